This design comes from an exercise in tuning for small area, a short achievable clock period and few clock cycles per item on the open sky130 flow, not from production work.
RTL that was checked went through simulation tests only; none was proved equivalent to the original.
Runs are listed by start time; runs that overlapped did not see each other's results, and the first one shown may already differ from the original design.
Not every run is shown, and edits may drop behaviour that the tests do not exercise.
No functional check of the RTL was part of run 4.
No activity file was given, so power comes from the tool's default toggle rates.

==> flow/constraint.sdc <==
create_clock -name core_clock -period 9.0 [get_ports {CLOCK}]
set_input_delay 1.8000 -clock core_clock [delete_from_list [all_inputs] [get_ports {CLOCK}]]
set_output_delay 1.8000 -clock core_clock [all_outputs]
set_load 0.01 [all_outputs]
==> flow/design.v <==
package wave_gen_pkg;
   localparam logic [1:0] WAVE_SINE  = 2'd0;
   localparam logic [1:0] WAVE_PULSE = 2'd1;
   localparam logic [1:0] WAVE_TRI   = 2'd2;
   localparam logic [1:0] WAVE_SAW   = 2'd3;
   typedef enum logic [1:0] {
      ST_IDLE  = 2'd0,
      ST_ISSUE = 2'd1,
      ST_DRAIN = 2'd2,
      ST_DONE  = 2'd3
   } wg_state_t;
   localparam logic [1:0] RST_WAVE = WAVE_SINE;
   localparam int         RST_STEP = 0;
   localparam int         RST_MIN  = 0;
   localparam logic [6:0] RST_DUTY = 7'd50;
   localparam logic [6:0] DUTY_MAX = 7'd100;
endpackage
module sine_lut #(
   parameter int DW = 12
) (
   input  logic          CLOCK,
   input  logic          RESET,
   input  logic [9:0]    phase_i,
   output logic [DW-1:0] u_o
);
   localparam logic signed [63:0] PI_Q30 = 64'sd3373259426;
   function automatic logic [DW-2:0] entry(input int k);
      logic signed [63:0] x;
      logic signed [63:0] x2;
      logic signed [63:0] term;
      logic signed [63:0] s;
      logic signed [63:0] e;
      x    = (PI_Q30 * 64'(2 * k + 1)) / 64'sd1024;
      x2   = (x * x) >>> 30;
      term = x;
      s    = x;
      for (int n = 1; n <= 7; n++) begin
         term = -((term * x2) >>> 30) / 64'((2 * n) * (2 * n + 1));
         s    = s + term;
      end
      e = (64'((1 << (DW - 1)) - 1) * s + (64'sd1 <<< 29)) >>> 30;
      entry = e[DW-2:0];
   endfunction
   logic [DW-2:0] rom [256];
   for (genvar g = 0; g < 256; g++) begin : g_rom
      localparam logic [DW-2:0] ENTRY = entry(g);
      assign rom[g] = ENTRY;
   end
   logic [7:0]    idx;
   logic [DW-2:0] e_sel;
   logic [DW-1:0] u_d;
   logic [DW-1:0] u_q;
   always_comb begin
      idx   = phase_i[8] ? ~phase_i[7:0] : phase_i[7:0];
      e_sel = rom[idx];
      if (phase_i[9]) begin
         u_d = {1'b0, {(DW-1){1'b1}}} - {1'b0, e_sel};
      end else begin
         u_d = {1'b1, {(DW-1){1'b0}}} + {1'b0, e_sel};
      end
   end
   always_ff @(posedge CLOCK or posedge RESET) begin
      if (RESET) begin
         u_q <= '0;
      end else begin
         u_q <= u_d;
      end
   end
   assign u_o = u_q;
endmodule
module wave_gen_multi #(
   parameter int NCH = 2,
   parameter int DW  = 12,
   parameter int PW  = 24,
   localparam int CHW = (NCH > 1) ? $clog2(NCH) : 1
) (
   input  logic              CLOCK,
   input  logic              RESET,
   input  logic              tick,
   input  logic [NCH-1:0]    enable,
   input  logic              cfg_valid,
   output logic              cfg_ready,
   input  logic [CHW-1:0]    cfg_ch,
   input  logic [1:0]        cfg_wave,
   input  logic [PW-1:0]     cfg_step,
   input  logic [DW-1:0]     cfg_min,
   input  logic [DW-1:0]     cfg_max,
   input  logic [6:0]        cfg_duty,
   output logic              cfg_err,
   output logic [NCH*DW-1:0] sample,
   output logic              sample_valid,
   output logic              overrun,
   output wave_gen_pkg::wg_state_t state_o
);
   wave_gen_pkg::wg_state_t      state_q, state_d;
   logic [CHW-1:0] ch_q, ch_d;
   logic           drain_q, drain_d;
   logic [PW-1:0]  phase_q    [NCH];
   logic [1:0]     act_wave_q [NCH];
   logic [PW-1:0]  act_step_q [NCH];
   logic [DW-1:0]  act_min_q  [NCH];
   logic [DW-1:0]  act_max_q  [NCH];
   logic [6:0]     act_duty_q [NCH];
   logic [1:0]     sh_wave_q  [NCH];
   logic [PW-1:0]  sh_step_q  [NCH];
   logic [DW-1:0]  sh_min_q   [NCH];
   logic [DW-1:0]  sh_max_q   [NCH];
   logic [6:0]     sh_duty_q  [NCH];
   logic [DW-1:0]  stage_q    [NCH];
   logic [NCH*DW-1:0] sample_q;
   logic           sample_valid_q;
   logic           cfg_err_q;
   logic           overrun_q;
   always_comb begin
      state_d = state_q;
      ch_d    = ch_q;
      drain_d = drain_q;
      case (state_q)
         wave_gen_pkg::ST_IDLE: begin
            if (tick) begin
               state_d = wave_gen_pkg::ST_ISSUE;
               ch_d    = '0;
            end
         end
         wave_gen_pkg::ST_ISSUE: begin
            if (ch_q == CHW'(NCH - 1)) begin
               state_d = wave_gen_pkg::ST_DRAIN;
               ch_d    = '0;
               drain_d = 1'b0;
            end else begin
               ch_d = ch_q + CHW'(1);
            end
         end
         wave_gen_pkg::ST_DRAIN: begin
            drain_d = 1'b1;
            if (drain_q) begin
               state_d = wave_gen_pkg::ST_DONE;
            end
         end
         wave_gen_pkg::ST_DONE: begin
            state_d = wave_gen_pkg::ST_IDLE;
         end
         default: begin
            state_d = wave_gen_pkg::ST_IDLE;
         end
      endcase
   end
   always_ff @(posedge CLOCK or posedge RESET) begin
      if (RESET) begin
         state_q <= wave_gen_pkg::ST_IDLE;
         ch_q    <= '0;
         drain_q <= 1'b0;
      end else begin
         state_q <= state_d;
         ch_q    <= ch_d;
         drain_q <= drain_d;
      end
   end
   logic cfg_acc;
   logic cfg_bad;
   logic cfg_wr;
   assign cfg_ready = (state_q == wave_gen_pkg::ST_IDLE);
   assign cfg_acc   = cfg_valid && cfg_ready;
   assign cfg_bad   = (cfg_min > cfg_max) || (cfg_duty > wave_gen_pkg::DUTY_MAX) ||
                      (int'(cfg_ch) >= NCH);
   assign cfg_wr    = cfg_acc && !cfg_bad;
   logic [PW-1:0] p_cur;
   logic [1:0]    w_cur;
   logic [6:0]    duty_cur;
   logic [DW-1:0] tri_t;
   logic          pulse_hi;
   logic [DW-1:0] u_raw;
   logic [PW:0]   sum_w;
   logic          issue;
   assign issue = (state_q == wave_gen_pkg::ST_ISSUE);
   assign sum_w = {1'b0, phase_q[ch_q]} + {1'b0, act_step_q[ch_q]};
   always_comb begin
      p_cur    = phase_q[ch_q];
      w_cur    = act_wave_q[ch_q];
      duty_cur = act_duty_q[ch_q];
      tri_t    = p_cur[PW-2 -: DW];
      pulse_hi = (17'(p_cur[PW-1 -: 10]) * 17'd100) < (17'(duty_cur) * 17'd1024);
      u_raw    = '0;
      case (w_cur)
         wave_gen_pkg::WAVE_SAW:   u_raw = p_cur[PW-1 -: DW];
         wave_gen_pkg::WAVE_TRI:   u_raw = p_cur[PW-1] ? ~tri_t : tri_t;
         wave_gen_pkg::WAVE_PULSE: u_raw = pulse_hi ? '1 : '0;
         default:    u_raw = '0;
      endcase
   end
   logic [DW-1:0] lut_u;
   sine_lut #(.DW(DW)) u_sine_lut (
      .CLOCK   (CLOCK),
      .RESET   (RESET),
      .phase_i (p_cur[PW-1 -: 10]),
      .u_o     (lut_u)
   );
   logic           s0_valid_q;
   logic [CHW-1:0] s0_ch_q;
   logic [1:0]     s0_wave_q;
   logic [DW-1:0]  s0_u_q;
   logic [DW-1:0]  s0_min_q;
   logic [DW-1:0]  s0_max_q;
   logic           s0_en_q;
   logic [DW-1:0] u_sel;
   logic [DW:0]   span;
   logic [DW-1:0] out_d;
   always_comb begin
      u_sel = (s0_wave_q == wave_gen_pkg::WAVE_SINE) ? lut_u : s0_u_q;
      if (!s0_en_q) begin
         u_sel = '0;
      end
      span  = {1'b0, s0_max_q} - {1'b0, s0_min_q} + {{DW{1'b0}}, 1'b1};
      out_d = s0_min_q +
              DW'(((2*DW+1)'(span) * (2*DW+1)'(u_sel)) >> DW);
   end
   logic           s1_valid_q;
   logic [CHW-1:0] s1_ch_q;
   logic [DW-1:0]  s1_out_q;
   always_ff @(posedge CLOCK or posedge RESET) begin
      if (RESET) begin
         s0_valid_q <= 1'b0;
         s0_ch_q    <= '0;
         s0_wave_q  <= wave_gen_pkg::RST_WAVE;
         s0_u_q     <= '0;
         s0_min_q   <= '0;
         s0_max_q   <= '0;
         s0_en_q    <= 1'b0;
         s1_valid_q <= 1'b0;
         s1_ch_q    <= '0;
         s1_out_q   <= '0;
      end else begin
         s0_valid_q <= issue;
         s0_ch_q    <= ch_q;
         s0_wave_q  <= w_cur;
         s0_u_q     <= u_raw;
         s0_min_q   <= act_min_q[ch_q];
         s0_max_q   <= act_max_q[ch_q];
         s0_en_q    <= enable[ch_q];
         s1_valid_q <= s0_valid_q;
         s1_ch_q    <= s0_ch_q;
         s1_out_q   <= out_d;
      end
   end
   always_ff @(posedge CLOCK or posedge RESET) begin
      if (RESET) begin
         for (int c = 0; c < NCH; c++) begin
            phase_q[c]    <= '0;
            act_wave_q[c] <= wave_gen_pkg::RST_WAVE;
            act_step_q[c] <= PW'(wave_gen_pkg::RST_STEP);
            act_min_q[c]  <= DW'(wave_gen_pkg::RST_MIN);
            act_max_q[c]  <= '1;
            act_duty_q[c] <= wave_gen_pkg::RST_DUTY;
            sh_wave_q[c]  <= wave_gen_pkg::RST_WAVE;
            sh_step_q[c]  <= PW'(wave_gen_pkg::RST_STEP);
            sh_min_q[c]   <= DW'(wave_gen_pkg::RST_MIN);
            sh_max_q[c]   <= '1;
            sh_duty_q[c]  <= wave_gen_pkg::RST_DUTY;
            stage_q[c]    <= '0;
         end
         sample_q       <= '0;
         sample_valid_q <= 1'b0;
         cfg_err_q      <= 1'b0;
         overrun_q      <= 1'b0;
      end else begin
         for (int c = 0; c < NCH; c++) begin
            if (issue && (ch_q == CHW'(c))) begin
               if (enable[c]) begin
                  phase_q[c] <= sum_w[PW-1:0];
                  if (sum_w[PW]) begin
                     act_wave_q[c] <= sh_wave_q[c];
                     act_step_q[c] <= sh_step_q[c];
                     act_min_q[c]  <= sh_min_q[c];
                     act_max_q[c]  <= sh_max_q[c];
                     act_duty_q[c] <= sh_duty_q[c];
                  end
               end else begin
                  phase_q[c] <= '0;
               end
            end
            if (cfg_wr && (cfg_ch == CHW'(c))) begin
               sh_wave_q[c] <= cfg_wave;
               sh_step_q[c] <= cfg_step;
               sh_min_q[c]  <= cfg_min;
               sh_max_q[c]  <= cfg_max;
               sh_duty_q[c] <= cfg_duty;
               if (!enable[c]) begin
                  act_wave_q[c] <= cfg_wave;
                  act_step_q[c] <= cfg_step;
                  act_min_q[c]  <= cfg_min;
                  act_max_q[c]  <= cfg_max;
                  act_duty_q[c] <= cfg_duty;
               end
            end
            if (s1_valid_q && (s1_ch_q == CHW'(c))) begin
               stage_q[c] <= s1_out_q;
            end
            if (state_q == wave_gen_pkg::ST_DONE) begin
               sample_q[c*DW +: DW] <= stage_q[c];
            end
         end
         sample_valid_q <= (state_q == wave_gen_pkg::ST_DONE);
         cfg_err_q      <= cfg_acc && cfg_bad;
         if (tick && (state_q != wave_gen_pkg::ST_IDLE)) begin
            overrun_q <= 1'b1;
         end
      end
   end
   assign sample       = sample_q;
   assign sample_valid = sample_valid_q;
   assign cfg_err      = cfg_err_q;
   assign overrun      = overrun_q;
   assign state_o      = state_q;
endmodule
module wave_gen_top (
   input  logic         CLOCK,
   input  logic         RESET,
   input  logic         tick,
   input  logic [5:0]   enable,
   input  logic         cfg_valid,
   output logic         cfg_ready,
   input  logic [2:0]   cfg_ch,
   input  logic [1:0]   cfg_wave,
   input  logic [23:0]  cfg_step,
   input  logic [11:0]  cfg_min,
   input  logic [11:0]  cfg_max,
   input  logic [6:0]   cfg_duty,
   output logic         cfg_err,
   output logic [71:0]  sample,
   output logic         sample_valid,
   output logic         overrun
);
   wave_gen_pkg::wg_state_t state_unused;
   wave_gen_multi #(.NCH(6), .DW(12), .PW(24)) u_gen (
      .CLOCK        (CLOCK),
      .RESET        (RESET),
      .tick         (tick),
      .enable       (enable),
      .cfg_valid    (cfg_valid),
      .cfg_ready    (cfg_ready),
      .cfg_ch       (cfg_ch),
      .cfg_wave     (cfg_wave),
      .cfg_step     (cfg_step),
      .cfg_min      (cfg_min),
      .cfg_max      (cfg_max),
      .cfg_duty     (cfg_duty),
      .cfg_err      (cfg_err),
      .sample       (sample),
      .sample_valid (sample_valid),
      .overrun      (overrun),
      .state_o      (state_unused)
   );
endmodule
==> flow/config.mk <==
export PLATFORM = sky130hd
export DESIGN_NAME = wave_gen_top
export DESIGN_NICKNAME = wave_gen_top
export VERILOG_FILES = /design/flow/design.v
export SDC_FILE = /design/flow/constraint.sdc
export NUM_CORES = 4
export LEC_CHECK = 0
export CAP_MARGIN = 20
export CORE_MARGIN = 2
export CORE_UTILIZATION = 40
export SLEW_MARGIN = 20
==> flow/run.sh <==
#!/bin/bash
# synth_recipe.tcl (not shown) runs the flow's synth.tcl, then flattens the netlist and writes it again
# the make line also repeats each setting of config.mk as NAME=value (left out here)
make -C /OpenROAD-flow-scripts/flow DESIGN_CONFIG=/design/flow/config.mk WORK_HOME=/design/flow/orfs CLKGATE_MAP_FILE= SYNTH_SCRIPT=/design/flow/synth_recipe.tcl finish
==> results of run 1 <==
[worst max-delay path: cells and delay by family (launching register included)]
| family | cells | cell delay, ns |
|---|---|---|
| fa+ha+maj | 9 | 3.80 |
| compound gates | 15 | 2.44 |
| xor+xnor | 5 | 0.92 |
| simple gates | 6 | 0.68 |
| flops | 1 | 0.35 |
| buf+inv | 4 | 0.21 |
[layer usage]
layer / share of wire / track usage / wire, µm
met1: 0.44 / 0.361 / 81300
met2: 0.45 / 0.399 / 84100
met3: 0.076 / 0.0471 / 14000
met4: 0.031 / 0.0827 / 5760
met5: 0.00079 / 0 / 146
[path summary, 6_finish.rpt]
check	end	start	slack, ns	depth (start not counted)
max	u_gen.s1_out_q[11]$_DFF_PP0_	u_gen.s0_min_q[2]$_DFF_PP0_	0.53	39
min in group asynchronous	u_gen.sample_q[44]$_DFFE_PP0P_	RESET	1.61	2
max in group asynchronous	u_gen.phase_q[0][18]$_DFFE_PP0P_	RESET	5.38	4
max reg2reg	u_gen.s1_out_q[11]$_DFF_PP0_	u_gen.s0_min_q[2]$_DFF_PP0_	0.53	39
min	u_gen.s1_ch_q[1]$_DFF_PP0_	u_gen.s0_ch_q[1]$_DFF_PP0_	0.34	0
min reg2reg	u_gen.s1_ch_q[1]$_DFF_PP0_	u_gen.s0_ch_q[1]$_DFF_PP0_	0.34	0
[cell type report]
cell class | instances | area (µm²)
Clock buffer | 157 | 3170
Multi-Input combinational cell | 3739 | 27700
Inverter | 185 | 701
Tap cell | 1876 | 2350
Fill cell | 13151 | 75400
Timing Repair Buffer | 321 | 2970
Antenna cell | 5 | 12.5
Sequential cell | 1052 | 26600
Clock inverter | 45 | 669
[timing repair]
| item | in CTS | in global routing |
|---|---|---|
| gates resized for setup | 1 | 19 |
| setup endpoints to repair | 1 | 3 |
| hold buffers | 0 | 0 |
| setup buffers | 0 | 1 |
| pin swaps | 0 | 6 |
[stage by stage]
stage               cell area (µm²)  instances  setup WS, ns  hold WS (ns)  utilization
global route                  64100       7375      -0.00650         0.356        0.459
CTS                           64000       7373        0.0165         0.348        0.458
finish                        64100       7380         0.535         0.343        0.459
detailed placement            60100       7171      -0.00945         0.335        0.431
global placement              60100       7171         0.175         0.334        0.431
floorplan                     56300       5411         -7.16         0.331            -
[cell usage in the layout, fill, tap and decap left out, types with 107 or more instances in the layout]
cell	netlist	final
a21oi_1	169	153
a22o_1	119	119
a22oi_1	409	409
buf_4	9	160
clkbuf_16	0	107
clkdlybuf4s50_1	0	145
dfrtp_1	872	870
dfstp_2	180	180
fa_1	115	114
ha_1	171	167
inv_1	173	171
mux2_2	480	480
nand2_1	987	987
nor2_1	223	211
o21ai_0	201	200
[logic make-up (layout without fill, tap and decap cells)]
group / count (synthesis) / count (layout) / share of synthesized area
xor+xnor: 97 / 97 / 0.0152
fa+ha+maj: 287 / 287 / 0.0791
compound gates: 1306 / 1306 / 0.168
buf+inv: 620 / 708 / 0.0447
other cells: 0 / 5 / 0
flops: 1052 / 1052 / 0.472
simple gates: 1501 / 1501 / 0.113
mux: 548 / 548 / 0.108
[flip-flops by register name, indices dropped and copies added, names as in the netlist, 72 cells and up]
register	cells
u_gen.act_max_q	72
u_gen.act_min_q	72
u_gen.act_step_q	144
u_gen.phase_q	144
u_gen.sample_q	72
u_gen.sh_max_q	72
u_gen.sh_min_q	72
u_gen.sh_step_q	144
u_gen.stage_q	72
==> flow_metrics.tcl, run 1 <==
set metrics [dict create \
    status "finished clean" \
    place_hpwl_um 118000 \
    synthCells 5411 \
    ys_seq_area_frac 0.472 \
    synth_area_mm2 0.0563 \
    start_util 0.403 \
    max_slew_margin 0.204 \
    grt_use_total 0.257 \
    fp.dieArea_mm2 0.144 \
    grt_max_degree 156 \
    synth-main-ff-cell "dfrtp_1" \
    drtIter0Drc 4612 \
    grt_pass1_vias 43349 \
    drive_above_1_share 0.207 \
    fp.dieW_um 379 \
    setup_viol 0 \
    yosysMostFrequentCell "nand2_1" \
    htreeDepth 3 \
    arrival_ns 9.11 \
    area_growth_pct 13.9 \
    path_common_cell "fa_1" \
    coreArea_mm2 0.140 \
    synth_async_sr_flop_share 1.00 \
    fin_tns_setup_ns 0 \
    critical_path_required_ns 9.65 \
    vias_per_cell 5.93 \
    slowest_stage "fa_1" \
    yosys.area.top_type_share 0.388 \
    port_buffers 145 \
    cp-end-kind "flop" \
    die_h_um 379 \
    cpPeakStageDelay_ns 0.54 \
    clk_pin_slew_ns 0.06 \
    antenna_found_initial 22 \
    first_pass_iters 6 \
    yosys.area.top_type "dfrtp_1" \
    tightest_slew_ns 1.18 \
    ys_ff_latch 1052 \
    fin_nets 5762 \
    min_period_ns 8.47 \
    routedWlPerCell_um 25.1 \
    routed_wl_um 185000 \
    row_count 137 \
    ys_types 101 \
    ctsLongestPathBuffers 3 \
    yosys-top-cells-area "dfrtp_1, mux2_2, dfstp_2" \
    crit_path_max_fanout 8 \
    startpoint_type "flop" \
    criticalPathCategory "reg2reg" \
    skew_ns 0.0758 \
    synth_edf_count 0 \
    routabilityCongestion 0.969 \
    hold_violations 0 \
    synth_nets 5767 \
    clockRootBuffer "clkbuf_16" \
    maxSlewViolCount 0 \
    pin_count 146 \
    hp-class "reg2reg" \
    cts_tree "done" \
    grt_overflow 0 \
    grt_first_pass_wirelength_um 281000 \
    cts.sinks 1052 \
    cap_violations 0 \
    cts_buffers 107 \
    clock_latency_ns 0.75 \
    ant_nets 0 \
    yosys_warnings 15 \
    max_freq_mhz 118 \
    fin_crit_sh 0.941 \
    syn_area_per_cell_um2 10.4 \
    vias 43743 \
    ys_top_cells_by_count "nand2_1, dfrtp_1, mux2_2" \
    drcViolationCount 0 \
]
Testbench counts, summed over its fixed seeds: cycles 56,754, items 5,628.
Power of run 1 is left out: the tool's default activity adds up to more than one toggle a clock period on the data nets, which glitch-free logic cannot reach.
==> inputs of run 2 (changes only) <==
==> flow/design.v (replaced) <==
package wave_gen_pkg;
   localparam logic [1:0] WAVE_SINE  = 2'd0;
   localparam logic [1:0] WAVE_PULSE = 2'd1;
   localparam logic [1:0] WAVE_TRI   = 2'd2;
   localparam logic [1:0] WAVE_SAW   = 2'd3;
   typedef enum logic [1:0] {
      ST_IDLE  = 2'd0,
      ST_ISSUE = 2'd1,
      ST_DRAIN = 2'd2,
      ST_DONE  = 2'd3
   } wg_state_t;
   localparam logic [1:0] RST_WAVE = WAVE_SINE;
   localparam int         RST_STEP = 0;
   localparam int         RST_MIN  = 0;
   localparam logic [6:0] RST_DUTY = 7'd50;
   localparam logic [6:0] DUTY_MAX = 7'd100;
endpackage
module sine_lut #(
   parameter int DW = 12
) (
   input  logic [9:0]    phase_i,
   output logic [DW-1:0] u_o
);
   localparam logic signed [63:0] PI_Q30 = 64'sd3373259426;
   function automatic logic [DW-2:0] entry(input int k);
      logic signed [63:0] x;
      logic signed [63:0] x2;
      logic signed [63:0] term;
      logic signed [63:0] s;
      logic signed [63:0] e;
      x    = (PI_Q30 * 64'(2 * k + 1)) / 64'sd1024;
      x2   = (x * x) >>> 30;
      term = x;
      s    = x;
      for (int n = 1; n <= 7; n++) begin
         term = -((term * x2) >>> 30) / 64'((2 * n) * (2 * n + 1));
         s    = s + term;
      end
      e = (64'((1 << (DW - 1)) - 1) * s + (64'sd1 <<< 29)) >>> 30;
      entry = e[DW-2:0];
   endfunction
   logic [DW-2:0] rom [256];
   for (genvar g = 0; g < 256; g++) begin : g_rom
      localparam logic [DW-2:0] ENTRY = entry(g);
      assign rom[g] = ENTRY;
   end
   logic [7:0]    idx;
   logic [DW-2:0] e_sel;
   always_comb begin
      idx   = phase_i[8] ? ~phase_i[7:0] : phase_i[7:0];
      e_sel = rom[idx];
      u_o   = {~phase_i[9], e_sel ^ {(DW-1){phase_i[9]}}};
   end
endmodule
module wave_gen_multi #(
   parameter int NCH = 2,
   parameter int DW  = 12,
   parameter int PW  = 24,
   localparam int CHW = (NCH > 1) ? $clog2(NCH) : 1
) (
   input  logic              CLOCK,
   input  logic              RESET,
   input  logic              tick,
   input  logic [NCH-1:0]    enable,
   input  logic              cfg_valid,
   output logic              cfg_ready,
   input  logic [CHW-1:0]    cfg_ch,
   input  logic [1:0]        cfg_wave,
   input  logic [PW-1:0]     cfg_step,
   input  logic [DW-1:0]     cfg_min,
   input  logic [DW-1:0]     cfg_max,
   input  logic [6:0]        cfg_duty,
   output logic              cfg_err,
   output logic [NCH*DW-1:0] sample,
   output logic              sample_valid,
   output logic              overrun
);
   assign cfg_ready = 1'b1;
   logic [PW-1:0]  phase_q    [NCH];
   logic [1:0]     act_wave_q [NCH];
   logic [PW-1:0]  act_step_q [NCH];
   logic [DW-1:0]  act_min_q  [NCH];
   logic [DW-1:0]  act_rng_q  [NCH];
   logic [6:0]     act_duty_q [NCH];
   logic [1:0]     sh_wave_q  [NCH];
   logic [PW-1:0]  sh_step_q  [NCH];
   logic [DW-1:0]  sh_min_q   [NCH];
   logic [DW-1:0]  sh_rng_q   [NCH];
   logic [6:0]     sh_duty_q  [NCH];
   logic          cfg_acc;
   logic          cfg_bad;
   logic          cfg_wr;
   logic [DW:0]   cfg_diff;
   assign cfg_acc  = cfg_valid && cfg_ready;
   assign cfg_diff = {1'b0, cfg_max} - {1'b0, cfg_min};
   assign cfg_bad  = cfg_diff[DW] || (cfg_duty > wave_gen_pkg::DUTY_MAX) ||
                     (int'(cfg_ch) >= NCH);
   assign cfg_wr   = cfg_acc && !cfg_bad;
   logic tick_acc;
   assign tick_acc = tick && cfg_ready;
   logic [DW-1:0]  u_d    [NCH];
   logic [PW:0]    sum_w  [NCH];
   for (genvar c = 0; c < NCH; c++) begin : g_lane
      logic [PW-1:0] p;
      logic [DW-1:0] tri_t;
      logic          pulse_hi;
      logic [DW-1:0] lut_u;
      assign p     = phase_q[c];
      assign tri_t = p[PW-2 -: DW];
      assign sum_w[c] = {1'b0, p} + {1'b0, act_step_q[c]};
      sine_lut #(.DW(DW)) u_sine_lut (
         .phase_i (p[PW-1 -: 10]),
         .u_o     (lut_u)
      );
      always_comb begin
         pulse_hi = (17'(p[PW-1 -: 10]) * 17'd100) < (17'(act_duty_q[c]) * 17'd1024);
         case (act_wave_q[c])
            wave_gen_pkg::WAVE_SAW:   u_d[c] = p[PW-1 -: DW];
            wave_gen_pkg::WAVE_TRI:   u_d[c] = p[PW-1] ? ~tri_t : tri_t;
            wave_gen_pkg::WAVE_PULSE: u_d[c] = pulse_hi ? '1 : '0;
            default:                  u_d[c] = lut_u;
         endcase
         if (!enable[c]) begin
            u_d[c] = '0;
         end
      end
   end
   logic [DW-1:0]  s1_u_q   [NCH];
   logic [DW-1:0]  s1_min_q [NCH];
   logic [DW-1:0]  s1_rng_q [NCH];
   logic           s1_valid_q;
   always_ff @(posedge CLOCK) begin
      for (int c = 0; c < NCH; c++) begin
         s1_u_q[c]   <= u_d[c];
         s1_min_q[c] <= act_min_q[c];
         s1_rng_q[c] <= act_rng_q[c];
      end
   end
   logic [NCH*DW-1:0] out_d;
   always_comb begin
      for (int c = 0; c < NCH; c++) begin
         out_d[c*DW +: DW] = DW'(((2*DW+1)'(s1_min_q[c]) << DW) +
                                 (2*DW+1)'(s1_rng_q[c]) * (2*DW+1)'(s1_u_q[c]) +
                                 (2*DW+1)'(s1_u_q[c]) >> DW);
      end
   end
   logic [NCH*DW-1:0] sample_q;
   always_ff @(posedge CLOCK) begin
      sample_q <= out_d;
   end
   logic sample_valid_q;
   logic cfg_err_q;
   logic overrun_q;
   always_ff @(posedge CLOCK or posedge RESET) begin
      if (RESET) begin
         for (int c = 0; c < NCH; c++) begin
            phase_q[c]    <= '0;
            act_wave_q[c] <= wave_gen_pkg::RST_WAVE;
            act_step_q[c] <= PW'(wave_gen_pkg::RST_STEP);
            act_min_q[c]  <= DW'(wave_gen_pkg::RST_MIN);
            act_rng_q[c]  <= '1;
            act_duty_q[c] <= wave_gen_pkg::RST_DUTY;
            sh_wave_q[c]  <= wave_gen_pkg::RST_WAVE;
            sh_step_q[c]  <= PW'(wave_gen_pkg::RST_STEP);
            sh_min_q[c]   <= DW'(wave_gen_pkg::RST_MIN);
            sh_rng_q[c]   <= '1;
            sh_duty_q[c]  <= wave_gen_pkg::RST_DUTY;
         end
         s1_valid_q     <= 1'b0;
         sample_valid_q <= 1'b0;
         cfg_err_q      <= 1'b0;
         overrun_q      <= 1'b0;
      end else begin
         for (int c = 0; c < NCH; c++) begin
            if (tick_acc) begin
               if (enable[c]) begin
                  phase_q[c] <= sum_w[c][PW-1:0];
                  if (sum_w[c][PW]) begin
                     act_wave_q[c] <= sh_wave_q[c];
                     act_step_q[c] <= sh_step_q[c];
                     act_min_q[c]  <= sh_min_q[c];
                     act_rng_q[c]  <= sh_rng_q[c];
                     act_duty_q[c] <= sh_duty_q[c];
                  end
               end else begin
                  phase_q[c] <= '0;
               end
            end
            if (cfg_wr && (cfg_ch == CHW'(c))) begin
               sh_wave_q[c] <= cfg_wave;
               sh_step_q[c] <= cfg_step;
               sh_min_q[c]  <= cfg_min;
               sh_rng_q[c]  <= cfg_diff[DW-1:0];
               sh_duty_q[c] <= cfg_duty;
               if (!enable[c]) begin
                  act_wave_q[c] <= cfg_wave;
                  act_step_q[c] <= cfg_step;
                  act_min_q[c]  <= cfg_min;
                  act_rng_q[c]  <= cfg_diff[DW-1:0];
                  act_duty_q[c] <= cfg_duty;
               end
            end
         end
         s1_valid_q     <= tick_acc;
         sample_valid_q <= s1_valid_q;
         cfg_err_q      <= cfg_acc && cfg_bad;
         if (tick && !cfg_ready) begin
            overrun_q <= 1'b1;
         end
      end
   end
   assign sample       = sample_q;
   assign sample_valid = sample_valid_q;
   assign cfg_err      = cfg_err_q;
   assign overrun      = overrun_q;
endmodule
module wave_gen_top (
   input  logic         CLOCK,
   input  logic         RESET,
   input  logic         tick,
   input  logic [5:0]   enable,
   input  logic         cfg_valid,
   output logic         cfg_ready,
   input  logic [2:0]   cfg_ch,
   input  logic [1:0]   cfg_wave,
   input  logic [23:0]  cfg_step,
   input  logic [11:0]  cfg_min,
   input  logic [11:0]  cfg_max,
   input  logic [6:0]   cfg_duty,
   output logic         cfg_err,
   output logic [71:0]  sample,
   output logic         sample_valid,
   output logic         overrun
);
   wave_gen_multi #(.NCH(6), .DW(12), .PW(24)) u_gen (
      .CLOCK        (CLOCK),
      .RESET        (RESET),
      .tick         (tick),
      .enable       (enable),
      .cfg_valid    (cfg_valid),
      .cfg_ready    (cfg_ready),
      .cfg_ch       (cfg_ch),
      .cfg_wave     (cfg_wave),
      .cfg_step     (cfg_step),
      .cfg_min      (cfg_min),
      .cfg_max      (cfg_max),
      .cfg_duty     (cfg_duty),
      .cfg_err      (cfg_err),
      .sample       (sample),
      .sample_valid (sample_valid),
      .overrun      (overrun)
   );
endmodule
==> run 2 against run 1 <==
  * Critical path type is now in2reg
  * Final cell count increased by 130%
  * Still clean on timing, DRC and antenna
  * Global-route usage increased by 4.4 points
  * Maximum frequency grew 22%
==> flow_metrics.tcl, run 2 <==
set metrics [dict create \
    clk_pin_slew_ns 0.06 \
    status "finished clean" \
    crit_chain "clkdlybuf4s50_1 -> clkinv_1 -> ha_1 -> nor2b_1 -> o21ai_0 -> a21boi_0 -> o31ai_1 -> a31oi_1 -> nand4_1 -> buf_4 -> nand2b_4 -> buf_4 -> nor2_1 -> a21oi_1" \
    htreeDepth 3 \
    first_pass_iters 7 \
    slowest_stage "clkdlybuf4s50_1" \
    max_slew_margin 0.137 \
    synth-main-ff-cell "dfrtp_1" \
    fp.dieW_um 531 \
    cts_resized 0 \
    start_util 0.402 \
    arrival_ns 7.58 \
    drcViolationCount 0 \
    hold_violations 0 \
    yosys-top-cells-area "dfrtp_1, fa_1, ha_1" \
    min_period_ns 6.93 \
    row_count 193 \
    fp.dieArea_mm2 0.282 \
    synthCells 13391 \
    critical_path_required_ns 9.65 \
    startpoint_type "input pin" \
    dp.cells 16623 \
    place_hpwl_um 311000 \
    cts_buffers 119 \
    yosys_warnings 19 \
    drtIter0Drc 12007 \
    reg.largest.list "u_gen.act_step_q (144), u_gen.phase_q (144), u_gen.sh_step_q (144)" \
    area_growth_pct 8.57 \
    pin_count 146 \
    port_buffers 143 \
    placed_area_mm2 0.116 \
    final_cell_mix "nand2_1, inv_1, a21oi_1, fa_1, nor2_1" \
    synth_edf_count 0 \
    ys_seq_area_frac 0.241 \
    vias 102785 \
    path_common_cell "buf_4" \
    ys_types 113 \
    tightest_slew_ns 1.28 \
    yosysMostFrequentCell "nand2_1" \
    ant_nets 0 \
    stdcell_count 16876 \
    routabilityCongestion 1.03 \
    fin_nets 14595 \
    drive_above_1_share 0.0852 \
    clock_latency_ns 0.76 \
    grt_pass1_vias 98773 \
    die_h_um 531 \
    powerDensity_mw_per_mm2 301 \
    ctsLongestPathBuffers 3 \
    synth_async_sr_flop_share 0.743 \
    cts_hold_buf 0 \
    setup_viol 0 \
    clockRootBuffer "clkbuf_16" \
    grt_first_pass_wirelength_um 650000 \
    power.leakage_nw 54.8 \
    holdCritStartpoint "u_gen.act_min_q[2][8]$_DFF_PP0_" \
    final_common_cell "nand2_1" \
    maxSlewViolCount 0 \
    nFillCells 27751 \
    ys_top_cells_by_count "nand2_1, inv_1, a21oi_1" \
    cts.sinks 1119 \
    antenna_found_initial 45 \
    finalInstanceArea_mm2 0.121 \
    grt_overflow 0 \
    skew_ns 0.0419 \
    yosys.area.top_type_share 0.147 \
    grt_use_total 0.300 \
    routedWlPerCell_um 25.7 \
    grt_max_degree 117 \
    fin_crit_sh 0.770 \
    cap_violations 0 \
    synth_nets 14946 \
    crit_path_max_fanout 81 \
    criticalPathCategory "in2reg" \
    fin_tns_setup_ns 0 \
    rsz0062_at_grt "false" \
    peakVddDrop_uv 199 \
    cts_tree "done" \
    routed_wl_um 433000 \
    postCtsSetupRepairBufs 0 \
    cpPeakStageDelay_ns 0.76 \
    synth_area_mm2 0.111 \
    yosys.area.top_type "dfrtp_1" \
    crit_start "cfg_min[2]" \
    hp-class "reg2reg" \
    max_freq_mhz 144 \
    coreArea_mm2 0.276 \
    vias_per_cell 6.09 \
    syn_area_per_cell_um2 8.30 \
    cp-end-kind "flop" \
    ys_ff_latch 1119 \
    reg2reg_from "u_gen.s1_rng_q[4][7]$_DFF_P_" \
]
## run 2: final cells by class
type / count / area [µm²] / area share
clock inverters: 63 / 729 / 0.00605
clock buffers: 165 / 3390 / 0.0281
well taps: 3705 / 4640 / 0.0384
multi-input cells: 9838 / 75200 / 0.624
repair buffers: 531 / 4370 / 0.0363
diodes: 24 / 60.1 / 0.000498
inverters: 1431 / 5380 / 0.0446
flip-flops and latches: 1119 / 26800 / 0.222
## run 2: report_power, final
| group | internal (mW) | total (mW) | switching [mW] |
|---|---|---|---|
| logic | 8.17 | 22.5 | 14.4 |
| registers | 6.68 | 8.58 | 1.90 |
| clock network | 2.93 | 5.22 | 2.29 |
## run 2: metrics by stage
step | hold WS (ns) | worst slack [ns] | total power [mW] | util
final | 0.329 | 2.07 | 36.3 | 0.437
after global routing | 0.346 | 1.64 | 39.1 | 0.436
after CTS | 0.333 | 2.13 | 36.0 | 0.436
after detailed placement | 0.336 | 1.37 | 30.7 | 0.421
after global placement | 0.333 | 1.45 | 30.6 | 0.421
after floorplan | 0.331 | -4.07 | 23.0 | -
## run 2: final timing paths
check                                               endpoint  slack (ns)  cells past startpoint
setup / recovery           u_gen.act_step_q[2][14]$_DFF_PP0_        2.07                     14
hold / removal                  u_gen.s1_min_q[2][8]$_DFF_P_        0.33                      0
setup reg to reg                  u_gen.sample_q[59]$_DFF_P_        2.28                     19
hold reg to reg                 u_gen.s1_min_q[2][8]$_DFF_P_        0.33                      0
max in group asynchronous   u_gen.phase_q[4][11]$_DFFE_PP0P_        5.49                      4
min in group asynchronous   u_gen.phase_q[0][21]$_DFFE_PP0P_        1.51                      2
## run 2: worst max-delay path, delay by kind of cell
family / cells / cell delay [ns]
buffers and inverters: 4 / 2.82
AO/OA/AOI/OAI: 5 / 1.23
AND/OR/NAND/NOR: 4 / 1.05
adder cells (fa/ha/maj): 1 / 0.60
## run 2: cells by family (layout without fill, tap and decap cells)
family / after synthesis / in the layout / synth area share
compound gates: 3697 / 3697 / 0.216
xor+xnor: 349 / 349 / 0.0275
fa+ha+maj: 1487 / 1487 / 0.219
buf+inv: 2434 / 2190 / 0.0851
flops: 1119 / 1119 / 0.241
mux: 338 / 338 / 0.0318
other cells: 2 / 26 / 0.0000676
simple gates: 3965 / 3965 / 0.179
## run 2: layer usage
layer  GRT usage  up-vias  routed length [µm]
li1            -    46214                   -
met1       0.398    50585              179000
met4       0.158       22               26400
met5           0        -                 138
met2       0.469     4741              193000
met3      0.0495     1223               34000
Testbench counts for the RTL of run 2, summed over its fixed seeds: cycles 6,422, items 5,628.
==> inputs of run 3 (changes only) <==
--- a/flow/config.mk
+++ b/flow/config.mk
@@ -5,7 +5,9 @@
 export SDC_FILE = /design/flow/constraint.sdc
 export NUM_CORES = 4
 export LEC_CHECK = 0
+export ABC_CLOCK_PERIOD_IN_PS = 3000
 export CAP_MARGIN = 20
 export CORE_MARGIN = 2
 export CORE_UTILIZATION = 40
+export SETUP_SLACK_MARGIN = 5
 export SLEW_MARGIN = 20
==> run 3 against run 2 <==
  * Still clean
  * Combinational power increased by 19%
  * Clock power increased by about 10%
  * Sequential power about the same
  * Final cell count increased by 2.9%
  * Largest cell class unchanged
  * Setup slack improved by 1.5 ns
==> flow_metrics.tcl, run 3 <==
set metrics [dict create \
    ys_seq_area_frac 0.241 \
    vias 106413 \
    drive_above_1_share 0.167 \
    hold_violations 0 \
    max_freq_mhz 184 \
    startpoint_type "flop" \
    fp.dieArea_mm2 0.282 \
    ctsLongestPathBuffers 4 \
    vias_per_cell 6.13 \
    ys_ff_latch 1119 \
    skew_ns 0.0690 \
    htreeDepth 4 \
    yosys.area.top_type_share 0.147 \
    coreArea_mm2 0.276 \
    routed_wl_um 457000 \
    cts_buffers 138 \
    synth_async_sr_flop_share 0.743 \
    final_common_cell "nand2_1" \
    synthCells 13391 \
    grt_overflow 0 \
    holdCritStartpoint "u_gen.s1_valid_q$_DFF_PP0_" \
    ys_top_cells_by_count "nand2_1, inv_1, a21oi_1" \
    finalPower_mw 41.0 \
    row_count 193 \
    min_period_ns 5.44 \
    crit_start "u_gen.s1_u_q[1][5]$_SDFF_PN0_" \
    yosys_warnings 19 \
    synth_nets 14946 \
    tightest_slew_ns 1.32 \
    stdcell_count 17369 \
    clock_latency_ns 0.82 \
    hp-class "reg2reg" \
    synth_edf_count 0 \
    fin_nets 15091 \
    first_pass_iters 9 \
    start_util 0.402 \
    setup_viol 0 \
    cts.sinks 1119 \
    peakVddDrop_uv 225 \
    syn_area_per_cell_um2 8.30 \
    dp.cells 16611 \
    yosysMostFrequentCell "nand2_1" \
    grt_first_pass_wirelength_um 677000 \
    drtIter0Drc 12160 \
    pin_count 146 \
    yosys.area.top_type "dfrtp_1" \
    grt_pass1_vias 102872 \
    ys_types 113 \
    grt_use_total 0.314 \
    powerDensity_mw_per_mm2 313 \
    power.leakage_nw 58.8 \
    grt_max_degree 174 \
    arrival_ns 6.08 \
    cap_violations 0 \
    die_h_um 531 \
    fin_util 0.473 \
    synth-main-ff-cell "dfrtp_1" \
    yosys-top-cells-area "dfrtp_1, fa_1, ha_1" \
    reg.largest.list "u_gen.act_step_q (144), u_gen.phase_q (144), u_gen.sh_step_q (144)" \
    cp-end-kind "flop" \
    ant_nets 0 \
    maxSlewViolCount 0 \
    drcViolationCount 0 \
    crit_path_max_fanout 8 \
    status "finished clean" \
    fin_crit_sh 0.605 \
    routedWlPerCell_um 26.3 \
    critical_path_required_ns 9.64 \
    synth_area_mm2 0.111 \
    clockRootBuffer "clkbuf_16" \
    cts_tree "done" \
    port_buffers 143 \
    clk_pin_slew_ns 0.06 \
    area_growth_pct 17.7 \
    place_hpwl_um 308000 \
    nFillCells 26561 \
    antenna_found_initial 47 \
    fp.dieW_um 531 \
    max_slew_margin 0.122 \
    rsz0062_at_grt "true" \
    routabilityCongestion 1.04 \
    final_cell_mix "nand2_1, inv_1, a21oi_1, fa_1, nor2_1" \
    criticalPathCategory "reg2reg" \
    reg2reg_from "u_gen.s1_u_q[1][5]$_SDFF_PN0_" \
]
## run 3: changes by cell type in the layout (fill, tap and decap cells not counted), moves of 50 or more
cell     before  now
a21oi_1     920  867
buf_4       384  623
buf_6         0  126
dfxtp_1     288  153
dfxtp_4       0  104
ha_1        727  647
ha_4          1   71
o21ai_0     707  657
## run 3: kinds of logic after synthesis
kind of cell,synth area share
AND/OR/NAND/NOR,0.179
other,0.0000676
multiplexers,0.0318
AO/OA/AOI/OAI,0.216
adder cells (fa/ha/maj),0.219
XOR/XNOR,0.0275
buffers and inverters,0.0851
flip-flops,0.241
## run 3: power breakdown
part	switching [mW]	leakage, nW	total [mW]	internal, mW
Sequential	1.79	12.8	8.58	6.78
Combinational	16.2	43.7	26.7	10.4
Clock	2.35	2.24	5.75	3.40
Total	20.4	58.8	41.0	20.6
## run 3: final cells by class
cell class                 instances  area [µm²]  share of cell area
tap                             3705        4640              0.0354
sequential                      1119       27300               0.208
clock inverter                    59         723             0.00553
timing repair inverter             2        12.5           0.0000957
clock buffer                     181        3840              0.0293
inverter                        1431        5480              0.0419
multi-input combinational       9863       79200               0.606
timing repair buffer             981        9510              0.0727
antenna                           28        70.1            0.000536
## run 3: critical path: stages (launching register included)
cell	delay, ns
dfxtp_4	0.42
buf_4	0.15
nand2_1	0.08
fa_1	0.53
fa_1	0.41
inv_1	0.09
fa_1	0.43
fa_1	0.49
inv_1	0.05
fa_1	0.47
inv_1	0.04
ha_1	0.26
o21a_1	0.16
o21a_1	0.19
o21ai_2	0.16
o31ai_4	0.11
and4_4	0.20
o21a_1	0.20
o31a_1	0.34
buf_4	0.15
buf_6	0.12
nor2_4	0.14
o311ai_4	0.11
## run 3: what timing repair did
action                     CTS  global route
setup buffers              320           111
resized for setup          944           336
cloned                      45            14
pin swaps                  321           269
hold buffers                 0             0
setup endpoints to repair  830           717
## run 3: worst paths after layout
path / to / slack, ns / depth (start not counted)
worst min register to register: u_gen.sample_valid_q$_DFF_PP0_ / 0.36 / 0
worst max register to register: u_gen.sample_q[22]$_DFF_P_ / 3.56 / 22
worst min-delay path: u_gen.sample_valid_q$_DFF_PP0_ / 0.36 / 0
worst max-delay path: u_gen.sample_q[22]$_DFF_P_ / 3.56 / 22
min in group asynchronous: u_gen.phase_q[0][14]$_DFFE_PP0P_ / 1.45 / 2
max in group asynchronous: u_gen.act_step_q[2][4]$_DFF_PP0_ / 5.52 / 4
## run 3: layer usage
metal	vias up	part of all wire	track usage
li1	47327	-	-
met1	52462	0.41	0.413
met2	5222	0.45	0.489
met3	1392	0.081	0.0491
met4	10	0.064	0.178
met5	-	0.00015	0
## run 3: stage by stage
stage	setup WS (ns)	hold slack, ns	TNS (ns)	area [µm²]
finish	3.56	0.361	0	131000
global route	3.37	0.374	0	131000
CTS	3.53	0.360	0	128000
detailed placement	1.84	0.343	0	117000
global placement	1.90	0.336	0	117000
floorplan	-4.07	0.331	-2801.80	112000
==> inputs of run 4 (changes only) <==
--- a/flow/design.v
+++ b/flow/design.v
@@ -81,21 +81,32 @@
    logic [PW-1:0]  act_step_q [NCH];
    logic [DW-1:0]  act_min_q  [NCH];
    logic [DW-1:0]  act_rng_q  [NCH];
-   logic [6:0]     act_duty_q [NCH];
+   logic [10:0]    act_thr_q  [NCH];
    logic [1:0]     sh_wave_q  [NCH];
    logic [PW-1:0]  sh_step_q  [NCH];
    logic [DW-1:0]  sh_min_q   [NCH];
    logic [DW-1:0]  sh_rng_q   [NCH];
-   logic [6:0]     sh_duty_q  [NCH];
+   logic [10:0]    sh_thr_q   [NCH];
+   logic [NCH-1:0] sh_set_q;
    logic          cfg_acc;
    logic          cfg_bad;
    logic          cfg_wr;
-   logic [DW:0]   cfg_diff;
+   logic [DW-1:0] cfg_rng;
+   logic [10:0]   cfg_thr;
    assign cfg_acc  = cfg_valid && cfg_ready;
-   assign cfg_diff = {1'b0, cfg_max} - {1'b0, cfg_min};
-   assign cfg_bad  = cfg_diff[DW] || (cfg_duty > wave_gen_pkg::DUTY_MAX) ||
+   assign cfg_rng  = cfg_max - cfg_min;
+   assign cfg_bad  = (cfg_min > cfg_max) || (cfg_duty > wave_gen_pkg::DUTY_MAX) ||
                      (int'(cfg_ch) >= NCH);
    assign cfg_wr   = cfg_acc && !cfg_bad;
+   function automatic logic [10:0] duty_thr(input int d);
+      duty_thr = 11'((d * 1024 + 99) / 100);
+   endfunction
+   logic [10:0] thr_rom [128];
+   for (genvar g = 0; g < 128; g++) begin : g_thr
+      localparam logic [10:0] THR = duty_thr(g);
+      assign thr_rom[g] = THR;
+   end
+   assign cfg_thr = thr_rom[cfg_duty];
    logic tick_acc;
    assign tick_acc = tick && cfg_ready;
    logic [DW-1:0]  u_d    [NCH];
@@ -113,7 +124,7 @@
          .u_o     (lut_u)
       );
       always_comb begin
-         pulse_hi = (17'(p[PW-1 -: 10]) * 17'd100) < (17'(act_duty_q[c]) * 17'd1024);
+         pulse_hi = 11'(p[PW-1 -: 10]) < act_thr_q[c];
          case (act_wave_q[c])
             wave_gen_pkg::WAVE_SAW:   u_d[c] = p[PW-1 -: DW];
             wave_gen_pkg::WAVE_TRI:   u_d[c] = p[PW-1] ? ~tri_t : tri_t;
@@ -129,6 +140,7 @@
    logic [DW-1:0]  s1_min_q [NCH];
    logic [DW-1:0]  s1_rng_q [NCH];
    logic           s1_valid_q;
+   logic           s2_valid_q;
    always_ff @(posedge CLOCK) begin
       for (int c = 0; c < NCH; c++) begin
          s1_u_q[c]   <= u_d[c];
@@ -136,17 +148,40 @@
          s1_rng_q[c] <= act_rng_q[c];
       end
    end
-   logic [NCH*DW-1:0] out_d;
-   always_comb begin
-      for (int c = 0; c < NCH; c++) begin
-         out_d[c*DW +: DW] = DW'(((2*DW+1)'(s1_min_q[c]) << DW) +
-                                 (2*DW+1)'(s1_rng_q[c]) * (2*DW+1)'(s1_u_q[c]) +
-                                 (2*DW+1)'(s1_u_q[c]) >> DW);
+   logic [2*DW-1:0] s2_s_q   [NCH];
+   logic [2*DW-1:0] s2_c_q   [NCH];
+   logic [DW-1:0]   s2_min_q [NCH];
+   for (genvar c = 0; c < NCH; c++) begin : g_mul
+      logic [2*DW-1:0] ms;
+      logic [2*DW-1:0] mc;
+      csa_mul u_mul (
+         .a (s1_rng_q[c]),
+         .b (s1_u_q[c]),
+         .s (ms),
+         .c (mc)
+      );
+      always_ff @(posedge CLOCK) begin
+         s2_s_q[c]   <= ms;
+         s2_c_q[c]   <= mc;
+         s2_min_q[c] <= s1_min_q[c];
       end
    end
    logic [NCH*DW-1:0] sample_q;
    always_ff @(posedge CLOCK) begin
-      sample_q <= out_d;
+      for (int c = 0; c < NCH; c++) begin
+         sample_q[c*DW +: DW] <= DW'(({s2_min_q[c], {DW{1'b0}}} + s2_s_q[c] + s2_c_q[c]) >> DW);
+      end
+   end
+   always_ff @(posedge CLOCK) begin
+      for (int c = 0; c < NCH; c++) begin
+         if (cfg_wr && (cfg_ch == CHW'(c))) begin
+            sh_wave_q[c] <= cfg_wave;
+            sh_step_q[c] <= cfg_step;
+            sh_min_q[c]  <= cfg_min;
+            sh_rng_q[c]  <= cfg_rng;
+            sh_thr_q[c]  <= cfg_thr;
+         end
+      end
    end
    logic sample_valid_q;
    logic cfg_err_q;
@@ -159,14 +194,11 @@
             act_step_q[c] <= PW'(wave_gen_pkg::RST_STEP);
             act_min_q[c]  <= DW'(wave_gen_pkg::RST_MIN);
             act_rng_q[c]  <= '1;
-            act_duty_q[c] <= wave_gen_pkg::RST_DUTY;
-            sh_wave_q[c]  <= wave_gen_pkg::RST_WAVE;
-            sh_step_q[c]  <= PW'(wave_gen_pkg::RST_STEP);
-            sh_min_q[c]   <= DW'(wave_gen_pkg::RST_MIN);
-            sh_rng_q[c]   <= '1;
-            sh_duty_q[c]  <= wave_gen_pkg::RST_DUTY;
+            act_thr_q[c]  <= duty_thr(int'(wave_gen_pkg::RST_DUTY));
          end
+         sh_set_q       <= '0;
          s1_valid_q     <= 1'b0;
+         s2_valid_q     <= 1'b0;
          sample_valid_q <= 1'b0;
          cfg_err_q      <= 1'b0;
          overrun_q      <= 1'b0;
@@ -175,34 +207,31 @@
             if (tick_acc) begin
                if (enable[c]) begin
                   phase_q[c] <= sum_w[c][PW-1:0];
-                  if (sum_w[c][PW]) begin
+                  if (sum_w[c][PW] && sh_set_q[c]) begin
                      act_wave_q[c] <= sh_wave_q[c];
                      act_step_q[c] <= sh_step_q[c];
                      act_min_q[c]  <= sh_min_q[c];
                      act_rng_q[c]  <= sh_rng_q[c];
-                     act_duty_q[c] <= sh_duty_q[c];
+                     act_thr_q[c]  <= sh_thr_q[c];
                   end
                end else begin
                   phase_q[c] <= '0;
                end
             end
             if (cfg_wr && (cfg_ch == CHW'(c))) begin
-               sh_wave_q[c] <= cfg_wave;
-               sh_step_q[c] <= cfg_step;
-               sh_min_q[c]  <= cfg_min;
-               sh_rng_q[c]  <= cfg_diff[DW-1:0];
-               sh_duty_q[c] <= cfg_duty;
+               sh_set_q[c] <= 1'b1;
                if (!enable[c]) begin
                   act_wave_q[c] <= cfg_wave;
                   act_step_q[c] <= cfg_step;
                   act_min_q[c]  <= cfg_min;
-                  act_rng_q[c]  <= cfg_diff[DW-1:0];
-                  act_duty_q[c] <= cfg_duty;
+                  act_rng_q[c]  <= cfg_rng;
+                  act_thr_q[c]  <= cfg_thr;
                end
             end
          end
          s1_valid_q     <= tick_acc;
-         sample_valid_q <= s1_valid_q;
+         s2_valid_q     <= s1_valid_q;
+         sample_valid_q <= s2_valid_q;
          cfg_err_q      <= cfg_acc && cfg_bad;
          if (tick && !cfg_ready) begin
             overrun_q <= 1'b1;
@@ -214,6 +243,833 @@
    assign cfg_err      = cfg_err_q;
    assign overrun      = overrun_q;
 endmodule
+module csa_mul (
+   input  logic [11:0] a,
+   input  logic [11:0] b,
+   output logic [23:0] s,
+   output logic [23:0] c
+);
+   logic pp1;
+   logic pp2;
+   logic pp3;
+   logic pp4;
+   logic pp5;
+   logic pp6;
+   logic pp7;
+   logic pp8;
+   logic pp9;
+   logic pp10;
+   logic pp11;
+   logic pp12;
+   logic pp13;
+   logic pp14;
+   logic pp15;
+   logic pp16;
+   logic pp17;
+   logic pp18;
+   logic pp19;
+   logic pp20;
+   logic pp21;
+   logic pp22;
+   logic pp23;
+   logic pp24;
+   logic pp25;
+   logic pp26;
+   logic pp27;
+   logic pp28;
+   logic pp29;
+   logic pp30;
+   logic pp31;
+   logic pp32;
+   logic pp33;
+   logic pp34;
+   logic pp35;
+   logic pp36;
+   logic pp37;
+   logic pp38;
+   logic pp39;
+   logic pp40;
+   logic pp41;
+   logic pp42;
+   logic pp43;
+   logic pp44;
+   logic pp45;
+   logic pp46;
+   logic pp47;
+   logic pp48;
+   logic pp49;
+   logic pp50;
+   logic pp51;
+   logic pp52;
+   logic pp53;
+   logic pp54;
+   logic pp55;
+   logic pp56;
+   logic pp57;
+   logic pp58;
+   logic pp59;
+   logic pp60;
+   logic pp61;
+   logic pp62;
+   logic pp63;
+   logic pp64;
+   logic pp65;
+   logic pp66;
+   logic pp67;
+   logic pp68;
+   logic pp69;
+   logic pp70;
+   logic pp71;
+   logic pp72;
+   logic pp73;
+   logic pp74;
+   logic pp75;
+   logic pp76;
+   logic pp77;
+   logic pp78;
+   logic pp79;
+   logic pp80;
+   logic pp81;
+   logic pp82;
+   logic pp83;
+   logic pp84;
+   logic pp85;
+   logic pp86;
+   logic pp87;
+   logic pp88;
+   logic pp89;
+   logic pp90;
+   logic pp91;
+   logic pp92;
+   logic pp93;
+   logic pp94;
+   logic pp95;
+   logic pp96;
+   logic pp97;
+   logic pp98;
+   logic pp99;
+   logic pp100;
+   logic pp101;
+   logic pp102;
+   logic pp103;
+   logic pp104;
+   logic pp105;
+   logic pp106;
+   logic pp107;
+   logic pp108;
+   logic pp109;
+   logic pp110;
+   logic pp111;
+   logic pp112;
+   logic pp113;
+   logic pp114;
+   logic pp115;
+   logic pp116;
+   logic pp117;
+   logic pp118;
+   logic pp119;
+   logic pp120;
+   logic pp121;
+   logic pp122;
+   logic pp123;
+   logic pp124;
+   logic pp125;
+   logic pp126;
+   logic pp127;
+   logic pp128;
+   logic pp129;
+   logic pp130;
+   logic pp131;
+   logic pp132;
+   logic pp133;
+   logic pp134;
+   logic pp135;
+   logic pp136;
+   logic pp137;
+   logic pp138;
+   logic pp139;
+   logic pp140;
+   logic pp141;
+   logic pp142;
+   logic pp143;
+   logic pp144;
+   logic s145;
+   logic c146;
+   logic s147;
+   logic c148;
+   logic s149;
+   logic c150;
+   logic s151;
+   logic c152;
+   logic s153;
+   logic c154;
+   logic s155;
+   logic c156;
+   logic s157;
+   logic c158;
+   logic s159;
+   logic c160;
+   logic s161;
+   logic c162;
+   logic s163;
+   logic c164;
+   logic s165;
+   logic c166;
+   logic s167;
+   logic c168;
+   logic s169;
+   logic c170;
+   logic s171;
+   logic c172;
+   logic s173;
+   logic c174;
+   logic s175;
+   logic c176;
+   logic s177;
+   logic c178;
+   logic s179;
+   logic c180;
+   logic s181;
+   logic c182;
+   logic s183;
+   logic c184;
+   logic s185;
+   logic c186;
+   logic s187;
+   logic c188;
+   logic s189;
+   logic c190;
+   logic s191;
+   logic c192;
+   logic s193;
+   logic c194;
+   logic s195;
+   logic c196;
+   logic s197;
+   logic c198;
+   logic s199;
+   logic c200;
+   logic s201;
+   logic c202;
+   logic s203;
+   logic c204;
+   logic s205;
+   logic c206;
+   logic s207;
+   logic c208;
+   logic s209;
+   logic c210;
+   logic s211;
+   logic c212;
+   logic s213;
+   logic c214;
+   logic s215;
+   logic c216;
+   logic s217;
+   logic c218;
+   logic s219;
+   logic c220;
+   logic s221;
+   logic c222;
+   logic s223;
+   logic c224;
+   logic s225;
+   logic c226;
+   logic s227;
+   logic c228;
+   logic s229;
+   logic c230;
+   logic s231;
+   logic c232;
+   logic s233;
+   logic c234;
+   logic s235;
+   logic c236;
+   logic s237;
+   logic c238;
+   logic s239;
+   logic c240;
+   logic s241;
+   logic c242;
+   logic s243;
+   logic c244;
+   logic s245;
+   logic c246;
+   logic s247;
+   logic c248;
+   logic s249;
+   logic c250;
+   logic s251;
+   logic c252;
+   logic s253;
+   logic c254;
+   logic s255;
+   logic c256;
+   logic s257;
+   logic c258;
+   logic s259;
+   logic c260;
+   logic s261;
+   logic c262;
+   logic s263;
+   logic c264;
+   logic s265;
+   logic c266;
+   logic s267;
+   logic c268;
+   logic s269;
+   logic c270;
+   logic s271;
+   logic c272;
+   logic s273;
+   logic c274;
+   logic s275;
+   logic c276;
+   logic s277;
+   logic c278;
+   logic s279;
+   logic c280;
+   logic s281;
+   logic c282;
+   logic s283;
+   logic c284;
+   logic s285;
+   logic c286;
+   logic s287;
+   logic c288;
+   logic s289;
+   logic c290;
+   logic s291;
+   logic c292;
+   logic s293;
+   logic c294;
+   logic s295;
+   logic c296;
+   logic s297;
+   logic c298;
+   logic s299;
+   logic c300;
+   logic s301;
+   logic c302;
+   logic s303;
+   logic c304;
+   logic s305;
+   logic c306;
+   logic s307;
+   logic c308;
+   logic s309;
+   logic c310;
+   logic s311;
+   logic c312;
+   logic s313;
+   logic c314;
+   logic s315;
+   logic c316;
+   logic s317;
+   logic c318;
+   logic s319;
+   logic c320;
+   logic s321;
+   logic c322;
+   logic s323;
+   logic c324;
+   logic s325;
+   logic c326;
+   logic s327;
+   logic c328;
+   logic s329;
+   logic c330;
+   logic s331;
+   logic c332;
+   logic s333;
+   logic c334;
+   logic s335;
+   logic c336;
+   logic s337;
+   logic c338;
+   logic s339;
+   logic c340;
+   logic s341;
+   logic c342;
+   logic s343;
+   logic c344;
+   logic s345;
+   logic c346;
+   logic s347;
+   logic c348;
+   logic s349;
+   logic c350;
+   logic s351;
+   logic c352;
+   logic s353;
+   logic c354;
+   logic s355;
+   logic c356;
+   logic s357;
+   logic c358;
+   logic s359;
+   logic c360;
+   logic s361;
+   logic c362;
+   logic s363;
+   logic c364;
+   logic s365;
+   logic c366;
+   logic s367;
+   logic c368;
+   logic s369;
+   logic c370;
+   logic s371;
+   logic c372;
+   logic s373;
+   logic c374;
+   logic s375;
+   logic c376;
+   logic s377;
+   logic c378;
+   logic s379;
+   logic c380;
+   logic s381;
+   logic c382;
+   logic s383;
+   logic c384;
+   logic s385;
+   logic c386;
+   assign pp1 = a[0] & b[0];
+   assign pp2 = a[0] & b[1];
+   assign pp3 = a[0] & b[2];
+   assign pp4 = a[0] & b[3];
+   assign pp5 = a[0] & b[4];
+   assign pp6 = a[0] & b[5];
+   assign pp7 = a[0] & b[6];
+   assign pp8 = a[0] & b[7];
+   assign pp9 = a[0] & b[8];
+   assign pp10 = a[0] & b[9];
+   assign pp11 = a[0] & b[10];
+   assign pp12 = a[0] & b[11];
+   assign pp13 = a[1] & b[0];
+   assign pp14 = a[1] & b[1];
+   assign pp15 = a[1] & b[2];
+   assign pp16 = a[1] & b[3];
+   assign pp17 = a[1] & b[4];
+   assign pp18 = a[1] & b[5];
+   assign pp19 = a[1] & b[6];
+   assign pp20 = a[1] & b[7];
+   assign pp21 = a[1] & b[8];
+   assign pp22 = a[1] & b[9];
+   assign pp23 = a[1] & b[10];
+   assign pp24 = a[1] & b[11];
+   assign pp25 = a[2] & b[0];
+   assign pp26 = a[2] & b[1];
+   assign pp27 = a[2] & b[2];
+   assign pp28 = a[2] & b[3];
+   assign pp29 = a[2] & b[4];
+   assign pp30 = a[2] & b[5];
+   assign pp31 = a[2] & b[6];
+   assign pp32 = a[2] & b[7];
+   assign pp33 = a[2] & b[8];
+   assign pp34 = a[2] & b[9];
+   assign pp35 = a[2] & b[10];
+   assign pp36 = a[2] & b[11];
+   assign pp37 = a[3] & b[0];
+   assign pp38 = a[3] & b[1];
+   assign pp39 = a[3] & b[2];
+   assign pp40 = a[3] & b[3];
+   assign pp41 = a[3] & b[4];
+   assign pp42 = a[3] & b[5];
+   assign pp43 = a[3] & b[6];
+   assign pp44 = a[3] & b[7];
+   assign pp45 = a[3] & b[8];
+   assign pp46 = a[3] & b[9];
+   assign pp47 = a[3] & b[10];
+   assign pp48 = a[3] & b[11];
+   assign pp49 = a[4] & b[0];
+   assign pp50 = a[4] & b[1];
+   assign pp51 = a[4] & b[2];
+   assign pp52 = a[4] & b[3];
+   assign pp53 = a[4] & b[4];
+   assign pp54 = a[4] & b[5];
+   assign pp55 = a[4] & b[6];
+   assign pp56 = a[4] & b[7];
+   assign pp57 = a[4] & b[8];
+   assign pp58 = a[4] & b[9];
+   assign pp59 = a[4] & b[10];
+   assign pp60 = a[4] & b[11];
+   assign pp61 = a[5] & b[0];
+   assign pp62 = a[5] & b[1];
+   assign pp63 = a[5] & b[2];
+   assign pp64 = a[5] & b[3];
+   assign pp65 = a[5] & b[4];
+   assign pp66 = a[5] & b[5];
+   assign pp67 = a[5] & b[6];
+   assign pp68 = a[5] & b[7];
+   assign pp69 = a[5] & b[8];
+   assign pp70 = a[5] & b[9];
+   assign pp71 = a[5] & b[10];
+   assign pp72 = a[5] & b[11];
+   assign pp73 = a[6] & b[0];
+   assign pp74 = a[6] & b[1];
+   assign pp75 = a[6] & b[2];
+   assign pp76 = a[6] & b[3];
+   assign pp77 = a[6] & b[4];
+   assign pp78 = a[6] & b[5];
+   assign pp79 = a[6] & b[6];
+   assign pp80 = a[6] & b[7];
+   assign pp81 = a[6] & b[8];
+   assign pp82 = a[6] & b[9];
+   assign pp83 = a[6] & b[10];
+   assign pp84 = a[6] & b[11];
+   assign pp85 = a[7] & b[0];
+   assign pp86 = a[7] & b[1];
+   assign pp87 = a[7] & b[2];
+   assign pp88 = a[7] & b[3];
+   assign pp89 = a[7] & b[4];
+   assign pp90 = a[7] & b[5];
+   assign pp91 = a[7] & b[6];
+   assign pp92 = a[7] & b[7];
+   assign pp93 = a[7] & b[8];
+   assign pp94 = a[7] & b[9];
+   assign pp95 = a[7] & b[10];
+   assign pp96 = a[7] & b[11];
+   assign pp97 = a[8] & b[0];
+   assign pp98 = a[8] & b[1];
+   assign pp99 = a[8] & b[2];
+   assign pp100 = a[8] & b[3];
+   assign pp101 = a[8] & b[4];
+   assign pp102 = a[8] & b[5];
+   assign pp103 = a[8] & b[6];
+   assign pp104 = a[8] & b[7];
+   assign pp105 = a[8] & b[8];
+   assign pp106 = a[8] & b[9];
+   assign pp107 = a[8] & b[10];
+   assign pp108 = a[8] & b[11];
+   assign pp109 = a[9] & b[0];
+   assign pp110 = a[9] & b[1];
+   assign pp111 = a[9] & b[2];
+   assign pp112 = a[9] & b[3];
+   assign pp113 = a[9] & b[4];
+   assign pp114 = a[9] & b[5];
+   assign pp115 = a[9] & b[6];
+   assign pp116 = a[9] & b[7];
+   assign pp117 = a[9] & b[8];
+   assign pp118 = a[9] & b[9];
+   assign pp119 = a[9] & b[10];
+   assign pp120 = a[9] & b[11];
+   assign pp121 = a[10] & b[0];
+   assign pp122 = a[10] & b[1];
+   assign pp123 = a[10] & b[2];
+   assign pp124 = a[10] & b[3];
+   assign pp125 = a[10] & b[4];
+   assign pp126 = a[10] & b[5];
+   assign pp127 = a[10] & b[6];
+   assign pp128 = a[10] & b[7];
+   assign pp129 = a[10] & b[8];
+   assign pp130 = a[10] & b[9];
+   assign pp131 = a[10] & b[10];
+   assign pp132 = a[10] & b[11];
+   assign pp133 = a[11] & b[0];
+   assign pp134 = a[11] & b[1];
+   assign pp135 = a[11] & b[2];
+   assign pp136 = a[11] & b[3];
+   assign pp137 = a[11] & b[4];
+   assign pp138 = a[11] & b[5];
+   assign pp139 = a[11] & b[6];
+   assign pp140 = a[11] & b[7];
+   assign pp141 = a[11] & b[8];
+   assign pp142 = a[11] & b[9];
+   assign pp143 = a[11] & b[10];
+   assign pp144 = a[11] & b[11];
+   assign s145 = pp9 ^ pp20;
+   assign c146 = pp9 & pp20;
+   assign s147 = pp10 ^ pp21 ^ pp32;
+   assign c148 = (pp10 & pp21) | (pp10 & pp32) | (pp21 & pp32);
+   assign s149 = pp43 ^ pp54;
+   assign c150 = pp43 & pp54;
+   assign s151 = pp11 ^ pp22 ^ pp33;
+   assign c152 = (pp11 & pp22) | (pp11 & pp33) | (pp22 & pp33);
+   assign s153 = pp44 ^ pp55 ^ pp66;
+   assign c154 = (pp44 & pp55) | (pp44 & pp66) | (pp55 & pp66);
+   assign s155 = pp77 ^ pp88;
+   assign c156 = pp77 & pp88;
+   assign s157 = pp12 ^ pp23 ^ pp34;
+   assign c158 = (pp12 & pp23) | (pp12 & pp34) | (pp23 & pp34);
+   assign s159 = pp45 ^ pp56 ^ pp67;
+   assign c160 = (pp45 & pp56) | (pp45 & pp67) | (pp56 & pp67);
+   assign s161 = pp78 ^ pp89 ^ pp100;
+   assign c162 = (pp78 & pp89) | (pp78 & pp100) | (pp89 & pp100);
+   assign s163 = pp111 ^ pp122;
+   assign c164 = pp111 & pp122;
+   assign s165 = pp24 ^ pp35 ^ pp46;
+   assign c166 = (pp24 & pp35) | (pp24 & pp46) | (pp35 & pp46);
+   assign s167 = pp57 ^ pp68 ^ pp79;
+   assign c168 = (pp57 & pp68) | (pp57 & pp79) | (pp68 & pp79);
+   assign s169 = pp90 ^ pp101 ^ pp112;
+   assign c170 = (pp90 & pp101) | (pp90 & pp112) | (pp101 & pp112);
+   assign s171 = pp36 ^ pp47 ^ pp58;
+   assign c172 = (pp36 & pp47) | (pp36 & pp58) | (pp47 & pp58);
+   assign s173 = pp69 ^ pp80 ^ pp91;
+   assign c174 = (pp69 & pp80) | (pp69 & pp91) | (pp80 & pp91);
+   assign s175 = pp48 ^ pp59 ^ pp70;
+   assign c176 = (pp48 & pp59) | (pp48 & pp70) | (pp59 & pp70);
+   assign s177 = pp6 ^ pp17;
+   assign c178 = pp6 & pp17;
+   assign s179 = pp7 ^ pp18 ^ pp29;
+   assign c180 = (pp7 & pp18) | (pp7 & pp29) | (pp18 & pp29);
+   assign s181 = pp40 ^ pp51;
+   assign c182 = pp40 & pp51;
+   assign s183 = pp8 ^ pp19 ^ pp30;
+   assign c184 = (pp8 & pp19) | (pp8 & pp30) | (pp19 & pp30);
+   assign s185 = pp41 ^ pp52 ^ pp63;
+   assign c186 = (pp41 & pp52) | (pp41 & pp63) | (pp52 & pp63);
+   assign s187 = pp74 ^ pp85;
+   assign c188 = pp74 & pp85;
+   assign s189 = s145 ^ pp31 ^ pp42;
+   assign c190 = (s145 & pp31) | (s145 & pp42) | (pp31 & pp42);
+   assign s191 = pp53 ^ pp64 ^ pp75;
+   assign c192 = (pp53 & pp64) | (pp53 & pp75) | (pp64 & pp75);
+   assign s193 = pp86 ^ pp97 ^ b[8];
+   assign c194 = (pp86 & pp97) | (pp86 & b[8]) | (pp97 & b[8]);
+   assign s195 = s147 ^ s149 ^ pp65;
+   assign c196 = (s147 & s149) | (s147 & pp65) | (s149 & pp65);
+   assign s197 = pp76 ^ pp87 ^ pp98;
+   assign c198 = (pp76 & pp87) | (pp76 & pp98) | (pp87 & pp98);
+   assign s199 = pp109 ^ b[9] ^ c146;
+   assign c200 = (pp109 & b[9]) | (pp109 & c146) | (b[9] & c146);
+   assign s201 = s151 ^ s153 ^ s155;
+   assign c202 = (s151 & s153) | (s151 & s155) | (s153 & s155);
+   assign s203 = pp99 ^ pp110 ^ pp121;
+   assign c204 = (pp99 & pp110) | (pp99 & pp121) | (pp110 & pp121);
+   assign s205 = b[10] ^ c148 ^ c150;
+   assign c206 = (b[10] & c148) | (b[10] & c150) | (c148 & c150);
+   assign s207 = s157 ^ s159 ^ s161;
+   assign c208 = (s157 & s159) | (s157 & s161) | (s159 & s161);
+   assign s209 = s163 ^ pp133 ^ b[11];
+   assign c210 = (s163 & pp133) | (s163 & b[11]) | (pp133 & b[11]);
+   assign s211 = c152 ^ c154 ^ c156;
+   assign c212 = (c152 & c154) | (c152 & c156) | (c154 & c156);
+   assign s213 = s165 ^ s167 ^ s169;
+   assign c214 = (s165 & s167) | (s165 & s169) | (s167 & s169);
+   assign s215 = pp123 ^ pp134 ^ c158;
+   assign c216 = (pp123 & pp134) | (pp123 & c158) | (pp134 & c158);
+   assign s217 = c160 ^ c162 ^ c164;
+   assign c218 = (c160 & c162) | (c160 & c164) | (c162 & c164);
+   assign s219 = s171 ^ s173 ^ pp102;
+   assign c220 = (s171 & s173) | (s171 & pp102) | (s173 & pp102);
+   assign s221 = pp113 ^ pp124 ^ pp135;
+   assign c222 = (pp113 & pp124) | (pp113 & pp135) | (pp124 & pp135);
+   assign s223 = c166 ^ c168 ^ c170;
+   assign c224 = (c166 & c168) | (c166 & c170) | (c168 & c170);
+   assign s225 = s175 ^ pp81 ^ pp92;
+   assign c226 = (s175 & pp81) | (s175 & pp92) | (pp81 & pp92);
+   assign s227 = pp103 ^ pp114 ^ pp125;
+   assign c228 = (pp103 & pp114) | (pp103 & pp125) | (pp114 & pp125);
+   assign s229 = pp136 ^ c172 ^ c174;
+   assign c230 = (pp136 & c172) | (pp136 & c174) | (c172 & c174);
+   assign s231 = pp60 ^ pp71 ^ pp82;
+   assign c232 = (pp60 & pp71) | (pp60 & pp82) | (pp71 & pp82);
+   assign s233 = pp93 ^ pp104 ^ pp115;
+   assign c234 = (pp93 & pp104) | (pp93 & pp115) | (pp104 & pp115);
+   assign s235 = pp126 ^ pp137 ^ c176;
+   assign c236 = (pp126 & pp137) | (pp126 & c176) | (pp137 & c176);
+   assign s237 = pp72 ^ pp83 ^ pp94;
+   assign c238 = (pp72 & pp83) | (pp72 & pp94) | (pp83 & pp94);
+   assign s239 = pp105 ^ pp116 ^ pp127;
+   assign c240 = (pp105 & pp116) | (pp105 & pp127) | (pp116 & pp127);
+   assign s241 = pp84 ^ pp95 ^ pp106;
+   assign c242 = (pp84 & pp95) | (pp84 & pp106) | (pp95 & pp106);
+   assign s243 = pp4 ^ pp15;
+   assign c244 = pp4 & pp15;
+   assign s245 = pp5 ^ pp16 ^ pp27;
+   assign c246 = (pp5 & pp16) | (pp5 & pp27) | (pp16 & pp27);
+   assign s247 = pp38 ^ pp49;
+   assign c248 = pp38 & pp49;
+   assign s249 = s177 ^ pp28 ^ pp39;
+   assign c250 = (s177 & pp28) | (s177 & pp39) | (pp28 & pp39);
+   assign s251 = pp50 ^ pp61 ^ b[5];
+   assign c252 = (pp50 & pp61) | (pp50 & b[5]) | (pp61 & b[5]);
+   assign s253 = s179 ^ s181 ^ pp62;
+   assign c254 = (s179 & s181) | (s179 & pp62) | (s181 & pp62);
+   assign s255 = pp73 ^ b[6] ^ c178;
+   assign c256 = (pp73 & b[6]) | (pp73 & c178) | (b[6] & c178);
+   assign s257 = s183 ^ s185 ^ s187;
+   assign c258 = (s183 & s185) | (s183 & s187) | (s185 & s187);
+   assign s259 = b[7] ^ c180 ^ c182;
+   assign c260 = (b[7] & c180) | (b[7] & c182) | (c180 & c182);
+   assign s261 = s189 ^ s191 ^ s193;
+   assign c262 = (s189 & s191) | (s189 & s193) | (s191 & s193);
+   assign s263 = c184 ^ c186 ^ c188;
+   assign c264 = (c184 & c186) | (c184 & c188) | (c186 & c188);
+   assign s265 = s195 ^ s197 ^ s199;
+   assign c266 = (s195 & s197) | (s195 & s199) | (s197 & s199);
+   assign s267 = c190 ^ c192 ^ c194;
+   assign c268 = (c190 & c192) | (c190 & c194) | (c192 & c194);
+   assign s269 = s201 ^ s203 ^ s205;
+   assign c270 = (s201 & s203) | (s201 & s205) | (s203 & s205);
+   assign s271 = c196 ^ c198 ^ c200;
+   assign c272 = (c196 & c198) | (c196 & c200) | (c198 & c200);
+   assign s273 = s207 ^ s209 ^ s211;
+   assign c274 = (s207 & s209) | (s207 & s211) | (s209 & s211);
+   assign s275 = c202 ^ c204 ^ c206;
+   assign c276 = (c202 & c204) | (c202 & c206) | (c204 & c206);
+   assign s277 = s213 ^ s215 ^ s217;
+   assign c278 = (s213 & s215) | (s213 & s217) | (s215 & s217);
+   assign s279 = c208 ^ c210 ^ c212;
+   assign c280 = (c208 & c210) | (c208 & c212) | (c210 & c212);
+   assign s281 = s219 ^ s221 ^ s223;
+   assign c282 = (s219 & s221) | (s219 & s223) | (s221 & s223);
+   assign s283 = c214 ^ c216 ^ c218;
+   assign c284 = (c214 & c216) | (c214 & c218) | (c216 & c218);
+   assign s285 = s225 ^ s227 ^ s229;
+   assign c286 = (s225 & s227) | (s225 & s229) | (s227 & s229);
+   assign s287 = c220 ^ c222 ^ c224;
+   assign c288 = (c220 & c222) | (c220 & c224) | (c222 & c224);
+   assign s289 = s231 ^ s233 ^ s235;
+   assign c290 = (s231 & s233) | (s231 & s235) | (s233 & s235);
+   assign s291 = c226 ^ c228 ^ c230;
+   assign c292 = (c226 & c228) | (c226 & c230) | (c228 & c230);
+   assign s293 = s237 ^ s239 ^ pp138;
+   assign c294 = (s237 & s239) | (s237 & pp138) | (s239 & pp138);
+   assign s295 = c232 ^ c234 ^ c236;
+   assign c296 = (c232 & c234) | (c232 & c236) | (c234 & c236);
+   assign s297 = s241 ^ pp117 ^ pp128;
+   assign c298 = (s241 & pp117) | (s241 & pp128) | (pp117 & pp128);
+   assign s299 = pp139 ^ c238 ^ c240;
+   assign c300 = (pp139 & c238) | (pp139 & c240) | (c238 & c240);
+   assign s301 = pp96 ^ pp107 ^ pp118;
+   assign c302 = (pp96 & pp107) | (pp96 & pp118) | (pp107 & pp118);
+   assign s303 = pp129 ^ pp140 ^ c242;
+   assign c304 = (pp129 & pp140) | (pp129 & c242) | (pp140 & c242);
+   assign s305 = pp108 ^ pp119 ^ pp130;
+   assign c306 = (pp108 & pp119) | (pp108 & pp130) | (pp119 & pp130);
+   assign s307 = pp3 ^ pp14;
+   assign c308 = pp3 & pp14;
+   assign s309 = s243 ^ pp26 ^ pp37;
+   assign c310 = (s243 & pp26) | (s243 & pp37) | (pp26 & pp37);
+   assign s311 = s245 ^ s247 ^ b[4];
+   assign c312 = (s245 & s247) | (s245 & b[4]) | (s247 & b[4]);
+   assign s313 = s249 ^ s251 ^ c246;
+   assign c314 = (s249 & s251) | (s249 & c246) | (s251 & c246);
+   assign s315 = s253 ^ s255 ^ c250;
+   assign c316 = (s253 & s255) | (s253 & c250) | (s255 & c250);
+   assign s317 = s257 ^ s259 ^ c254;
+   assign c318 = (s257 & s259) | (s257 & c254) | (s259 & c254);
+   assign s319 = s261 ^ s263 ^ c258;
+   assign c320 = (s261 & s263) | (s261 & c258) | (s263 & c258);
+   assign s321 = s265 ^ s267 ^ c262;
+   assign c322 = (s265 & s267) | (s265 & c262) | (s267 & c262);
+   assign s323 = s269 ^ s271 ^ c266;
+   assign c324 = (s269 & s271) | (s269 & c266) | (s271 & c266);
+   assign s325 = s273 ^ s275 ^ c270;
+   assign c326 = (s273 & s275) | (s273 & c270) | (s275 & c270);
+   assign s327 = s277 ^ s279 ^ c274;
+   assign c328 = (s277 & s279) | (s277 & c274) | (s279 & c274);
+   assign s329 = s281 ^ s283 ^ c278;
+   assign c330 = (s281 & s283) | (s281 & c278) | (s283 & c278);
+   assign s331 = s285 ^ s287 ^ c282;
+   assign c332 = (s285 & s287) | (s285 & c282) | (s287 & c282);
+   assign s333 = s289 ^ s291 ^ c286;
+   assign c334 = (s289 & s291) | (s289 & c286) | (s291 & c286);
+   assign s335 = s293 ^ s295 ^ c290;
+   assign c336 = (s293 & s295) | (s293 & c290) | (s295 & c290);
+   assign s337 = s297 ^ s299 ^ c294;
+   assign c338 = (s297 & s299) | (s297 & c294) | (s299 & c294);
+   assign s339 = s301 ^ s303 ^ c298;
+   assign c340 = (s301 & s303) | (s301 & c298) | (s303 & c298);
+   assign s341 = s305 ^ pp141 ^ c302;
+   assign c342 = (s305 & pp141) | (s305 & c302) | (pp141 & c302);
+   assign s343 = pp120 ^ pp131 ^ pp142;
+   assign c344 = (pp120 & pp131) | (pp120 & pp142) | (pp131 & pp142);
+   assign s345 = pp2 ^ pp13;
+   assign c346 = pp2 & pp13;
+   assign s347 = s307 ^ pp25 ^ b[2];
+   assign c348 = (s307 & pp25) | (s307 & b[2]) | (pp25 & b[2]);
+   assign s349 = s309 ^ b[3] ^ c308;
+   assign c350 = (s309 & b[3]) | (s309 & c308) | (b[3] & c308);
+   assign s351 = s311 ^ c244 ^ c310;
+   assign c352 = (s311 & c244) | (s311 & c310) | (c244 & c310);
+   assign s353 = s313 ^ c248 ^ c312;
+   assign c354 = (s313 & c248) | (s313 & c312) | (c248 & c312);
+   assign s355 = s315 ^ c252 ^ c314;
+   assign c356 = (s315 & c252) | (s315 & c314) | (c252 & c314);
+   assign s357 = s317 ^ c256 ^ c316;
+   assign c358 = (s317 & c256) | (s317 & c316) | (c256 & c316);
+   assign s359 = s319 ^ c260 ^ c318;
+   assign c360 = (s319 & c260) | (s319 & c318) | (c260 & c318);
+   assign s361 = s321 ^ c264 ^ c320;
+   assign c362 = (s321 & c264) | (s321 & c320) | (c264 & c320);
+   assign s363 = s323 ^ c268 ^ c322;
+   assign c364 = (s323 & c268) | (s323 & c322) | (c268 & c322);
+   assign s365 = s325 ^ c272 ^ c324;
+   assign c366 = (s325 & c272) | (s325 & c324) | (c272 & c324);
+   assign s367 = s327 ^ c276 ^ c326;
+   assign c368 = (s327 & c276) | (s327 & c326) | (c276 & c326);
+   assign s369 = s329 ^ c280 ^ c328;
+   assign c370 = (s329 & c280) | (s329 & c328) | (c280 & c328);
+   assign s371 = s331 ^ c284 ^ c330;
+   assign c372 = (s331 & c284) | (s331 & c330) | (c284 & c330);
+   assign s373 = s333 ^ c288 ^ c332;
+   assign c374 = (s333 & c288) | (s333 & c332) | (c288 & c332);
+   assign s375 = s335 ^ c292 ^ c334;
+   assign c376 = (s335 & c292) | (s335 & c334) | (c292 & c334);
+   assign s377 = s337 ^ c296 ^ c336;
+   assign c378 = (s337 & c296) | (s337 & c336) | (c296 & c336);
+   assign s379 = s339 ^ c300 ^ c338;
+   assign c380 = (s339 & c300) | (s339 & c338) | (c300 & c338);
+   assign s381 = s341 ^ c304 ^ c340;
+   assign c382 = (s341 & c304) | (s341 & c340) | (c304 & c340);
+   assign s383 = s343 ^ c306 ^ c342;
+   assign c384 = (s343 & c306) | (s343 & c342) | (c306 & c342);
+   assign s385 = pp132 ^ pp143 ^ c344;
+   assign c386 = (pp132 & pp143) | (pp132 & c344) | (pp143 & c344);
+   assign s[0] = pp1;
+   assign c[0] = b[0];
+   assign s[1] = s345;
+   assign c[1] = b[1];
+   assign s[2] = s347;
+   assign c[2] = c346;
+   assign s[3] = s349;
+   assign c[3] = c348;
+   assign s[4] = s351;
+   assign c[4] = c350;
+   assign s[5] = s353;
+   assign c[5] = c352;
+   assign s[6] = s355;
+   assign c[6] = c354;
+   assign s[7] = s357;
+   assign c[7] = c356;
+   assign s[8] = s359;
+   assign c[8] = c358;
+   assign s[9] = s361;
+   assign c[9] = c360;
+   assign s[10] = s363;
+   assign c[10] = c362;
+   assign s[11] = s365;
+   assign c[11] = c364;
+   assign s[12] = s367;
+   assign c[12] = c366;
+   assign s[13] = s369;
+   assign c[13] = c368;
+   assign s[14] = s371;
+   assign c[14] = c370;
+   assign s[15] = s373;
+   assign c[15] = c372;
+   assign s[16] = s375;
+   assign c[16] = c374;
+   assign s[17] = s377;
+   assign c[17] = c376;
+   assign s[18] = s379;
+   assign c[18] = c378;
+   assign s[19] = s381;
+   assign c[19] = c380;
+   assign s[20] = s383;
+   assign c[20] = c382;
+   assign s[21] = s385;
+   assign c[21] = c384;
+   assign s[22] = pp144;
+   assign c[22] = c386;
+   assign s[23] = 1'b0;
+   assign c[23] = 1'b0;
+endmodule
 module wave_gen_top (
    input  logic         CLOCK,
    input  logic         RESET,
--- a/flow/config.mk
+++ b/flow/config.mk
@@ -5,9 +5,8 @@
 export SDC_FILE = /design/flow/constraint.sdc
 export NUM_CORES = 4
 export LEC_CHECK = 0
-export ABC_CLOCK_PERIOD_IN_PS = 3000
 export CAP_MARGIN = 20
 export CORE_MARGIN = 2
-export CORE_UTILIZATION = 40
+export CORE_UTILIZATION = 55
 export SETUP_SLACK_MARGIN = 5
 export SLEW_MARGIN = 20
==> run 4 against run 3 <==
  * Utilization up 17 points
  * Critical endpoint is now u_gen.act_step_q[0][19]$_DFF_PP0_
  * Die area fell by 28%
  * Critical path depth fell by 4
  * Final cell count shrank 15%
  * The layout now fails its checks (capacitance limit, slew limit)
  * Clock power grew 24%
==> flow_metrics.tcl, run 4 <==
set metrics [dict create \
    criticalPathCategory "in2reg" \
    hp-class "reg2reg" \
    yosys_warnings 43 \
    ant_nets 0 \
    htreeDepth 4 \
    routedWlPerCell_um 32.9 \
    hold_violations 0 \
    routabilityCongestion 1.06 \
    port_buffers 143 \
    startpoint_type "input pin" \
    min_period_ns 4.58 \
    coreArea_mm2 0.197 \
    vias 106744 \
    ys_top_cells_by_count "nand2_1, inv_1, fa_1" \
    die_h_um 449 \
    whs_endpoint "u_gen.s2_min_q[5][2]$_DFF_P_" \
    check.faults "capacitance limit, slew limit" \
    grt_first_pass_wirelength_um 648000 \
    fin_tns_setup_ns 0 \
    grt_use_total 0.422 \
    cts_buffers 159 \
    drcViolationCount 0 \
    antenna_found_initial 51 \
    cts.sinks 1522 \
    area_growth_pct 17.1 \
    routed_wl_um 484000 \
    rsz0062_at_grt "true" \
    cp-end-kind "flop" \
    ys_ff_latch 1522 \
    fp.dieArea_mm2 0.202 \
    synth_nets 13040 \
    cap_violations 3 \
    holdCritStartpoint "u_gen.s1_min_q[5][2]$_DFF_P_" \
    powerDensity_mw_per_mm2 345 \
    maxSlewViolCount 47 \
    skew_ns 0.0875 \
    first_pass_iters 14 \
    holdPathStages 0 \
    drive_above_1_share 0.154 \
    clock_latency_ns 0.87 \
    yosys.area.top_type "fa_1" \
    multi_input_area_mm2 0.0693 \
    syn_area_per_cell_um2 9.26 \
    final_common_cell "nand2_1" \
    start_util 0.553 \
    status "finished with violations" \
    synthCells 11769 \
    r2r_setup_slack_ns 4.54 \
    synth-main-ff-cell "dfxtp_1" \
    power.leakage_nw 54.5 \
    nFillCells 14584 \
    reg2reg_from "u_gen.act_step_q[0][2]$_DFF_PP0_" \
    drtIter0Drc 17803 \
    arrival_ns 5.24 \
    seq_area_mm2 0.0369 \
    peakVddDrop_uv 230 \
    reg.largest.list "u_gen.act_step_q (144), u_gen.phase_q (144), u_gen.sh_step_q (144)" \
    ys_seq_area_frac 0.338 \
    synth_async_sr_flop_share 0.342 \
    row_count 163 \
    fin_nets 13172 \
    synth_area_mm2 0.109 \
    cts_hold_buf 0 \
    clk_pin_slew_ns 0.07 \
    grt_pass1_vias 99948 \
    final_cell_mix "nand2_1, inv_1, fa_1, dfxtp_1, and2_1" \
    yosys.area.top_type_share 0.135 \
    crit_path_max_fanout 7 \
    pin_count 146 \
    max_slew_margin -0.0917 \
    tightest_slew_ns 1.63 \
    grt_overflow 0 \
    max_freq_mhz 218 \
    clockRootBuffer "clkbuf_16" \
    critical_path_required_ns 9.66 \
    yosysMostFrequentCell "nand2_1" \
    ctsLongestPathBuffers 3 \
    hold_ws_ns 0.323 \
    fin_crit_sh 0.509 \
    grt_max_degree 145 \
    cts_tree "done" \
    ys_types 112 \
    place_hpwl_um 300000 \
    setup_viol 0 \
    synth_edf_count 366 \
    reg2reg_depth 12 \
    fp.dieW_um 449 \
    r2r_end "u_gen.act_step_q[0][19]$_DFF_PP0_" \
    yosys-top-cells-area "fa_1, dfxtp_1, dfrtp_1" \
    vias_per_cell 7.26 \
]
## run 4: cell types whose count changed in the layout (fill, tap and decap cells not counted), sizes merged, moves of 142 or more
cell / delta
dfrtp: -209
dfxtp: +348
edfxtp: +366
a21oi: -326
nor2: -247
ha: -260
nand2: -340
inv: -504
o22ai: +146
o21ai: -142
buf: -243
## run 4: worst max path at each step
stage | start | endpoint | slack, ns
3_5_place_dp | cfg_min[2] | u_gen.act_rng_q[4][7]$_DFF_PP1_ | 2.14
4_1_cts | cfg_min[0] | u_gen.act_thr_q[5][4]$_DFF_PP0_ | 4.95
3_3_place_gp | cfg_min[2] | u_gen.act_rng_q[4][8]$_DFF_PP1_ | 2.27
5_1_grt | cfg_min[2] | u_gen.act_step_q[0][19]$_DFF_PP0_ | 4.49
2_1_floorplan | RESET | u_gen.act_min_q[0][0]$_DFF_PP0_ | 0.20
6_report | cfg_min[2] | u_gen.act_step_q[0][19]$_DFF_PP0_ | 4.42
## run 4: kinds of logic after synthesis
group,count (synthesis),share of synthesized area
and+or+nand+nor,3505,0.164
AOI/OAI and AO/OA,3307,0.204
buffers and inverters,1751,0.0641
DFF,1522,0.338
adders and majority gates,1203,0.189
xor gates and xnor gates,280,0.0225
muxes,199,0.0186
other,2,0.0000689
## run 4: cell type report
class | instances | share of cell area
antenna | 35 | 0.000686
clock buffer | 209 | 0.0352
clock inverter | 89 | 0.00881
inverter | 929 | 0.0277
multi-input combinational | 8524 | 0.543
sequential | 1522 | 0.289
tap | 2640 | 0.0259
timing repair buffer | 765 | 0.0697
## run 4: repair_timing
action,in CTS,in global routing
pin swaps,42,272
setup endpoints to repair,889,805
setup buffers,63,101
gates resized for setup,323,916
cloned,34,100
## run 4: metal layers
metal  wire length (µm)  share of wire  global-route usage
met4              45800          0.095               0.260
met2             205000           0.42               0.646
met1             164000           0.34               0.534
met3              68700           0.14               0.114
met5                678         0.0014             0.00616
## run 4: critical path, cell delays in order
cell and delay, ns:
buf_16 0.11, clkinvlp_4 0.15, ha_4 0.25, nor2b_2 0.15
o21a_1 0.21, o21ai_2 0.27, a21oi_2 0.15, o211ai_1 0.23
buf_4 0.19, a21oi_4 0.07, buf_6 0.14, nor2_4 0.33
buf_6 0.16, nor4_4 0.04, buf_4 0.21, a21o_4 0.27
buf_12 0.17, o221a_2 0.32
## run 4: through the flow
stage                     instances  area [µm²]  power (mW)  setup slack, ns   util
after floorplan               11769      109000        26.0            0.199      -
after detailed placement      14082      113000        34.1             2.14  0.575
after global placement        14081      113000        33.4             2.27  0.575
after global routing          14696      128000        46.2             4.49  0.647
final                         14713      128000        44.0             4.42  0.647
after CTS                     14477      121000        41.7             4.95  0.616
## run 4: where the power goes
group	switching [mW]	internal, mW	total (mW)	leakage, nW
clock network	3.16	3.99	7.15	2.75
logic	15.5	9.27	24.8	36.8
registers	2.91	9.20	12.1	15.0
==> inputs of run 5 (changes only) <==
--- a/flow/design.v
+++ b/flow/design.v
@@ -21,35 +21,279 @@
    input  logic [9:0]    phase_i,
    output logic [DW-1:0] u_o
 );
-   localparam logic signed [63:0] PI_Q30 = 64'sd3373259426;
-   function automatic logic [DW-2:0] entry(input int k);
-      logic signed [63:0] x;
-      logic signed [63:0] x2;
-      logic signed [63:0] term;
-      logic signed [63:0] s;
-      logic signed [63:0] e;
-      x    = (PI_Q30 * 64'(2 * k + 1)) / 64'sd1024;
-      x2   = (x * x) >>> 30;
-      term = x;
-      s    = x;
-      for (int n = 1; n <= 7; n++) begin
-         term = -((term * x2) >>> 30) / 64'((2 * n) * (2 * n + 1));
-         s    = s + term;
-      end
-      e = (64'((1 << (DW - 1)) - 1) * s + (64'sd1 <<< 29)) >>> 30;
-      entry = e[DW-2:0];
-   endfunction
-   logic [DW-2:0] rom [256];
-   for (genvar g = 0; g < 256; g++) begin : g_rom
-      localparam logic [DW-2:0] ENTRY = entry(g);
-      assign rom[g] = ENTRY;
-   end
    logic [7:0]    idx;
    logic [DW-2:0] e_sel;
+   assign idx = phase_i[8] ? ~phase_i[7:0] : phase_i[7:0];
+   sine_rom u_rom (
+      .idx_i (idx),
+      .e_o   (e_sel)
+   );
+   assign u_o = {~phase_i[9], e_sel ^ {(DW-1){phase_i[9]}}};
+endmodule
+module sine_rom (
+   input  logic [7:0]  idx_i,
+   output logic [10:0] e_o
+);
    always_comb begin
-      idx   = phase_i[8] ? ~phase_i[7:0] : phase_i[7:0];
-      e_sel = rom[idx];
-      u_o   = {~phase_i[9], e_sel ^ {(DW-1){phase_i[9]}}};
+      case (idx_i)
+         8'd0: e_o = 11'd6;
+         8'd1: e_o = 11'd19;
+         8'd2: e_o = 11'd31;
+         8'd3: e_o = 11'd44;
+         8'd4: e_o = 11'd57;
+         8'd5: e_o = 11'd69;
+         8'd6: e_o = 11'd82;
+         8'd7: e_o = 11'd94;
+         8'd8: e_o = 11'd107;
+         8'd9: e_o = 11'd119;
+         8'd10: e_o = 11'd132;
+         8'd11: e_o = 11'd144;
+         8'd12: e_o = 11'd157;
+         8'd13: e_o = 11'd169;
+         8'd14: e_o = 11'd182;
+         8'd15: e_o = 11'd194;
+         8'd16: e_o = 11'd207;
+         8'd17: e_o = 11'd219;
+         8'd18: e_o = 11'd232;
+         8'd19: e_o = 11'd244;
+         8'd20: e_o = 11'd257;
+         8'd21: e_o = 11'd269;
+         8'd22: e_o = 11'd282;
+         8'd23: e_o = 11'd294;
+         8'd24: e_o = 11'd307;
+         8'd25: e_o = 11'd319;
+         8'd26: e_o = 11'd331;
+         8'd27: e_o = 11'd344;
+         8'd28: e_o = 11'd356;
+         8'd29: e_o = 11'd369;
+         8'd30: e_o = 11'd381;
+         8'd31: e_o = 11'd393;
+         8'd32: e_o = 11'd406;
+         8'd33: e_o = 11'd418;
+         8'd34: e_o = 11'd430;
+         8'd35: e_o = 11'd442;
+         8'd36: e_o = 11'd455;
+         8'd37: e_o = 11'd467;
+         8'd38: e_o = 11'd479;
+         8'd39: e_o = 11'd491;
+         8'd40: e_o = 11'd503;
+         8'd41: e_o = 11'd516;
+         8'd42: e_o = 11'd528;
+         8'd43: e_o = 11'd540;
+         8'd44: e_o = 11'd552;
+         8'd45: e_o = 11'd564;
+         8'd46: e_o = 11'd576;
+         8'd47: e_o = 11'd588;
+         8'd48: e_o = 11'd600;
+         8'd49: e_o = 11'd612;
+         8'd50: e_o = 11'd624;
+         8'd51: e_o = 11'd636;
+         8'd52: e_o = 11'd648;
+         8'd53: e_o = 11'd660;
+         8'd54: e_o = 11'd672;
+         8'd55: e_o = 11'd684;
+         8'd56: e_o = 11'd696;
+         8'd57: e_o = 11'd707;
+         8'd58: e_o = 11'd719;
+         8'd59: e_o = 11'd731;
+         8'd60: e_o = 11'd743;
+         8'd61: e_o = 11'd754;
+         8'd62: e_o = 11'd766;
+         8'd63: e_o = 11'd778;
+         8'd64: e_o = 11'd789;
+         8'd65: e_o = 11'd801;
+         8'd66: e_o = 11'd812;
+         8'd67: e_o = 11'd824;
+         8'd68: e_o = 11'd835;
+         8'd69: e_o = 11'd847;
+         8'd70: e_o = 11'd858;
+         8'd71: e_o = 11'd870;
+         8'd72: e_o = 11'd881;
+         8'd73: e_o = 11'd892;
+         8'd74: e_o = 11'd903;
+         8'd75: e_o = 11'd915;
+         8'd76: e_o = 11'd926;
+         8'd77: e_o = 11'd937;
+         8'd78: e_o = 11'd948;
+         8'd79: e_o = 11'd959;
+         8'd80: e_o = 11'd970;
+         8'd81: e_o = 11'd982;
+         8'd82: e_o = 11'd993;
+         8'd83: e_o = 11'd1003;
+         8'd84: e_o = 11'd1014;
+         8'd85: e_o = 11'd1025;
+         8'd86: e_o = 11'd1036;
+         8'd87: e_o = 11'd1047;
+         8'd88: e_o = 11'd1058;
+         8'd89: e_o = 11'd1068;
+         8'd90: e_o = 11'd1079;
+         8'd91: e_o = 11'd1090;
+         8'd92: e_o = 11'd1100;
+         8'd93: e_o = 11'd1111;
+         8'd94: e_o = 11'd1122;
+         8'd95: e_o = 11'd1132;
+         8'd96: e_o = 11'd1142;
+         8'd97: e_o = 11'd1153;
+         8'd98: e_o = 11'd1163;
+         8'd99: e_o = 11'd1174;
+         8'd100: e_o = 11'd1184;
+         8'd101: e_o = 11'd1194;
+         8'd102: e_o = 11'd1204;
+         8'd103: e_o = 11'd1214;
+         8'd104: e_o = 11'd1224;
+         8'd105: e_o = 11'd1234;
+         8'd106: e_o = 11'd1244;
+         8'd107: e_o = 11'd1254;
+         8'd108: e_o = 11'd1264;
+         8'd109: e_o = 11'd1274;
+         8'd110: e_o = 11'd1284;
+         8'd111: e_o = 11'd1294;
+         8'd112: e_o = 11'd1303;
+         8'd113: e_o = 11'd1313;
+         8'd114: e_o = 11'd1323;
+         8'd115: e_o = 11'd1332;
+         8'd116: e_o = 11'd1342;
+         8'd117: e_o = 11'd1351;
+         8'd118: e_o = 11'd1361;
+         8'd119: e_o = 11'd1370;
+         8'd120: e_o = 11'd1379;
+         8'd121: e_o = 11'd1389;
+         8'd122: e_o = 11'd1398;
+         8'd123: e_o = 11'd1407;
+         8'd124: e_o = 11'd1416;
+         8'd125: e_o = 11'd1425;
+         8'd126: e_o = 11'd1434;
+         8'd127: e_o = 11'd1443;
+         8'd128: e_o = 11'd1452;
+         8'd129: e_o = 11'd1461;
+         8'd130: e_o = 11'd1469;
+         8'd131: e_o = 11'd1478;
+         8'd132: e_o = 11'd1487;
+         8'd133: e_o = 11'd1495;
+         8'd134: e_o = 11'd1504;
+         8'd135: e_o = 11'd1513;
+         8'd136: e_o = 11'd1521;
+         8'd137: e_o = 11'd1529;
+         8'd138: e_o = 11'd1538;
+         8'd139: e_o = 11'd1546;
+         8'd140: e_o = 11'd1554;
+         8'd141: e_o = 11'd1562;
+         8'd142: e_o = 11'd1570;
+         8'd143: e_o = 11'd1578;
+         8'd144: e_o = 11'd1586;
+         8'd145: e_o = 11'd1594;
+         8'd146: e_o = 11'd1602;
+         8'd147: e_o = 11'd1610;
+         8'd148: e_o = 11'd1618;
+         8'd149: e_o = 11'd1625;
+         8'd150: e_o = 11'd1633;
+         8'd151: e_o = 11'd1640;
+         8'd152: e_o = 11'd1648;
+         8'd153: e_o = 11'd1655;
+         8'd154: e_o = 11'd1663;
+         8'd155: e_o = 11'd1670;
+         8'd156: e_o = 11'd1677;
+         8'd157: e_o = 11'd1684;
+         8'd158: e_o = 11'd1691;
+         8'd159: e_o = 11'd1699;
+         8'd160: e_o = 11'd1705;
+         8'd161: e_o = 11'd1712;
+         8'd162: e_o = 11'd1719;
+         8'd163: e_o = 11'd1726;
+         8'd164: e_o = 11'd1733;
+         8'd165: e_o = 11'd1739;
+         8'd166: e_o = 11'd1746;
+         8'd167: e_o = 11'd1753;
+         8'd168: e_o = 11'd1759;
+         8'd169: e_o = 11'd1765;
+         8'd170: e_o = 11'd1772;
+         8'd171: e_o = 11'd1778;
+         8'd172: e_o = 11'd1784;
+         8'd173: e_o = 11'd1790;
+         8'd174: e_o = 11'd1796;
+         8'd175: e_o = 11'd1802;
+         8'd176: e_o = 11'd1808;
+         8'd177: e_o = 11'd1814;
+         8'd178: e_o = 11'd1820;
+         8'd179: e_o = 11'd1826;
+         8'd180: e_o = 11'd1831;
+         8'd181: e_o = 11'd1837;
+         8'd182: e_o = 11'd1842;
+         8'd183: e_o = 11'd1848;
+         8'd184: e_o = 11'd1853;
+         8'd185: e_o = 11'd1858;
+         8'd186: e_o = 11'd1864;
+         8'd187: e_o = 11'd1869;
+         8'd188: e_o = 11'd1874;
+         8'd189: e_o = 11'd1879;
+         8'd190: e_o = 11'd1884;
+         8'd191: e_o = 11'd1889;
+         8'd192: e_o = 11'd1894;
+         8'd193: e_o = 11'd1898;
+         8'd194: e_o = 11'd1903;
+         8'd195: e_o = 11'd1908;
+         8'd196: e_o = 11'd1912;
+         8'd197: e_o = 11'd1917;
+         8'd198: e_o = 11'd1921;
+         8'd199: e_o = 11'd1925;
+         8'd200: e_o = 11'd1929;
+         8'd201: e_o = 11'd1934;
+         8'd202: e_o = 11'd1938;
+         8'd203: e_o = 11'd1942;
+         8'd204: e_o = 11'd1946;
+         8'd205: e_o = 11'd1950;
+         8'd206: e_o = 11'd1953;
+         8'd207: e_o = 11'd1957;
+         8'd208: e_o = 11'd1961;
+         8'd209: e_o = 11'd1964;
+         8'd210: e_o = 11'd1968;
+         8'd211: e_o = 11'd1971;
+         8'd212: e_o = 11'd1975;
+         8'd213: e_o = 11'd1978;
+         8'd214: e_o = 11'd1981;
+         8'd215: e_o = 11'd1984;
+         8'd216: e_o = 11'd1987;
+         8'd217: e_o = 11'd1990;
+         8'd218: e_o = 11'd1993;
+         8'd219: e_o = 11'd1996;
+         8'd220: e_o = 11'd1999;
+         8'd221: e_o = 11'd2001;
+         8'd222: e_o = 11'd2004;
+         8'd223: e_o = 11'd2006;
+         8'd224: e_o = 11'd2009;
+         8'd225: e_o = 11'd2011;
+         8'd226: e_o = 11'd2014;
+         8'd227: e_o = 11'd2016;
+         8'd228: e_o = 11'd2018;
+         8'd229: e_o = 11'd2020;
+         8'd230: e_o = 11'd2022;
+         8'd231: e_o = 11'd2024;
+         8'd232: e_o = 11'd2026;
+         8'd233: e_o = 11'd2028;
+         8'd234: e_o = 11'd2029;
+         8'd235: e_o = 11'd2031;
+         8'd236: e_o = 11'd2032;
+         8'd237: e_o = 11'd2034;
+         8'd238: e_o = 11'd2035;
+         8'd239: e_o = 11'd2037;
+         8'd240: e_o = 11'd2038;
+         8'd241: e_o = 11'd2039;
+         8'd242: e_o = 11'd2040;
+         8'd243: e_o = 11'd2041;
+         8'd244: e_o = 11'd2042;
+         8'd245: e_o = 11'd2043;
+         8'd246: e_o = 11'd2044;
+         8'd247: e_o = 11'd2044;
+         8'd248: e_o = 11'd2045;
+         8'd249: e_o = 11'd2045;
+         8'd250: e_o = 11'd2046;
+         8'd251: e_o = 11'd2046;
+         8'd252: e_o = 11'd2047;
+         8'd253: e_o = 11'd2047;
+         8'd254: e_o = 11'd2047;
+         8'd255: e_o = 11'd2047;
+         default: e_o = 11'd0;
+      endcase
    end
 endmodule
 module wave_gen_multi #(
@@ -150,26 +394,25 @@
    end
    logic [2*DW-1:0] s2_s_q   [NCH];
    logic [2*DW-1:0] s2_c_q   [NCH];
-   logic [DW-1:0]   s2_min_q [NCH];
    for (genvar c = 0; c < NCH; c++) begin : g_mul
       logic [2*DW-1:0] ms;
       logic [2*DW-1:0] mc;
       csa_mul u_mul (
          .a (s1_rng_q[c]),
          .b (s1_u_q[c]),
+         .m (s1_min_q[c]),
          .s (ms),
          .c (mc)
       );
       always_ff @(posedge CLOCK) begin
          s2_s_q[c]   <= ms;
          s2_c_q[c]   <= mc;
-         s2_min_q[c] <= s1_min_q[c];
       end
    end
    logic [NCH*DW-1:0] sample_q;
    always_ff @(posedge CLOCK) begin
       for (int c = 0; c < NCH; c++) begin
-         sample_q[c*DW +: DW] <= DW'(({s2_min_q[c], {DW{1'b0}}} + s2_s_q[c] + s2_c_q[c]) >> DW);
+         sample_q[c*DW +: DW] <= DW'((s2_s_q[c] + s2_c_q[c]) >> DW);
       end
    end
    always_ff @(posedge CLOCK) begin
@@ -246,6 +489,7 @@
 module csa_mul (
    input  logic [11:0] a,
    input  logic [11:0] b,
+   input  logic [11:0] m,
    output logic [23:0] s,
    output logic [23:0] c
 );
@@ -635,6 +879,28 @@
    logic c384;
    logic s385;
    logic c386;
+   logic s387;
+   logic c388;
+   logic s389;
+   logic c390;
+   logic s391;
+   logic c392;
+   logic s393;
+   logic c394;
+   logic s395;
+   logic c396;
+   logic s397;
+   logic c398;
+   logic s399;
+   logic c400;
+   logic s401;
+   logic c402;
+   logic s403;
+   logic c404;
+   logic s405;
+   logic c406;
+   logic s407;
+   logic c408;
    assign pp1 = a[0] & b[0];
    assign pp2 = a[0] & b[1];
    assign pp3 = a[0] & b[2];
@@ -805,270 +1071,292 @@
    assign c168 = (pp57 & pp68) | (pp57 & pp79) | (pp68 & pp79);
    assign s169 = pp90 ^ pp101 ^ pp112;
    assign c170 = (pp90 & pp101) | (pp90 & pp112) | (pp101 & pp112);
-   assign s171 = pp36 ^ pp47 ^ pp58;
-   assign c172 = (pp36 & pp47) | (pp36 & pp58) | (pp47 & pp58);
-   assign s173 = pp69 ^ pp80 ^ pp91;
-   assign c174 = (pp69 & pp80) | (pp69 & pp91) | (pp80 & pp91);
-   assign s175 = pp48 ^ pp59 ^ pp70;
-   assign c176 = (pp48 & pp59) | (pp48 & pp70) | (pp59 & pp70);
-   assign s177 = pp6 ^ pp17;
-   assign c178 = pp6 & pp17;
-   assign s179 = pp7 ^ pp18 ^ pp29;
-   assign c180 = (pp7 & pp18) | (pp7 & pp29) | (pp18 & pp29);
-   assign s181 = pp40 ^ pp51;
-   assign c182 = pp40 & pp51;
-   assign s183 = pp8 ^ pp19 ^ pp30;
-   assign c184 = (pp8 & pp19) | (pp8 & pp30) | (pp19 & pp30);
-   assign s185 = pp41 ^ pp52 ^ pp63;
-   assign c186 = (pp41 & pp52) | (pp41 & pp63) | (pp52 & pp63);
-   assign s187 = pp74 ^ pp85;
-   assign c188 = pp74 & pp85;
-   assign s189 = s145 ^ pp31 ^ pp42;
-   assign c190 = (s145 & pp31) | (s145 & pp42) | (pp31 & pp42);
-   assign s191 = pp53 ^ pp64 ^ pp75;
-   assign c192 = (pp53 & pp64) | (pp53 & pp75) | (pp64 & pp75);
-   assign s193 = pp86 ^ pp97 ^ b[8];
-   assign c194 = (pp86 & pp97) | (pp86 & b[8]) | (pp97 & b[8]);
-   assign s195 = s147 ^ s149 ^ pp65;
-   assign c196 = (s147 & s149) | (s147 & pp65) | (s149 & pp65);
-   assign s197 = pp76 ^ pp87 ^ pp98;
-   assign c198 = (pp76 & pp87) | (pp76 & pp98) | (pp87 & pp98);
-   assign s199 = pp109 ^ b[9] ^ c146;
-   assign c200 = (pp109 & b[9]) | (pp109 & c146) | (b[9] & c146);
-   assign s201 = s151 ^ s153 ^ s155;
-   assign c202 = (s151 & s153) | (s151 & s155) | (s153 & s155);
-   assign s203 = pp99 ^ pp110 ^ pp121;
-   assign c204 = (pp99 & pp110) | (pp99 & pp121) | (pp110 & pp121);
-   assign s205 = b[10] ^ c148 ^ c150;
-   assign c206 = (b[10] & c148) | (b[10] & c150) | (c148 & c150);
-   assign s207 = s157 ^ s159 ^ s161;
-   assign c208 = (s157 & s159) | (s157 & s161) | (s159 & s161);
-   assign s209 = s163 ^ pp133 ^ b[11];
-   assign c210 = (s163 & pp133) | (s163 & b[11]) | (pp133 & b[11]);
-   assign s211 = c152 ^ c154 ^ c156;
-   assign c212 = (c152 & c154) | (c152 & c156) | (c154 & c156);
-   assign s213 = s165 ^ s167 ^ s169;
-   assign c214 = (s165 & s167) | (s165 & s169) | (s167 & s169);
-   assign s215 = pp123 ^ pp134 ^ c158;
-   assign c216 = (pp123 & pp134) | (pp123 & c158) | (pp134 & c158);
-   assign s217 = c160 ^ c162 ^ c164;
-   assign c218 = (c160 & c162) | (c160 & c164) | (c162 & c164);
-   assign s219 = s171 ^ s173 ^ pp102;
-   assign c220 = (s171 & s173) | (s171 & pp102) | (s173 & pp102);
-   assign s221 = pp113 ^ pp124 ^ pp135;
-   assign c222 = (pp113 & pp124) | (pp113 & pp135) | (pp124 & pp135);
-   assign s223 = c166 ^ c168 ^ c170;
-   assign c224 = (c166 & c168) | (c166 & c170) | (c168 & c170);
-   assign s225 = s175 ^ pp81 ^ pp92;
-   assign c226 = (s175 & pp81) | (s175 & pp92) | (pp81 & pp92);
-   assign s227 = pp103 ^ pp114 ^ pp125;
-   assign c228 = (pp103 & pp114) | (pp103 & pp125) | (pp114 & pp125);
-   assign s229 = pp136 ^ c172 ^ c174;
-   assign c230 = (pp136 & c172) | (pp136 & c174) | (c172 & c174);
-   assign s231 = pp60 ^ pp71 ^ pp82;
-   assign c232 = (pp60 & pp71) | (pp60 & pp82) | (pp71 & pp82);
-   assign s233 = pp93 ^ pp104 ^ pp115;
-   assign c234 = (pp93 & pp104) | (pp93 & pp115) | (pp104 & pp115);
-   assign s235 = pp126 ^ pp137 ^ c176;
-   assign c236 = (pp126 & pp137) | (pp126 & c176) | (pp137 & c176);
-   assign s237 = pp72 ^ pp83 ^ pp94;
-   assign c238 = (pp72 & pp83) | (pp72 & pp94) | (pp83 & pp94);
-   assign s239 = pp105 ^ pp116 ^ pp127;
-   assign c240 = (pp105 & pp116) | (pp105 & pp127) | (pp116 & pp127);
-   assign s241 = pp84 ^ pp95 ^ pp106;
-   assign c242 = (pp84 & pp95) | (pp84 & pp106) | (pp95 & pp106);
-   assign s243 = pp4 ^ pp15;
-   assign c244 = pp4 & pp15;
-   assign s245 = pp5 ^ pp16 ^ pp27;
-   assign c246 = (pp5 & pp16) | (pp5 & pp27) | (pp16 & pp27);
-   assign s247 = pp38 ^ pp49;
-   assign c248 = pp38 & pp49;
-   assign s249 = s177 ^ pp28 ^ pp39;
-   assign c250 = (s177 & pp28) | (s177 & pp39) | (pp28 & pp39);
-   assign s251 = pp50 ^ pp61 ^ b[5];
-   assign c252 = (pp50 & pp61) | (pp50 & b[5]) | (pp61 & b[5]);
-   assign s253 = s179 ^ s181 ^ pp62;
-   assign c254 = (s179 & s181) | (s179 & pp62) | (s181 & pp62);
-   assign s255 = pp73 ^ b[6] ^ c178;
-   assign c256 = (pp73 & b[6]) | (pp73 & c178) | (b[6] & c178);
-   assign s257 = s183 ^ s185 ^ s187;
-   assign c258 = (s183 & s185) | (s183 & s187) | (s185 & s187);
-   assign s259 = b[7] ^ c180 ^ c182;
-   assign c260 = (b[7] & c180) | (b[7] & c182) | (c180 & c182);
-   assign s261 = s189 ^ s191 ^ s193;
-   assign c262 = (s189 & s191) | (s189 & s193) | (s191 & s193);
-   assign s263 = c184 ^ c186 ^ c188;
-   assign c264 = (c184 & c186) | (c184 & c188) | (c186 & c188);
-   assign s265 = s195 ^ s197 ^ s199;
-   assign c266 = (s195 & s197) | (s195 & s199) | (s197 & s199);
-   assign s267 = c190 ^ c192 ^ c194;
-   assign c268 = (c190 & c192) | (c190 & c194) | (c192 & c194);
-   assign s269 = s201 ^ s203 ^ s205;
-   assign c270 = (s201 & s203) | (s201 & s205) | (s203 & s205);
-   assign s271 = c196 ^ c198 ^ c200;
-   assign c272 = (c196 & c198) | (c196 & c200) | (c198 & c200);
-   assign s273 = s207 ^ s209 ^ s211;
-   assign c274 = (s207 & s209) | (s207 & s211) | (s209 & s211);
-   assign s275 = c202 ^ c204 ^ c206;
-   assign c276 = (c202 & c204) | (c202 & c206) | (c204 & c206);
-   assign s277 = s213 ^ s215 ^ s217;
-   assign c278 = (s213 & s215) | (s213 & s217) | (s215 & s217);
-   assign s279 = c208 ^ c210 ^ c212;
-   assign c280 = (c208 & c210) | (c208 & c212) | (c210 & c212);
-   assign s281 = s219 ^ s221 ^ s223;
-   assign c282 = (s219 & s221) | (s219 & s223) | (s221 & s223);
-   assign s283 = c214 ^ c216 ^ c218;
-   assign c284 = (c214 & c216) | (c214 & c218) | (c216 & c218);
-   assign s285 = s225 ^ s227 ^ s229;
-   assign c286 = (s225 & s227) | (s225 & s229) | (s227 & s229);
-   assign s287 = c220 ^ c222 ^ c224;
-   assign c288 = (c220 & c222) | (c220 & c224) | (c222 & c224);
-   assign s289 = s231 ^ s233 ^ s235;
-   assign c290 = (s231 & s233) | (s231 & s235) | (s233 & s235);
-   assign s291 = c226 ^ c228 ^ c230;
-   assign c292 = (c226 & c228) | (c226 & c230) | (c228 & c230);
-   assign s293 = s237 ^ s239 ^ pp138;
-   assign c294 = (s237 & s239) | (s237 & pp138) | (s239 & pp138);
-   assign s295 = c232 ^ c234 ^ c236;
-   assign c296 = (c232 & c234) | (c232 & c236) | (c234 & c236);
-   assign s297 = s241 ^ pp117 ^ pp128;
-   assign c298 = (s241 & pp117) | (s241 & pp128) | (pp117 & pp128);
-   assign s299 = pp139 ^ c238 ^ c240;
-   assign c300 = (pp139 & c238) | (pp139 & c240) | (c238 & c240);
-   assign s301 = pp96 ^ pp107 ^ pp118;
-   assign c302 = (pp96 & pp107) | (pp96 & pp118) | (pp107 & pp118);
-   assign s303 = pp129 ^ pp140 ^ c242;
-   assign c304 = (pp129 & pp140) | (pp129 & c242) | (pp140 & c242);
-   assign s305 = pp108 ^ pp119 ^ pp130;
-   assign c306 = (pp108 & pp119) | (pp108 & pp130) | (pp119 & pp130);
-   assign s307 = pp3 ^ pp14;
-   assign c308 = pp3 & pp14;
-   assign s309 = s243 ^ pp26 ^ pp37;
-   assign c310 = (s243 & pp26) | (s243 & pp37) | (pp26 & pp37);
-   assign s311 = s245 ^ s247 ^ b[4];
-   assign c312 = (s245 & s247) | (s245 & b[4]) | (s247 & b[4]);
-   assign s313 = s249 ^ s251 ^ c246;
-   assign c314 = (s249 & s251) | (s249 & c246) | (s251 & c246);
-   assign s315 = s253 ^ s255 ^ c250;
-   assign c316 = (s253 & s255) | (s253 & c250) | (s255 & c250);
-   assign s317 = s257 ^ s259 ^ c254;
-   assign c318 = (s257 & s259) | (s257 & c254) | (s259 & c254);
-   assign s319 = s261 ^ s263 ^ c258;
-   assign c320 = (s261 & s263) | (s261 & c258) | (s263 & c258);
-   assign s321 = s265 ^ s267 ^ c262;
-   assign c322 = (s265 & s267) | (s265 & c262) | (s267 & c262);
-   assign s323 = s269 ^ s271 ^ c266;
-   assign c324 = (s269 & s271) | (s269 & c266) | (s271 & c266);
-   assign s325 = s273 ^ s275 ^ c270;
-   assign c326 = (s273 & s275) | (s273 & c270) | (s275 & c270);
-   assign s327 = s277 ^ s279 ^ c274;
-   assign c328 = (s277 & s279) | (s277 & c274) | (s279 & c274);
-   assign s329 = s281 ^ s283 ^ c278;
-   assign c330 = (s281 & s283) | (s281 & c278) | (s283 & c278);
-   assign s331 = s285 ^ s287 ^ c282;
-   assign c332 = (s285 & s287) | (s285 & c282) | (s287 & c282);
-   assign s333 = s289 ^ s291 ^ c286;
-   assign c334 = (s289 & s291) | (s289 & c286) | (s291 & c286);
-   assign s335 = s293 ^ s295 ^ c290;
-   assign c336 = (s293 & s295) | (s293 & c290) | (s295 & c290);
-   assign s337 = s297 ^ s299 ^ c294;
-   assign c338 = (s297 & s299) | (s297 & c294) | (s299 & c294);
-   assign s339 = s301 ^ s303 ^ c298;
-   assign c340 = (s301 & s303) | (s301 & c298) | (s303 & c298);
-   assign s341 = s305 ^ pp141 ^ c302;
-   assign c342 = (s305 & pp141) | (s305 & c302) | (pp141 & c302);
-   assign s343 = pp120 ^ pp131 ^ pp142;
-   assign c344 = (pp120 & pp131) | (pp120 & pp142) | (pp131 & pp142);
-   assign s345 = pp2 ^ pp13;
-   assign c346 = pp2 & pp13;
-   assign s347 = s307 ^ pp25 ^ b[2];
-   assign c348 = (s307 & pp25) | (s307 & b[2]) | (pp25 & b[2]);
-   assign s349 = s309 ^ b[3] ^ c308;
-   assign c350 = (s309 & b[3]) | (s309 & c308) | (b[3] & c308);
-   assign s351 = s311 ^ c244 ^ c310;
-   assign c352 = (s311 & c244) | (s311 & c310) | (c244 & c310);
-   assign s353 = s313 ^ c248 ^ c312;
-   assign c354 = (s313 & c248) | (s313 & c312) | (c248 & c312);
-   assign s355 = s315 ^ c252 ^ c314;
-   assign c356 = (s315 & c252) | (s315 & c314) | (c252 & c314);
-   assign s357 = s317 ^ c256 ^ c316;
-   assign c358 = (s317 & c256) | (s317 & c316) | (c256 & c316);
-   assign s359 = s319 ^ c260 ^ c318;
-   assign c360 = (s319 & c260) | (s319 & c318) | (c260 & c318);
-   assign s361 = s321 ^ c264 ^ c320;
-   assign c362 = (s321 & c264) | (s321 & c320) | (c264 & c320);
-   assign s363 = s323 ^ c268 ^ c322;
-   assign c364 = (s323 & c268) | (s323 & c322) | (c268 & c322);
-   assign s365 = s325 ^ c272 ^ c324;
-   assign c366 = (s325 & c272) | (s325 & c324) | (c272 & c324);
-   assign s367 = s327 ^ c276 ^ c326;
-   assign c368 = (s327 & c276) | (s327 & c326) | (c276 & c326);
-   assign s369 = s329 ^ c280 ^ c328;
-   assign c370 = (s329 & c280) | (s329 & c328) | (c280 & c328);
-   assign s371 = s331 ^ c284 ^ c330;
-   assign c372 = (s331 & c284) | (s331 & c330) | (c284 & c330);
-   assign s373 = s333 ^ c288 ^ c332;
-   assign c374 = (s333 & c288) | (s333 & c332) | (c288 & c332);
-   assign s375 = s335 ^ c292 ^ c334;
-   assign c376 = (s335 & c292) | (s335 & c334) | (c292 & c334);
-   assign s377 = s337 ^ c296 ^ c336;
-   assign c378 = (s337 & c296) | (s337 & c336) | (c296 & c336);
-   assign s379 = s339 ^ c300 ^ c338;
-   assign c380 = (s339 & c300) | (s339 & c338) | (c300 & c338);
-   assign s381 = s341 ^ c304 ^ c340;
-   assign c382 = (s341 & c304) | (s341 & c340) | (c304 & c340);
-   assign s383 = s343 ^ c306 ^ c342;
-   assign c384 = (s343 & c306) | (s343 & c342) | (c306 & c342);
-   assign s385 = pp132 ^ pp143 ^ c344;
-   assign c386 = (pp132 & pp143) | (pp132 & c344) | (pp143 & c344);
+   assign s171 = pp123 ^ pp134;
+   assign c172 = pp123 & pp134;
+   assign s173 = pp36 ^ pp47 ^ pp58;
+   assign c174 = (pp36 & pp47) | (pp36 & pp58) | (pp47 & pp58);
+   assign s175 = pp69 ^ pp80 ^ pp91;
+   assign c176 = (pp69 & pp80) | (pp69 & pp91) | (pp80 & pp91);
+   assign s177 = pp102 ^ pp113 ^ pp124;
+   assign c178 = (pp102 & pp113) | (pp102 & pp124) | (pp113 & pp124);
+   assign s179 = pp48 ^ pp59 ^ pp70;
+   assign c180 = (pp48 & pp59) | (pp48 & pp70) | (pp59 & pp70);
+   assign s181 = pp81 ^ pp92 ^ pp103;
+   assign c182 = (pp81 & pp92) | (pp81 & pp103) | (pp92 & pp103);
+   assign s183 = pp60 ^ pp71 ^ pp82;
+   assign c184 = (pp60 & pp71) | (pp60 & pp82) | (pp71 & pp82);
+   assign s185 = pp6 ^ pp17;
+   assign c186 = pp6 & pp17;
+   assign s187 = pp7 ^ pp18 ^ pp29;
+   assign c188 = (pp7 & pp18) | (pp7 & pp29) | (pp18 & pp29);
+   assign s189 = pp40 ^ pp51;
+   assign c190 = pp40 & pp51;
+   assign s191 = pp8 ^ pp19 ^ pp30;
+   assign c192 = (pp8 & pp19) | (pp8 & pp30) | (pp19 & pp30);
+   assign s193 = pp41 ^ pp52 ^ pp63;
+   assign c194 = (pp41 & pp52) | (pp41 & pp63) | (pp52 & pp63);
+   assign s195 = pp74 ^ pp85;
+   assign c196 = pp74 & pp85;
+   assign s197 = s145 ^ pp31 ^ pp42;
+   assign c198 = (s145 & pp31) | (s145 & pp42) | (pp31 & pp42);
+   assign s199 = pp53 ^ pp64 ^ pp75;
+   assign c200 = (pp53 & pp64) | (pp53 & pp75) | (pp64 & pp75);
+   assign s201 = pp86 ^ pp97 ^ b[8];
+   assign c202 = (pp86 & pp97) | (pp86 & b[8]) | (pp97 & b[8]);
+   assign s203 = s147 ^ s149 ^ pp65;
+   assign c204 = (s147 & s149) | (s147 & pp65) | (s149 & pp65);
+   assign s205 = pp76 ^ pp87 ^ pp98;
+   assign c206 = (pp76 & pp87) | (pp76 & pp98) | (pp87 & pp98);
+   assign s207 = pp109 ^ b[9] ^ c146;
+   assign c208 = (pp109 & b[9]) | (pp109 & c146) | (b[9] & c146);
+   assign s209 = s151 ^ s153 ^ s155;
+   assign c210 = (s151 & s153) | (s151 & s155) | (s153 & s155);
+   assign s211 = pp99 ^ pp110 ^ pp121;
+   assign c212 = (pp99 & pp110) | (pp99 & pp121) | (pp110 & pp121);
+   assign s213 = b[10] ^ c148 ^ c150;
+   assign c214 = (b[10] & c148) | (b[10] & c150) | (c148 & c150);
+   assign s215 = s157 ^ s159 ^ s161;
+   assign c216 = (s157 & s159) | (s157 & s161) | (s159 & s161);
+   assign s217 = s163 ^ pp133 ^ b[11];
+   assign c218 = (s163 & pp133) | (s163 & b[11]) | (pp133 & b[11]);
+   assign s219 = c152 ^ c154 ^ c156;
+   assign c220 = (c152 & c154) | (c152 & c156) | (c154 & c156);
+   assign s221 = s165 ^ s167 ^ s169;
+   assign c222 = (s165 & s167) | (s165 & s169) | (s167 & s169);
+   assign s223 = s171 ^ m[0] ^ c158;
+   assign c224 = (s171 & m[0]) | (s171 & c158) | (m[0] & c158);
+   assign s225 = c160 ^ c162 ^ c164;
+   assign c226 = (c160 & c162) | (c160 & c164) | (c162 & c164);
+   assign s227 = s173 ^ s175 ^ s177;
+   assign c228 = (s173 & s175) | (s173 & s177) | (s175 & s177);
+   assign s229 = pp135 ^ m[1] ^ c166;
+   assign c230 = (pp135 & m[1]) | (pp135 & c166) | (m[1] & c166);
+   assign s231 = c168 ^ c170 ^ c172;
+   assign c232 = (c168 & c170) | (c168 & c172) | (c170 & c172);
+   assign s233 = s179 ^ s181 ^ pp114;
+   assign c234 = (s179 & s181) | (s179 & pp114) | (s181 & pp114);
+   assign s235 = pp125 ^ pp136 ^ m[2];
+   assign c236 = (pp125 & pp136) | (pp125 & m[2]) | (pp136 & m[2]);
+   assign s237 = c174 ^ c176 ^ c178;
+   assign c238 = (c174 & c176) | (c174 & c178) | (c176 & c178);
+   assign s239 = s183 ^ pp93 ^ pp104;
+   assign c240 = (s183 & pp93) | (s183 & pp104) | (pp93 & pp104);
+   assign s241 = pp115 ^ pp126 ^ pp137;
+   assign c242 = (pp115 & pp126) | (pp115 & pp137) | (pp126 & pp137);
+   assign s243 = m[3] ^ c180 ^ c182;
+   assign c244 = (m[3] & c180) | (m[3] & c182) | (c180 & c182);
+   assign s245 = pp72 ^ pp83 ^ pp94;
+   assign c246 = (pp72 & pp83) | (pp72 & pp94) | (pp83 & pp94);
+   assign s247 = pp105 ^ pp116 ^ pp127;
+   assign c248 = (pp105 & pp116) | (pp105 & pp127) | (pp116 & pp127);
+   assign s249 = pp138 ^ m[4] ^ c184;
+   assign c250 = (pp138 & m[4]) | (pp138 & c184) | (m[4] & c184);
+   assign s251 = pp84 ^ pp95 ^ pp106;
+   assign c252 = (pp84 & pp95) | (pp84 & pp106) | (pp95 & pp106);
+   assign s253 = pp117 ^ pp128 ^ pp139;
+   assign c254 = (pp117 & pp128) | (pp117 & pp139) | (pp128 & pp139);
+   assign s255 = pp96 ^ pp107 ^ pp118;
+   assign c256 = (pp96 & pp107) | (pp96 & pp118) | (pp107 & pp118);
+   assign s257 = pp4 ^ pp15;
+   assign c258 = pp4 & pp15;
+   assign s259 = pp5 ^ pp16 ^ pp27;
+   assign c260 = (pp5 & pp16) | (pp5 & pp27) | (pp16 & pp27);
+   assign s261 = pp38 ^ pp49;
+   assign c262 = pp38 & pp49;
+   assign s263 = s185 ^ pp28 ^ pp39;
+   assign c264 = (s185 & pp28) | (s185 & pp39) | (pp28 & pp39);
+   assign s265 = pp50 ^ pp61 ^ b[5];
+   assign c266 = (pp50 & pp61) | (pp50 & b[5]) | (pp61 & b[5]);
+   assign s267 = s187 ^ s189 ^ pp62;
+   assign c268 = (s187 & s189) | (s187 & pp62) | (s189 & pp62);
+   assign s269 = pp73 ^ b[6] ^ c186;
+   assign c270 = (pp73 & b[6]) | (pp73 & c186) | (b[6] & c186);
+   assign s271 = s191 ^ s193 ^ s195;
+   assign c272 = (s191 & s193) | (s191 & s195) | (s193 & s195);
+   assign s273 = b[7] ^ c188 ^ c190;
+   assign c274 = (b[7] & c188) | (b[7] & c190) | (c188 & c190);
+   assign s275 = s197 ^ s199 ^ s201;
+   assign c276 = (s197 & s199) | (s197 & s201) | (s199 & s201);
+   assign s277 = c192 ^ c194 ^ c196;
+   assign c278 = (c192 & c194) | (c192 & c196) | (c194 & c196);
+   assign s279 = s203 ^ s205 ^ s207;
+   assign c280 = (s203 & s205) | (s203 & s207) | (s205 & s207);
+   assign s281 = c198 ^ c200 ^ c202;
+   assign c282 = (c198 & c200) | (c198 & c202) | (c200 & c202);
+   assign s283 = s209 ^ s211 ^ s213;
+   assign c284 = (s209 & s211) | (s209 & s213) | (s211 & s213);
+   assign s285 = c204 ^ c206 ^ c208;
+   assign c286 = (c204 & c206) | (c204 & c208) | (c206 & c208);
+   assign s287 = s215 ^ s217 ^ s219;
+   assign c288 = (s215 & s217) | (s215 & s219) | (s217 & s219);
+   assign s289 = c210 ^ c212 ^ c214;
+   assign c290 = (c210 & c212) | (c210 & c214) | (c212 & c214);
+   assign s291 = s221 ^ s223 ^ s225;
+   assign c292 = (s221 & s223) | (s221 & s225) | (s223 & s225);
+   assign s293 = c216 ^ c218 ^ c220;
+   assign c294 = (c216 & c218) | (c216 & c220) | (c218 & c220);
+   assign s295 = s227 ^ s229 ^ s231;
+   assign c296 = (s227 & s229) | (s227 & s231) | (s229 & s231);
+   assign s297 = c222 ^ c224 ^ c226;
+   assign c298 = (c222 & c224) | (c222 & c226) | (c224 & c226);
+   assign s299 = s233 ^ s235 ^ s237;
+   assign c300 = (s233 & s235) | (s233 & s237) | (s235 & s237);
+   assign s301 = c228 ^ c230 ^ c232;
+   assign c302 = (c228 & c230) | (c228 & c232) | (c230 & c232);
+   assign s303 = s239 ^ s241 ^ s243;
+   assign c304 = (s239 & s241) | (s239 & s243) | (s241 & s243);
+   assign s305 = c234 ^ c236 ^ c238;
+   assign c306 = (c234 & c236) | (c234 & c238) | (c236 & c238);
+   assign s307 = s245 ^ s247 ^ s249;
+   assign c308 = (s245 & s247) | (s245 & s249) | (s247 & s249);
+   assign s309 = c240 ^ c242 ^ c244;
+   assign c310 = (c240 & c242) | (c240 & c244) | (c242 & c244);
+   assign s311 = s251 ^ s253 ^ m[5];
+   assign c312 = (s251 & s253) | (s251 & m[5]) | (s253 & m[5]);
+   assign s313 = c246 ^ c248 ^ c250;
+   assign c314 = (c246 & c248) | (c246 & c250) | (c248 & c250);
+   assign s315 = s255 ^ pp129 ^ pp140;
+   assign c316 = (s255 & pp129) | (s255 & pp140) | (pp129 & pp140);
+   assign s317 = m[6] ^ c252 ^ c254;
+   assign c318 = (m[6] & c252) | (m[6] & c254) | (c252 & c254);
+   assign s319 = pp108 ^ pp119 ^ pp130;
+   assign c320 = (pp108 & pp119) | (pp108 & pp130) | (pp119 & pp130);
+   assign s321 = pp141 ^ m[7] ^ c256;
+   assign c322 = (pp141 & m[7]) | (pp141 & c256) | (m[7] & c256);
+   assign s323 = pp120 ^ pp131 ^ pp142;
+   assign c324 = (pp120 & pp131) | (pp120 & pp142) | (pp131 & pp142);
+   assign s325 = pp3 ^ pp14;
+   assign c326 = pp3 & pp14;
+   assign s327 = s257 ^ pp26 ^ pp37;
+   assign c328 = (s257 & pp26) | (s257 & pp37) | (pp26 & pp37);
+   assign s329 = s259 ^ s261 ^ b[4];
+   assign c330 = (s259 & s261) | (s259 & b[4]) | (s261 & b[4]);
+   assign s331 = s263 ^ s265 ^ c260;
+   assign c332 = (s263 & s265) | (s263 & c260) | (s265 & c260);
+   assign s333 = s267 ^ s269 ^ c264;
+   assign c334 = (s267 & s269) | (s267 & c264) | (s269 & c264);
+   assign s335 = s271 ^ s273 ^ c268;
+   assign c336 = (s271 & s273) | (s271 & c268) | (s273 & c268);
+   assign s337 = s275 ^ s277 ^ c272;
+   assign c338 = (s275 & s277) | (s275 & c272) | (s277 & c272);
+   assign s339 = s279 ^ s281 ^ c276;
+   assign c340 = (s279 & s281) | (s279 & c276) | (s281 & c276);
+   assign s341 = s283 ^ s285 ^ c280;
+   assign c342 = (s283 & s285) | (s283 & c280) | (s285 & c280);
+   assign s343 = s287 ^ s289 ^ c284;
+   assign c344 = (s287 & s289) | (s287 & c284) | (s289 & c284);
+   assign s345 = s291 ^ s293 ^ c288;
+   assign c346 = (s291 & s293) | (s291 & c288) | (s293 & c288);
+   assign s347 = s295 ^ s297 ^ c292;
+   assign c348 = (s295 & s297) | (s295 & c292) | (s297 & c292);
+   assign s349 = s299 ^ s301 ^ c296;
+   assign c350 = (s299 & s301) | (s299 & c296) | (s301 & c296);
+   assign s351 = s303 ^ s305 ^ c300;
+   assign c352 = (s303 & s305) | (s303 & c300) | (s305 & c300);
+   assign s353 = s307 ^ s309 ^ c304;
+   assign c354 = (s307 & s309) | (s307 & c304) | (s309 & c304);
+   assign s355 = s311 ^ s313 ^ c308;
+   assign c356 = (s311 & s313) | (s311 & c308) | (s313 & c308);
+   assign s357 = s315 ^ s317 ^ c312;
+   assign c358 = (s315 & s317) | (s315 & c312) | (s317 & c312);
+   assign s359 = s319 ^ s321 ^ c316;
+   assign c360 = (s319 & s321) | (s319 & c316) | (s321 & c316);
+   assign s361 = s323 ^ m[8] ^ c320;
+   assign c362 = (s323 & m[8]) | (s323 & c320) | (m[8] & c320);
+   assign s363 = pp132 ^ pp143 ^ m[9];
+   assign c364 = (pp132 & pp143) | (pp132 & m[9]) | (pp143 & m[9]);
+   assign s365 = pp2 ^ pp13;
+   assign c366 = pp2 & pp13;
+   assign s367 = s325 ^ pp25 ^ b[2];
+   assign c368 = (s325 & pp25) | (s325 & b[2]) | (pp25 & b[2]);
+   assign s369 = s327 ^ b[3] ^ c326;
+   assign c370 = (s327 & b[3]) | (s327 & c326) | (b[3] & c326);
+   assign s371 = s329 ^ c258 ^ c328;
+   assign c372 = (s329 & c258) | (s329 & c328) | (c258 & c328);
+   assign s373 = s331 ^ c262 ^ c330;
+   assign c374 = (s331 & c262) | (s331 & c330) | (c262 & c330);
+   assign s375 = s333 ^ c266 ^ c332;
+   assign c376 = (s333 & c266) | (s333 & c332) | (c266 & c332);
+   assign s377 = s335 ^ c270 ^ c334;
+   assign c378 = (s335 & c270) | (s335 & c334) | (c270 & c334);
+   assign s379 = s337 ^ c274 ^ c336;
+   assign c380 = (s337 & c274) | (s337 & c336) | (c274 & c336);
+   assign s381 = s339 ^ c278 ^ c338;
+   assign c382 = (s339 & c278) | (s339 & c338) | (c278 & c338);
+   assign s383 = s341 ^ c282 ^ c340;
+   assign c384 = (s341 & c282) | (s341 & c340) | (c282 & c340);
+   assign s385 = s343 ^ c286 ^ c342;
+   assign c386 = (s343 & c286) | (s343 & c342) | (c286 & c342);
+   assign s387 = s345 ^ c290 ^ c344;
+   assign c388 = (s345 & c290) | (s345 & c344) | (c290 & c344);
+   assign s389 = s347 ^ c294 ^ c346;
+   assign c390 = (s347 & c294) | (s347 & c346) | (c294 & c346);
+   assign s391 = s349 ^ c298 ^ c348;
+   assign c392 = (s349 & c298) | (s349 & c348) | (c298 & c348);
+   assign s393 = s351 ^ c302 ^ c350;
+   assign c394 = (s351 & c302) | (s351 & c350) | (c302 & c350);
+   assign s395 = s353 ^ c306 ^ c352;
+   assign c396 = (s353 & c306) | (s353 & c352) | (c306 & c352);
+   assign s397 = s355 ^ c310 ^ c354;
+   assign c398 = (s355 & c310) | (s355 & c354) | (c310 & c354);
+   assign s399 = s357 ^ c314 ^ c356;
+   assign c400 = (s357 & c314) | (s357 & c356) | (c314 & c356);
+   assign s401 = s359 ^ c318 ^ c358;
+   assign c402 = (s359 & c318) | (s359 & c358) | (c318 & c358);
+   assign s403 = s361 ^ c322 ^ c360;
+   assign c404 = (s361 & c322) | (s361 & c360) | (c322 & c360);
+   assign s405 = s363 ^ c324 ^ c362;
+   assign c406 = (s363 & c324) | (s363 & c362) | (c324 & c362);
+   assign s407 = pp144 ^ m[10] ^ c364;
+   assign c408 = (pp144 & m[10]) | (pp144 & c364) | (m[10] & c364);
    assign s[0] = pp1;
    assign c[0] = b[0];
-   assign s[1] = s345;
+   assign s[1] = s365;
    assign c[1] = b[1];
-   assign s[2] = s347;
-   assign c[2] = c346;
-   assign s[3] = s349;
-   assign c[3] = c348;
-   assign s[4] = s351;
-   assign c[4] = c350;
-   assign s[5] = s353;
-   assign c[5] = c352;
-   assign s[6] = s355;
-   assign c[6] = c354;
-   assign s[7] = s357;
-   assign c[7] = c356;
-   assign s[8] = s359;
-   assign c[8] = c358;
-   assign s[9] = s361;
-   assign c[9] = c360;
-   assign s[10] = s363;
-   assign c[10] = c362;
-   assign s[11] = s365;
-   assign c[11] = c364;
-   assign s[12] = s367;
-   assign c[12] = c366;
-   assign s[13] = s369;
-   assign c[13] = c368;
-   assign s[14] = s371;
-   assign c[14] = c370;
-   assign s[15] = s373;
-   assign c[15] = c372;
-   assign s[16] = s375;
-   assign c[16] = c374;
-   assign s[17] = s377;
-   assign c[17] = c376;
-   assign s[18] = s379;
-   assign c[18] = c378;
-   assign s[19] = s381;
-   assign c[19] = c380;
-   assign s[20] = s383;
-   assign c[20] = c382;
-   assign s[21] = s385;
-   assign c[21] = c384;
-   assign s[22] = pp144;
-   assign c[22] = c386;
-   assign s[23] = 1'b0;
-   assign c[23] = 1'b0;
+   assign s[2] = s367;
+   assign c[2] = c366;
+   assign s[3] = s369;
+   assign c[3] = c368;
+   assign s[4] = s371;
+   assign c[4] = c370;
+   assign s[5] = s373;
+   assign c[5] = c372;
+   assign s[6] = s375;
+   assign c[6] = c374;
+   assign s[7] = s377;
+   assign c[7] = c376;
+   assign s[8] = s379;
+   assign c[8] = c378;
+   assign s[9] = s381;
+   assign c[9] = c380;
+   assign s[10] = s383;
+   assign c[10] = c382;
+   assign s[11] = s385;
+   assign c[11] = c384;
+   assign s[12] = s387;
+   assign c[12] = c386;
+   assign s[13] = s389;
+   assign c[13] = c388;
+   assign s[14] = s391;
+   assign c[14] = c390;
+   assign s[15] = s393;
+   assign c[15] = c392;
+   assign s[16] = s395;
+   assign c[16] = c394;
+   assign s[17] = s397;
+   assign c[17] = c396;
+   assign s[18] = s399;
+   assign c[18] = c398;
+   assign s[19] = s401;
+   assign c[19] = c400;
+   assign s[20] = s403;
+   assign c[20] = c402;
+   assign s[21] = s405;
+   assign c[21] = c404;
+   assign s[22] = s407;
+   assign c[22] = c406;
+   assign s[23] = m[11];
+   assign c[23] = c408;
 endmodule
 module wave_gen_top (
    input  logic         CLOCK,
--- a/flow/config.mk
+++ b/flow/config.mk
@@ -7,6 +7,6 @@
 export LEC_CHECK = 0
 export CAP_MARGIN = 20
 export CORE_MARGIN = 2
-export CORE_UTILIZATION = 55
+export CORE_UTILIZATION = 40
 export SETUP_SLACK_MARGIN = 5
 export SLEW_MARGIN = 20
==> run 5 against run 4 <==
  * The run now finishes clean
  * First-iteration DRC count down 43%
  * Hold slack better by 0.0051 ns
  * Die area up 32%
  * Area after synthesis down 3.6%
  * Via count down 16%
  * Maximum frequency up 9.8%
  * Highest routed layer unchanged
==> flow_metrics.tcl, run 5 <==
set metrics [dict create \
    cts.sinks 1462 \
    clock_latency_ns 0.85 \
    crit_path_max_fanout 5 \
    ant_nets 0 \
    tightest_slew_ns 1.21 \
    ys_types 104 \
    hold_ws_ns 0.328 \
    die_h_um 516 \
    holdCritStartpoint "u_gen.s1_min_q[5][11]$_DFF_P_" \
    arrival_ns 4.91 \
    critical_path_required_ns 9.74 \
    routedWlPerCell_um 24.5 \
    yosys.area.top_type "fa_1" \
    start_util 0.401 \
    cp-end-kind "flop" \
    grt_first_pass_wirelength_um 549000 \
    grt_use_total 0.265 \
    routed_wl_um 365000 \
    grt_use_met2 0.418 \
    final_cell_mix "nand2_1, inv_1, fa_1, a21oi_1, nor2_1" \
    reg2reg_from "u_gen.phase_q[2][22]$_DFFE_PP0P_" \
    seq_area_mm2 0.0357 \
    routabilityCongestion 0.969 \
    antenna_found_initial 41 \
    port_buffers 143 \
    min_period_ns 4.17 \
    cap_violations 0 \
    use_met1 0.353 \
    hp-class "reg2reg" \
    clockRootBuffer "clkbuf_16" \
    coreArea_mm2 0.262 \
    synth_edf_count 366 \
    ys_seq_area_frac 0.339 \
    fp.dieW_um 516 \
    holdPathStages 0 \
    cts_buffers 158 \
    synth-main-ff-cell "dfxtp_1" \
    synth_nets 12643 \
    status "finished clean" \
    yosysMostFrequentCell "nand2_1" \
    drcViolationCount 0 \
    yosys_warnings 40 \
    cts_hold_buf 0 \
    max_slew_margin 0.185 \
    grt_max_degree 160 \
    fin_nets 12508 \
    area_growth_pct 13.5 \
    synth_async_sr_flop_share 0.356 \
    vias_per_cell 5.99 \
    ctsLongestPathBuffers 3 \
    multi_input_area_mm2 0.0636 \
    first_pass_iters 8 \
    fin_crit_sh 0.463 \
    nFillCells 24526 \
    grt_overflow 0 \
    ys_ff_latch 1462 \
    place_hpwl_um 243000 \
    cts_tree "done" \
    r2r_end "u_gen.s1_u_q[2][0]$_SDFF_PN0_" \
    yosys.area.top_type_share 0.139 \
    syn_area_per_cell_um2 9.26 \
    synth_area_mm2 0.105 \
    ys_top_cells_by_count "nand2_1, inv_1, fa_1" \
    final_common_cell "nand2_1" \
    synthCells 11348 \
    grt-busiest-layer "met2" \
    hold_violations 0 \
    skew_ns 0.0591 \
    grt_use_met3 0.0465 \
    drive_above_1_share 0.0945 \
    criticalPathCategory "in2reg" \
    fin_tns_setup_ns 0 \
    rsz0062_at_grt "true" \
    setup_viol 0 \
    pin_count 146 \
    startpoint_type "input pin" \
    r2r_setup_slack_ns 5.07 \
    vias 89245 \
    clk_pin_slew_ns 0.07 \
    maxSlewViolCount 0 \
    htreeDepth 4 \
    fp.dieArea_mm2 0.267 \
    grt_pass1_vias 87721 \
    max_freq_mhz 240 \
    row_count 188 \
    yosys-top-cells-area "fa_1, dfxtp_1, dfrtp_1" \
    drtIter0Drc 10176 \
    reg2reg_depth 11 \
    whs_endpoint "u_gen.s2_s_q[5][23]$_DFF_P_" \
]
## run 5: changes by cell type after synthesis, sizes merged, moves of 66 or more
cell,delta
o22ai,-351
a22oi,-224
inv,+174
nor2,+163
and2,-138
a221o,+123
nand2,+99
nand3,-95
a21oi,+88
nand2b,-86
o221a,-66
## run 5: how the worst max path moves through the flow
stage / start / to / cells past startpoint
global route: cfg_max[0] / u_gen.act_step_q[1][15]$_DFF_PP0_ / 19
detailed placement: cfg_min[2] / u_gen.act_thr_q[4][8]$_DFF_PP0_ / 14
floorplan: RESET / u_gen.act_min_q[0][0]$_DFF_PP0_ / 1
finish: cfg_min[2] / u_gen.act_step_q[1][23]$_DFF_PP0_ / 19
global placement: cfg_min[2] / u_gen.act_step_q[4][2]$_DFF_PP0_ / 14
CTS: cfg_max[0] / u_gen.act_thr_q[1][1]$_DFF_PP0_ / 19
## run 5: logic make-up (layout without fill, tap and decap cells)
family	Yosys count	count (layout)	share of synthesized area
simple gates	3068	3081	0.135
compound gates	3049	3053	0.197
buf+inv	1915	1901	0.0723
flops	1462	1462	0.339
fa+ha+maj	1225	1225	0.198
xor+xnor	368	368	0.0321
mux	259	259	0.0262
other cells	2	29	0.0000715
## run 5: layer usage
layer  wire (µm)  vias up
met4       17900        6
met2      168000     4153
li1            -    39532
met5          41        -
met3       28800      827
met1      150000    44727
## run 5: final cells by class
| type | count | share of cell area |
|---|---|---|
| multi-input cells | 7988 | 0.533 |
| inverters | 1098 | 0.0354 |
| repair buffers | 505 | 0.0479 |
| well taps | 3515 | 0.0369 |
| diodes | 27 | 0.000566 |
| clock buffers | 217 | 0.0383 |
| flip-flops and latches | 1462 | 0.299 |
| clock inverters | 81 | 0.00850 |
## run 5: worst max-delay path, stage by stage
cell	delay [ns]
buf_6	0.08
buf_12	0.12
clkinvlp_4	0.13
ha_4	0.29
a21o_1	0.11
a21o_1	0.14
a21oi_2	0.07
o21ai_2	0.18
a41oi_4	0.21
buf_12	0.20
a211oi_4	0.31
buf_12	0.17
buf_12	0.11
buf_12	0.11
nor2_4	0.05
buf_6	0.15
a222oi_1	0.32
inv_1	0.07
a221o_1	0.27
## run 5: stage by stage
stage / utilization / cells / setup slack (ns) / cell area, µm²
floorplan: - / 11348 / 0.199 / 105000
global placement: 0.419 / 14393 / 2.54 / 110000
detailed placement: 0.419 / 14395 / 2.39 / 110000
CTS: 0.451 / 14816 / 4.84 / 118000
global route: 0.456 / 14885 / 4.75 / 119000
finish: 0.456 / 14893 / 4.83 / 119000
## run 5: timing repair
action                     CTS  global route
pin swaps                  110            79
setup buffers               85            37
setup endpoints to repair  858           664
hold endpoints to repair     0             0
resized for setup          370           181
gates cloned                38            13
Testbench counts for the RTL of run 5, summed over its fixed seeds: cycles 6,742, items 5,628.
Power of run 5 is not shown: the default activity estimate is doubtful for this run.
==> inputs of run 6 (changes only) <==
==> flow/config.mk (replaced) <==
export PLATFORM = sky130hd
export DESIGN_NAME = wave_gen_top
export DESIGN_NICKNAME = wave_gen_top
export VERILOG_FILES = /design/flow/design.v
export SDC_FILE = /design/flow/constraint.sdc
export NUM_CORES = 4
export LEC_CHECK = 0
export CAP_MARGIN = 30
export CORE_MARGIN = 2
export CORE_UTILIZATION = 30
export SETUP_SLACK_MARGIN = 5
export SLEW_MARGIN = 30
==> run 6 against run 5 <==
  * Via count is 2.3% lower
  * Hold slack lost 0.016 ns
  * Clock-buffer cell count shrank 5
  * Die area up 33%
  * Maximum frequency fell by 0.89%
  * Routed wire length shrank 4.7%
  * Critical path depth shrank 3
  * Utilization shrank 11 points
  * Final area up 0.45%
  * Highest routed layer unchanged
  * Area after synthesis unchanged
  * Final cell count grew 7.0%
  * Global-route usage fell by 7.5 points
==> flow_metrics.tcl, run 6 <==
set metrics [dict create \
    fin_tns_setup_ns 0 \
    die_h_um 596 \
    drcViolationCount 0 \
    final_cell_mix "nand2_1, inv_1, fa_1, a21oi_1, nor2_1" \
    synth_edf_count 366 \
    rsz0062_at_grt "true" \
    drive_above_1_share 0.0897 \
    hold_violations 0 \
    fin_crit_sh 0.467 \
    htreeDepth 4 \
    placed_area_mm2 0.111 \
    cts_buffers 162 \
    grt-busiest-layer "met2" \
    final_common_cell "nand2_1" \
    grt_first_pass_wirelength_um 530000 \
    first_pass_iters 7 \
    grt_use_total 0.190 \
    grt_pass1_vias 84810 \
    nFillCells 35273 \
    synth_area_mm2 0.105 \
    cts_tree "done" \
    max_slew_margin 0.312 \
    dp.cells 15483 \
    slowest_stage "dlygate4sd2_1" \
    pin_count 146 \
    vias 87198 \
    area_growth_pct 14.0 \
    ys_types 104 \
    tightest_slew_ns 1.03 \
    place_hpwl_um 230000 \
    yosys.area.top_type_share 0.139 \
    maxSlewViolCount 0 \
    path_common_cell "buf_12" \
    antenna_found_initial 33 \
    critical_path_required_ns 9.69 \
    row_count 217 \
    yosysMostFrequentCell "nand2_1" \
    routedWlPerCell_um 21.8 \
    r2r_end "u_gen.s1_u_q[3][0]$_SDFF_PN0_" \
    vias_per_cell 5.47 \
    fp.dieArea_mm2 0.355 \
    drtIter0Drc 10273 \
    clk_pin_slew_ns 0.06 \
    multi_input_area_mm2 0.0633 \
    routabilityCongestion 0.954 \
    grt_overflow 0 \
    yosys_warnings 40 \
    ys_top_cells_by_count "nand2_1, inv_1, fa_1" \
    startpoint_type "input pin" \
    coreArea_mm2 0.349 \
    cpPeakStageDelay_ns 0.38 \
    ys_seq_area_frac 0.339 \
    crit_start "cfg_min[5]" \
    clock_latency_ns 0.85 \
    r2r_setup_slack_ns 5.10 \
    clockRootBuffer "clkbuf_16" \
    crit_path_max_fanout 8 \
    fp.dieW_um 596 \
    ant_nets 0 \
    cp-end-kind "flop" \
    cp-endpoint "u_gen.act_step_q[4][4]$_DFF_PP0_" \
    max_freq_mhz 238 \
    setup_viol 0 \
    synth_async_sr_flop_share 0.356 \
    cap_violations 0 \
    layout_setup_ws_ns 4.80 \
    yosys-top-cells-area "fa_1, dfxtp_1, dfrtp_1" \
    min_period_ns 4.20 \
    synth-main-ff-cell "dfxtp_1" \
    skew_ns 0.0684 \
    grt_use_met2 0.302 \
    arrival_ns 4.90 \
    finalInstanceArea_mm2 0.120 \
    seq_area_mm2 0.0356 \
    start_util 0.301 \
    hp-class "reg2reg" \
    reg2reg_depth 13 \
    yosys.area.top_type "fa_1" \
    status "finished clean" \
    place_ws_ns 1.96 \
    syn_area_per_cell_um2 9.26 \
    reg2reg_from "u_gen.phase_q[3][22]$_DFFE_PP0P_" \
    port_buffers 143 \
    fin_nets 12488 \
    use_met1 0.255 \
    ctsLongestPathBuffers 4 \
    grt_max_degree 148 \
    criticalPathCategory "in2reg" \
    synthCells 11348 \
    crit_chain "dlygate4sd2_1 -> inv_2 -> ha_4 -> nand2_1 -> o21ai_2 -> a41oi_4 -> buf_12 -> buf_4 -> a2111oi_4 -> buf_4 -> or2_4 -> o221ai_4 -> buf_12 -> buf_6 -> buf_12 -> a221o_1" \
    stdcell_count 15934 \
    cts.sinks 1462 \
    grt_use_met3 0.0288 \
    synth_nets 12643 \
    ys_ff_latch 1462 \
    routed_wl_um 348000 \
]
[run 6: cell counts after synthesis]
No cell type changed its count.
[run 6: cells by family (layout without fill, tap and decap cells)]
group                    after synthesis  after routing  synth area share
AND/OR/NAND/NOR                     3068           3077             0.135
AO/OA/AOI/OAI                       3049           3050             0.197
buffers and inverters               1915           1876            0.0723
flip-flops                          1462           1462             0.339
adder cells (fa/ha/maj)             1225           1225             0.198
XOR/XNOR                             368            368            0.0321
multiplexers                         259            259            0.0262
other                                  2             18         0.0000715
[run 6: what timing repair did]
action | in CTS | in global routing
setup buffers | 48 | 44
hold buffers | 0 | 0
gates cloned | 35 | 17
resized for setup | 309 | 157
setup endpoints to repair | 881 | 490
pin swaps | 121 | 46
[run 6: worst min path at each step]
stage,depth (start not counted),slack (ns),endpoint,start
floorplan,0,0.31,u_gen.s2_s_q[0][23]$_DFF_P_,u_gen.s1_min_q[0][11]$_DFF_P_
global placement,0,0.31,u_gen.s2_s_q[4][23]$_DFF_P_,u_gen.s1_min_q[4][11]$_DFF_P_
detailed placement,0,0.31,u_gen.s2_s_q[4][23]$_DFF_P_,u_gen.s1_min_q[4][11]$_DFF_P_
CTS,0,0.30,u_gen.s2_s_q[4][23]$_DFF_P_,u_gen.s1_min_q[4][11]$_DFF_P_
global route,0,0.31,u_gen.s2_s_q[4][23]$_DFF_P_,u_gen.s1_min_q[4][11]$_DFF_P_
finish,0,0.31,u_gen.s2_s_q[2][23]$_DFF_P_,u_gen.s1_min_q[2][11]$_DFF_P_
[run 6: stage by stage]
stage	hold slack (ns)	utilization
5_1_grt	0.312	0.343
3_3_place_gp	0.311	0.318
3_5_place_dp	0.312	0.318
6_report	0.311	0.343
4_1_cts	0.303	0.340
2_1_floorplan	0.310	-
[run 6: routing by layer]
| metal | part of all wire | wire (µm) | vias up |
|---|---|---|---|
| li1 | - | - | 39438 |
| met1 | 0.42 | 146000 | 43038 |
| met2 | 0.46 | 160000 | 3965 |
| met3 | 0.077 | 27000 | 751 |
| met4 | 0.045 | 15700 | 6 |
| met5 | 0.000086 | 30 | - |
[run 6: area by class of cell]
| type | instances | area share |
|---|---|---|
| well taps | 4599 | 0.0480 |
| multi-input cells | 7981 | 0.528 |
| repair buffers | 487 | 0.0465 |
| diodes | 16 | 0.000334 |
| flip-flops and latches | 1462 | 0.298 |
| repair inverters | 1 | 0.0000418 |
| clock inverters | 78 | 0.00679 |
| inverters | 1098 | 0.0352 |
| clock buffers | 212 | 0.0371 |
[run 6: critical path: cells and delay by family]
kind            cells  cell delay [ns]
compound gates      5             1.04
fa+ha+maj           1             0.34
buf+inv             8             1.47
simple gates        2             0.21
Power of run 6 is not shown: the default activity estimate is doubtful for this run.
==> inputs of run 7 (changes only) <==
--- a/flow/design.v
+++ b/flow/design.v
@@ -334,14 +334,32 @@
    logic [NCH-1:0] sh_set_q;
    logic          cfg_acc;
    logic          cfg_bad;
-   logic          cfg_wr;
-   logic [DW-1:0] cfg_rng;
-   logic [10:0]   cfg_thr;
    assign cfg_acc  = cfg_valid && cfg_ready;
-   assign cfg_rng  = cfg_max - cfg_min;
    assign cfg_bad  = (cfg_min > cfg_max) || (cfg_duty > wave_gen_pkg::DUTY_MAX) ||
                      (int'(cfg_ch) >= NCH);
-   assign cfg_wr   = cfg_acc && !cfg_bad;
+   logic           in_tick_q;
+   logic           in_cfg_q;
+   logic [NCH-1:0] in_en_q;
+   logic [CHW-1:0] in_ch_q;
+   logic [1:0]     in_wave_q;
+   logic [PW-1:0]  in_step_q;
+   logic [DW-1:0]  in_min_q;
+   logic [DW-1:0]  in_rng_q;
+   logic [6:0]     in_duty_q;
+   always_ff @(posedge CLOCK) begin
+      in_en_q   <= enable;
+      in_ch_q   <= cfg_ch;
+      in_wave_q <= cfg_wave;
+      in_step_q <= cfg_step;
+      in_min_q  <= cfg_min;
+      in_rng_q  <= cfg_max - cfg_min;
+      in_duty_q <= cfg_duty;
+   end
+   logic          cfg_wr;
+   logic [DW-1:0] cfg_rng;
+   logic [10:0]   cfg_thr;
+   assign cfg_wr   = in_cfg_q && !cfg_err_q;
+   assign cfg_rng  = in_rng_q;
    function automatic logic [10:0] duty_thr(input int d);
       duty_thr = 11'((d * 1024 + 99) / 100);
    endfunction
@@ -350,9 +368,12 @@
       localparam logic [10:0] THR = duty_thr(g);
       assign thr_rom[g] = THR;
    end
-   assign cfg_thr = thr_rom[cfg_duty];
+   assign cfg_thr = thr_rom[in_duty_q];
+   logic sample_valid_q;
+   logic cfg_err_q;
+   logic overrun_q;
    logic tick_acc;
-   assign tick_acc = tick && cfg_ready;
+   assign tick_acc = in_tick_q;
    logic [DW-1:0]  u_d    [NCH];
    logic [PW:0]    sum_w  [NCH];
    for (genvar c = 0; c < NCH; c++) begin : g_lane
@@ -375,7 +396,7 @@
             wave_gen_pkg::WAVE_PULSE: u_d[c] = pulse_hi ? '1 : '0;
             default:                  u_d[c] = lut_u;
          endcase
-         if (!enable[c]) begin
+         if (!in_en_q[c]) begin
             u_d[c] = '0;
          end
       end
@@ -417,18 +438,15 @@
    end
    always_ff @(posedge CLOCK) begin
       for (int c = 0; c < NCH; c++) begin
-         if (cfg_wr && (cfg_ch == CHW'(c))) begin
-            sh_wave_q[c] <= cfg_wave;
-            sh_step_q[c] <= cfg_step;
-            sh_min_q[c]  <= cfg_min;
+         if (cfg_wr && (in_ch_q == CHW'(c))) begin
+            sh_wave_q[c] <= in_wave_q;
+            sh_step_q[c] <= in_step_q;
+            sh_min_q[c]  <= in_min_q;
             sh_rng_q[c]  <= cfg_rng;
             sh_thr_q[c]  <= cfg_thr;
          end
       end
    end
-   logic sample_valid_q;
-   logic cfg_err_q;
-   logic overrun_q;
    always_ff @(posedge CLOCK or posedge RESET) begin
       if (RESET) begin
          for (int c = 0; c < NCH; c++) begin
@@ -439,6 +457,8 @@
             act_rng_q[c]  <= '1;
             act_thr_q[c]  <= duty_thr(int'(wave_gen_pkg::RST_DUTY));
          end
+         in_tick_q      <= 1'b0;
+         in_cfg_q       <= 1'b0;
          sh_set_q       <= '0;
          s1_valid_q     <= 1'b0;
          s2_valid_q     <= 1'b0;
@@ -448,7 +468,7 @@
       end else begin
          for (int c = 0; c < NCH; c++) begin
             if (tick_acc) begin
-               if (enable[c]) begin
+               if (in_en_q[c]) begin
                   phase_q[c] <= sum_w[c][PW-1:0];
                   if (sum_w[c][PW] && sh_set_q[c]) begin
                      act_wave_q[c] <= sh_wave_q[c];
@@ -461,17 +481,19 @@
                   phase_q[c] <= '0;
                end
             end
-            if (cfg_wr && (cfg_ch == CHW'(c))) begin
+            if (cfg_wr && (in_ch_q == CHW'(c))) begin
                sh_set_q[c] <= 1'b1;
-               if (!enable[c]) begin
-                  act_wave_q[c] <= cfg_wave;
-                  act_step_q[c] <= cfg_step;
-                  act_min_q[c]  <= cfg_min;
+               if (!in_en_q[c]) begin
+                  act_wave_q[c] <= in_wave_q;
+                  act_step_q[c] <= in_step_q;
+                  act_min_q[c]  <= in_min_q;
                   act_rng_q[c]  <= cfg_rng;
                   act_thr_q[c]  <= cfg_thr;
                end
             end
          end
+         in_tick_q      <= tick && cfg_ready;
+         in_cfg_q       <= cfg_acc;
          s1_valid_q     <= tick_acc;
          s2_valid_q     <= s1_valid_q;
          sample_valid_q <= s2_valid_q;
==> flow/flow/run.sh (new file) <==
#!/bin/bash
# Layout flow: the standard flow (standard.sh, unchanged synthesis and
# steps) with two settings changed on make's command line:
#  - the port buffers that buffer_ports inserts are buf_4 cells, not its
#    default pick (a slow delay buffer);
set -euo pipefail
sed 's|"\${@:-finish}"|"BUFFER_PORTS_ARGS=-buffer_cell sky130_fd_sc_hd__buf_4" SETUP_SLACK_MARGIN=5.5 "${@:-finish}"|' \
   standard.sh > standard_own.sh
grep -q 'SETUP_SLACK_MARGIN=5.5' standard_own.sh
bash standard_own.sh > flow.log 2>&1
==> flow/standard.sh (new file) <==
#!/bin/bash
# synth_recipe.tcl (not shown) runs the flow's synth.tcl, then flattens the netlist and writes it again
# the make line also repeats each setting of config.mk as NAME=value (left out here)
make -C /OpenROAD-flow-scripts/flow DESIGN_CONFIG=/design/flow/config.mk WORK_HOME=/design/flow/orfs CLKGATE_MAP_FILE= SYNTH_SCRIPT=/design/flow/synth_recipe.tcl "${@:-finish}"
==> flow/config.mk (replaced) <==
export PLATFORM = sky130hd
export DESIGN_NAME = wave_gen_top
export DESIGN_NICKNAME = wave_gen_top
export VERILOG_FILES = /design/flow/design.v
export SDC_FILE = /design/flow/constraint.sdc
export NUM_CORES = 4
export LEC_CHECK = 0
export CAP_MARGIN = 20
export CORE_MARGIN = 2
export CORE_UTILIZATION = 40
export SLEW_MARGIN = 20
removed: flow/run.sh
==> run 7 against run 6 <==
  * First-iteration DRC count is 3.2% higher
  * Maximum frequency grew 19%
  * Routed wire length grew 13%
  * Clock-buffer cell count grew 35
  * Synthesized cell count grew 5.2%
  * Hold slack better by 0.0016 ns
  * Critical path type is now reg2reg
==> flow_metrics.tcl, run 7 <==
set metrics [dict create \
    skew_ns 0.0726 \
    cts_hold_buf 0 \
    grt_first_pass_wirelength_um 588000 \
    cpPeakStageDelay_ns 0.42 \
    hp-class "reg2reg" \
    start_util 0.401 \
    startpoint_type "flop" \
    pin_count 146 \
    power.leakage_nw 52.2 \
    yosys.area.top_type "fa_1" \
    ys_types 101 \
    die_h_um 524 \
    place_ws_ns 4.34 \
    first_pass_iters 6 \
    clockRootBuffer "clkbuf_16" \
    multi_input_area_mm2 0.0654 \
    criticalPathCategory "reg2reg" \
    synth_area_mm2 0.108 \
    port_buffers 143 \
    routabilityCongestion 0.977 \
    holdCritStartpoint "u_gen.act_min_q[5][1]$_DFF_PP0_" \
    finalPower_mw 32.6 \
    drtIter0Drc 10597 \
    stdcell_count 15593 \
    vias_per_cell 6.08 \
    coreArea_mm2 0.270 \
    cts_tree "done" \
    placed_area_mm2 0.112 \
    ant_nets 0 \
    area_growth_pct 14.2 \
    hold_violations 0 \
    critical_path_required_ns 9.43 \
    peakVddDrop_uv 236 \
    vias 94835 \
    r2r_setup_slack_ns 5.47 \
    fin_nets 13157 \
    max_slew_margin 0.104 \
    dp.cells 14963 \
    crit_start "u_gen.in_duty_q[3]$_DFF_P_" \
    grt_overflow 0 \
    maxSlewViolCount 0 \
    crit_buf_inv 5 \
    seq_area_mm2 0.0374 \
    yosysMostFrequentCell "inv_1" \
    status "finished clean" \
    fp.dieArea_mm2 0.275 \
    final_common_cell "inv_1" \
    cp_top_family "buffers and inverters" \
    routed_wl_um 394000 \
    antenna_found_initial 20 \
    grt_max_degree 151 \
    syn_area_per_cell_um2 9.08 \
    crit_path_max_fanout 56 \
    setup_viol 0 \
    tightest_slew_ns 1.34 \
    fin_tns_setup_ns 0 \
    nFillCells 25525 \
    synth_edf_count 366 \
    ys_ff_latch 1530 \
    powerDensity_mw_per_mm2 264 \
    crit_chain "buf_8 -> clkinvlp_4 -> buf_4 -> nand2_1 -> o32ai_1 -> a22oi_1 -> nand4_1 -> nor4_2 -> buf_4 -> inv_1" \
    ctsLongestPathBuffers 4 \
    hold_ws_ns 0.313 \
    arrival_ns 3.95 \
    htreeDepth 4 \
    fin_crit_sh 0.392 \
    synthCells 11933 \
    clock_latency_ns 0.86 \
    cp-end-kind "flop" \
    fp.dieW_um 524 \
    ys_seq_area_frac 0.342 \
    yosys-top-cells-area "fa_1, dfxtp_1, dfrtp_1" \
    min_period_ns 3.53 \
    clk_pin_slew_ns 0.06 \
    slowest_stage "nor4_2" \
    grt_use_total 0.273 \
    path_common_cell "buf_4" \
    synth_async_sr_flop_share 0.341 \
    drive_above_1_share 0.133 \
    rsz0062_at_grt "true" \
    reg2reg_from "u_gen.in_duty_q[3]$_DFF_P_" \
    synth_nets 13228 \
    max_freq_mhz 284 \
    routedWlPerCell_um 25.2 \
    yosys.area.top_type_share 0.134 \
    yosys_warnings 40 \
    layout_setup_ws_ns 5.47 \
    grt_pass1_vias 93117 \
    fin_util 0.458 \
    finalInstanceArea_mm2 0.124 \
    row_count 191 \
    place_hpwl_um 261000 \
    ys_top_cells_by_count "inv_1, nand2_1, nor2_1" \
    final_cell_mix "inv_1, nand2_1, nor2_1, a21oi_1, fa_1" \
    cts_buffers 180 \
    synth-main-ff-cell "dfxtp_1" \
    cts.sinks 1530 \
    cap_violations 0 \
    drcViolationCount 0 \
]
[run 7: routing by layer]
layer  GRT usage  share of wire
met4       0.128          0.050
met2       0.411           0.43
met3      0.0495          0.093
met5           0              0
met1       0.380           0.42
[run 7: logic make-up after synthesis]
kind of cell,count (synthesis),synth area share
mux,100,0.0125
xor+xnor,363,0.0310
flops,1530,0.342
other cells,2,0.0000693
buf+inv,2003,0.0723
compound gates,3275,0.202
fa+ha+maj,1227,0.192
simple gates,3433,0.148
[run 7: path summary, 6_finish.rpt]
kind | endpoint | cells past startpoint
max reg2reg | u_gen.sh_thr_q[5][0]$_DFFE_PP_ | 10
min in group asynchronous | u_gen.act_step_q[1][1]$_DFF_PP0_ | 2
max in group asynchronous | u_gen.act_min_q[5][1]$_DFF_PP0_ | 4
max | u_gen.sh_thr_q[5][0]$_DFFE_PP_ | 10
min reg2reg | u_gen.s1_min_q[5][1]$_DFF_P_ | 0
min | u_gen.s1_min_q[5][1]$_DFF_P_ | 0
[run 7: power breakdown]
group / total, mW / internal, mW / switching [mW]
logic: 15.7 / 6.17 / 9.49
clock network: 7.55 / 4.49 / 3.06
registers: 9.41 / 8.24 / 1.17
total: 32.6 / 18.9 / 13.7
[run 7: repair_timing]
action	4_1_cts	5_1_grt
setup buffers	96	158
pin swaps	12	64
endpoints found under the setup margin	543	465
gates resized for setup	457	262
cloned	16	16
[run 7: area by class of cell]
class,count,share of cell area
clock inverters,79,0.00748
well taps,3570,0.0361
multi-input cells,8406,0.529
inverters,1111,0.0349
repair inverters,2,0.0000809
clock buffers,247,0.0415
flip-flops and latches,1530,0.303
repair buffers,631,0.0484
diodes,17,0.000344
Testbench counts for the RTL of run 7, summed over its fixed seeds: cycles 7,062, items 5,628.
==> inputs of run 8 (changes only) <==
--- a/flow/design.v
+++ b/flow/design.v
@@ -18,17 +18,16 @@
 module sine_lut #(
    parameter int DW = 12
 ) (
-   input  logic [9:0]    phase_i,
+   input  logic [7:0]    idx_i,
+   input  logic          neg_i,
    output logic [DW-1:0] u_o
 );
-   logic [7:0]    idx;
    logic [DW-2:0] e_sel;
-   assign idx = phase_i[8] ? ~phase_i[7:0] : phase_i[7:0];
    sine_rom u_rom (
-      .idx_i (idx),
+      .idx_i (idx_i),
       .e_o   (e_sel)
    );
-   assign u_o = {~phase_i[9], e_sel ^ {(DW-1){phase_i[9]}}};
+   assign u_o = {~neg_i, e_sel ^ {(DW-1){neg_i}}};
 endmodule
 module sine_rom (
    input  logic [7:0]  idx_i,
@@ -321,6 +320,7 @@
 );
    assign cfg_ready = 1'b1;
    logic [PW-1:0]  phase_q    [NCH];
+   logic [7:0]     sidx_q     [NCH];
    logic [1:0]     act_wave_q [NCH];
    logic [PW-1:0]  act_step_q [NCH];
    logic [DW-1:0]  act_min_q  [NCH];
@@ -385,8 +385,9 @@
       assign tri_t = p[PW-2 -: DW];
       assign sum_w[c] = {1'b0, p} + {1'b0, act_step_q[c]};
       sine_lut #(.DW(DW)) u_sine_lut (
-         .phase_i (p[PW-1 -: 10]),
-         .u_o     (lut_u)
+         .idx_i (sidx_q[c]),
+         .neg_i (p[PW-1]),
+         .u_o   (lut_u)
       );
       always_comb begin
          pulse_hi = 11'(p[PW-1 -: 10]) < act_thr_q[c];
@@ -451,6 +452,7 @@
       if (RESET) begin
          for (int c = 0; c < NCH; c++) begin
             phase_q[c]    <= '0;
+            sidx_q[c]     <= '0;
             act_wave_q[c] <= wave_gen_pkg::RST_WAVE;
             act_step_q[c] <= PW'(wave_gen_pkg::RST_STEP);
             act_min_q[c]  <= DW'(wave_gen_pkg::RST_MIN);
@@ -470,6 +472,7 @@
             if (tick_acc) begin
                if (in_en_q[c]) begin
                   phase_q[c] <= sum_w[c][PW-1:0];
+                  sidx_q[c]  <= sum_w[c][PW-2] ? ~sum_w[c][PW-3 -: 8] : sum_w[c][PW-3 -: 8];
                   if (sum_w[c][PW] && sh_set_q[c]) begin
                      act_wave_q[c] <= sh_wave_q[c];
                      act_step_q[c] <= sh_step_q[c];
@@ -479,6 +482,7 @@
                   end
                end else begin
                   phase_q[c] <= '0;
+                  sidx_q[c]  <= '0;
                end
             end
             if (cfg_wr && (in_ch_q == CHW'(c))) begin
==> flow/flow/run.sh (replaced) <==
#!/bin/bash
# Layout flow: the standard flow (standard.sh, unchanged synthesis and
# steps) with three settings changed on make's command line:
#  - the port buffers that buffer_ports inserts are buf_4 cells, not its
#    default pick (a slow delay buffer);
#  - clock tree synthesis inserts no dummy loads (CTS_ARGS repeats ORFS's
#    own arguments and adds -dont_use_dummy_load).
# make's full output goes to flow.log in the work folder; ORFS keeps each
# step's log under orfs/logs.
set -euo pipefail
sed 's|"\${@:-finish}"|"BUFFER_PORTS_ARGS=-buffer_cell sky130_fd_sc_hd__buf_4" SETUP_SLACK_MARGIN=5.5 "CTS_ARGS=-sink_clustering_enable -repair_clock_nets -dont_use_dummy_load" "${@:-finish}"|' \
   standard.sh > standard_own.sh
grep -q 'SETUP_SLACK_MARGIN=5.5' standard_own.sh
bash standard_own.sh > flow.log 2>&1
==> run 8 against run 7 <==
  * Combinational power up 66%
  * Via count down 10%
  * Clock power down 15%
  * Setup slack worse by 0.054 ns
  * Final area down 4.1%
  * Clock skew up 0.020 ns
  * Die area down 3.0%
  * First-iteration DRC count down 18%
  * Maximum frequency down 1.5%
  * Critical path type unchanged
  * Largest power group unchanged
==> flow_metrics.tcl, run 8 <==
set metrics [dict create \
    status "finished clean" \
    yosys_warnings 42 \
    drtIter0Drc 8714 \
    first_pass_iters 8 \
    htreeDepth 4 \
    hold_violations 0 \
    ys_types 109 \
    ctsLongestPathBuffers 4 \
    antenna_found_initial 11 \
    critical_path_required_ns 9.74 \
    fin_nets 12538 \
    fin_tns_setup_ns 0 \
    powerDensity_mw_per_mm2 382 \
    syn_area_per_cell_um2 9.33 \
    wl_met1_um 150000 \
    peakVddDrop_uv 254 \
    dr_wl_met3_um 26300 \
    routabilityCongestion 0.934 \
    pin_count 146 \
    layout_setup_ws_ns 5.42 \
    criticalPathCategory "reg2reg" \
    max_slew_margin 0.172 \
    yosys.area.top_type "fa_1" \
    final_common_cell "nand2_1" \
    multi_input_area_mm2 0.0612 \
    yosysMostFrequentCell "nand2_1" \
    wl_met2_um 151000 \
    crit_path_max_fanout 15 \
    place_ws_ns 4.31 \
    power.leakage_nw 50.0 \
    finalInstanceArea_mm2 0.119 \
    die_h_um 516 \
    cts_tree "done" \
    synth_async_sr_flop_share 0.361 \
    drive_above_1_share 0.128 \
    placed_area_mm2 0.109 \
    ys_ff_latch 1578 \
    hp-class "reg2reg" \
    clock_latency_ns 0.87 \
    min_period_ns 3.58 \
    cp-end-kind "flop" \
    grt_first_pass_wirelength_um 510000 \
    rsz0062_at_grt "true" \
    fp.dieW_um 516 \
    synth_edf_count 366 \
    maxSlewViolCount 0 \
    arrival_ns 4.32 \
    fin_util 0.453 \
    port_buffers 143 \
    area_growth_pct 13.0 \
    start_util 0.401 \
    cap_violations 0 \
    seq_area_mm2 0.0387 \
    synth_area_mm2 0.105 \
    clockRootBuffer "clkbuf_16" \
    ys_seq_area_frac 0.364 \
    dr.max_layer_used "met5" \
    max_freq_mhz 279 \
    startpoint_type "flop" \
    fin_crit_sh 0.398 \
    ant_nets 0 \
    grt_pass1_vias 83809 \
    clk_pin_slew_ns 0.06 \
    vias 85101 \
    vias_per_cell 5.77 \
    cts.sinks 1578 \
    synth_nets 12564 \
    setup_viol 0 \
    fp.dieArea_mm2 0.267 \
    yosys-top-cells-area "fa_1, dfxtp_1, dfrtp_1" \
    final_cell_mix "nand2_1, inv_1, nor2_1, fa_1, a21oi_1" \
    cts_buffers 186 \
    tightest_slew_ns 1.24 \
    synth-main-ff-cell "dfxtp_1" \
    place_hpwl_um 221000 \
    skew_ns 0.0925 \
    finalPower_mw 45.3 \
    drcViolationCount 0 \
    ys_top_cells_by_count "nand2_1, inv_1, nor2_1" \
    row_count 188 \
    grt_overflow 0 \
    grt_max_degree 144 \
    nFillCells 24661 \
    grt_use_total 0.243 \
    routed_wl_um 340000 \
    coreArea_mm2 0.262 \
    yosys.area.top_type_share 0.139 \
    routedWlPerCell_um 23.0 \
    synthCells 11263 \
]
## run 8: changes by cell type after synthesis, moves of 109 or more
cell | previous run | this run
o22ai_1 | 402 | 149
nor2_1 | 919 | 768
a211oi_1 | 241 | 132
nand2_1 | 1005 | 1385
nor3_1 | 416 | 158
mux2i_1 | 69 | 195
a21oi_1 | 801 | 569
## run 8: worst paths after layout
check	start	cells after the start	end	slack (ns)
worst min-delay path	u_gen.s1_min_q[2][11]$_DFF_P_	0	u_gen.s2_s_q[2][23]$_DFF_P_	0.32
min in group asynchronous	RESET	2	u_gen.act_thr_q[4][2]$_DFF_PP0_	1.00
worst max register to register	u_gen.act_step_q[1][0]$_DFF_PP0_	15	u_gen.act_wave_q[1][1]$_DFF_PP0_	5.42
max in group asynchronous	RESET	4	u_gen.sidx_q[5][2]$_DFFE_PP0P_	5.93
worst max-delay path	u_gen.act_step_q[1][0]$_DFF_PP0_	15	u_gen.act_wave_q[1][1]$_DFF_PP0_	5.42
worst min register to register	u_gen.s1_min_q[2][11]$_DFF_P_	0	u_gen.s2_s_q[2][23]$_DFF_P_	0.32
## run 8: critical path, cell delays in order, from the launching register on
cell,delay (ns)
dfrtp_1,0.35
ha_2,0.21
inv_2,0.04
fa_2,0.36
nor2b_4,0.16
o2111ai_2,0.14
a21oi_2,0.20
o211ai_1,0.20
a21oi_2,0.29
a211oi_2,0.12
o31ai_1,0.21
a21o_1,0.28
and3_4,0.37
clkbuf_16,0.25
nand2_1,0.08
a31oi_1,0.18
## run 8: routing by layer
layer / vias to the layer above / GRT usage
met3: 660 / 0.0371
met5: - / 0
met1: 42535 / 0.343
met4: 2 / 0.0914
li1: 38345 / -
met2: 3559 / 0.377
## run 8: power breakdown
part	switching [mW]	internal (mW)
Sequential	2.82	10.1
Combinational	15.0	10.9
Clock	2.78	3.60
Total	20.6	24.7
## run 8: through the flow
step           instances  hold slack [ns]
6_report           14754            0.324
3_3_place_gp       14277            0.314
2_1_floorplan      11263            0.310
3_5_place_dp       14277            0.312
5_1_grt            14753            0.329
4_1_cts            14565            0.318
## run 8: logic make-up after synthesis
| family | after synthesis | synth area share |
|---|---|---|
| AO/OA/AOI/OAI | 2718 | 0.171 |
| XOR/XNOR | 283 | 0.0242 |
| adder cells (fa/ha/maj) | 1237 | 0.199 |
| buffers and inverters | 1818 | 0.0680 |
| flip-flops | 1578 | 0.364 |
| multiplexers | 237 | 0.0265 |
| other | 2 | 0.0000715 |
| AND/OR/NAND/NOR | 3390 | 0.147 |
## run 8: layout make-up
type                       instances  area share
clock buffer                     186      0.0392
timing repair inverter             3    0.000127
inverter                        1037      0.0337
multi-input combinational       7869       0.516
tap                             3515      0.0371
antenna                            4   0.0000844
timing repair buffer             562      0.0479
sequential                      1578       0.326
## run 8: what timing repair did
| action | 4_1_cts | 5_1_grt |
|---|---|---|
| hold buffers | 0 | 0 |
| gates cloned | 13 | 31 |
| pin swaps | 21 | 171 |
| endpoints found under the setup margin | 583 | 529 |
| gates resized for setup | 352 | 416 |
| setup buffers | 89 | 151 |
Testbench counts for the RTL of run 8, summed over its fixed seeds: cycles 7,062, items 5,628.
==> inputs of run 9 (changes only) <==
--- a/flow/flow/run.sh
+++ b/flow/flow/run.sh
@@ -8,7 +8,7 @@
 # make's full output goes to flow.log in the work folder; ORFS keeps each
 # step's log under orfs/logs.
 set -euo pipefail
-sed 's|"\${@:-finish}"|"BUFFER_PORTS_ARGS=-buffer_cell sky130_fd_sc_hd__buf_4" SETUP_SLACK_MARGIN=5.5 "CTS_ARGS=-sink_clustering_enable -repair_clock_nets -dont_use_dummy_load" "${@:-finish}"|' \
+sed 's|"\${@:-finish}"|"BUFFER_PORTS_ARGS=-buffer_cell sky130_fd_sc_hd__buf_4" SETUP_SLACK_MARGIN=5.6 "CTS_ARGS=-sink_clustering_enable -repair_clock_nets -dont_use_dummy_load" "${@:-finish}"|' \
    standard.sh > standard_own.sh
-grep -q 'SETUP_SLACK_MARGIN=5.5' standard_own.sh
+grep -q 'SETUP_SLACK_MARGIN=5.6' standard_own.sh
 bash standard_own.sh > flow.log 2>&1
==> run 9 against run 8 <==
  * Still clean on timing, DRC and antenna
  * Area after synthesis is the same
  * Utilization grew 1.1 points
  * Clock skew grew 0.0022 ns
  * Sequential power is essentially flat
  * Setup slack gained 0.026 ns
  * Routed wire length grew 0.60%
  * Final cell count grew 0.98%
  * Final area grew 2.5%
  * Sequential share of layout area shrank 0.76 points
==> flow_metrics.tcl, run 9 <==
set metrics [dict create \
    holdCritStartpoint "u_gen.s1_min_q[5][11]$_DFF_P_" \
    crit_start "u_gen.act_step_q[3][0]$_DFF_PP0_" \
    nFillCells 24392 \
    ys_types 109 \
    critical_path_required_ns 9.62 \
    yosys_warnings 42 \
    ant_nets 0 \
    cts_hold_buf 0 \
    criticalPathCategory "reg2reg" \
    skew_ns 0.0947 \
    setup_viol 0 \
    fp.dieW_um 516 \
    cp-endpoint "u_gen.act_min_q[3][1]$_DFF_PP0_" \
    first_pass_iters 6 \
    ys_seq_area_frac 0.364 \
    routed_wl_um 342000 \
    cts_tree "done" \
    synth_edf_count 366 \
    crit_path_max_fanout 6 \
    grt_first_pass_wirelength_um 512000 \
    cts.sinks 1578 \
    grt_use_met3 0.0360 \
    final_common_cell "nand2_1" \
    vias 86218 \
    grt_use_met2 0.383 \
    status "finished clean" \
    ys_ff_latch 1578 \
    arrival_ns 4.17 \
    min_period_ns 3.56 \
    r2r_setup_slack_ns 5.44 \
    synth-main-ff-cell "dfxtp_1" \
    pin_count 146 \
    clock_latency_ns 0.85 \
    synth_nets 12564 \
    port_buffers 143 \
    synth_async_sr_flop_share 0.361 \
    grt_pass1_vias 85090 \
    use_met1 0.342 \
    cpPeakStageDelay_ns 0.41 \
    routabilityCongestion 0.933 \
    cp-end-kind "flop" \
    syn_area_per_cell_um2 9.33 \
    area_growth_pct 15.8 \
    rsz0062_at_grt "true" \
    crit_chain "ha_4 -> inv_2 -> fa_2 -> nor2b_4 -> o31a_1 -> o221a_4 -> a211o_1 -> a31oi_4 -> o21ai_4 -> a31oi_4 -> a211oi_4 -> or2_4 -> buf_12 -> nand2_2 -> a31oi_1" \
    place_hpwl_um 219000 \
    ctsLongestPathBuffers 3 \
    grt-busiest-layer "met2" \
    hold_violations 0 \
    reg2reg_depth 15 \
    cts_buffers 176 \
    routedWlPerCell_um 22.9 \
    tightest_slew_ns 1.19 \
    antenna_found_initial 15 \
    final_cell_mix "nand2_1, inv_1, nor2_1, fa_1, a21oi_1" \
    grt_use_total 0.245 \
    max_slew_margin 0.201 \
    hp-class "reg2reg" \
    yosys.area.top_type "fa_1" \
    die_h_um 516 \
    peakVddDrop_uv 261 \
    start_util 0.401 \
    power.leakage_nw 51.3 \
    fin_nets 12675 \
    clockRootBuffer "clkbuf_16" \
    yosys-top-cells-area "fa_1, dfxtp_1, dfrtp_1" \
    fin_tns_setup_ns 0 \
    startpoint_type "flop" \
    vias_per_cell 5.79 \
    coreArea_mm2 0.262 \
    reg2reg_from "u_gen.act_step_q[3][0]$_DFF_PP0_" \
    fin_crit_sh 0.395 \
    max_freq_mhz 281 \
    clk_pin_slew_ns 0.06 \
    r2r_end "u_gen.act_min_q[3][1]$_DFF_PP0_" \
    synthCells 11263 \
    htreeDepth 4 \
    fin_util 0.465 \
    grt_max_degree 153 \
    drcViolationCount 0 \
    slowest_stage "dfrtp_1" \
    path_common_cell "a31oi_4" \
    maxSlewViolCount 0 \
    synth_area_mm2 0.105 \
    row_count 188 \
    yosysMostFrequentCell "nand2_1" \
    fp.dieArea_mm2 0.267 \
    drtIter0Drc 8220 \
    yosys.area.top_type_share 0.139 \
    powerDensity_mw_per_mm2 380 \
    cap_violations 0 \
    grt_overflow 0 \
    ys_top_cells_by_count "nand2_1, inv_1, nor2_1" \
    drive_above_1_share 0.159 \
]
## run 9: cell types whose count changed in the layout (fill, tap and decap cells not counted), sizes merged, moves of 2 or more
cell / delta
buf: +131
inv: +4
nand3: +2
clkinv: -2
diode: +8
## run 9: worst min-delay path by stage
stage          slack [ns]                     endpoint  depth (start not counted)
2_1_floorplan        0.31  u_gen.s2_s_q[0][23]$_DFF_P_                          0
3_3_place_gp         0.31  u_gen.s2_s_q[3][23]$_DFF_P_                          0
3_5_place_dp         0.31  u_gen.s2_s_q[3][23]$_DFF_P_                          0
4_1_cts              0.29  u_gen.s2_s_q[5][23]$_DFF_P_                          0
5_1_grt              0.30  u_gen.s2_s_q[5][23]$_DFF_P_                          0
6_report             0.30  u_gen.s2_s_q[5][23]$_DFF_P_                          0
## run 9: worst max-delay path: cells and delay by family (launching register included)
| kind | cells | cell delay [ns] |
|---|---|---|
| compound gates | 8 | 1.73 |
| simple gates | 3 | 0.50 |
| buf+inv | 2 | 0.24 |
| fa+ha+maj | 2 | 0.41 |
| flops | 1 | 0.41 |
## run 9: per-layer routing
metal  vias up  routed length [µm]
li1      38677                   -
met1     43161              148000
met2      3689              154000
met3       689               26100
met4         2               13100
met5         -                  11
## run 9: cells by family after synthesis
logic type,after synthesis,synth area share
XOR/XNOR,283,0.0242
other,2,0.0000715
buffers and inverters,1818,0.0680
flip-flops,1578,0.364
AND/OR/NAND/NOR,3390,0.147
adder cells (fa/ha/maj),1237,0.199
multiplexers,237,0.0265
AO/OA/AOI/OAI,2718,0.171
## run 9: power by group
| part | total, mW | internal, mW | switching [mW] |
|---|---|---|---|
| logic | 27.2 | 11.7 | 15.6 |
| registers | 12.9 | 10.2 | 2.76 |
| clock network | 6.09 | 3.40 | 2.69 |
| total | 46.2 | 25.2 | 21.0 |
## run 9: area by class of cell
cell class              instances  area [µm²]  share of cell area
multi-input cells            7873       62600               0.515
flip-flops and latches       1578       38700               0.318
repair buffers                704        7460              0.0613
clock buffers                 176        4400              0.0362
well taps                    3515        4400              0.0362
inverters                    1037        4020              0.0331
diodes                         12        30.0            0.000247
repair inverters                4        22.5            0.000185
## run 9: repair_timing
item	in CTS	in global routing
pin swaps	64	359
resized for setup	495	690
setup endpoints to repair	613	566
gates cloned	21	46
setup buffers	207	162
## run 9: stage by stage
stage	total power, mW	hold WS (ns)	area [µm²]	instances	setup slack (ns)
6_report	46.2	0.302	122000	14899	5.44
2_1_floorplan	29.8	0.310	105000	11263	-0.500
3_3_place_gp	36.7	0.312	109000	14274	4.27
3_5_place_dp	37.2	0.312	109000	14275	4.30
4_1_cts	44.7	0.287	117000	14679	5.54
5_1_grt	50.2	0.302	122000	14891	5.33
==> inputs of run 10 (changes only) <==
--- a/flow/design.v
+++ b/flow/design.v
@@ -318,7 +318,8 @@
    output logic              sample_valid,
    output logic              overrun
 );
-   assign cfg_ready = 1'b1;
+   logic ready_q;
+   assign cfg_ready = ready_q;
    logic [PW-1:0]  phase_q    [NCH];
    logic [7:0]     sidx_q     [NCH];
    logic [1:0]     act_wave_q [NCH];
@@ -334,12 +335,13 @@
    logic [NCH-1:0] sh_set_q;
    logic          cfg_acc;
    logic          cfg_bad;
+   logic          cfg_en;
    assign cfg_acc  = cfg_valid && cfg_ready;
    assign cfg_bad  = (cfg_min > cfg_max) || (cfg_duty > wave_gen_pkg::DUTY_MAX) ||
                      (int'(cfg_ch) >= NCH);
-   logic           in_tick_q;
+   assign cfg_en   = (int'(cfg_ch) < NCH) ? enable[cfg_ch] : 1'b1;
    logic           in_cfg_q;
-   logic [NCH-1:0] in_en_q;
+   logic           in_en_q;
    logic [CHW-1:0] in_ch_q;
    logic [1:0]     in_wave_q;
    logic [PW-1:0]  in_step_q;
@@ -347,7 +349,7 @@
    logic [DW-1:0]  in_rng_q;
    logic [6:0]     in_duty_q;
    always_ff @(posedge CLOCK) begin
-      in_en_q   <= enable;
+      in_en_q   <= cfg_en;
       in_ch_q   <= cfg_ch;
       in_wave_q <= cfg_wave;
       in_step_q <= cfg_step;
@@ -373,7 +375,13 @@
    logic cfg_err_q;
    logic overrun_q;
    logic tick_acc;
-   assign tick_acc = in_tick_q;
+   assign tick_acc = tick && cfg_ready;
+   logic [NCH-1:0] cfg_wr_c;
+   always_comb begin
+      for (int c = 0; c < NCH; c++) begin
+         cfg_wr_c[c] = cfg_wr && (in_ch_q == CHW'(c));
+      end
+   end
    logic [DW-1:0]  u_d    [NCH];
    logic [PW:0]    sum_w  [NCH];
    for (genvar c = 0; c < NCH; c++) begin : g_lane
@@ -397,7 +405,7 @@
             wave_gen_pkg::WAVE_PULSE: u_d[c] = pulse_hi ? '1 : '0;
             default:                  u_d[c] = lut_u;
          endcase
-         if (!in_en_q[c]) begin
+         if (!enable[c]) begin
             u_d[c] = '0;
          end
       end
@@ -439,7 +447,7 @@
    end
    always_ff @(posedge CLOCK) begin
       for (int c = 0; c < NCH; c++) begin
-         if (cfg_wr && (in_ch_q == CHW'(c))) begin
+         if (cfg_wr_c[c]) begin
             sh_wave_q[c] <= in_wave_q;
             sh_step_q[c] <= in_step_q;
             sh_min_q[c]  <= in_min_q;
@@ -459,7 +467,7 @@
             act_rng_q[c]  <= '1;
             act_thr_q[c]  <= duty_thr(int'(wave_gen_pkg::RST_DUTY));
          end
-         in_tick_q      <= 1'b0;
+         ready_q        <= 1'b1;
          in_cfg_q       <= 1'b0;
          sh_set_q       <= '0;
          s1_valid_q     <= 1'b0;
@@ -470,10 +478,10 @@
       end else begin
          for (int c = 0; c < NCH; c++) begin
             if (tick_acc) begin
-               if (in_en_q[c]) begin
+               if (enable[c]) begin
                   phase_q[c] <= sum_w[c][PW-1:0];
                   sidx_q[c]  <= sum_w[c][PW-2] ? ~sum_w[c][PW-3 -: 8] : sum_w[c][PW-3 -: 8];
-                  if (sum_w[c][PW] && sh_set_q[c]) begin
+                  if (sum_w[c][PW] && sh_set_q[c] && !cfg_wr_c[c]) begin
                      act_wave_q[c] <= sh_wave_q[c];
                      act_step_q[c] <= sh_step_q[c];
                      act_min_q[c]  <= sh_min_q[c];
@@ -485,9 +493,9 @@
                   sidx_q[c]  <= '0;
                end
             end
-            if (cfg_wr && (in_ch_q == CHW'(c))) begin
+            if (cfg_wr_c[c]) begin
                sh_set_q[c] <= 1'b1;
-               if (!in_en_q[c]) begin
+               if (!in_en_q || (tick_acc && enable[c] && sum_w[c][PW])) begin
                   act_wave_q[c] <= in_wave_q;
                   act_step_q[c] <= in_step_q;
                   act_min_q[c]  <= in_min_q;
@@ -496,11 +504,11 @@
                end
             end
          end
-         in_tick_q      <= tick && cfg_ready;
+         ready_q        <= !(cfg_acc && !cfg_bad && !cfg_en);
          in_cfg_q       <= cfg_acc;
          s1_valid_q     <= tick_acc;
-         s2_valid_q     <= s1_valid_q;
          sample_valid_q <= s2_valid_q;
+         s2_valid_q     <= s1_valid_q;
          cfg_err_q      <= cfg_acc && cfg_bad;
          if (tick && !cfg_ready) begin
             overrun_q <= 1'b1;
--- a/flow/flow/run.sh
+++ b/flow/flow/run.sh
@@ -8,7 +8,7 @@
 # make's full output goes to flow.log in the work folder; ORFS keeps each
 # step's log under orfs/logs.
 set -euo pipefail
-sed 's|"\${@:-finish}"|"BUFFER_PORTS_ARGS=-buffer_cell sky130_fd_sc_hd__buf_4" SETUP_SLACK_MARGIN=5.6 "CTS_ARGS=-sink_clustering_enable -repair_clock_nets -dont_use_dummy_load" "${@:-finish}"|' \
+sed 's|"\${@:-finish}"|"BUFFER_PORTS_ARGS=-buffer_cell sky130_fd_sc_hd__buf_4" SETUP_SLACK_MARGIN=5.5 "CTS_ARGS=-sink_clustering_enable -repair_clock_nets -dont_use_dummy_load" "${@:-finish}"|' \
    standard.sh > standard_own.sh
-grep -q 'SETUP_SLACK_MARGIN=5.6' standard_own.sh
+grep -q 'SETUP_SLACK_MARGIN=5.5' standard_own.sh
 bash standard_own.sh > flow.log 2>&1
==> run 10 against run 9 <==
  * Register-to-register slack worse by 0.12 ns
  * Sequential share of layout area up 0.24 points
  * Sequential power about the same
  * Via count down 2.4%
  * Synthesized cell count down 3.5%
  * Area after synthesis up 0.64%
  * Final cell count down 2.8%
  * Clock skew up 0.0030 ns
  * Maximum frequency down 3.3%
  * Power down 4.6%
  * Largest cell class unchanged
  * Highest routed layer unchanged
==> flow_metrics.tcl, run 10 <==
set metrics [dict create \
    fin_crit_sh 0.408 \
    maxSlewViolCount 0 \
    synth_area_mm2 0.106 \
    max_slew_margin 0.200 \
    ys_types 106 \
    cpPeakStageDelay_ns 0.45 \
    pin_count 146 \
    max_freq_mhz 272 \
    fp.dieArea_mm2 0.268 \
    routed_wl_um 344000 \
    status "finished clean" \
    tightest_slew_ns 1.20 \
    r2r_setup_slack_ns 5.33 \
    synth_fa_ha_area_frac 0.197 \
    ctsLongestPathBuffers 3 \
    area_growth_pct 14.0 \
    ant_nets 0 \
    p_sw_mw 19.9 \
    startpoint_type "flop" \
    reg2reg_from "u_gen.act_step_q[3][0]$_DFF_PP0_" \
    crit_path_max_fanout 7 \
    vias_per_cell 5.81 \
    first_pass_iters 8 \
    synth_edf_count 366 \
    crit_chain "ha_4 -> inv_2 -> fa_2 -> and2b_1 -> o31a_1 -> o211ai_1 -> a211oi_2 -> o21ai_2 -> and3b_2 -> o21a_1 -> or3b_4 -> buf_8 -> clkbuf_16 -> a32o_1 -> mux2_4" \
    syn_area_per_cell_um2 9.72 \
    vias 84119 \
    finalPower_mw 44.1 \
    skew_ns 0.0977 \
    synth_simple_gate_area_frac 0.137 \
    ys_seq_area_frac 0.361 \
    start_util 0.403 \
    seq_area_mm2 0.0387 \
    multi_input_area_mm2 0.0628 \
    seqPwrFrac 0.290 \
    synth_nets 12171 \
    hold_ws_ns 0.293 \
    power.leakage_nw 52.3 \
    hp-class "reg2reg" \
    cts.sinks 1574 \
    whs_endpoint "u_gen.s2_s_q[4][23]$_DFF_P_" \
    die_h_um 518 \
    routedWlPerCell_um 23.8 \
    rsz0062_at_grt "true" \
    r2r_end "u_gen.act_step_q[3][13]$_DFF_PP0_" \
    cts_tree "done" \
    synthMuxAreaShare 0.0524 \
    grt_overflow 0 \
    synth_async_sr_flop_share 0.363 \
    min_period_ns 3.67 \
    pwr-share-comb 0.570 \
    grt_max_degree 148 \
    powerDensity_mw_per_mm2 366 \
    setup_viol 0 \
    fin_nets 12248 \
    drtIter0Drc 9147 \
    htreeDepth 4 \
    switching_share 0.451 \
    clk_pin_slew_ns 0.06 \
    clkPwrFrac 0.140 \
    drive_above_1_share 0.150 \
    clock_latency_ns 0.84 \
    row_count 188 \
    critical_path_required_ns 9.69 \
    routabilityCongestion 0.950 \
    cts_buffers 177 \
    yosys.area.top_type "fa_1" \
    yosys_warnings 42 \
    slowest_stage "or3b_4" \
    coreArea_mm2 0.263 \
    cap_violations 0 \
    yosys.area.top_type_share 0.138 \
    port_buffers 145 \
    clockRootBuffer "clkbuf_16" \
    synth_comb_area_leader "adder cells" \
    fin_tns_setup_ns 0 \
    reg2reg_depth 15 \
    nFillCells 24487 \
    synth_xor_area_frac 0.0236 \
    yosys-top-cells-area "fa_1, dfxtp_1, dfrtp_1" \
    cp-end-kind "flop" \
    synthCells 10870 \
    holdPathStages 0 \
    hold_violations 0 \
    final_common_cell "nand2_1" \
    grt_first_pass_wirelength_um 518000 \
    antenna_found_initial 28 \
    synth_compound_area_frac 0.166 \
    drcViolationCount 0 \
    ys_ff_latch 1574 \
    ys_top_cells_by_count "inv_1, nand2_1, fa_1" \
    criticalPathCategory "reg2reg" \
    grt_pass1_vias 84034 \
    arrival_ns 4.37 \
    internal_power_mw 24.2 \
    holdCritStartpoint "u_gen.s1_min_q[4][11]$_DFF_P_" \
    yosysMostFrequentCell "inv_1" \
    place_hpwl_um 223000 \
    peakVddDrop_uv 224 \
    grt_use_total 0.246 \
    final_cell_mix "nand2_1, inv_1, fa_1, and2_1, a21oi_1" \
    synth-main-ff-cell "dfxtp_1" \
    fp.dieW_um 518 \
]
==> run 10: cell types whose count changed after synthesis, sizes merged, moves of 54 or more <==
| cell | change |
|---|---|
| a31oi | -109 |
| nand3 | -55 |
| nor2 | -217 |
| mux2 | +152 |
| o22ai | -54 |
| nand2 | -403 |
| and2 | +201 |
==> run 10: worst max path at each step <==
stage | to | start | slack, ns | cells past startpoint
after floorplan | u_gen.act_min_q[0][0]$_DFF_PP0_ | RESET | -0.51 | 1
after global placement | u_gen.act_min_q[2][5]$_DFF_PP0_ | tick | 3.40 | 9
after detailed placement | u_gen.act_min_q[2][4]$_DFF_PP0_ | tick | 3.21 | 9
after CTS | u_gen.act_step_q[1][20]$_DFF_PP0_ | u_gen.phase_q[1][0]$_DFFE_PP0P_ | 5.34 | 17
after global routing | u_gen.act_step_q[3][19]$_DFF_PP0_ | u_gen.act_step_q[3][0]$_DFF_PP0_ | 5.25 | 18
final | u_gen.act_step_q[3][13]$_DFF_PP0_ | u_gen.act_step_q[3][0]$_DFF_PP0_ | 5.33 | 15
==> run 10: cells by family (layout without fill, tap and decap cells) <==
kind of cell	count (synthesis)	after routing
XOR/XNOR	282	282
AO/OA/AOI/OAI	2648	2651
other	0	15
flip-flops	1574	1574
AND/OR/NAND/NOR	2968	2973
adder cells (fa/ha/maj)	1231	1231
multiplexers	449	449
buffers and inverters	1718	1785
==> run 10: cell type report <==
type,instances,share of cell area
well taps,3515,0.0365
multi-input cells,7586,0.521
repair buffers,608,0.0526
clock buffers,177,0.0367
repair inverters,3,0.000166
flip-flops and latches,1574,0.321
diodes,15,0.000311
inverters,997,0.0320
==> run 10: critical path, delay by kind of cell, from the launching register on <==
| family | cells | cell delay [ns] |
|---|---|---|
| AOI/OAI and AO/OA | 6 | 1.12 |
| buffers and inverters | 3 | 0.39 |
| and+or+nand+nor | 3 | 0.90 |
| adders and majority gates | 2 | 0.50 |
| muxes | 1 | 0.25 |
| DFF | 1 | 0.41 |
==> run 10: per-stage QoR <==
stage           util  worst slack [ns]  instances  area [µm²]
2_1_floorplan      -            -0.513      10870      106000
3_3_place_gp   0.418              3.40      13924      110000
3_5_place_dp   0.418              3.21      13924      110000
4_1_cts        0.448              5.34      14271      118000
5_1_grt        0.459              5.25      14468      121000
6_report       0.459              5.33      14475      121000
==> run 10: timing repair <==
item                                    4_1_cts  5_1_grt
cloned                                       38       17
pin swaps                                    45      106
gates resized for setup                     476      319
hold buffers                                  0        0
setup buffers                               132      170
endpoints found under the setup margin      599      559
==> run 10: layer usage <==
layer / share of wire / up-vias / GRT usage / wire (µm)
li1: - / 37566 / - / -
met1: 0.42 / 42110 / 0.337 / 146000
met2: 0.45 / 3651 / 0.386 / 156000
met3: 0.080 / 770 / 0.0426 / 27700
met4: 0.043 / 22 / 0.101 / 14700
met5: 0.00042 / - / 0 / 143
==> run 10: power groups by stage <==
stage	combinational, mW	clock, mW	sequential (mW)
2_1_floorplan	17.9	0	11.0
3_3_place_gp	22.7	0	13.0
3_5_place_dp	23.1	0	13.0
4_1_cts	24.0	6.33	12.9
5_1_grt	28.3	6.60	13.0
6_report	25.1	6.18	12.8
Testbench counts for the RTL of run 10, summed over its fixed seeds: cycles 6,938, items 5,628.
## Run 11: large edit since run 10, in outline
flow/design.v: 1431 -> 1236 lines; modules unchanged: 3
  wave_gen_multi: edited, 225 -> 218 lines
  csa_mul: edited, 872 -> 684 lines
==> module wave_gen_multi as of run 11 <==
module wave_gen_multi #(
   parameter int NCH = 2,
   parameter int DW  = 12,
   parameter int PW  = 24,
   localparam int CHW = (NCH > 1) ? $clog2(NCH) : 1
) (
   input  logic              CLOCK,
   input  logic              RESET,
   input  logic              tick,
   input  logic [NCH-1:0]    enable,
   input  logic              cfg_valid,
   output logic              cfg_ready,
   input  logic [CHW-1:0]    cfg_ch,
   input  logic [1:0]        cfg_wave,
   input  logic [PW-1:0]     cfg_step,
   input  logic [DW-1:0]     cfg_min,
   input  logic [DW-1:0]     cfg_max,
   input  logic [6:0]        cfg_duty,
   output logic              cfg_err,
   output logic [NCH*DW-1:0] sample,
   output logic              sample_valid,
   output logic              overrun
);
   assign cfg_ready = 1'b1;
   logic [PW-1:0]  phase_q    [NCH];
   logic [7:0]     sidx_q     [NCH];
   logic [1:0]     act_wave_q [NCH];
   logic [PW-1:0]  act_step_q [NCH];
   logic [DW-1:0]  act_min_q  [NCH];
   logic [DW-1:0]  act_nrng_q [NCH];
   logic [10:0]    act_thr_q  [NCH];
   logic [1:0]     sh_wave_q  [NCH];
   logic [PW-1:0]  sh_step_q  [NCH];
   logic [DW-1:0]  sh_min_q   [NCH];
   logic [DW-1:0]  sh_nrng_q  [NCH];
   logic [10:0]    sh_thr_q   [NCH];
   logic [NCH-1:0] sh_set_q;
   logic [NCH-1:0] wrap_q;
   logic          cfg_acc;
   logic          cfg_bad;
   assign cfg_acc  = cfg_valid && cfg_ready;
   assign cfg_bad  = (cfg_min > cfg_max) || (cfg_duty > wave_gen_pkg::DUTY_MAX) ||
                     (int'(cfg_ch) >= NCH);
   logic           in_tick_q;
   logic           in_cfg_q;
   logic [NCH-1:0] in_en_q;
   logic [CHW-1:0] in_ch_q;
   logic [1:0]     in_wave_q;
   logic [PW-1:0]  in_step_q;
   logic [DW-1:0]  in_min_q;
   logic [DW-1:0]  in_rng_q;
   logic [6:0]     in_duty_q;
   always_ff @(posedge CLOCK) begin
      in_en_q   <= enable;
      in_ch_q   <= cfg_ch;
      in_wave_q <= cfg_wave;
      in_step_q <= cfg_step;
      in_min_q  <= cfg_min;
      in_rng_q  <= cfg_max - cfg_min;
      in_duty_q <= cfg_duty;
   end
   logic          cfg_wr;
   logic [DW-1:0] cfg_rng;
   logic [10:0]   cfg_thr;
   assign cfg_wr   = in_cfg_q && !cfg_err_q;
   assign cfg_rng  = in_rng_q;
   function automatic logic [10:0] duty_thr(input int d);
      duty_thr = 11'((d * 1024 + 99) / 100);
   endfunction
   logic [10:0] thr_rom [128];
   for (genvar g = 0; g < 128; g++) begin : g_thr
      localparam logic [10:0] THR = duty_thr(g);
      assign thr_rom[g] = THR;
   end
   assign cfg_thr = thr_rom[in_duty_q];
   logic sample_valid_q;
   logic cfg_err_q;
   logic overrun_q;
   logic tick_acc;
   assign tick_acc = in_tick_q;
   logic [DW-1:0]  u_d    [NCH];
   logic [PW:0]    sum_w  [NCH];
   for (genvar c = 0; c < NCH; c++) begin : g_lane
      logic [PW-1:0] p;
      logic [DW-1:0] tri_t;
      logic          pulse_hi;
      logic [DW-1:0] lut_u;
      assign p     = phase_q[c];
      assign tri_t = p[PW-2 -: DW];
      assign sum_w[c] = {1'b0, p} + {1'b0, act_step_q[c]};
      sine_lut #(.DW(DW)) u_sine_lut (
         .idx_i (sidx_q[c]),
         .neg_i (p[PW-1]),
         .u_o   (lut_u)
      );
      always_comb begin
         pulse_hi = 11'(p[PW-1 -: 10]) < (wrap_q[c] ? sh_thr_q[c] : act_thr_q[c]);
         case (wrap_q[c] ? sh_wave_q[c] : act_wave_q[c])
            wave_gen_pkg::WAVE_SAW:   u_d[c] = p[PW-1 -: DW];
            wave_gen_pkg::WAVE_TRI:   u_d[c] = p[PW-1] ? ~tri_t : tri_t;
            wave_gen_pkg::WAVE_PULSE: u_d[c] = pulse_hi ? '1 : '0;
            default:                  u_d[c] = lut_u;
         endcase
         if (!in_en_q[c]) begin
            u_d[c] = '0;
         end
      end
   end
   logic [DW-1:0]  s1_u_q   [NCH];
   logic           s1_valid_q;
   logic           s2_valid_q;
   always_ff @(posedge CLOCK) begin
      for (int c = 0; c < NCH; c++) begin
         s1_u_q[c]   <= u_d[c];
      end
   end
   logic [2*DW-1:0] s2_s_q   [NCH];
   logic [2*DW-1:0] s2_c_q   [NCH];
   for (genvar c = 0; c < NCH; c++) begin : g_mul
      logic [2*DW-1:0] ms;
      logic [2*DW-1:0] mc;
      csa_mul u_mul (
         .a (~act_nrng_q[c]),
         .b (s1_u_q[c]),
         .m (act_min_q[c]),
         .s (ms),
         .c (mc)
      );
      always_ff @(posedge CLOCK) begin
         s2_s_q[c]   <= ms;
         s2_c_q[c]   <= mc;
      end
   end
   logic [NCH*DW-1:0] sample_q;
   always_ff @(posedge CLOCK) begin
      for (int c = 0; c < NCH; c++) begin
         sample_q[c*DW +: DW] <= DW'((s2_s_q[c] + s2_c_q[c]) >> DW);
      end
   end
   always_ff @(posedge CLOCK) begin
      for (int c = 0; c < NCH; c++) begin
         if (cfg_wr && (in_ch_q == CHW'(c))) begin
            sh_wave_q[c] <= in_wave_q;
            sh_step_q[c] <= in_step_q;
            sh_min_q[c]  <= in_min_q;
            sh_nrng_q[c] <= ~cfg_rng;
            sh_thr_q[c]  <= cfg_thr;
         end
      end
   end
   always_ff @(posedge CLOCK or posedge RESET) begin
      if (RESET) begin
         for (int c = 0; c < NCH; c++) begin
            phase_q[c]    <= '0;
            sidx_q[c]     <= '0;
            act_wave_q[c] <= wave_gen_pkg::RST_WAVE;
            act_step_q[c] <= PW'(wave_gen_pkg::RST_STEP);
            act_min_q[c]  <= DW'(wave_gen_pkg::RST_MIN);
            act_nrng_q[c] <= '0;
            act_thr_q[c]  <= duty_thr(int'(wave_gen_pkg::RST_DUTY));
         end
         in_tick_q      <= 1'b0;
         in_cfg_q       <= 1'b0;
         sh_set_q       <= '0;
         wrap_q         <= '0;
         s1_valid_q     <= 1'b0;
         s2_valid_q     <= 1'b0;
         sample_valid_q <= 1'b0;
         cfg_err_q      <= 1'b0;
         overrun_q      <= 1'b0;
      end else begin
         for (int c = 0; c < NCH; c++) begin
            if (tick_acc) begin
               if (in_en_q[c]) begin
                  phase_q[c] <= sum_w[c][PW-1:0];
                  sidx_q[c]  <= sum_w[c][PW-2] ? ~sum_w[c][PW-3 -: 8] : sum_w[c][PW-3 -: 8];
                  if (sum_w[c][PW] && sh_set_q[c]) begin
                     act_step_q[c] <= sh_step_q[c];
                  end
               end else begin
                  phase_q[c] <= '0;
                  sidx_q[c]  <= '0;
               end
            end
            wrap_q[c] <= tick_acc && in_en_q[c] && sum_w[c][PW] && sh_set_q[c];
            if (wrap_q[c]) begin
               act_wave_q[c] <= sh_wave_q[c];
               act_min_q[c]  <= sh_min_q[c];
               act_nrng_q[c] <= sh_nrng_q[c];
               act_thr_q[c]  <= sh_thr_q[c];
            end
            if (cfg_wr && (in_ch_q == CHW'(c))) begin
               sh_set_q[c] <= 1'b1;
               if (!in_en_q[c]) begin
                  act_wave_q[c] <= in_wave_q;
                  act_step_q[c] <= in_step_q;
                  act_min_q[c]  <= in_min_q;
                  act_nrng_q[c] <= ~cfg_rng;
                  act_thr_q[c]  <= cfg_thr;
               end
            end
         end
         in_tick_q      <= tick && cfg_ready;
         in_cfg_q       <= cfg_acc;
         s1_valid_q     <= tick_acc;
         s2_valid_q     <= s1_valid_q;
         sample_valid_q <= s2_valid_q;
         cfg_err_q      <= cfg_acc && cfg_bad;
         if (tick && !cfg_ready) begin
            overrun_q <= 1'b1;
         end
      end
   end
   assign sample       = sample_q;
   assign sample_valid = sample_valid_q;
   assign cfg_err      = cfg_err_q;
   assign overrun      = overrun_q;
endmodule
==> module csa_mul as of run 11 <==
module csa_mul (
   input  logic [11:0] a,
   input  logic [11:0] b,
   input  logic [11:0] m,
   output logic [23:0] s,
   output logic [23:0] c
);
   logic one1;
   logic two2;
   logic neg3;
   logic pp4;
   logic pp5;
   logic pp6;
   logic pp7;
   logic pp8;
   logic pp9;
   logic pp10;
   logic pp11;
   logic pp12;
   logic pp13;
   logic pp14;
   logic pp15;
   logic pp16;
   logic sg17;
   logic one18;
   logic two19;
   logic neg20;
   logic pp21;
   logic pp22;
   logic pp23;
   logic pp24;
   logic pp25;
   logic pp26;
   logic pp27;
   logic pp28;
   logic pp29;
   logic pp30;
   logic pp31;
   logic pp32;
   logic pp33;
   logic sg34;
   logic one35;
   logic two36;
   logic neg37;
   logic pp38;
   logic pp39;
   logic pp40;
   logic pp41;
   logic pp42;
   logic pp43;
   logic pp44;
   logic pp45;
   logic pp46;
   logic pp47;
   logic pp48;
   logic pp49;
   logic pp50;
   logic sg51;
   logic one52;
   logic two53;
   logic neg54;
   logic pp55;
   logic pp56;
   logic pp57;
   logic pp58;
   logic pp59;
   logic pp60;
   logic pp61;
   logic pp62;
   logic pp63;
   logic pp64;
   logic pp65;
   logic pp66;
   logic pp67;
   logic sg68;
   logic one69;
   logic two70;
   logic neg71;
   logic pp72;
   logic pp73;
   logic pp74;
   logic pp75;
   logic pp76;
   logic pp77;
   logic pp78;
   logic pp79;
   logic pp80;
   logic pp81;
   logic pp82;
   logic pp83;
   logic pp84;
   logic sg85;
   logic one86;
   logic two87;
   logic neg88;
   logic pp89;
   logic pp90;
   logic pp91;
   logic pp92;
   logic pp93;
   logic pp94;
   logic pp95;
   logic pp96;
   logic pp97;
   logic pp98;
   logic pp99;
   logic pp100;
   logic pp101;
   logic sg102;
   logic pp103;
   logic pp104;
   logic pp105;
   logic pp106;
   logic pp107;
   logic pp108;
   logic pp109;
   logic pp110;
   logic pp111;
   logic pp112;
   logic pp113;
   logic pp114;
   logic s115;
   logic c116;
   logic s117;
   logic c118;
   logic s119;
   logic c120;
   logic s121;
   logic c122;
   logic s123;
   logic c124;
   logic s125;
   logic c126;
   logic s127;
   logic c128;
   logic s129;
   logic c130;
   logic s131;
   logic c132;
   logic s133;
   logic c134;
   logic s135;
   logic c136;
   logic s137;
   logic c138;
   logic s139;
   logic c140;
   logic s141;
   logic c142;
   logic s143;
   logic c144;
   logic s145;
   logic c146;
   logic s147;
   logic c148;
   logic s149;
   logic c150;
   logic s151;
   logic c152;
   logic s153;
   logic c154;
   logic s155;
   logic c156;
   logic s157;
   logic c158;
   logic s159;
   logic c160;
   logic s161;
   logic c162;
   logic s163;
   logic c164;
   logic s165;
   logic c166;
   logic s167;
   logic c168;
   logic s169;
   logic c170;
   logic s171;
   logic c172;
   logic s173;
   logic c174;
   logic s175;
   logic c176;
   logic s177;
   logic c178;
   logic s179;
   logic c180;
   logic s181;
   logic c182;
   logic s183;
   logic c184;
   logic s185;
   logic c186;
   logic s187;
   logic c188;
   logic s189;
   logic c190;
   logic s191;
   logic c192;
   logic s193;
   logic c194;
   logic s195;
   logic c196;
   logic s197;
   logic c198;
   logic s199;
   logic c200;
   logic s201;
   logic c202;
   logic s203;
   logic c204;
   logic s205;
   logic c206;
   logic s207;
   logic c208;
   logic s209;
   logic c210;
   logic s211;
   logic c212;
   logic s213;
   logic c214;
   logic s215;
   logic c216;
   logic s217;
   logic c218;
   logic s219;
   logic c220;
   logic s221;
   logic c222;
   logic s223;
   logic c224;
   logic s225;
   logic c226;
   logic s227;
   logic c228;
   logic s229;
   logic c230;
   logic s231;
   logic c232;
   logic s233;
   logic c234;
   logic s235;
   logic c236;
   logic s237;
   logic c238;
   logic s239;
   logic c240;
   logic s241;
   logic c242;
   logic s243;
   logic c244;
   logic s245;
   logic c246;
   logic s247;
   logic c248;
   logic s249;
   logic c250;
   logic s251;
   logic c252;
   logic s253;
   logic c254;
   logic s255;
   logic c256;
   logic s257;
   logic c258;
   logic s259;
   logic c260;
   logic s261;
   logic c262;
   logic s263;
   logic c264;
   logic s265;
   logic c266;
   logic s267;
   logic c268;
   logic s269;
   logic c270;
   logic s271;
   logic c272;
   logic s273;
   logic c274;
   logic s275;
   logic c276;
   logic s277;
   logic c278;
   logic s279;
   logic c280;
   logic s281;
   logic c282;
   logic s283;
   logic c284;
   logic s285;
   logic c286;
   logic s287;
   logic c288;
   logic s289;
   logic c290;
   logic s291;
   logic c292;
   logic s293;
   logic c294;
   logic s295;
   logic c296;
   logic s297;
   logic c298;
   logic s299;
   logic c300;
   logic s301;
   logic c302;
   logic s303;
   logic c304;
   logic s305;
   logic c306;
   logic s307;
   logic c308;
   logic s309;
   logic c310;
   logic s311;
   logic c312;
   logic s313;
   logic c314;
   assign one1 = b[0] ^ 1'b0;
   assign two2 = (b[1] & ~b[0] & ~1'b0) | (~b[1] & b[0] & 1'b0);
   assign neg3 = b[1];
   assign pp4 = ((one1 & a[0]) | (two2 & 1'b0)) ^ neg3;
   assign pp5 = ((one1 & a[1]) | (two2 & a[0])) ^ neg3;
   assign pp6 = ((one1 & a[2]) | (two2 & a[1])) ^ neg3;
   assign pp7 = ((one1 & a[3]) | (two2 & a[2])) ^ neg3;
   assign pp8 = ((one1 & a[4]) | (two2 & a[3])) ^ neg3;
   assign pp9 = ((one1 & a[5]) | (two2 & a[4])) ^ neg3;
   assign pp10 = ((one1 & a[6]) | (two2 & a[5])) ^ neg3;
   assign pp11 = ((one1 & a[7]) | (two2 & a[6])) ^ neg3;
   assign pp12 = ((one1 & a[8]) | (two2 & a[7])) ^ neg3;
   assign pp13 = ((one1 & a[9]) | (two2 & a[8])) ^ neg3;
   assign pp14 = ((one1 & a[10]) | (two2 & a[9])) ^ neg3;
   assign pp15 = ((one1 & a[11]) | (two2 & a[10])) ^ neg3;
   assign pp16 = ((one1 & 1'b0) | (two2 & a[11])) ^ neg3;
   assign sg17 = ~neg3;
   assign one18 = b[2] ^ b[1];
   assign two19 = (b[3] & ~b[2] & ~b[1]) | (~b[3] & b[2] & b[1]);
   assign neg20 = b[3];
   assign pp21 = ((one18 & a[0]) | (two19 & 1'b0)) ^ neg20;
   assign pp22 = ((one18 & a[1]) | (two19 & a[0])) ^ neg20;
   assign pp23 = ((one18 & a[2]) | (two19 & a[1])) ^ neg20;
   assign pp24 = ((one18 & a[3]) | (two19 & a[2])) ^ neg20;
   assign pp25 = ((one18 & a[4]) | (two19 & a[3])) ^ neg20;
   assign pp26 = ((one18 & a[5]) | (two19 & a[4])) ^ neg20;
   assign pp27 = ((one18 & a[6]) | (two19 & a[5])) ^ neg20;
   assign pp28 = ((one18 & a[7]) | (two19 & a[6])) ^ neg20;
   assign pp29 = ((one18 & a[8]) | (two19 & a[7])) ^ neg20;
   assign pp30 = ((one18 & a[9]) | (two19 & a[8])) ^ neg20;
   assign pp31 = ((one18 & a[10]) | (two19 & a[9])) ^ neg20;
   assign pp32 = ((one18 & a[11]) | (two19 & a[10])) ^ neg20;
   assign pp33 = ((one18 & 1'b0) | (two19 & a[11])) ^ neg20;
   assign sg34 = ~neg20;
   assign one35 = b[4] ^ b[3];
   assign two36 = (b[5] & ~b[4] & ~b[3]) | (~b[5] & b[4] & b[3]);
   assign neg37 = b[5];
   assign pp38 = ((one35 & a[0]) | (two36 & 1'b0)) ^ neg37;
   assign pp39 = ((one35 & a[1]) | (two36 & a[0])) ^ neg37;
   assign pp40 = ((one35 & a[2]) | (two36 & a[1])) ^ neg37;
   assign pp41 = ((one35 & a[3]) | (two36 & a[2])) ^ neg37;
   assign pp42 = ((one35 & a[4]) | (two36 & a[3])) ^ neg37;
   assign pp43 = ((one35 & a[5]) | (two36 & a[4])) ^ neg37;
   assign pp44 = ((one35 & a[6]) | (two36 & a[5])) ^ neg37;
   assign pp45 = ((one35 & a[7]) | (two36 & a[6])) ^ neg37;
   assign pp46 = ((one35 & a[8]) | (two36 & a[7])) ^ neg37;
   assign pp47 = ((one35 & a[9]) | (two36 & a[8])) ^ neg37;
   assign pp48 = ((one35 & a[10]) | (two36 & a[9])) ^ neg37;
   assign pp49 = ((one35 & a[11]) | (two36 & a[10])) ^ neg37;
   assign pp50 = ((one35 & 1'b0) | (two36 & a[11])) ^ neg37;
   assign sg51 = ~neg37;
   assign one52 = b[6] ^ b[5];
   assign two53 = (b[7] & ~b[6] & ~b[5]) | (~b[7] & b[6] & b[5]);
   assign neg54 = b[7];
   assign pp55 = ((one52 & a[0]) | (two53 & 1'b0)) ^ neg54;
   assign pp56 = ((one52 & a[1]) | (two53 & a[0])) ^ neg54;
   assign pp57 = ((one52 & a[2]) | (two53 & a[1])) ^ neg54;
   assign pp58 = ((one52 & a[3]) | (two53 & a[2])) ^ neg54;
   assign pp59 = ((one52 & a[4]) | (two53 & a[3])) ^ neg54;
   assign pp60 = ((one52 & a[5]) | (two53 & a[4])) ^ neg54;
   assign pp61 = ((one52 & a[6]) | (two53 & a[5])) ^ neg54;
   assign pp62 = ((one52 & a[7]) | (two53 & a[6])) ^ neg54;
   assign pp63 = ((one52 & a[8]) | (two53 & a[7])) ^ neg54;
   assign pp64 = ((one52 & a[9]) | (two53 & a[8])) ^ neg54;
   assign pp65 = ((one52 & a[10]) | (two53 & a[9])) ^ neg54;
   assign pp66 = ((one52 & a[11]) | (two53 & a[10])) ^ neg54;
   assign pp67 = ((one52 & 1'b0) | (two53 & a[11])) ^ neg54;
   assign sg68 = ~neg54;
   assign one69 = b[8] ^ b[7];
   assign two70 = (b[9] & ~b[8] & ~b[7]) | (~b[9] & b[8] & b[7]);
   assign neg71 = b[9];
   assign pp72 = ((one69 & a[0]) | (two70 & 1'b0)) ^ neg71;
   assign pp73 = ((one69 & a[1]) | (two70 & a[0])) ^ neg71;
   assign pp74 = ((one69 & a[2]) | (two70 & a[1])) ^ neg71;
   assign pp75 = ((one69 & a[3]) | (two70 & a[2])) ^ neg71;
   assign pp76 = ((one69 & a[4]) | (two70 & a[3])) ^ neg71;
   assign pp77 = ((one69 & a[5]) | (two70 & a[4])) ^ neg71;
   assign pp78 = ((one69 & a[6]) | (two70 & a[5])) ^ neg71;
   assign pp79 = ((one69 & a[7]) | (two70 & a[6])) ^ neg71;
   assign pp80 = ((one69 & a[8]) | (two70 & a[7])) ^ neg71;
   assign pp81 = ((one69 & a[9]) | (two70 & a[8])) ^ neg71;
   assign pp82 = ((one69 & a[10]) | (two70 & a[9])) ^ neg71;
   assign pp83 = ((one69 & a[11]) | (two70 & a[10])) ^ neg71;
   assign pp84 = ((one69 & 1'b0) | (two70 & a[11])) ^ neg71;
   assign sg85 = ~neg71;
   assign one86 = b[10] ^ b[9];
   assign two87 = (b[11] & ~b[10] & ~b[9]) | (~b[11] & b[10] & b[9]);
   assign neg88 = b[11];
   assign pp89 = ((one86 & a[0]) | (two87 & 1'b0)) ^ neg88;
   assign pp90 = ((one86 & a[1]) | (two87 & a[0])) ^ neg88;
   assign pp91 = ((one86 & a[2]) | (two87 & a[1])) ^ neg88;
   assign pp92 = ((one86 & a[3]) | (two87 & a[2])) ^ neg88;
   assign pp93 = ((one86 & a[4]) | (two87 & a[3])) ^ neg88;
   assign pp94 = ((one86 & a[5]) | (two87 & a[4])) ^ neg88;
   assign pp95 = ((one86 & a[6]) | (two87 & a[5])) ^ neg88;
   assign pp96 = ((one86 & a[7]) | (two87 & a[6])) ^ neg88;
   assign pp97 = ((one86 & a[8]) | (two87 & a[7])) ^ neg88;
   assign pp98 = ((one86 & a[9]) | (two87 & a[8])) ^ neg88;
   assign pp99 = ((one86 & a[10]) | (two87 & a[9])) ^ neg88;
   assign pp100 = ((one86 & a[11]) | (two87 & a[10])) ^ neg88;
   assign pp101 = ((one86 & 1'b0) | (two87 & a[11])) ^ neg88;
   assign sg102 = ~neg88;
   assign pp103 = a[0] & b[11];
   assign pp104 = a[1] & b[11];
   assign pp105 = a[2] & b[11];
   assign pp106 = a[3] & b[11];
   assign pp107 = a[4] & b[11];
   assign pp108 = a[5] & b[11];
   assign pp109 = a[6] & b[11];
   assign pp110 = a[7] & b[11];
   assign pp111 = a[8] & b[11];
   assign pp112 = a[9] & b[11];
   assign pp113 = a[10] & b[11];
   assign pp114 = a[11] & b[11];
   assign s115 = pp12 ^ pp27;
   assign c116 = pp12 & pp27;
   assign s117 = pp13 ^ pp28;
   assign c118 = pp13 & pp28;
   assign s119 = pp14 ^ pp29 ^ pp44;
   assign c120 = (pp14 & pp29) | (pp14 & pp44) | (pp29 & pp44);
   assign s121 = pp59 ^ pp74;
   assign c122 = pp59 & pp74;
   assign s123 = pp15 ^ pp30 ^ pp45;
   assign c124 = (pp15 & pp30) | (pp15 & pp45) | (pp30 & pp45);
   assign s125 = pp60 ^ pp75;
   assign c126 = pp60 & pp75;
   assign s127 = pp16 ^ pp31 ^ pp46;
   assign c128 = (pp16 & pp31) | (pp16 & pp46) | (pp31 & pp46);
   assign s129 = pp61 ^ pp76 ^ pp91;
   assign c130 = (pp61 & pp76) | (pp61 & pp91) | (pp76 & pp91);
   assign s131 = sg17 ^ pp32 ^ pp47;
   assign c132 = (sg17 & pp32) | (sg17 & pp47) | (pp32 & pp47);
   assign s133 = pp62 ^ pp77 ^ pp92;
   assign c134 = (pp62 & pp77) | (pp62 & pp92) | (pp77 & pp92);
   assign s135 = pp104 ^ m[1];
   assign c136 = pp104 & m[1];
   assign s137 = pp33 ^ pp48 ^ pp63;
   assign c138 = (pp33 & pp48) | (pp33 & pp63) | (pp48 & pp63);
   assign s139 = pp78 ^ pp93 ^ pp105;
   assign c140 = (pp78 & pp93) | (pp78 & pp105) | (pp93 & pp105);
   assign s141 = m[2] ^ 1'b1;
   assign c142 = m[2] & 1'b1;
   assign s143 = sg34 ^ pp49 ^ pp64;
   assign c144 = (sg34 & pp49) | (sg34 & pp64) | (pp49 & pp64);
   assign s145 = pp79 ^ pp94 ^ pp106;
   assign c146 = (pp79 & pp94) | (pp79 & pp106) | (pp94 & pp106);
   assign s147 = pp50 ^ pp65 ^ pp80;
   assign c148 = (pp50 & pp65) | (pp50 & pp80) | (pp65 & pp80);
   assign s149 = pp95 ^ pp107;
   assign c150 = pp95 & pp107;
   assign s151 = sg51 ^ pp66 ^ pp81;
   assign c152 = (sg51 & pp66) | (sg51 & pp81) | (pp66 & pp81);
   assign s153 = pp67 ^ pp82;
   assign c154 = pp67 & pp82;
   assign s155 = pp8 ^ pp23;
   assign c156 = pp8 & pp23;
   assign s157 = pp9 ^ pp24;
   assign c158 = pp9 & pp24;
   assign s159 = pp10 ^ pp25 ^ pp40;
   assign c160 = (pp10 & pp25) | (pp10 & pp40) | (pp25 & pp40);
   assign s161 = pp55 ^ neg54;
   assign c162 = pp55 & neg54;
   assign s163 = pp11 ^ pp26 ^ pp41;
   assign c164 = (pp11 & pp26) | (pp11 & pp41) | (pp26 & pp41);
   assign s165 = pp56 ^ b[7];
   assign c166 = pp56 & b[7];
   assign s167 = s115 ^ pp42 ^ pp57;
   assign c168 = (s115 & pp42) | (s115 & pp57) | (pp42 & pp57);
   assign s169 = pp72 ^ neg71 ^ b[8];
   assign c170 = (pp72 & neg71) | (pp72 & b[8]) | (neg71 & b[8]);
   assign s171 = s117 ^ pp43 ^ pp58;
   assign c172 = (s117 & pp43) | (s117 & pp58) | (pp43 & pp58);
   assign s173 = pp73 ^ b[9] ^ c116;
   assign c174 = (pp73 & b[9]) | (pp73 & c116) | (b[9] & c116);
   assign s175 = s119 ^ s121 ^ pp89;
   assign c176 = (s119 & s121) | (s119 & pp89) | (s121 & pp89);
   assign s177 = neg88 ^ b[10] ^ c118;
   assign c178 = (neg88 & b[10]) | (neg88 & c118) | (b[10] & c118);
   assign s179 = s123 ^ s125 ^ pp90;
   assign c180 = (s123 & s125) | (s123 & pp90) | (s125 & pp90);
   assign s181 = b[11] ^ c120 ^ c122;
   assign c182 = (b[11] & c120) | (b[11] & c122) | (c120 & c122);
   assign s183 = s127 ^ s129 ^ pp103;
   assign c184 = (s127 & s129) | (s127 & pp103) | (s129 & pp103);
   assign s185 = m[0] ^ c124 ^ c126;
   assign c186 = (m[0] & c124) | (m[0] & c126) | (c124 & c126);
   assign s187 = s131 ^ s133 ^ s135;
   assign c188 = (s131 & s133) | (s131 & s135) | (s133 & s135);
   assign s189 = 1'b1 ^ c128 ^ c130;
   assign c190 = (1'b1 & c128) | (1'b1 & c130) | (c128 & c130);
   assign s191 = s137 ^ s139 ^ s141;
   assign c192 = (s137 & s139) | (s137 & s141) | (s139 & s141);
   assign s193 = c132 ^ c134 ^ c136;
   assign c194 = (c132 & c134) | (c132 & c136) | (c134 & c136);
   assign s195 = s143 ^ s145 ^ m[3];
   assign c196 = (s143 & s145) | (s143 & m[3]) | (s145 & m[3]);
   assign s197 = c138 ^ c140 ^ c142;
   assign c198 = (c138 & c140) | (c138 & c142) | (c140 & c142);
   assign s199 = s147 ^ s149 ^ m[4];
   assign c200 = (s147 & s149) | (s147 & m[4]) | (s149 & m[4]);
   assign s201 = 1'b1 ^ c144 ^ c146;
   assign c202 = (1'b1 & c144) | (1'b1 & c146) | (c144 & c146);
   assign s203 = s151 ^ pp96 ^ pp108;
   assign c204 = (s151 & pp96) | (s151 & pp108) | (pp96 & pp108);
   assign s205 = m[5] ^ c148 ^ c150;
   assign c206 = (m[5] & c148) | (m[5] & c150) | (c148 & c150);
   assign s207 = s153 ^ pp97 ^ pp109;
   assign c208 = (s153 & pp97) | (s153 & pp109) | (pp97 & pp109);
   assign s209 = m[6] ^ 1'b1 ^ c152;
   assign c210 = (m[6] & 1'b1) | (m[6] & c152) | (1'b1 & c152);
   assign s211 = sg68 ^ pp83 ^ pp98;
   assign c212 = (sg68 & pp83) | (sg68 & pp98) | (pp83 & pp98);
   assign s213 = pp110 ^ m[7] ^ c154;
   assign c214 = (pp110 & m[7]) | (pp110 & c154) | (m[7] & c154);
   assign s215 = pp84 ^ pp99 ^ pp111;
   assign c216 = (pp84 & pp99) | (pp84 & pp111) | (pp99 & pp111);
   assign s217 = m[8] ^ 1'b1;
   assign c218 = m[8] & 1'b1;
   assign s219 = sg85 ^ pp100 ^ pp112;
   assign c220 = (sg85 & pp100) | (sg85 & pp112) | (pp100 & pp112);
   assign s221 = pp101 ^ pp113;
   assign c222 = pp101 & pp113;
   assign s223 = pp6 ^ pp21;
   assign c224 = pp6 & pp21;
   assign s225 = pp7 ^ pp22;
   assign c226 = pp7 & pp22;
   assign s227 = s155 ^ pp38 ^ neg37;
   assign c228 = (s155 & pp38) | (s155 & neg37) | (pp38 & neg37);
   assign s229 = s157 ^ pp39 ^ b[5];
   assign c230 = (s157 & pp39) | (s157 & b[5]) | (pp39 & b[5]);
   assign s231 = s159 ^ s161 ^ b[6];
   assign c232 = (s159 & s161) | (s159 & b[6]) | (s161 & b[6]);
   assign s233 = s163 ^ s165 ^ c160;
   assign c234 = (s163 & s165) | (s163 & c160) | (s165 & c160);
   assign s235 = s167 ^ s169 ^ c164;
   assign c236 = (s167 & s169) | (s167 & c164) | (s169 & c164);
   assign s237 = s171 ^ s173 ^ c168;
   assign c238 = (s171 & s173) | (s171 & c168) | (s173 & c168);
   assign s239 = s175 ^ s177 ^ c172;
   assign c240 = (s175 & s177) | (s175 & c172) | (s177 & c172);
   assign s241 = s179 ^ s181 ^ c176;
   assign c242 = (s179 & s181) | (s179 & c176) | (s181 & c176);
   assign s243 = s183 ^ s185 ^ c180;
   assign c244 = (s183 & s185) | (s183 & c180) | (s185 & c180);
   assign s245 = s187 ^ s189 ^ c184;
   assign c246 = (s187 & s189) | (s187 & c184) | (s189 & c184);
   assign s247 = s191 ^ s193 ^ c188;
   assign c248 = (s191 & s193) | (s191 & c188) | (s193 & c188);
   assign s249 = s195 ^ s197 ^ c192;
   assign c250 = (s195 & s197) | (s195 & c192) | (s197 & c192);
   assign s251 = s199 ^ s201 ^ c196;
   assign c252 = (s199 & s201) | (s199 & c196) | (s201 & c196);
   assign s253 = s203 ^ s205 ^ c200;
   assign c254 = (s203 & s205) | (s203 & c200) | (s205 & c200);
   assign s255 = s207 ^ s209 ^ c204;
   assign c256 = (s207 & s209) | (s207 & c204) | (s209 & c204);
   assign s257 = s211 ^ s213 ^ c208;
   assign c258 = (s211 & s213) | (s211 & c208) | (s213 & c208);
   assign s259 = s215 ^ s217 ^ c212;
   assign c260 = (s215 & s217) | (s215 & c212) | (s217 & c212);
   assign s261 = s219 ^ m[9] ^ c216;
   assign c262 = (s219 & m[9]) | (s219 & c216) | (m[9] & c216);
   assign s263 = s221 ^ m[10] ^ 1'b1;
   assign c264 = (s221 & m[10]) | (s221 & 1'b1) | (m[10] & 1'b1);
   assign s265 = sg102 ^ pp114 ^ m[11];
   assign c266 = (sg102 & pp114) | (sg102 & m[11]) | (pp114 & m[11]);
   assign s267 = pp4 ^ neg3;
   assign c268 = pp4 & neg3;
   assign s269 = pp5 ^ b[1];
   assign c270 = pp5 & b[1];
   assign s271 = s223 ^ neg20 ^ b[2];
   assign c272 = (s223 & neg20) | (s223 & b[2]) | (neg20 & b[2]);
   assign s273 = s225 ^ b[3] ^ c224;
   assign c274 = (s225 & b[3]) | (s225 & c224) | (b[3] & c224);
   assign s275 = s227 ^ b[4] ^ c226;
   assign c276 = (s227 & b[4]) | (s227 & c226) | (b[4] & c226);
   assign s277 = s229 ^ c156 ^ c228;
   assign c278 = (s229 & c156) | (s229 & c228) | (c156 & c228);
   assign s279 = s231 ^ c158 ^ c230;
   assign c280 = (s231 & c158) | (s231 & c230) | (c158 & c230);
   assign s281 = s233 ^ c162 ^ c232;
   assign c282 = (s233 & c162) | (s233 & c232) | (c162 & c232);
   assign s283 = s235 ^ c166 ^ c234;
   assign c284 = (s235 & c166) | (s235 & c234) | (c166 & c234);
   assign s285 = s237 ^ c170 ^ c236;
   assign c286 = (s237 & c170) | (s237 & c236) | (c170 & c236);
   assign s287 = s239 ^ c174 ^ c238;
   assign c288 = (s239 & c174) | (s239 & c238) | (c174 & c238);
   assign s289 = s241 ^ c178 ^ c240;
   assign c290 = (s241 & c178) | (s241 & c240) | (c178 & c240);
   assign s291 = s243 ^ c182 ^ c242;
   assign c292 = (s243 & c182) | (s243 & c242) | (c182 & c242);
   assign s293 = s245 ^ c186 ^ c244;
   assign c294 = (s245 & c186) | (s245 & c244) | (c186 & c244);
   assign s295 = s247 ^ c190 ^ c246;
   assign c296 = (s247 & c190) | (s247 & c246) | (c190 & c246);
   assign s297 = s249 ^ c194 ^ c248;
   assign c298 = (s249 & c194) | (s249 & c248) | (c194 & c248);
   assign s299 = s251 ^ c198 ^ c250;
   assign c300 = (s251 & c198) | (s251 & c250) | (c198 & c250);
   assign s301 = s253 ^ c202 ^ c252;
   assign c302 = (s253 & c202) | (s253 & c252) | (c202 & c252);
   assign s303 = s255 ^ c206 ^ c254;
   assign c304 = (s255 & c206) | (s255 & c254) | (c206 & c254);
   assign s305 = s257 ^ c210 ^ c256;
   assign c306 = (s257 & c210) | (s257 & c256) | (c210 & c256);
   assign s307 = s259 ^ c214 ^ c258;
   assign c308 = (s259 & c214) | (s259 & c258) | (c214 & c258);
   assign s309 = s261 ^ c218 ^ c260;
   assign c310 = (s261 & c218) | (s261 & c260) | (c218 & c260);
   assign s311 = s263 ^ c220 ^ c262;
   assign c312 = (s263 & c220) | (s263 & c262) | (c220 & c262);
   assign s313 = s265 ^ c222 ^ c264;
   assign c314 = (s265 & c222) | (s265 & c264) | (c222 & c264);
   assign s[0] = s267;
   assign c[0] = b[0];
   assign s[1] = s269;
   assign c[1] = c268;
   assign s[2] = s271;
   assign c[2] = c270;
   assign s[3] = s273;
   assign c[3] = c272;
   assign s[4] = s275;
   assign c[4] = c274;
   assign s[5] = s277;
   assign c[5] = c276;
   assign s[6] = s279;
   assign c[6] = c278;
   assign s[7] = s281;
   assign c[7] = c280;
   assign s[8] = s283;
   assign c[8] = c282;
   assign s[9] = s285;
   assign c[9] = c284;
   assign s[10] = s287;
   assign c[10] = c286;
   assign s[11] = s289;
   assign c[11] = c288;
   assign s[12] = s291;
   assign c[12] = c290;
   assign s[13] = s293;
   assign c[13] = c292;
   assign s[14] = s295;
   assign c[14] = c294;
   assign s[15] = s297;
   assign c[15] = c296;
   assign s[16] = s299;
   assign c[16] = c298;
   assign s[17] = s301;
   assign c[17] = c300;
   assign s[18] = s303;
   assign c[18] = c302;
   assign s[19] = s305;
   assign c[19] = c304;
   assign s[20] = s307;
   assign c[20] = c306;
   assign s[21] = s309;
   assign c[21] = c308;
   assign s[22] = s311;
   assign c[22] = c310;
   assign s[23] = s313;
   assign c[23] = c312;
endmodule
--- a/flow/flow/run.sh
+++ b/flow/flow/run.sh
@@ -8,7 +8,7 @@
 # make's full output goes to flow.log in the work folder; ORFS keeps each
 # step's log under orfs/logs.
 set -euo pipefail
-sed 's|"\${@:-finish}"|"BUFFER_PORTS_ARGS=-buffer_cell sky130_fd_sc_hd__buf_4" SETUP_SLACK_MARGIN=5.5 "CTS_ARGS=-sink_clustering_enable -repair_clock_nets -dont_use_dummy_load" "${@:-finish}"|' \
+sed 's|"\${@:-finish}"|"BUFFER_PORTS_ARGS=-buffer_cell sky130_fd_sc_hd__buf_4" SETUP_SLACK_MARGIN=5.7 "CTS_ARGS=-sink_clustering_enable -repair_clock_nets -dont_use_dummy_load" "${@:-finish}"|' \
    standard.sh > standard_own.sh
-grep -q 'SETUP_SLACK_MARGIN=5.5' standard_own.sh
+grep -q 'SETUP_SLACK_MARGIN=5.7' standard_own.sh
 bash standard_own.sh > flow.log 2>&1
==> run 11 against run 10 <==
  * Global-route usage rose by 1.3 points
  * Sequential share of layout area fell by 2.3 points
  * Utilization rose by 0.58 points
  * Non-clock buffer count rose by 173
  * Register-to-register slack improved by 0.21 ns
  * Highest routed layer is now met4
==> flow_metrics.tcl, run 11 <==
set metrics [dict create \
    die_h_um 514 \
    pin_count 146 \
    ys_top_cells_by_count "a21oi_1, nor2_1, nand2_1" \
    final_cell_mix "a21oi_1, nor2_1, nand2_1, buf_4, inv_1" \
    routedWlPerCell_um 23.8 \
    rsz0062_at_grt "true" \
    skew_ns 0.0783 \
    synth_nets 12756 \
    layout_setup_ws_ns 5.54 \
    grt_pass1_vias 87404 \
    ant_nets 0 \
    tightest_slew_ns 1.14 \
    dp.cells 14464 \
    place_ws_ns 4.25 \
    crit_start "u_gen.s1_u_q[1][6]$_SDFF_PN0_" \
    nFillCells 24405 \
    synthCells 11683 \
    stdcell_count 15149 \
    finalInstanceArea_mm2 0.121 \
    antenna_found_initial 16 \
    fin_nets 12820 \
    synth_edf_count 366 \
    maxSlewViolCount 0 \
    cts.sinks 1440 \
    ys_seq_area_frac 0.340 \
    yosysMostFrequentCell "a21oi_1" \
    clockRootBuffer "clkbuf_16" \
    fp.dieArea_mm2 0.264 \
    area_growth_pct 15.8 \
    crit_path_max_fanout 5 \
    holdCritStartpoint "u_gen.s1_valid_q$_DFF_PP0_" \
    syn_area_per_cell_um2 8.91 \
    startpoint_type "flop" \
    yosys.area.top_type "dfrtp_1" \
    clk_pin_slew_ns 0.06 \
    vias 92398 \
    criticalPathCategory "reg2reg" \
    synth_async_sr_flop_share 0.400 \
    clock_latency_ns 0.83 \
    hp-class "reg2reg" \
    drive_above_1_share 0.171 \
    drtIter0Drc 10412 \
    drcViolationCount 0 \
    grt_use_total 0.260 \
    coreArea_mm2 0.259 \
    max_slew_margin 0.220 \
    r2r_setup_slack_ns 5.54 \
    critical_path_required_ns 9.68 \
    arrival_ns 4.14 \
    row_count 187 \
    grt_overflow 0 \
    ctsLongestPathBuffers 3 \
    routed_wl_um 360000 \
    synth_area_mm2 0.104 \
    ys_ff_latch 1440 \
    grt_first_pass_wirelength_um 539000 \
    cts_tree "done" \
    fin_crit_sh 0.385 \
    routabilityCongestion 0.955 \
    first_pass_iters 7 \
    yosys-top-cells-area "dfrtp_1, edfxtp_1, dfxtp_1" \
    setup_viol 0 \
    yosys_warnings 38 \
    cp-end-kind "flop" \
    reg2reg_from "u_gen.s1_u_q[1][6]$_SDFF_PN0_" \
    htreeDepth 4 \
    cap_violations 0 \
    fp.dieW_um 514 \
    final_common_cell "a21oi_1" \
    fin_util 0.465 \
    synth-main-ff-cell "dfrtp_1" \
    placed_area_mm2 0.107 \
    vias_per_cell 6.10 \
    min_period_ns 3.46 \
    cts_hold_buf 0 \
    place_hpwl_um 240000 \
    ys_types 108 \
    cts_buffers 164 \
    max_freq_mhz 289 \
    yosys.area.top_type_share 0.137 \
    status "finished clean" \
    port_buffers 143 \
    start_util 0.401 \
    grt_max_degree 155 \
    hold_violations 0 \
]
==> run 11: cell families after synthesis <==
group                    Yosys count  synth area share
buffers and inverters           1620            0.0605
AND/OR/NAND/NOR                 2942             0.125
XOR/XNOR                         527            0.0452
other                              2         0.0000722
adder cells (fa/ha/maj)         1004             0.152
flip-flops                      1440             0.340
AO/OA/AOI/OAI                   3655             0.222
multiplexers                     493            0.0553
==> run 11: worst max-delay path: stages, from the launching register on <==
cell and delay (ns):
dfxtp_4 0.46, clkinvlp_4 0.17, nor2_4 0.17, buf_4 0.14, buf_4 0.11, a21oi_1 0.06, a21oi_1 0.19, nor2_2 0.08
fa_1 0.53, fa_2 0.46, fa_2 0.56, fa_2 0.43
==> run 11: area by class of cell <==
| class | count | area, µm² | share of cell area |
|---|---|---|---|
| timing repair buffer | 781 | 7180 | 0.0596 |
| timing repair inverter | 7 | 48.8 | 0.000405 |
| sequential | 1440 | 35900 | 0.297 |
| clock buffer | 164 | 4100 | 0.0340 |
| inverter | 723 | 3060 | 0.0254 |
| multi-input combinational | 8630 | 66000 | 0.548 |
| antenna | 2 | 5.00 | 0.0000415 |
| tap | 3402 | 4260 | 0.0353 |
==> run 11: repair_timing <==
action                                  4_1_cts  5_1_grt
resized for setup                           770      513
hold endpoints to repair                      0        0
pin swaps                                   158      272
cloned                                       13       14
setup buffers                               276      215
endpoints found under the setup margin      600      493
==> run 11: path summary, 6_finish.rpt <==
path,endpoint,cells past startpoint
max in group asynchronous,u_gen.wrap_q[5]$_DFF_PP0_,4
min reg2reg,u_gen.s2_valid_q$_DFF_PP0_,0
min in group asynchronous,u_gen.sidx_q[2][3]$_DFFE_PP0P_,2
min,u_gen.s2_valid_q$_DFF_PP0_,0
max reg2reg,u_gen.s2_s_q[1][12]$_DFF_P_,11
max,u_gen.s2_s_q[1][12]$_DFF_P_,11
==> run 11: stage by stage <==
stage / hold slack (ns) / TNS, ns
after global routing: 0.362 / 0
after global placement: 0.337 / 0
after floorplan: 0.329 / -366.30
final: 0.348 / 0
after detailed placement: 0.337 / 0
after CTS: 0.350 / 0
==> run 11: routing by layer <==
| metal | routed length, µm | part of all wire | GRT usage | up-vias |
|---|---|---|---|---|
| li1 | - | - | - | 41701 |
| met1 | 156000 | 0.43 | 0.367 | 45286 |
| met2 | 162000 | 0.45 | 0.407 | 4595 |
| met3 | 29800 | 0.083 | 0.0388 | 816 |
| met4 | 13100 | 0.036 | 0.0822 | 0 |
| met5 | 0 | 0 | 0 | - |
Testbench counts for the RTL of run 11, summed over its fixed seeds: cycles 7,062, items 5,628.
Power of run 11 is not shown: the default activity estimate is doubtful for this run.

-- static timing again, ports no longer ideal --
No port has a modelled driver above. Below, the same layouts with a new extraction and two added sets of constraints.
Step 1: set_driving_cell puts a clkbuf_16 on CLOCK and a buf_2 on each other input, an assumption about the parent block.
Step 2 times the ports against the registers' clock, not the clock port: input delays grow and output delays shrink by t, the midpoint of the rising clock arrivals with the driver on.
a / b / c = ideal ports / drivers / drivers and shift; a / b = the first two.
run | t, ns | slack for setup (ns) | latest minus earliest clock arrival (ns)
run 1 | 0.795 | 0.535 / 0.535 / 0.535 | 0.076 / 0.076
run 2 | 0.837 | 2.073 / 2.142 / 1.305 | 0.054 / 0.054
run 3 | 0.876 | 3.556 / 3.556 / 3.556 | 0.074 / 0.074
run 4 | 0.920 | 4.423 / 4.426 / 3.506 | 0.090 / 0.090
run 5 | 0.905 | 4.833 / 4.641 / 3.735 | 0.069 / 0.069
run 6 | 0.927 | 4.795 / 4.864 / 3.937 | 0.095 / 0.096
run 7 | 0.928 | 5.473 / 5.473 / 4.803 | 0.074 / 0.074
run 8 | 0.928 | 5.419 / 5.419 / 4.743 | 0.102 / 0.102
run 9 | 0.902 | 5.445 / 5.445 / 4.942 | 0.100 / 0.100
run 10 | 0.881 | 5.325 / 5.325 / 4.567 | 0.106 / 0.105
run 11 | 0.893 | 5.538 / 5.538 / 4.989 | 0.082 / 0.081
For run 5, which loses most, drivers alone change the setup slack by -0.192 ns; drivers and shift together by -1.098 ns.
